From an optimization exercise on the open Yosys and OpenROAD flow, aimed at small area, a short achievable clock period and few clock cycles per item; shortcuts taken in it are not production practice. The RTL was checked by simulation tests, not by an equivalence proof against the original design. The runs stand in the order in which they began. Some may have run side by side, so a run need not build on the results above it, and the first need not be the original design. The series may have gaps, and a smaller design here may also do less where the tests do not look.

==> design/flow/design.v <==
package csat_pkg;
  localparam int MAX_VERTICES_DEF = 16;
  localparam int COORD_BITS_DEF   = 16;
  localparam int FIELD_W          = 16;
  localparam int CMD_W            = 2;
  localparam int STATUS_W         = 2;
  typedef enum logic [CMD_W-1:0] {
    CMD_ADD_A = 2'd0,
    CMD_ADD_B = 2'd1,
    CMD_TEST  = 2'd2,
    CMD_NONE  = 2'd3
  } cmd_e;
  typedef enum logic [STATUS_W-1:0] {
    ST_OK    = 2'd0,
    ST_DROP  = 2'd1,
    ST_EMPTY = 2'd2
  } status_e;
  typedef struct packed {
    logic mul_x;
    logic mul_y;
    logic cmp_en;
    logic cmp_first;
    logic cmp_b;
  } proj_ctrl_t;
endpackage
module csat_ram #(
  parameter int WIDTH = 32,
  parameter int DEPTH = 16,
  localparam int AW = (DEPTH > 1) ? $clog2(DEPTH) : 1
) (
  input  logic             clk_i,
  input  logic             we_i,
  input  logic [AW-1:0]    waddr_i,
  input  logic [WIDTH-1:0] wdata_i,
  input  logic [AW-1:0]    raddr_i,
  output logic [WIDTH-1:0] rdata_o
);
  logic [WIDTH-1:0] mem_q [DEPTH];
  logic [WIDTH-1:0] rdata_q;
  always_ff @(posedge clk_i) begin
    if (we_i) begin
      mem_q[waddr_i] <= wdata_i;
    end
    rdata_q <= mem_q[raddr_i];
  end
  assign rdata_o = rdata_q;
endmodule
module csat_proj #(
  parameter int COORD_BITS = csat_pkg::COORD_BITS_DEF
) (
  input  logic                    clk_i,
  input  csat_pkg::proj_ctrl_t    ctrl_i,
  input  logic signed [COORD_BITS-1:0] rd_x_i,
  input  logic signed [COORD_BITS-1:0] rd_y_i,
  input  logic signed [COORD_BITS:0]   nx_i,
  input  logic signed [COORD_BITS:0]   ny_i,
  output logic                    sep_o
);
  localparam int PROD_W = 2 * COORD_BITS + 1;
  localparam int DOT_W  = 2 * COORD_BITS + 2;
  logic signed [COORD_BITS-1:0] y_q;
  logic signed [PROD_W-1:0]     prod_q;
  logic signed [DOT_W-1:0]      dot_q;
  logic signed [DOT_W-1:0]      a_lo_q, a_hi_q, b_lo_q, b_hi_q;
  logic signed [DOT_W-1:0]      lo_s, hi_s;
  logic signed [COORD_BITS-1:0] mul_a;
  logic signed [COORD_BITS:0]   mul_b;
  logic signed [PROD_W-1:0]     mul_p;
  assign mul_a = ctrl_i.mul_y ? y_q : rd_x_i;
  assign mul_b = ctrl_i.mul_y ? ny_i : nx_i;
  assign mul_p = PROD_W'(mul_a * mul_b);
  assign lo_s = ctrl_i.cmp_b ? b_lo_q : a_lo_q;
  assign hi_s = ctrl_i.cmp_b ? b_hi_q : a_hi_q;
  always_ff @(posedge clk_i) begin
    if (ctrl_i.mul_x) begin
      prod_q <= mul_p;
      y_q    <= rd_y_i;
    end
    if (ctrl_i.mul_y) begin
      dot_q <= DOT_W'(prod_q) + DOT_W'(mul_p);
    end
    if (ctrl_i.cmp_en) begin
      if (ctrl_i.cmp_b) begin
        b_lo_q <= (ctrl_i.cmp_first || dot_q < lo_s) ? dot_q : lo_s;
        b_hi_q <= (ctrl_i.cmp_first || dot_q > hi_s) ? dot_q : hi_s;
      end else begin
        a_lo_q <= (ctrl_i.cmp_first || dot_q < lo_s) ? dot_q : lo_s;
        a_hi_q <= (ctrl_i.cmp_first || dot_q > hi_s) ? dot_q : hi_s;
      end
    end
  end
  assign sep_o = (a_lo_q >= b_hi_q) || (b_lo_q >= a_hi_q);
endmodule
module convex_polygon_sat_overlap_core #(
  parameter int MAX_VERTICES = csat_pkg::MAX_VERTICES_DEF,
  parameter int COORD_BITS   = csat_pkg::COORD_BITS_DEF
) (
  input  logic                            clk_i,
  input  logic                            rst_ni,
  input  logic                            in_valid_i,
  output logic                            in_ready_o,
  input  logic [csat_pkg::CMD_W-1:0]      in_command_i,
  input  logic [csat_pkg::FIELD_W-1:0]    in_vertex_x_i,
  input  logic [csat_pkg::FIELD_W-1:0]    in_vertex_y_i,
  output logic                            out_valid_o,
  input  logic                            out_ready_i,
  output logic                            out_overlap_o,
  output logic [csat_pkg::STATUS_W-1:0]   out_status_o
);
  localparam int IDX_W = $clog2(MAX_VERTICES);
  localparam int CNT_W = $clog2(MAX_VERTICES + 1);
  localparam int EXT_W = (COORD_BITS > csat_pkg::FIELD_W) ? COORD_BITS : csat_pkg::FIELD_W;
  localparam int ENT_W = 2 * COORD_BITS;
  localparam int N_W   = COORD_BITS + 1;
  typedef enum logic [3:0] {
    S_IDLE, S_E0, S_E1, S_E2, S_PRD, S_PMX, S_PMY, S_PCMP, S_CHK
  } state_e;
  state_e                  state_q, state_d;
  logic [CNT_W-1:0]        cnt_a_q, cnt_a_d, cnt_b_q, cnt_b_d;
  logic                    ovf_q, ovf_d;
  logic                    src_b_q, src_b_d;
  logic                    pb_q, pb_d;
  logic [IDX_W-1:0]        i_q, i_d, k_q, k_d;
  logic signed [COORD_BITS-1:0] p0x_q, p0x_d, p0y_q, p0y_d;
  logic signed [N_W-1:0]   nx_q, nx_d, ny_q, ny_d;
  logic                    out_valid_q, out_valid_d;
  logic                    overlap_q, overlap_d;
  logic [csat_pkg::STATUS_W-1:0]     status_q, status_d;
  logic                    in_ready, accept;
  csat_pkg::cmd_e                    cmd;
  logic [EXT_W-1:0]        x_ext, y_ext;
  logic signed [COORD_BITS-1:0] in_x, in_y;
  logic [ENT_W-1:0]        wdata;
  logic                    we_a, we_b;
  logic [IDX_W-1:0]        raddr, j_idx;
  logic [ENT_W-1:0]        rdata_a, rdata_b, rd_ent;
  logic                    rd_sel;
  logic signed [COORD_BITS-1:0] rd_x, rd_y;
  logic signed [N_W-1:0]   dx, dy;
  logic [CNT_W-1:0]        n_src, n_cur, i_next, k_next;
  logic                    i_last, k_last;
  logic                    sep;
  csat_pkg::proj_ctrl_t              pctrl;
  csat_pkg::status_e                 run_status;
  assign in_ready = (state_q == S_IDLE) && (!out_valid_q || out_ready_i);
  assign accept   = in_valid_i && in_ready;
  assign cmd      = csat_pkg::cmd_e'(in_command_i);
  assign x_ext = EXT_W'($unsigned(in_vertex_x_i));
  assign y_ext = EXT_W'($unsigned(in_vertex_y_i));
  assign in_x  = x_ext[COORD_BITS-1:0];
  assign in_y  = y_ext[COORD_BITS-1:0];
  assign wdata = {in_y, in_x};
  assign we_a = accept && (cmd == csat_pkg::CMD_ADD_A) && (cnt_a_q != CNT_W'(MAX_VERTICES));
  assign we_b = accept && (cmd == csat_pkg::CMD_ADD_B) && (cnt_b_q != CNT_W'(MAX_VERTICES));
  assign n_src  = src_b_q ? cnt_b_q : cnt_a_q;
  assign n_cur  = pb_q ? cnt_b_q : cnt_a_q;
  assign i_next = CNT_W'(i_q) + CNT_W'(1);
  assign k_next = CNT_W'(k_q) + CNT_W'(1);
  assign i_last = (i_next == n_src);
  assign k_last = (k_next == n_cur);
  assign j_idx  = i_last ? '0 : i_next[IDX_W-1:0];
  always_comb begin
    case (state_q)
      S_E0:    raddr = i_q;
      S_E1:    raddr = j_idx;
      default: raddr = k_q;
    endcase
  end
  assign rd_sel = ((state_q == S_E1) || (state_q == S_E2)) ? src_b_q : pb_q;
  assign rd_ent = rd_sel ? rdata_b : rdata_a;
  assign rd_x   = rd_ent[COORD_BITS-1:0];
  assign rd_y   = rd_ent[ENT_W-1:COORD_BITS];
  assign dx     = N_W'(rd_x) - N_W'(p0x_q);
  assign dy     = N_W'(rd_y) - N_W'(p0y_q);
  assign pctrl.mul_x     = (state_q == S_PMX);
  assign pctrl.mul_y     = (state_q == S_PMY);
  assign pctrl.cmp_en    = (state_q == S_PCMP);
  assign pctrl.cmp_first = (k_q == '0);
  assign pctrl.cmp_b     = pb_q;
  assign run_status = ovf_q ? csat_pkg::ST_DROP : csat_pkg::ST_OK;
  csat_ram #(.WIDTH(ENT_W), .DEPTH(MAX_VERTICES)) u_ram_a (
    .clk_i   (clk_i),
    .we_i    (we_a),
    .waddr_i (cnt_a_q[IDX_W-1:0]),
    .wdata_i (wdata),
    .raddr_i (raddr),
    .rdata_o (rdata_a)
  );
  csat_ram #(.WIDTH(ENT_W), .DEPTH(MAX_VERTICES)) u_ram_b (
    .clk_i   (clk_i),
    .we_i    (we_b),
    .waddr_i (cnt_b_q[IDX_W-1:0]),
    .wdata_i (wdata),
    .raddr_i (raddr),
    .rdata_o (rdata_b)
  );
  csat_proj #(.COORD_BITS(COORD_BITS)) u_proj (
    .clk_i  (clk_i),
    .ctrl_i (pctrl),
    .rd_x_i (rd_x),
    .rd_y_i (rd_y),
    .nx_i   (nx_q),
    .ny_i   (ny_q),
    .sep_o  (sep)
  );
  always_comb begin
    logic adv_edge;
    logic fin;
    logic fin_overlap;
    csat_pkg::status_e fin_status;
    adv_edge    = 1'b0;
    fin         = 1'b0;
    fin_overlap = 1'b0;
    fin_status  = csat_pkg::ST_OK;
    state_d     = state_q;
    cnt_a_d     = cnt_a_q;
    cnt_b_d     = cnt_b_q;
    ovf_d       = ovf_q;
    src_b_d     = src_b_q;
    pb_d        = pb_q;
    i_d         = i_q;
    k_d         = k_q;
    p0x_d       = p0x_q;
    p0y_d       = p0y_q;
    nx_d        = nx_q;
    ny_d        = ny_q;
    out_valid_d = out_valid_q && !out_ready_i;
    overlap_d   = overlap_q;
    status_d    = status_q;
    case (state_q)
      S_IDLE: begin
        if (accept) begin
          case (cmd)
            csat_pkg::CMD_ADD_A: begin
              if (we_a) cnt_a_d = cnt_a_q + CNT_W'(1);
              else ovf_d = 1'b1;
            end
            csat_pkg::CMD_ADD_B: begin
              if (we_b) cnt_b_d = cnt_b_q + CNT_W'(1);
              else ovf_d = 1'b1;
            end
            csat_pkg::CMD_TEST: begin
              if (cnt_a_q == '0 || cnt_b_q == '0) begin
                fin         = 1'b1;
                fin_overlap = 1'b0;
                fin_status  = csat_pkg::ST_EMPTY;
              end else begin
                src_b_d = 1'b0;
                i_d     = '0;
                state_d = S_E0;
              end
            end
            default: ;
          endcase
        end
      end
      S_E0: state_d = S_E1;
      S_E1: begin
        p0x_d   = rd_x;
        p0y_d   = rd_y;
        state_d = S_E2;
      end
      S_E2: begin
        if (dx == '0 && dy == '0) begin
          adv_edge = 1'b1;
        end else begin
          nx_d    = -dy;
          ny_d    = dx;
          pb_d    = 1'b0;
          k_d     = '0;
          state_d = S_PRD;
        end
      end
      S_PRD:  state_d = S_PMX;
      S_PMX:  state_d = S_PMY;
      S_PMY:  state_d = S_PCMP;
      S_PCMP: begin
        if (!k_last) begin
          k_d     = k_next[IDX_W-1:0];
          state_d = S_PRD;
        end else if (!pb_q) begin
          pb_d    = 1'b1;
          k_d     = '0;
          state_d = S_PRD;
        end else begin
          state_d = S_CHK;
        end
      end
      S_CHK: begin
        if (sep) begin
          fin         = 1'b1;
          fin_overlap = 1'b0;
          fin_status  = run_status;
        end else begin
          adv_edge = 1'b1;
        end
      end
      default: state_d = S_IDLE;
    endcase
    if (adv_edge) begin
      if (!i_last) begin
        i_d     = i_next[IDX_W-1:0];
        state_d = S_E0;
      end else if (!src_b_q) begin
        src_b_d = 1'b1;
        i_d     = '0;
        state_d = S_E0;
      end else begin
        fin         = 1'b1;
        fin_overlap = 1'b1;
        fin_status  = run_status;
      end
    end
    if (fin) begin
      out_valid_d = 1'b1;
      overlap_d   = fin_overlap;
      status_d    = fin_status;
      cnt_a_d     = '0;
      cnt_b_d     = '0;
      ovf_d       = 1'b0;
      state_d     = S_IDLE;
    end
  end
  always_ff @(posedge clk_i or negedge rst_ni) begin
    if (!rst_ni) begin
      state_q     <= S_IDLE;
      cnt_a_q     <= '0;
      cnt_b_q     <= '0;
      ovf_q       <= 1'b0;
      src_b_q     <= 1'b0;
      pb_q        <= 1'b0;
      i_q         <= '0;
      k_q         <= '0;
      p0x_q       <= '0;
      p0y_q       <= '0;
      nx_q        <= '0;
      ny_q        <= '0;
      out_valid_q <= 1'b0;
      overlap_q   <= 1'b0;
      status_q    <= csat_pkg::ST_OK;
    end else begin
      state_q     <= state_d;
      cnt_a_q     <= cnt_a_d;
      cnt_b_q     <= cnt_b_d;
      ovf_q       <= ovf_d;
      src_b_q     <= src_b_d;
      pb_q        <= pb_d;
      i_q         <= i_d;
      k_q         <= k_d;
      p0x_q       <= p0x_d;
      p0y_q       <= p0y_d;
      nx_q        <= nx_d;
      ny_q        <= ny_d;
      out_valid_q <= out_valid_d;
      overlap_q   <= overlap_d;
      status_q    <= status_d;
    end
  end
  assign in_ready_o    = in_ready;
  assign out_valid_o   = out_valid_q;
  assign out_overlap_o = overlap_q;
  assign out_status_o  = status_q;
endmodule
==> design/flow/run.sh <==
#!/bin/bash
# synth_recipe.tcl (not shown) runs the flow's synth.tcl, then flattens the netlist and writes it again
# the make line also repeats each setting of config.mk as NAME=value (left out here)
make -C /OpenROAD-flow-scripts/flow DESIGN_CONFIG=/design/flow/config.mk WORK_HOME=/design/flow/orfs CLKGATE_MAP_FILE= SYNTH_SCRIPT=/design/flow/synth_recipe.tcl finish
==> design/flow/config.mk <==
export PLATFORM = sky130hd
export DESIGN_NAME = convex_polygon_sat_overlap_core
export DESIGN_NICKNAME = convex_polygon_sat_overlap_core
export VERILOG_FILES = /design/flow/design.v
export SDC_FILE = /design/flow/constraint.sdc
export NUM_CORES = 4
export LEC_CHECK = 0
export CAP_MARGIN = 20
export CORE_MARGIN = 2
export CORE_UTILIZATION = 40
export SLEW_MARGIN = 20
==> design/flow/constraint.sdc <==
create_clock -name core_clock -period 10.0 [get_ports {clk_i}]
set_input_delay 2.0000 -clock core_clock [delete_from_list [all_inputs] [get_ports {clk_i}]]
set_output_delay 2.0000 -clock core_clock [all_outputs]
set_load 0.01 [all_outputs]
==> metrics.cfg, run 1 <==
[sta]
post-route-period-util_pct=94.35
fin_skew_ps=48.49
maxSlewViolCount=0
hold_ws_ps=499.6
hold_viol_final=0
setup_viol=0
max_freq_mhz=106.0
finalSetupTns_ps=0
max_slew.worst_pin.slew_ps=1085
period_minus_slack_ps=9435
slew_headroom_pct=27.68
fin_ws_ps=565.2

[clock_tree]
clk_latency_ps=810
post_cts_buffers=0
cts_tree=done
cts_buffer_depth=3
clock_sinks=1402
numCtsBuffers=150
htreeDepth=4
cts.clk_slew.worst_paths_ps=60
cts_root_buf=clkbuf_16
hold_buffers=0

[drt]
wl_mm=179.8
wire_per_inst_um=23.68
drtIter0Drc=3459
ant_nets=0
num_vias=41580
vias_per_cell=5.476
drc=0
first_pass_iters=6

[grt]
grt_pass1_wl_mm=269.5
antenna_found_initial=4
grt_pass1_vias=42320
grt_max_degree=138
track_usage_pct=19.86
overflow=0

[layout]
drive_gt1_share_pct=14.27
num-fill-cells=15560
multi_input_comb_area_um2=27890
layout_commonest_cell=edfxtp_1
stdcell_area_um2=80180
nNetsFinal=5738
area_growth_pct=12.42
final_cell_mix=edfxtp_1, inv_1, nand2_1
regArea_um2=40990

[setup_path]
cp_max_fo=15
crit_path_end_kind=flop
required_ps=10540
cpPeakStageDelay_ps=590
cp_slowest_cell=fa_1
critical_path_arrival_ps=9970
worst_setup_path_start_kind=flop
crit_top_cell=fa_1
critical_path_class=reg2reg

[synth]
synth_top_flop_cell=edfxtp_1
ys.warnings.count=3
synth-edff-count=1243
syn_area_per_cell_um2=14.26
netlist_instances=5000
netlist_area_um2=71320
async_flop_share_pct=6.776
yosysTopAreaCell=edfxtp_1
yosysTopAreaCellShare_pct=52.34
ys_ff_latch=1402
syn-num-nets=5614
synth-seq-area-share_pct=57.47
netlist_top_cells_area=edfxtp_1, mux4_2, fa_1
ys_types=93

[job]
max_cap_viol_count=0

[run_status]
outcome=timing/DRC/antenna clean

[placement]
pre_cts_ws_ps=-31.89
gp_congestion=0.9259
detailed_place_hpwl_mm=110.2
place_area_um2=75050
place.port_buffers=42

[floorplan]
num_rows=154
io_pins=43
fp.dieW_um=426.3
die-area_um2=181700
core-area_um2=176700
die_h_um=426.3
start_util_pct=40.36

[worst_hold_path]
hold_path.class=reg2reg

-- metal layers --
metal | vias to the layer above | GRT usage [%] | wire [um]
met2 | 1141 | 33.90 | 89600
met5 | - | 0 | 13
li1 | 18700 | - | -
met1 | 21500 | 26.63 | 77090
met3 | 232 | 2.828 | 9145
met4 | 2 | 5.230 | 3978
-- cell type report --
type,count,share of cell area [%]
Sequential cell,1402,51.12
Multi-Input combinational cell,2882,34.78
Clock buffer,209,5.172
Tap cell,2340,3.652
Inverter,524,2.453
Timing Repair Buffer,164,1.754
Clock inverter,69,1.056
Antenna cell,3,0.009363
-- what timing repair did --
action | 4_1_cts | 5_1_grt
endpoints found under the setup margin | 1 | 8
gates resized for setup | 1 | 33
pin swaps | 0 | 0
-- worst max-delay path, delay by kind of cell (launching register included) --
family	cells	cell delay (ps)
multiplexers	2	500
flip-flops	1	450
adder cells (fa/ha/maj)	8	3380
buffers and inverters	6	900
XOR/XNOR	2	250
AND/OR/NAND/NOR	5	740
AO/OA/AOI/OAI	14	2900
-- logic make-up (layout without fill, tap and decap cells) --
family | count (synthesis) | after routing | share of synthesized area [%]
flops | 1402 | 1402 | 57.47
simple gates | 1066 | 1066 | 6.923
buf+inv | 716 | 966 | 3.935
compound gates | 682 | 682 | 6.360
fa+ha+maj | 576 | 576 | 13.04
mux | 449 | 449 | 10.92
xor+xnor | 109 | 109 | 1.358
other cells | 0 | 3 | 0
-- metrics by stage --
stage | utilization, % | instances
after floorplan | - | 5000
after global placement | 42.47 | 7312
after detailed placement | 42.47 | 7312
after CTS | 45.30 | 7590
after global routing | 45.37 | 7590
final | 45.38 | 7593
-- sequential cells by signal (all words and copies together), names as in the netlist, 2 cells and up --
name / cells
u_ram_a.mem_q: 512
u_ram_b.mem_q: 512
u_proj.a_hi_q: 34
u_proj.a_lo_q: 34
u_proj.b_hi_q: 34
u_proj.b_lo_q: 34
u_proj.dot_q: 34
u_proj.prod_q: 33
u_ram_a.rdata_q: 32
u_ram_b.rdata_q: 32
nx_q: 17
ny_q: 17
p0x_q: 16
p0y_q: 16
u_proj.y_q: 16
cnt_a_q: 5
cnt_b_q: 5
i_q: 4
k_q: 4
state_q: 4
status_q: 2
-- synth_stat cells, types with 8 or more instances --
cell	instances
edfxtp_1	1243
inv_1	523
nand2_1	344
nor2_1	302
ha_1	297
fa_1	279
mux4_2	256
o21ai_0	159
mux2i_1	152
a22oi_1	130
nor3_1	123
a21oi_1	113
clkbuf_1	112
dfrtp_1	95
xnor2_1	75
nand3_1	69
dfxtp_1	64
buf_2	61
a21o_1	60
nor3b_1	43
a31oi_1	42
o21a_1	42
and2_1	33
xor2_1	33
nand4_1	32
mux2_2	31
nand2b_1	30
nor2b_1	20
and3_1	19
a211oi_1	16
o211ai_1	16
buf_1	12
o21bai_1	11
a2111oi_0	10
or2_2	10
mux2_4	9
o31ai_1	8
or3_1	8
-- final timing paths --
kind / cells after the start / to / slack, ps / start
worst max-delay path: 37 / u_proj.dot_q[32]$_DFFE_PP_ / 570 / state_q[3]$_DFF_PN0_
worst min-delay path: 1 / overlap_q$_DFFE_PN0N_ / 500 / overlap_q$_DFFE_PN0N_
worst max register to register: 37 / u_proj.dot_q[32]$_DFFE_PP_ / 570 / state_q[3]$_DFF_PN0_
worst min register to register: 1 / overlap_q$_DFFE_PN0N_ / 500 / overlap_q$_DFFE_PN0N_
max in group asynchronous: 2 / pb_q$_DFFE_PN0P_ / 7550 / rst_ni
min in group asynchronous: 1 / ovf_q$_DFFE_PN0P_ / 1130 / rst_ni
Testbench counts, summed over its fixed seeds: cycles 351,935, tests 320.
Power of run 1 is not shown: default switching activity piles up to over one toggle a cycle in this logic, so the estimate is an artifact.
==> inputs of run 2 (changes only) <==
==> design/flow/design.v (replaced) <==
package csat_pkg;
  localparam int MAX_VERTICES_DEF = 16;
  localparam int COORD_BITS_DEF   = 16;
  localparam int FIELD_W          = 16;
  localparam int CMD_W            = 2;
  localparam int STATUS_W         = 2;
  typedef enum logic [CMD_W-1:0] {
    CMD_ADD_A = 2'd0,
    CMD_ADD_B = 2'd1,
    CMD_TEST  = 2'd2,
    CMD_NONE  = 2'd3
  } cmd_e;
  typedef enum logic [STATUS_W-1:0] {
    ST_OK    = 2'd0,
    ST_DROP  = 2'd1,
    ST_EMPTY = 2'd2
  } status_e;
  typedef struct packed {
    logic mul_x;
    logic mul_y;
    logic cmp_en;
    logic cmp_first;
    logic cmp_b;
  } proj_ctrl_t;
endpackage
module csat_ram #(
  parameter int WIDTH = 32,
  parameter int DEPTH = 16,
  localparam int AW = (DEPTH > 1) ? $clog2(DEPTH) : 1
) (
  input  logic             clk_i,
  input  logic             we_i,
  input  logic [AW-1:0]    waddr_i,
  input  logic [WIDTH-1:0] wdata_i,
  input  logic [AW-1:0]    raddr0_i,
  output logic [WIDTH-1:0] rdata0_o,
  input  logic [AW-1:0]    raddr1_i,
  output logic [WIDTH-1:0] rdata1_o
);
  logic [WIDTH-1:0] mem_q [DEPTH];
  always_ff @(posedge clk_i) begin
    if (we_i) begin
      mem_q[waddr_i] <= wdata_i;
    end
  end
  assign rdata0_o = mem_q[raddr0_i];
  assign rdata1_o = mem_q[raddr1_i];
endmodule
module csat_proj (
  input  logic signed [16:0] nx_i,
  input  logic signed [16:0] ny_i,
  input  logic signed [16:0] rx_i,
  input  logic signed [16:0] ry_i,
  output logic signed [26:0] lo_o,
  output logic signed [24:0] hi_o
);
  logic signed [9:0] rx_lo, ry_lo;
  logic signed [7:0] rx_hi, ry_hi;
  assign rx_lo = {1'b0, rx_i[8:0]};
  assign ry_lo = {1'b0, ry_i[8:0]};
  assign rx_hi = rx_i[16:9];
  assign ry_hi = ry_i[16:9];
  assign lo_o = nx_i * rx_lo + ny_i * ry_lo;
  assign hi_o = nx_i * rx_hi + ny_i * ry_hi;
endmodule
module convex_polygon_sat_overlap_core #(
  parameter int MAX_VERTICES = csat_pkg::MAX_VERTICES_DEF,
  parameter int COORD_BITS   = csat_pkg::COORD_BITS_DEF
) (
  input  logic                            clk_i,
  input  logic                            rst_ni,
  input  logic                            in_valid_i,
  output logic                            in_ready_o,
  input  logic [csat_pkg::CMD_W-1:0]      in_command_i,
  input  logic [csat_pkg::FIELD_W-1:0]    in_vertex_x_i,
  input  logic [csat_pkg::FIELD_W-1:0]    in_vertex_y_i,
  output logic                            out_valid_o,
  input  logic                            out_ready_i,
  output logic                            out_overlap_o,
  output logic [csat_pkg::STATUS_W-1:0]   out_status_o
);
  localparam logic signed [33:0] POS_MAX = {1'b0, {33{1'b1}}};
  localparam logic signed [33:0] NEG_MIN = {1'b1, {33{1'b0}}};
  logic        rdy_q;
  logic        rq_v_q;
  logic [1:0]  rq_cmd_q;
  logic [31:0] rq_xy_q;
  logic        acc;
  assign acc = in_valid_i && rdy_q;
  always_ff @(posedge clk_i) begin
    rq_cmd_q <= in_command_i;
    rq_xy_q  <= {in_vertex_y_i, in_vertex_x_i};
  end
  logic        run_q;                       
  logic [4:0]  cnt_a_q, cnt_b_q;
  logic        ovf_q;
  logic [4:0]  m_q;                         
  logic        out_valid_q, overlap_q;
  logic [1:0]  status_q;
  logic        rq_add_a, rq_add_b, rq_test;
  logic        we_a, we_b;
  logic        test_empty, test_start;
  logic        fin_sep, fin_ovl, fin;
  logic        res_v_q, res_ovl_q, res_ovl;
  logic [1:0]  res_st_q, res_st;
  assign rq_add_a  = rq_v_q && (rq_cmd_q == csat_pkg::CMD_ADD_A);
  assign rq_add_b  = rq_v_q && (rq_cmd_q == csat_pkg::CMD_ADD_B);
  assign rq_test   = rq_v_q && (rq_cmd_q == csat_pkg::CMD_TEST);
  assign we_a      = rq_add_a && !cnt_a_q[4];
  assign we_b      = rq_add_b && !cnt_b_q[4];
  assign test_empty = rq_test && ((cnt_a_q == '0) || (cnt_b_q == '0));
  assign test_start = rq_test && !test_empty;
  logic [3:0]  ra_a, ra_b, ra_g;
  logic [31:0] rd_a, rd_b, rd_ga, rd_gb;
  csat_ram #(.WIDTH(32), .DEPTH(16)) u_ram_a (
    .clk_i    (clk_i),
    .we_i     (we_a),
    .waddr_i  (cnt_a_q[3:0]),
    .wdata_i  (rq_xy_q),
    .raddr0_i (ra_a),
    .rdata0_o (rd_a),
    .raddr1_i (ra_g),
    .rdata1_o (rd_ga)
  );
  csat_ram #(.WIDTH(32), .DEPTH(16)) u_ram_b (
    .clk_i    (clk_i),
    .we_i     (we_b),
    .waddr_i  (cnt_b_q[3:0]),
    .wdata_i  (rq_xy_q),
    .raddr0_i (ra_b),
    .rdata0_o (rd_b),
    .raddr1_i (ra_g),
    .rdata1_o (rd_gb)
  );
  function automatic logic [3:0] inc_mod(input logic [3:0] x, input logic [4:0] n);
    if (({1'b0, x} + 5'd1) == n) inc_mod = 4'd0;
    else inc_mod = x + 4'd1;
  endfunction
  logic        g_done_a_q, g_done_b_q, g_turn_q;
  logic [3:0]  g_i_a_q, g_i_b_q;
  logic [31:0] g_prev_a_q, g_prev_b_q;
  logic        g1_v_q, g1_p_q;
  logic [3:0]  g1_i_q;
  logic [31:0] g1_v_xy_q;
  logic        ax_v_q, ax_own_q;
  logic [31:0] ax_base_q;
  logic signed [16:0] ax_nx_q, ax_ny_q;
  logic [3:0]  ax_anti_q;
  logic        ax_take;
  logic        g_sel, g_go, g2_go;
  logic [3:0]  g_i, g_j;
  logic [4:0]  g_n;
  logic [31:0] g2_prev;
  logic signed [16:0] g2_dx, g2_dy;
  logic [4:0]  g2_n, g2_half, g2_sum;
  assign g_sel = g_done_a_q ? 1'b1 : (g_done_b_q ? 1'b0 : g_turn_q);
  assign g_i   = g_sel ? g_i_b_q : g_i_a_q;
  assign g_n   = g_sel ? cnt_b_q : cnt_a_q;
  assign g_j   = inc_mod(g_i, g_n);
  assign ra_g  = g_j;
  assign g2_go = g1_v_q && (!ax_v_q || ax_take);
  assign g_go  = run_q && !(g_done_a_q && g_done_b_q) && (!g1_v_q || g2_go);
  assign g2_prev = g1_p_q ? g_prev_b_q : g_prev_a_q;
  assign g2_dx   = {g1_v_xy_q[15], g1_v_xy_q[15:0]}  - {g2_prev[15], g2_prev[15:0]};
  assign g2_dy   = {g1_v_xy_q[31], g1_v_xy_q[31:16]} - {g2_prev[31], g2_prev[31:16]};
  assign g2_n    = g1_p_q ? cnt_b_q : cnt_a_q;
  assign g2_half = (g2_n + 5'd1) >> 1;
  assign g2_sum  = {1'b0, g1_i_q} + g2_half;
  logic [1:0]  c_act_q, c_gen_q, c_own_q;
  logic [31:0] c_base_q [2];
  logic signed [16:0] c_nx_q [2], c_ny_q [2];
  logic [3:0]  c_io_q [2], c_it_q [2];
  logic [4:0]  c_k_q [2];
  logic signed [33:0] c_olo_q [2], c_ohi_q [2], c_tlo_q [2], c_thi_q [2];
  logic        c_old_q;                     
  logic [3:0]  wit_a_q, wit_b_q;            
  logic        p1_v_q, p1_c_q, p1_g_q, p1_last_q;
  logic [3:0]  p1_b_q;
  logic signed [16:0] p1_ox_q, p1_oy_q, p1_tx_q, p1_ty_q;
  logic        p2_v_q, p2_c_q, p2_g_q, p2_last_q;
  logic [3:0]  p2_b_q;
  logic signed [26:0] p2_olo_q, p2_tlo_q;
  logic signed [24:0] p2_ohi_q, p2_thi_q;
  logic        p3_v_q, p3_c_q, p3_g_q, p3_last_q;
  logic [3:0]  p3_b_q;
  logic signed [33:0] p3_po_q, p3_pt_q;
  logic [1:0]  busy, more, rdy_c;
  logic        iss, iss_c, iss_new;
  logic        s_own;
  logic [31:0] s_base;
  logic [3:0]  s_io, s_it;
  logic [4:0]  s_k;
  logic [31:0] v_own, v_oth;
  for (genvar c = 0; c < 2; c++) begin : g_ctx_status
    assign busy[c]  = (p1_v_q && (p1_c_q == c)) || (p2_v_q && (p2_c_q == c)) ||
                      (p3_v_q && (p3_c_q == c));
    assign more[c]  = c_act_q[c] && (c_k_q[c] != m_q);
    assign rdy_c[c] = more[c] && !busy[c];
  end
  always_comb begin
    iss     = 1'b0;
    iss_c   = 1'b0;
    iss_new = 1'b0;
    if (run_q) begin
      if (rdy_c[c_old_q]) begin
        iss = 1'b1; iss_c = c_old_q;
      end else if (rdy_c[!c_old_q]) begin
        iss = 1'b1; iss_c = !c_old_q;
      end else if (ax_v_q && (!c_act_q[0] || !c_act_q[1])) begin
        iss = 1'b1; iss_new = 1'b1; iss_c = c_act_q[0];
      end else if (more[c_old_q]) begin
        iss = 1'b1; iss_c = c_old_q;
      end else if (more[!c_old_q]) begin
        iss = 1'b1; iss_c = !c_old_q;
      end
    end
  end
  assign ax_take = iss_new;
  assign s_own  = iss_new ? ax_own_q  : c_own_q[iss_c];
  assign s_base = iss_new ? ax_base_q : c_base_q[iss_c];
  assign s_io   = iss_new ? ax_anti_q : c_io_q[iss_c];
  assign s_it   = iss_new ? (ax_own_q ? wit_b_q : wit_a_q) : c_it_q[iss_c];
  assign s_k    = iss_new ? 5'd0 : c_k_q[iss_c];
  assign ra_a  = s_own ? s_it : s_io;
  assign ra_b  = s_own ? s_io : s_it;
  assign v_own = s_own ? rd_b : rd_a;
  assign v_oth = s_own ? rd_a : rd_b;
  logic signed [16:0] s1_nx, s1_ny;
  logic signed [26:0] s1_olo, s1_tlo;
  logic signed [24:0] s1_ohi, s1_thi;
  assign s1_nx = c_nx_q[p1_c_q];
  assign s1_ny = c_ny_q[p1_c_q];
  csat_proj u_proj_own (
    .nx_i (s1_nx), .ny_i (s1_ny), .rx_i (p1_ox_q), .ry_i (p1_oy_q),
    .lo_o (s1_olo), .hi_o (s1_ohi)
  );
  csat_proj u_proj_oth (
    .nx_i (s1_nx), .ny_i (s1_ny), .rx_i (p1_tx_q), .ry_i (p1_ty_q),
    .lo_o (s1_tlo), .hi_o (s1_thi)
  );
  logic        s3_ok, s3_c;
  logic signed [33:0] s3_olo, s3_ohi, s3_tlo, s3_thi, po, pt;
  logic        s3_abort;
  assign s3_c   = p3_c_q;
  assign s3_ok  = p3_v_q && c_act_q[s3_c] && (c_gen_q[s3_c] == p3_g_q);
  assign po     = p3_po_q;
  assign pt     = p3_pt_q;
  assign s3_olo = c_olo_q[s3_c];
  assign s3_ohi = c_ohi_q[s3_c];
  assign s3_tlo = c_tlo_q[s3_c];
  assign s3_thi = c_thi_q[s3_c];
  assign s3_abort = ((s3_olo < s3_thi) || (s3_olo < pt) || (po < s3_thi) || (po < pt)) &&
                    ((s3_tlo < s3_ohi) || (s3_tlo < po) || (pt < s3_ohi) || (pt < po));
  assign fin_sep = run_q && s3_ok && !s3_abort && p3_last_q;
  assign fin_ovl = run_q && g_done_a_q && g_done_b_q && !g1_v_q && !ax_v_q &&
                   (c_act_q == 2'b00);
  assign fin     = fin_sep || fin_ovl;
  assign res_ovl = fin_ovl && !test_empty;
  assign res_st  = test_empty ? csat_pkg::ST_EMPTY : (ovf_q ? csat_pkg::ST_DROP : csat_pkg::ST_OK);
  always_ff @(posedge clk_i or negedge rst_ni) begin
    if (!rst_ni) begin
      rdy_q       <= 1'b0;
      rq_v_q      <= 1'b0;
      run_q       <= 1'b0;
      cnt_a_q     <= '0;
      cnt_b_q     <= '0;
      ovf_q       <= 1'b0;
      m_q         <= '0;
      out_valid_q <= 1'b0;
      overlap_q   <= 1'b0;
      status_q    <= 2'd0;
      res_v_q     <= 1'b0;
      res_ovl_q   <= 1'b0;
      res_st_q    <= 2'd0;
    end else begin
      rq_v_q <= acc;
      if (out_ready_i) out_valid_q <= 1'b0;
      if (we_a) cnt_a_q <= cnt_a_q + 5'd1;
      if (we_b) cnt_b_q <= cnt_b_q + 5'd1;
      if ((rq_add_a && cnt_a_q[4]) || (rq_add_b && cnt_b_q[4])) ovf_q <= 1'b1;
      if (test_start) begin
        run_q <= 1'b1;
        m_q   <= (cnt_a_q > cnt_b_q) ? cnt_a_q : cnt_b_q;
      end
      if (test_empty || fin) begin
        run_q   <= 1'b0;
        cnt_a_q <= '0;
        cnt_b_q <= '0;
        ovf_q   <= 1'b0;
        if (!out_valid_q || out_ready_i) begin
          out_valid_q <= 1'b1;
          overlap_q   <= res_ovl;
          status_q    <= res_st;
          rdy_q       <= 1'b1;
        end else begin
          res_v_q   <= 1'b1;
          res_ovl_q <= res_ovl;
          res_st_q  <= res_st;
        end
      end else if (res_v_q && (!out_valid_q || out_ready_i)) begin
        out_valid_q <= 1'b1;
        overlap_q   <= res_ovl_q;
        status_q    <= res_st_q;
        res_v_q     <= 1'b0;
        rdy_q       <= 1'b1;
      end else if (acc && (in_command_i == csat_pkg::CMD_TEST)) begin
        rdy_q <= 1'b0;
      end else if (!rq_test && !run_q && !res_v_q) begin
        rdy_q <= 1'b1;
      end
    end
  end
  always_ff @(posedge clk_i or negedge rst_ni) begin
    if (!rst_ni) begin
      g_done_a_q <= 1'b1;
      g_done_b_q <= 1'b1;
      g_turn_q   <= 1'b0;
      g_i_a_q    <= '0;
      g_i_b_q    <= '0;
      g1_v_q     <= 1'b0;
      ax_v_q     <= 1'b0;
    end else begin
      if (test_start) begin
        g_done_a_q <= (cnt_a_q == 5'd1);
        g_done_b_q <= (cnt_b_q == 5'd1);
        g_turn_q   <= 1'b0;
        g_i_a_q    <= '0;
        g_i_b_q    <= '0;
        g1_v_q     <= 1'b0;
        ax_v_q     <= 1'b0;
      end else if (fin) begin
        g_done_a_q <= 1'b1;
        g_done_b_q <= 1'b1;
        g1_v_q     <= 1'b0;
        ax_v_q     <= 1'b0;
      end else begin
        if (ax_take) ax_v_q <= 1'b0;
        if (g2_go) begin
          if ((g2_dx != '0) || (g2_dy != '0)) ax_v_q <= 1'b1;
        end
        if (g_go) begin
          g1_v_q <= 1'b1;
          g_turn_q <= !g_sel;
          if (g_sel) begin
            g_i_b_q <= g_i_b_q + 4'd1;
            if ({1'b0, g_i_b_q} + 5'd1 == cnt_b_q) g_done_b_q <= 1'b1;
          end else begin
            g_i_a_q <= g_i_a_q + 4'd1;
            if ({1'b0, g_i_a_q} + 5'd1 == cnt_a_q) g_done_a_q <= 1'b1;
          end
        end else if (g2_go) begin
          g1_v_q <= 1'b0;
        end
      end
    end
  end
  always_ff @(posedge clk_i) begin
    if (we_a && (cnt_a_q == '0)) g_prev_a_q <= rq_xy_q;
    if (we_b && (cnt_b_q == '0)) g_prev_b_q <= rq_xy_q;
    if (g2_go) begin
      if (g1_p_q) g_prev_b_q <= g1_v_xy_q;
      else        g_prev_a_q <= g1_v_xy_q;
      ax_own_q  <= g1_p_q;
      ax_base_q <= g2_prev;
      ax_nx_q   <= -g2_dy;
      ax_ny_q   <= g2_dx;
      ax_anti_q <= (g2_sum >= g2_n) ? 4'(g2_sum - g2_n) : g2_sum[3:0];
    end
    if (g_go) begin
      g1_p_q    <= g_sel;
      g1_i_q    <= g_i;
      g1_v_xy_q <= g_sel ? rd_gb : rd_ga;
    end
  end
  always_ff @(posedge clk_i or negedge rst_ni) begin
    if (!rst_ni) begin
      c_act_q <= '0;
      c_gen_q <= '0;
      c_old_q <= 1'b0;
      p1_v_q  <= 1'b0;
      p2_v_q  <= 1'b0;
      p3_v_q  <= 1'b0;
      wit_a_q <= '0;
      wit_b_q <= '0;
    end else begin
      p1_v_q <= iss && !fin;
      p2_v_q <= p1_v_q && !fin;
      p3_v_q <= p2_v_q && !fin;
      if (test_start) begin
        wit_a_q <= '0;
        wit_b_q <= '0;
      end
      if (fin) begin
        c_act_q <= '0;
      end else begin
        if (s3_ok && s3_abort) begin
          c_act_q[s3_c] <= 1'b0;
          if (c_own_q[s3_c]) wit_b_q <= p3_b_q;
          else               wit_a_q <= p3_b_q;
          c_old_q <= !s3_c;
        end
        if (iss_new) begin
          c_act_q[iss_c] <= 1'b1;
          c_gen_q[iss_c] <= !c_gen_q[iss_c];
          if (!c_act_q[!iss_c]) c_old_q <= iss_c;
        end
      end
    end
  end
  logic [4:0] s_n_own, s_n_oth;
  assign s_n_own = s_own ? cnt_b_q : cnt_a_q;
  assign s_n_oth = s_own ? cnt_a_q : cnt_b_q;
  always_ff @(posedge clk_i) begin
    for (int c = 0; c < 2; c++) begin
      if (iss && (iss_c == c)) begin
        c_io_q[c] <= inc_mod(s_io, s_n_own);
        c_it_q[c] <= inc_mod(s_it, s_n_oth);
        c_k_q[c]  <= s_k + 5'd1;
      end
      if (iss_new && (iss_c == c)) begin
        c_own_q[c]  <= ax_own_q;
        c_base_q[c] <= ax_base_q;
        c_nx_q[c]   <= ax_nx_q;
        c_ny_q[c]   <= ax_ny_q;
        c_olo_q[c]  <= '0;
        c_ohi_q[c]  <= '0;
        c_tlo_q[c]  <= POS_MAX;
        c_thi_q[c]  <= NEG_MIN;
      end else if (s3_ok && (s3_c == c)) begin
        if (po < s3_olo) c_olo_q[c] <= po;
        if (po > s3_ohi) c_ohi_q[c] <= po;
        if (pt < s3_tlo) c_tlo_q[c] <= pt;
        if (pt > s3_thi) c_thi_q[c] <= pt;
      end
    end
    p1_c_q    <= iss_c;
    p1_g_q    <= iss_new ? !c_gen_q[iss_c] : c_gen_q[iss_c];
    p1_last_q <= (s_k + 5'd1 == m_q);
    p1_b_q    <= s_it;
    p1_ox_q   <= {v_own[15], v_own[15:0]}  - {s_base[15], s_base[15:0]};
    p1_oy_q   <= {v_own[31], v_own[31:16]} - {s_base[31], s_base[31:16]};
    p1_tx_q   <= {v_oth[15], v_oth[15:0]}  - {s_base[15], s_base[15:0]};
    p1_ty_q   <= {v_oth[31], v_oth[31:16]} - {s_base[31], s_base[31:16]};
    p2_c_q    <= p1_c_q;
    p2_g_q    <= p1_g_q;
    p2_last_q <= p1_last_q;
    p2_b_q    <= p1_b_q;
    p2_olo_q  <= s1_olo;
    p2_ohi_q  <= s1_ohi;
    p2_tlo_q  <= s1_tlo;
    p2_thi_q  <= s1_thi;
    p3_c_q    <= p2_c_q;
    p3_g_q    <= p2_g_q;
    p3_last_q <= p2_last_q;
    p3_b_q    <= p2_b_q;
    p3_po_q   <= 34'(p2_olo_q) + (34'(p2_ohi_q) <<< 9);
    p3_pt_q   <= 34'(p2_tlo_q) + (34'(p2_thi_q) <<< 9);
  end
  assign in_ready_o    = rdy_q;
  assign out_valid_o   = out_valid_q;
  assign out_overlap_o = overlap_q;
  assign out_status_o  = status_q;
endmodule
==> run 2 against run 1 <==
Effect of this change:
- synthesized area grew 98%
- critical path depth shrank 12
- via count rose to 2.6 times the previous value
- register-to-register slack improved by 450 ps
- cell count is 140% higher
- highest routed layer unchanged
==> metrics.cfg, run 2 <==
[setup_path]
critical_path_class=reg2reg
cp_max_fo=31
cpPeakStageDelay_ps=930
required_ps=10810
critical_path_arrival_ps=9790
crit_path_end_kind=flop
cp_slowest_cell=dfxtp_2
crit_top_cell=o21ai_0
worst_setup_path_start_kind=flop

[sta]
maxSlewViolCount=0
max_freq_mhz=111.3
finalSetupTns_ps=0
hold_ws_ps=319.5
setup_viol=0
slew_headroom_pct=17.36
post-route-period-util_pct=89.88
fin_skew_ps=111.1
period_minus_slack_ps=8988
max_slew.worst_pin.slew_ps=1240
hold_viol_final=0
grt_setup_unrepaired=no

[floorplan]
die_h_um=597.7
io_pins=43
start_util_pct=40.28
num_rows=217
fp.dieW_um=597.7
die-area_um2=357200
core-area_um2=350000

[drt]
first_pass_iters=6
drtIter0Drc=12710
vias_per_cell=5.806
wl_mm=488.2
ant_nets=0
drc=0
num_vias=106800
wire_per_inst_um=26.54

[synth]
yosysTopAreaCellShare_pct=27.52
synth_commonest_cells=nand2_1, inv_1, edfxtp_1
synth-seq-area-share_pct=37.48
ys.warnings.count=12
netlist_top_cells_area=edfxtp_1, fa_1, dfxtp_1
syn_area_per_cell_um2=10.20
netlist_area_um2=141000
synth-edff-count=1292
ys_types=99
netlist_instances=13820
synth_top_flop_cell=edfxtp_1
syn-num-nets=15880
async_flop_share_pct=2.830
ys_ff_latch=1979
yosysTopAreaCell=edfxtp_1
yosysMostFrequentCell=nand2_1

[layout]
nNetsFinal=15670
drive_gt1_share_pct=6.633
area_growth_pct=9.419
layout_commonest_cell=nand2_1
largestRegisters=u_ram_a.mem_q x512, u_ram_b.mem_q x512
final_cell_mix=nand2_1, inv_1, edfxtp_1

[grt]
antenna_found_initial=38
overflow=0
grt_pass1_wl_mm=709.5
grt_pass1_vias=104600
grt_max_degree=137
track_usage_pct=26.90

[clock_tree]
post_cts_buffers=0
hold_buffers=0
clk_latency_ps=950
cts_buffer_depth=4
htreeDepth=4
cts.clk_slew.worst_paths_ps=60
numCtsBuffers=215
cts_tree=done
cts_root_buf=clkbuf_16
ctsResizeCount=0
clock_sinks=1979

[placement]
place.port_buffers=42
detailed_place_hpwl_mm=331.0
gp_congestion=0.9484

[run_status]
outcome=timing/DRC/antenna clean

[job]
max_cap_viol_count=0

[worst_hold_path]
hold_path.class=reg2reg

run 2: cell types whose count changed in the layout (fill, tap and decap cells not counted), moves of 424 or more:
| cell | change |
|---|---|
| inv_1 | +1145 |
| nand2_1 | +1494 |
| fa_1 | +867 |
| and2_1 | +555 |
| dfxtp_1 | +558 |
| mux2i_1 | +424 |
| ha_1 | +587 |
run 2: layout make-up:
cell class                 instances  area, um2
clock buffer                     276       6008
fill                           33100     195700
inverter                        1679       6317
timing repair buffer             313       2587
clock inverter                   117       1371
multi-input combinational       9415      79320
tap                             4599       5754
antenna                           20      50.05
sequential                      1979      52850
run 2: final timing paths:
kind	cells after the start	startpoint	endpoint	slack (ps)
max	25	p1_c_q$_DFF_P_	p1_oy_q[16]$_DFF_P_	1010
max reg2reg	25	p1_c_q$_DFF_P_	p1_oy_q[16]$_DFF_P_	1010
min	0	p2_olo_q[2]$_DFF_P_	p3_po_q[2]$_DFF_P_	320
min reg2reg	0	p2_olo_q[2]$_DFF_P_	p3_po_q[2]$_DFF_P_	320
min in group asynchronous	2	rst_ni	ovf_q$_DFFE_PN0P_	1300
max in group asynchronous	2	rst_ni	async pin	8160
run 2: cells by family (layout without fill, tap and decap cells):
logic type,count (synthesis),count (layout),synth area share [%]
buffers and inverters,2422,2385,6.666
AOI/OAI and AO/OA,1989,1989,9.538
xor gates and xnor gates,318,318,1.976
and+or+nand+nor,4360,4360,14.40
DFF,1979,1979,37.48
adders and majority gates,2031,2031,24.13
other,0,20,0
muxes,717,717,5.824
run 2: metal layers:
| metal | vias up | global-route usage [%] | wire length [um] |
|---|---|---|---|
| li1 | 46870 | - | - |
| met1 | 53240 | 35.01 | 192400 |
| met2 | 5420 | 42.67 | 219400 |
| met3 | 1258 | 5.676 | 48670 |
| met4 | 32 | 12.98 | 27600 |
| met5 | - | 0 | 184 |
run 2: critical path, delay by kind of cell (launching register included):
family	cells	cell delay, ps
AO/OA/AOI/OAI	15	3910
AND/OR/NAND/NOR	4	1500
buffers and inverters	3	1060
multiplexers	2	950
flip-flops	1	930
adder cells (fa/ha/maj)	1	510
run 2: through the flow:
step | std cells | instance area [um2] | setup WS [ps] | util [%]
finish | 18400 | 154300 | 1012 | 44.08
floorplan | 13820 | 141000 | 2019 | -
detailed placement | 17990 | 146800 | 1272 | 41.95
global placement | 17990 | 146800 | 1406 | 41.95
CTS | 18380 | 154200 | 1228 | 44.06
global route | 18380 | 154200 | 428.2 | 44.06
Testbench counts for the RTL of run 2, summed over its fixed seeds: cycles 22,810, tests 320.
Power of run 2 is left out for the same reason.
## Run 3: large edit since run 2, in outline
design/flow/design.v: 463 -> 2585 lines; modules unchanged: 1
  csat_proj: edited, 17 -> 2153 lines, shown in part
  convex_polygon_sat_overlap_core: edited, 398 -> 384 lines
==> module csat_proj, changes in run 3, first 80 of 2168 lines <==
@@ -1,17 +1,2153 @@
 module csat_proj (
-  input  logic signed [16:0] nx_i,
-  input  logic signed [16:0] ny_i,
-  input  logic signed [16:0] rx_i,
-  input  logic signed [16:0] ry_i,
-  output logic signed [26:0] lo_o,
-  output logic signed [24:0] hi_o
+  input  logic [16:0] nx_i,
+  input  logic [16:0] ny_i,
+  input  logic [16:0] rx_i,
+  input  logic [16:0] ry_i,
+  output logic [33:0] sum_o,
+  output logic [33:0] carry_o
 );
-  logic signed [9:0] rx_lo, ry_lo;
-  logic signed [7:0] rx_hi, ry_hi;
-  assign rx_lo = {1'b0, rx_i[8:0]};
-  assign ry_lo = {1'b0, ry_i[8:0]};
-  assign rx_hi = rx_i[16:9];
-  assign ry_hi = ry_i[16:9];
-  assign lo_o = nx_i * rx_lo + ny_i * ry_lo;
-  assign hi_o = nx_i * rx_hi + ny_i * ry_hi;
+  logic b0_0_one;
+  logic b0_0_two;
+  logic b0_0_neg;
+  logic pp0_0_0;
+  logic pp0_0_1;
+  logic pp0_0_2;
+  logic pp0_0_3;
+  logic pp0_0_4;
+  logic pp0_0_5;
+  logic pp0_0_6;
+  logic pp0_0_7;
+  logic pp0_0_8;
+  logic pp0_0_9;
+  logic pp0_0_10;
+  logic pp0_0_11;
+  logic pp0_0_12;
+  logic pp0_0_13;
+  logic pp0_0_14;
+  logic pp0_0_15;
+  logic pp0_0_16;
+  logic pp0_0_17;
+  logic pp0_0_18;
+  logic b0_1_one;
+  logic b0_1_two;
+  logic b0_1_neg;
+  logic pp0_1_0;
+  logic pp0_1_1;
+  logic pp0_1_2;
+  logic pp0_1_3;
+  logic pp0_1_4;
+  logic pp0_1_5;
+  logic pp0_1_6;
+  logic pp0_1_7;
+  logic pp0_1_8;
+  logic pp0_1_9;
+  logic pp0_1_10;
+  logic pp0_1_11;
+  logic pp0_1_12;
+  logic pp0_1_13;
+  logic pp0_1_14;
+  logic pp0_1_15;
+  logic pp0_1_16;
+  logic pp0_1_17;
+  logic pp0_1_18;
+  logic b0_2_one;
+  logic b0_2_two;
+  logic b0_2_neg;
+  logic pp0_2_0;
+  logic pp0_2_1;
+  logic pp0_2_2;
+  logic pp0_2_3;
+  logic pp0_2_4;
+  logic pp0_2_5;
+  logic pp0_2_6;
+  logic pp0_2_7;
+  logic pp0_2_8;
+  logic pp0_2_9;
==> module convex_polygon_sat_overlap_core, changes in run 3 <==
@@ -111,14 +111,11 @@
   logic [3:0]  wit_a_q, wit_b_q;            
   logic        p1_v_q, p1_c_q, p1_g_q, p1_last_q;
   logic [3:0]  p1_b_q;
-  logic signed [16:0] p1_ox_q, p1_oy_q, p1_tx_q, p1_ty_q;
+  logic [16:0] p1_nx_q, p1_ny_q;
+  logic [16:0] p1_ox_q, p1_oy_q, p1_tx_q, p1_ty_q;
   logic        p2_v_q, p2_c_q, p2_g_q, p2_last_q;
   logic [3:0]  p2_b_q;
-  logic signed [26:0] p2_olo_q, p2_tlo_q;
-  logic signed [24:0] p2_ohi_q, p2_thi_q;
-  logic        p3_v_q, p3_c_q, p3_g_q, p3_last_q;
-  logic [3:0]  p3_b_q;
-  logic signed [33:0] p3_po_q, p3_pt_q;
+  logic [33:0] p2_os_q, p2_oc_q, p2_ts_q, p2_tc_q;
   logic [1:0]  busy, more, rdy_c;
   logic        iss, iss_c, iss_new;
   logic        s_own;
@@ -127,8 +124,7 @@
   logic [4:0]  s_k;
   logic [31:0] v_own, v_oth;
   for (genvar c = 0; c < 2; c++) begin : g_ctx_status
-    assign busy[c]  = (p1_v_q && (p1_c_q == c)) || (p2_v_q && (p2_c_q == c)) ||
-                      (p3_v_q && (p3_c_q == c));
+    assign busy[c]  = (p1_v_q && (p1_c_q == c)) || (p2_v_q && (p2_c_q == c));
     assign more[c]  = c_act_q[c] && (c_k_q[c] != m_q);
     assign rdy_c[c] = more[c] && !busy[c];
   end
@@ -160,33 +156,29 @@
   assign ra_b  = s_own ? s_io : s_it;
   assign v_own = s_own ? rd_b : rd_a;
   assign v_oth = s_own ? rd_a : rd_b;
-  logic signed [16:0] s1_nx, s1_ny;
-  logic signed [26:0] s1_olo, s1_tlo;
-  logic signed [24:0] s1_ohi, s1_thi;
-  assign s1_nx = c_nx_q[p1_c_q];
-  assign s1_ny = c_ny_q[p1_c_q];
+  logic [33:0] s1_os, s1_oc, s1_ts, s1_tc;
   csat_proj u_proj_own (
-    .nx_i (s1_nx), .ny_i (s1_ny), .rx_i (p1_ox_q), .ry_i (p1_oy_q),
-    .lo_o (s1_olo), .hi_o (s1_ohi)
+    .nx_i (p1_nx_q), .ny_i (p1_ny_q), .rx_i (p1_ox_q), .ry_i (p1_oy_q),
+    .sum_o (s1_os), .carry_o (s1_oc)
   );
   csat_proj u_proj_oth (
-    .nx_i (s1_nx), .ny_i (s1_ny), .rx_i (p1_tx_q), .ry_i (p1_ty_q),
-    .lo_o (s1_tlo), .hi_o (s1_thi)
+    .nx_i (p1_nx_q), .ny_i (p1_ny_q), .rx_i (p1_tx_q), .ry_i (p1_ty_q),
+    .sum_o (s1_ts), .carry_o (s1_tc)
   );
   logic        s3_ok, s3_c;
   logic signed [33:0] s3_olo, s3_ohi, s3_tlo, s3_thi, po, pt;
   logic        s3_abort;
-  assign s3_c   = p3_c_q;
-  assign s3_ok  = p3_v_q && c_act_q[s3_c] && (c_gen_q[s3_c] == p3_g_q);
-  assign po     = p3_po_q;
-  assign pt     = p3_pt_q;
+  assign s3_c   = p2_c_q;
+  assign s3_ok  = p2_v_q && c_act_q[s3_c] && (c_gen_q[s3_c] == p2_g_q);
+  assign po     = p2_os_q + p2_oc_q;
+  assign pt     = p2_ts_q + p2_tc_q;
   assign s3_olo = c_olo_q[s3_c];
   assign s3_ohi = c_ohi_q[s3_c];
   assign s3_tlo = c_tlo_q[s3_c];
   assign s3_thi = c_thi_q[s3_c];
   assign s3_abort = ((s3_olo < s3_thi) || (s3_olo < pt) || (po < s3_thi) || (po < pt)) &&
                     ((s3_tlo < s3_ohi) || (s3_tlo < po) || (pt < s3_ohi) || (pt < po));
-  assign fin_sep = run_q && s3_ok && !s3_abort && p3_last_q;
+  assign fin_sep = run_q && s3_ok && !s3_abort && p2_last_q;
   assign fin_ovl = run_q && g_done_a_q && g_done_b_q && !g1_v_q && !ax_v_q &&
                    (c_act_q == 2'b00);
   assign fin     = fin_sep || fin_ovl;
@@ -314,13 +306,11 @@
       c_old_q <= 1'b0;
       p1_v_q  <= 1'b0;
       p2_v_q  <= 1'b0;
-      p3_v_q  <= 1'b0;
       wit_a_q <= '0;
       wit_b_q <= '0;
     end else begin
       p1_v_q <= iss && !fin;
       p2_v_q <= p1_v_q && !fin;
-      p3_v_q <= p2_v_q && !fin;
       if (test_start) begin
         wit_a_q <= '0;
         wit_b_q <= '0;
@@ -330,8 +320,8 @@
       end else begin
         if (s3_ok && s3_abort) begin
           c_act_q[s3_c] <= 1'b0;
-          if (c_own_q[s3_c]) wit_b_q <= p3_b_q;
-          else               wit_a_q <= p3_b_q;
+          if (c_own_q[s3_c]) wit_b_q <= p2_b_q;
+          else               wit_a_q <= p2_b_q;
           c_old_q <= !s3_c;
         end
         if (iss_new) begin
@@ -372,6 +362,8 @@
     p1_g_q    <= iss_new ? !c_gen_q[iss_c] : c_gen_q[iss_c];
     p1_last_q <= (s_k + 5'd1 == m_q);
     p1_b_q    <= s_it;
+    p1_nx_q   <= iss_new ? ax_nx_q : c_nx_q[iss_c];
+    p1_ny_q   <= iss_new ? ax_ny_q : c_ny_q[iss_c];
     p1_ox_q   <= {v_own[15], v_own[15:0]}  - {s_base[15], s_base[15:0]};
     p1_oy_q   <= {v_own[31], v_own[31:16]} - {s_base[31], s_base[31:16]};
     p1_tx_q   <= {v_oth[15], v_oth[15:0]}  - {s_base[15], s_base[15:0]};
@@ -380,16 +372,10 @@
     p2_g_q    <= p1_g_q;
     p2_last_q <= p1_last_q;
     p2_b_q    <= p1_b_q;
-    p2_olo_q  <= s1_olo;
-    p2_ohi_q  <= s1_ohi;
-    p2_tlo_q  <= s1_tlo;
-    p2_thi_q  <= s1_thi;
-    p3_c_q    <= p2_c_q;
-    p3_g_q    <= p2_g_q;
-    p3_last_q <= p2_last_q;
-    p3_b_q    <= p2_b_q;
-    p3_po_q   <= 34'(p2_olo_q) + (34'(p2_ohi_q) <<< 9);
-    p3_pt_q   <= 34'(p2_tlo_q) + (34'(p2_thi_q) <<< 9);
+    p2_os_q   <= s1_os;
+    p2_oc_q   <= s1_oc;
+    p2_ts_q   <= s1_ts;
+    p2_tc_q   <= s1_tc;
   end
   assign in_ready_o    = rdy_q;
   assign out_valid_o   = out_valid_q;
--- a/design/flow/config.mk
+++ b/design/flow/config.mk
@@ -5,7 +5,9 @@
 export SDC_FILE = /design/flow/constraint.sdc
 export NUM_CORES = 4
 export LEC_CHECK = 0
+export ABC_CLOCK_PERIOD_IN_PS = 4500
 export CAP_MARGIN = 20
 export CORE_MARGIN = 2
 export CORE_UTILIZATION = 40
+export SETUP_SLACK_MARGIN = 5
 export SLEW_MARGIN = 20
==> run 3 against run 2 <==
Effect of this change:
- still clean
- die area decreased by 9.0%
- sequential cell count is 10 lower
- worst setup slack better by 2500 ps
- wire length increased by 8.8%
- critical path depth is 9 higher
- worst hold slack gained 7.6 ps
- synthesized cell count is 12% lower
- non-clock buffer count rose by 684
- clock-buffer cell count increased by 29
- utilization is 4.6 points higher
==> metrics.cfg, run 3 <==
[grt]
grt_pass1_vias=106900
grt_max_degree=83
antenna_found_initial=30
overflow=0
track_usage_pct=31.29
grt_pass1_wl_mm=747.1

[layout]
largestRegisters=u_ram_a.mem_q x512, u_ram_b.mem_q x512
stdcell_area_um2=154800
regArea_um2=52710
layout_commonest_cell=edfxtp_1
area_growth_pct=20.78
multi_input_comb_area_um2=74280
final_cell_mix=edfxtp_1, nand2_1, mux2i_1
drive_gt1_share_pct=17.15
num-fill-cells=27820
nNetsFinal=13760
fin_util_pct=48.64

[setup_path]
cpPeakStageDelay_ps=430
crit_top_cell=o21ai_2
required_ps=10790
crit_path_end_kind=flop
path_delay_family=compound AO/OA/AOI/OAI gates
cp_slowest_cell=edfxtp_1
r2r_cells=34
path_buf_inv=8
critical_path_class=reg2reg
timing.rr.start=c_k_q[1][0]$_DFFE_PP_
r2r_setup_slack_ps=3510
critPathCapture=p1_oy_q[16]$_DFF_P_
r2r-end=p1_oy_q[16]$_DFF_P_
cp.depth=34
worst_setup_path_start_kind=flop
critical_path_arrival_ps=7280
cp_max_fo=5
cp-startpoint=c_k_q[1][0]$_DFFE_PP_

[sta]
post-route-period-util_pct=64.90
fin_skew_ps=131.2
max_slew.worst_pin.slew_ps=1426
maxSlewViolCount=0
slew_headroom_pct=4.381
grt_setup_unrepaired=yes
fin_ws_ps=3510
hold_viol_final=0
max_freq_mhz=154.1
period_minus_slack_ps=6490
setup_viol=0
finalSetupTns_ps=0

[placement]
pre_cts_ws_ps=2007
place_area_um2=134100
place.port_buffers=42
gp_congestion=0.9672
detailed_place_hpwl_mm=312.8

[drt]
ant_nets=0
vias_per_cell=6.396
first_pass_iters=9
drtIter0Drc=13800
wl_mm=531.3
wire_per_inst_um=31.41
drc=0
num_vias=108200

[synth]
yosysMostFrequentCell=edfxtp_1
ys_types=111
netlist_area_um2=128200
yosysTopAreaCell=edfxtp_1
ys_ff_latch=1969
async_flop_share_pct=2.793
netlist_instances=12180
ys.warnings.count=12
yosysTopAreaCellShare_pct=30.27
synth-edff-count=1292
synth-seq-area-share_pct=41.06
synth_commonest_cells=edfxtp_1, nand2_1, mux2i_1
synth_top_flop_cell=edfxtp_1
syn-num-nets=13410
syn_area_per_cell_um2=10.52
netlist_top_cells_area=edfxtp_1, dfxtp_1, fa_1

[floorplan]
die_h_um=570.1
core-area_um2=318300
start_util_pct=40.27
io_pins=43
num_rows=207
die-area_um2=325000
fp.dieW_um=570.1

[clock_tree]
cts_root_buf=clkbuf_16
hold_buffers=0
numCtsBuffers=222
clock_sinks=1969
cts_buffer_depth=4
htreeDepth=4
cts_tree=done
clk_latency_ps=1000
cts.clk_slew.worst_paths_ps=60

[worst_hold_path]
hold_path.class=reg2reg
hp-start=p1_g_q$_DFF_P_

[run_status]
outcome=timing/DRC/antenna clean

[job]
max_cap_viol_count=0

## run 3: worst reg2reg max path, delay by kind of cell (launching register included)
family | cells | cell delay [ps]
DFF | 1 | 430
muxes | 1 | 260
and+or+nand+nor | 5 | 680
AOI/OAI and AO/OA | 17 | 3010
buffers and inverters | 8 | 1240
adders and majority gates | 2 | 510
xor gates and xnor gates | 1 | 200
## run 3: worst min path at each step
stage / to / slack [ps] / cells after the start
after CTS: p2_last_q$_DFF_P_ / 330 / 0
after floorplan: p2_b_q[0]$_DFF_P_ / 310 / 0
after detailed placement: p2_b_q[0]$_DFF_P_ / 310 / 0
after global placement: p2_g_q$_DFF_P_ / 310 / 0
final: p2_g_q$_DFF_P_ / 330 / 0
after global routing: p2_last_q$_DFF_P_ / 330 / 0
## run 3: routing by layer
metal / part of all wire, % / global-route usage, %
met4: 9.2 / 23.66
met5: 0.042 / 0
met3: 11 / 7.782
met2: 45 / 49.52
met1: 35 / 36.63
## run 3: metrics by stage
stage	hold WS (ps)	std cells
floorplan	309.6	12180
global placement	312.7	15830
detailed placement	312.8	15830
CTS	328.7	16750
global route	333.7	16900
finish	327.1	16920
## run 3: area by class of cell
class / count / share of cell area, %
Clock buffer: 305 / 4.050
Antenna cell: 15 / 0.02424
Multi-Input combinational cell: 8654 / 47.97
Timing Repair Buffer: 997 / 7.875
Sequential cell: 1969 / 34.05
Tap cell: 4180 / 3.378
Clock inverter: 111 / 0.9641
Inverter: 685 / 1.688
## run 3: timing repair
item,CTS,global route
resized for setup,736,368
pin swaps,242,196
setup buffers,413,131
gates cloned,91,15
setup endpoints to repair,528,487
## run 3: logic make-up (layout without fill, tap and decap cells)
logic type | Yosys count | in the layout | share of synthesized area, %
adder cells (fa/ha/maj) | 1194 | 1194 | 14.95
XOR/XNOR | 802 | 802 | 5.492
AO/OA/AOI/OAI | 2575 | 2580 | 13.44
multiplexers | 1154 | 1163 | 9.706
AND/OR/NAND/NOR | 2905 | 2915 | 10.53
flip-flops | 1969 | 1969 | 41.06
buffers and inverters | 1584 | 2098 | 4.835
other | 0 | 15 | 0
Testbench counts for the RTL of run 3, summed over its fixed seeds: cycles 20,721, tests 320.
Power of run 3 is left out for the same reason.
==> inputs of run 4 (changes only) <==
--- a/design/flow/design.v
+++ b/design/flow/design.v
@@ -2217,6 +2217,14 @@
 );
   localparam logic signed [33:0] POS_MAX = {1'b0, {33{1'b1}}};
   localparam logic signed [33:0] NEG_MIN = {1'b1, {33{1'b0}}};
+  function automatic logic [3:0] inc_mod(input logic [3:0] x, input logic [4:0] n);
+    if (({1'b0, x} + 5'd1) == n) inc_mod = 4'd0;
+    else inc_mod = x + 4'd1;
+  endfunction
+  function automatic logic [3:0] dec_mod(input logic [3:0] x, input logic [4:0] n);
+    if (x == 4'd0) dec_mod = 4'(n - 5'd1);
+    else dec_mod = x - 4'd1;
+  endfunction
   logic        rdy_q;
   logic        rq_v_q;
   logic [1:0]  rq_cmd_q;
@@ -2229,23 +2237,29 @@
   end
   logic        run_q;                       
   logic [4:0]  cnt_a_q, cnt_b_q;
-  logic        ovf_q;
   logic [4:0]  m_q;                         
+  logic        ovf_q;
   logic        out_valid_q, overlap_q;
   logic [1:0]  status_q;
+  logic        res_v_q, res_ovl_q;
+  logic [1:0]  res_st_q;
   logic        rq_add_a, rq_add_b, rq_test;
   logic        we_a, we_b;
-  logic        test_empty, test_start;
-  logic        fin_sep, fin_ovl, fin;
-  logic        res_v_q, res_ovl_q, res_ovl;
-  logic [1:0]  res_st_q, res_st;
-  assign rq_add_a  = rq_v_q && (rq_cmd_q == csat_pkg::CMD_ADD_A);
-  assign rq_add_b  = rq_v_q && (rq_cmd_q == csat_pkg::CMD_ADD_B);
-  assign rq_test   = rq_v_q && (rq_cmd_q == csat_pkg::CMD_TEST);
-  assign we_a      = rq_add_a && !cnt_a_q[4];
-  assign we_b      = rq_add_b && !cnt_b_q[4];
+  logic        test_empty, test_start, go;
+  logic        fin_sep, fin_ovl, fin, fin_q, clr;
+  logic        res_ovl;
+  logic [1:0]  res_st;
+  logic [4:0]  cnt_a_d, cnt_b_d;
+  assign rq_add_a   = rq_v_q && (rq_cmd_q == csat_pkg::CMD_ADD_A);
+  assign rq_add_b   = rq_v_q && (rq_cmd_q == csat_pkg::CMD_ADD_B);
+  assign rq_test    = rq_v_q && (rq_cmd_q == csat_pkg::CMD_TEST);
+  assign we_a       = rq_add_a && !cnt_a_q[4];
+  assign we_b       = rq_add_b && !cnt_b_q[4];
   assign test_empty = rq_test && ((cnt_a_q == '0) || (cnt_b_q == '0));
   assign test_start = rq_test && !test_empty;
+  assign go         = run_q || rq_test;       
+  assign cnt_a_d    = we_a ? cnt_a_q + 5'd1 : cnt_a_q;
+  assign cnt_b_d    = we_b ? cnt_b_q + 5'd1 : cnt_b_q;
   logic [3:0]  ra_a, ra_b, ra_g;
   logic [31:0] rd_a, rd_b, rd_ga, rd_gb;
   csat_ram #(.WIDTH(32), .DEPTH(16)) u_ram_a (
@@ -2268,44 +2282,88 @@
     .raddr1_i (ra_g),
     .rdata1_o (rd_gb)
   );
-  function automatic logic [3:0] inc_mod(input logic [3:0] x, input logic [4:0] n);
-    if (({1'b0, x} + 5'd1) == n) inc_mod = 4'd0;
-    else inc_mod = x + 4'd1;
-  endfunction
-  logic        g_done_a_q, g_done_b_q, g_turn_q;
-  logic [3:0]  g_i_a_q, g_i_b_q;
+  logic        g_turn_q;
+  logic [4:0]  g_i_a_q, g_i_b_q;
   logic [31:0] g_prev_a_q, g_prev_b_q;
   logic        g1_v_q, g1_p_q;
   logic [3:0]  g1_i_q;
   logic [31:0] g1_v_xy_q;
   logic        ax_v_q, ax_own_q;
   logic [31:0] ax_base_q;
-  logic signed [16:0] ax_nx_q, ax_ny_q;
+  logic [16:0] ax_nx_q, ax_ny_q;
   logic [3:0]  ax_anti_q;
   logic        ax_take;
-  logic        g_sel, g_go, g2_go;
-  logic [3:0]  g_i, g_j;
-  logic [4:0]  g_n;
+  logic        g_final, g_av_a, g_av_b, g_sel, g_go, g2_go, g_clr;
+  logic [4:0]  g_i, g_n;
   logic [31:0] g2_prev;
-  logic signed [16:0] g2_dx, g2_dy;
+  logic [16:0] g2_dx, g2_ndy;
+  logic        g2_nz;
   logic [4:0]  g2_n, g2_half, g2_sum;
-  assign g_sel = g_done_a_q ? 1'b1 : (g_done_b_q ? 1'b0 : g_turn_q);
-  assign g_i   = g_sel ? g_i_b_q : g_i_a_q;
-  assign g_n   = g_sel ? cnt_b_q : cnt_a_q;
-  assign g_j   = inc_mod(g_i, g_n);
-  assign ra_g  = g_j;
-  assign g2_go = g1_v_q && (!ax_v_q || ax_take);
-  assign g_go  = run_q && !(g_done_a_q && g_done_b_q) && (!g1_v_q || g2_go);
+  assign g_final = run_q || rq_test;
+  assign g_av_a  = g_final ? (g_i_a_q != cnt_a_q) : (g_i_a_q + 5'd1 < cnt_a_q);
+  assign g_av_b  = g_final ? (g_i_b_q != cnt_b_q) : (g_i_b_q + 5'd1 < cnt_b_q);
+  assign g_sel   = g_turn_q ? g_av_b : !g_av_a;
+  assign g_i     = g_sel ? g_i_b_q : g_i_a_q;
+  assign g_n     = g_sel ? cnt_b_q : cnt_a_q;
+  assign ra_g    = inc_mod(g_i[3:0], g_n);
+  assign g_clr   = clr;
+  assign g2_go   = g1_v_q && (!ax_v_q || ax_take);
+  assign g_go    = (g_av_a || g_av_b) && (!g1_v_q || g2_go);
   assign g2_prev = g1_p_q ? g_prev_b_q : g_prev_a_q;
-  assign g2_dx   = {g1_v_xy_q[15], g1_v_xy_q[15:0]}  - {g2_prev[15], g2_prev[15:0]};
-  assign g2_dy   = {g1_v_xy_q[31], g1_v_xy_q[31:16]} - {g2_prev[31], g2_prev[31:16]};
+  assign g2_dx   = {g1_v_xy_q[15], g1_v_xy_q[15:0]} - {g2_prev[15], g2_prev[15:0]};
+  assign g2_ndy  = {g2_prev[31], g2_prev[31:16]} - {g1_v_xy_q[31], g1_v_xy_q[31:16]};
+  assign g2_nz   = (g1_v_xy_q != g2_prev);       
   assign g2_n    = g1_p_q ? cnt_b_q : cnt_a_q;
   assign g2_half = (g2_n + 5'd1) >> 1;
   assign g2_sum  = {1'b0, g1_i_q} + g2_half;
-  logic [1:0]  c_act_q, c_gen_q, c_own_q;
+  always_ff @(posedge clk_i or negedge rst_ni) begin
+    if (!rst_ni) begin
+      g_turn_q <= 1'b0;
+      g_i_a_q  <= '0;
+      g_i_b_q  <= '0;
+      g1_v_q   <= 1'b0;
+      ax_v_q   <= 1'b0;
+    end else if (g_clr) begin
+      g_turn_q <= 1'b0;
+      g_i_a_q  <= '0;
+      g_i_b_q  <= '0;
+      g1_v_q   <= 1'b0;
+      ax_v_q   <= 1'b0;
+    end else begin
+      if (ax_take) ax_v_q <= 1'b0;
+      if (g2_go && g2_nz) ax_v_q <= 1'b1;
+      if (g_go) begin
+        g1_v_q   <= 1'b1;
+        g_turn_q <= !g_sel;
+        if (g_sel) g_i_b_q <= g_i_b_q + 5'd1;
+        else       g_i_a_q <= g_i_a_q + 5'd1;
+      end else if (g2_go) begin
+        g1_v_q <= 1'b0;
+      end
+    end
+  end
+  always_ff @(posedge clk_i) begin
+    if (we_a && (cnt_a_q == '0)) g_prev_a_q <= rq_xy_q;
+    if (we_b && (cnt_b_q == '0)) g_prev_b_q <= rq_xy_q;
+    if (g2_go) begin
+      if (g1_p_q) g_prev_b_q <= g1_v_xy_q;
+      else        g_prev_a_q <= g1_v_xy_q;
+      ax_own_q  <= g1_p_q;
+      ax_base_q <= g2_prev;
+      ax_nx_q   <= g2_ndy;
+      ax_ny_q   <= g2_dx;
+      ax_anti_q <= (g2_sum >= g2_n) ? 4'(g2_sum - g2_n) : g2_sum[3:0];
+    end
+    if (g_go) begin
+      g1_p_q    <= g_sel;
+      g1_i_q    <= g_i[3:0];
+      g1_v_xy_q <= g_sel ? rd_gb : rd_ga;
+    end
+  end
+  logic [1:0]  c_act_q, c_gen_q, c_own_q, c_more_q, c_ph_q;
   logic [31:0] c_base_q [2];
-  logic signed [16:0] c_nx_q [2], c_ny_q [2];
-  logic [3:0]  c_io_q [2], c_it_q [2];
+  logic [16:0] c_nx_q [2], c_ny_q [2];
+  logic [3:0]  c_curo_q [2], c_alto_q [2], c_curt_q [2], c_altt_q [2];
   logic [4:0]  c_k_q [2];
   logic signed [33:0] c_olo_q [2], c_ohi_q [2], c_tlo_q [2], c_thi_q [2];
   logic        c_old_q;                     
@@ -2319,21 +2377,21 @@
   logic [33:0] p2_os_q, p2_oc_q, p2_ts_q, p2_tc_q;
   logic [1:0]  busy, more, rdy_c;
   logic        iss, iss_c, iss_new;
-  logic        s_own;
+  logic        s_own, s_ph;
   logic [31:0] s_base;
-  logic [3:0]  s_io, s_it;
-  logic [4:0]  s_k;
+  logic [3:0]  s_io, s_it, s_ao, s_at;
+  logic [4:0]  s_k, s_n_own, s_n_oth;
   logic [31:0] v_own, v_oth;
   for (genvar c = 0; c < 2; c++) begin : g_ctx_status
     assign busy[c]  = (p1_v_q && (p1_c_q == c)) || (p2_v_q && (p2_c_q == c));
-    assign more[c]  = c_act_q[c] && (c_k_q[c] != m_q);
+    assign more[c]  = c_act_q[c] && c_more_q[c];
     assign rdy_c[c] = more[c] && !busy[c];
   end
   always_comb begin
     iss     = 1'b0;
     iss_c   = 1'b0;
     iss_new = 1'b0;
-    if (run_q) begin
+    if (go) begin
       if (rdy_c[c_old_q]) begin
         iss = 1'b1; iss_c = c_old_q;
       end else if (rdy_c[!c_old_q]) begin
@@ -2348,11 +2406,16 @@
     end
   end
   assign ax_take = iss_new;
-  assign s_own  = iss_new ? ax_own_q  : c_own_q[iss_c];
-  assign s_base = iss_new ? ax_base_q : c_base_q[iss_c];
-  assign s_io   = iss_new ? ax_anti_q : c_io_q[iss_c];
-  assign s_it   = iss_new ? (ax_own_q ? wit_b_q : wit_a_q) : c_it_q[iss_c];
-  assign s_k    = iss_new ? 5'd0 : c_k_q[iss_c];
+  assign s_own   = iss_new ? ax_own_q  : c_own_q[iss_c];
+  assign s_base  = iss_new ? ax_base_q : c_base_q[iss_c];
+  assign s_io    = iss_new ? ax_anti_q : c_curo_q[iss_c];
+  assign s_it    = iss_new ? (ax_own_q ? wit_b_q : wit_a_q) : c_curt_q[iss_c];
+  assign s_k     = iss_new ? 5'd0 : c_k_q[iss_c];
+  assign s_n_own = s_own ? cnt_b_q : cnt_a_q;
+  assign s_n_oth = s_own ? cnt_a_q : cnt_b_q;
+  assign s_ph    = c_ph_q[iss_c];
+  assign s_ao    = s_ph ? dec_mod(s_io, s_n_own) : inc_mod(s_io, s_n_own);
+  assign s_at    = s_ph ? dec_mod(s_it, s_n_oth) : inc_mod(s_it, s_n_oth);
   assign ra_a  = s_own ? s_it : s_io;
   assign ra_b  = s_own ? s_io : s_it;
   assign v_own = s_own ? rd_b : rd_a;
@@ -2366,23 +2429,23 @@
     .nx_i (p1_nx_q), .ny_i (p1_ny_q), .rx_i (p1_tx_q), .ry_i (p1_ty_q),
     .sum_o (s1_ts), .carry_o (s1_tc)
   );
-  logic        s3_ok, s3_c;
-  logic signed [33:0] s3_olo, s3_ohi, s3_tlo, s3_thi, po, pt;
-  logic        s3_abort;
-  assign s3_c   = p2_c_q;
-  assign s3_ok  = p2_v_q && c_act_q[s3_c] && (c_gen_q[s3_c] == p2_g_q);
+  logic        s2_ok, s2_c;
+  logic signed [33:0] s2_olo, s2_ohi, s2_tlo, s2_thi, po, pt;
+  logic        s2_abort;
+  assign s2_c   = p2_c_q;
+  assign s2_ok  = p2_v_q && c_act_q[s2_c] && (c_gen_q[s2_c] == p2_g_q);
   assign po     = p2_os_q + p2_oc_q;
   assign pt     = p2_ts_q + p2_tc_q;
-  assign s3_olo = c_olo_q[s3_c];
-  assign s3_ohi = c_ohi_q[s3_c];
-  assign s3_tlo = c_tlo_q[s3_c];
-  assign s3_thi = c_thi_q[s3_c];
-  assign s3_abort = ((s3_olo < s3_thi) || (s3_olo < pt) || (po < s3_thi) || (po < pt)) &&
-                    ((s3_tlo < s3_ohi) || (s3_tlo < po) || (pt < s3_ohi) || (pt < po));
-  assign fin_sep = run_q && s3_ok && !s3_abort && p2_last_q;
-  assign fin_ovl = run_q && g_done_a_q && g_done_b_q && !g1_v_q && !ax_v_q &&
-                   (c_act_q == 2'b00);
-  assign fin     = fin_sep || fin_ovl;
+  assign s2_olo = c_olo_q[s2_c];
+  assign s2_ohi = c_ohi_q[s2_c];
+  assign s2_tlo = c_tlo_q[s2_c];
+  assign s2_thi = c_thi_q[s2_c];
+  assign s2_abort = ((s2_olo < s2_thi) || (s2_olo < pt) || (po < s2_thi) || (po < pt)) &&
+                    ((s2_tlo < s2_ohi) || (s2_tlo < po) || (pt < s2_ohi) || (pt < po));
+  assign fin_sep = run_q && s2_ok && !s2_abort && p2_last_q;
+  assign fin_ovl = run_q && !g_av_a && !g_av_b && !g1_v_q && !ax_v_q && (c_act_q == 2'b00);
+  assign fin     = (fin_sep || fin_ovl) && !fin_q;
+  assign clr     = fin_q || test_empty;
   assign res_ovl = fin_ovl && !test_empty;
   assign res_st  = test_empty ? csat_pkg::ST_EMPTY : (ovf_q ? csat_pkg::ST_DROP : csat_pkg::ST_OK);
   always_ff @(posedge clk_i or negedge rst_ni) begin
@@ -2392,29 +2455,32 @@
       run_q       <= 1'b0;
       cnt_a_q     <= '0;
       cnt_b_q     <= '0;
-      ovf_q       <= 1'b0;
       m_q         <= '0;
+      ovf_q       <= 1'b0;
       out_valid_q <= 1'b0;
       overlap_q   <= 1'b0;
       status_q    <= 2'd0;
       res_v_q     <= 1'b0;
       res_ovl_q   <= 1'b0;
       res_st_q    <= 2'd0;
+      fin_q       <= 1'b0;
     end else begin
       rq_v_q <= acc;
       if (out_ready_i) out_valid_q <= 1'b0;
-      if (we_a) cnt_a_q <= cnt_a_q + 5'd1;
-      if (we_b) cnt_b_q <= cnt_b_q + 5'd1;
+      cnt_a_q <= cnt_a_d;
+      cnt_b_q <= cnt_b_d;
+      m_q     <= (cnt_a_d > cnt_b_d) ? cnt_a_d : cnt_b_d;
       if ((rq_add_a && cnt_a_q[4]) || (rq_add_b && cnt_b_q[4])) ovf_q <= 1'b1;
-      if (test_start) begin
-        run_q <= 1'b1;
-        m_q   <= (cnt_a_q > cnt_b_q) ? cnt_a_q : cnt_b_q;
-      end
-      if (test_empty || fin) begin
+      if (test_start) run_q <= 1'b1;
+      fin_q <= fin;
+      if (clr) begin
         run_q   <= 1'b0;
         cnt_a_q <= '0;
         cnt_b_q <= '0;
+        m_q     <= '0;
         ovf_q   <= 1'b0;
+      end
+      if (fin || test_empty) begin
         if (!out_valid_q || out_ready_i) begin
           out_valid_q <= 1'b1;
           overlap_q   <= res_ovl;
@@ -2440,68 +2506,6 @@
   end
   always_ff @(posedge clk_i or negedge rst_ni) begin
     if (!rst_ni) begin
-      g_done_a_q <= 1'b1;
-      g_done_b_q <= 1'b1;
-      g_turn_q   <= 1'b0;
-      g_i_a_q    <= '0;
-      g_i_b_q    <= '0;
-      g1_v_q     <= 1'b0;
-      ax_v_q     <= 1'b0;
-    end else begin
-      if (test_start) begin
-        g_done_a_q <= (cnt_a_q == 5'd1);
-        g_done_b_q <= (cnt_b_q == 5'd1);
-        g_turn_q   <= 1'b0;
-        g_i_a_q    <= '0;
-        g_i_b_q    <= '0;
-        g1_v_q     <= 1'b0;
-        ax_v_q     <= 1'b0;
-      end else if (fin) begin
-        g_done_a_q <= 1'b1;
-        g_done_b_q <= 1'b1;
-        g1_v_q     <= 1'b0;
-        ax_v_q     <= 1'b0;
-      end else begin
-        if (ax_take) ax_v_q <= 1'b0;
-        if (g2_go) begin
-          if ((g2_dx != '0) || (g2_dy != '0)) ax_v_q <= 1'b1;
-        end
-        if (g_go) begin
-          g1_v_q <= 1'b1;
-          g_turn_q <= !g_sel;
-          if (g_sel) begin
-            g_i_b_q <= g_i_b_q + 4'd1;
-            if ({1'b0, g_i_b_q} + 5'd1 == cnt_b_q) g_done_b_q <= 1'b1;
-          end else begin
-            g_i_a_q <= g_i_a_q + 4'd1;
-            if ({1'b0, g_i_a_q} + 5'd1 == cnt_a_q) g_done_a_q <= 1'b1;
-          end
-        end else if (g2_go) begin
-          g1_v_q <= 1'b0;
-        end
-      end
-    end
-  end
-  always_ff @(posedge clk_i) begin
-    if (we_a && (cnt_a_q == '0)) g_prev_a_q <= rq_xy_q;
-    if (we_b && (cnt_b_q == '0)) g_prev_b_q <= rq_xy_q;
-    if (g2_go) begin
-      if (g1_p_q) g_prev_b_q <= g1_v_xy_q;
-      else        g_prev_a_q <= g1_v_xy_q;
-      ax_own_q  <= g1_p_q;
-      ax_base_q <= g2_prev;
-      ax_nx_q   <= -g2_dy;
-      ax_ny_q   <= g2_dx;
-      ax_anti_q <= (g2_sum >= g2_n) ? 4'(g2_sum - g2_n) : g2_sum[3:0];
-    end
-    if (g_go) begin
-      g1_p_q    <= g_sel;
-      g1_i_q    <= g_i;
-      g1_v_xy_q <= g_sel ? rd_gb : rd_ga;
-    end
-  end
-  always_ff @(posedge clk_i or negedge rst_ni) begin
-    if (!rst_ni) begin
       c_act_q <= '0;
       c_gen_q <= '0;
       c_old_q <= 1'b0;
@@ -2510,20 +2514,18 @@
       wit_a_q <= '0;
       wit_b_q <= '0;
     end else begin
-      p1_v_q <= iss && !fin;
-      p2_v_q <= p1_v_q && !fin;
-      if (test_start) begin
+      p1_v_q <= iss && !clr;
+      p2_v_q <= p1_v_q && !clr;
+      if (clr) begin
+        c_act_q <= '0;
         wit_a_q <= '0;
         wit_b_q <= '0;
-      end
-      if (fin) begin
-        c_act_q <= '0;
       end else begin
-        if (s3_ok && s3_abort) begin
-          c_act_q[s3_c] <= 1'b0;
-          if (c_own_q[s3_c]) wit_b_q <= p2_b_q;
+        if (s2_ok && s2_abort) begin
+          c_act_q[s2_c] <= 1'b0;
+          if (c_own_q[s2_c]) wit_b_q <= p2_b_q;
           else               wit_a_q <= p2_b_q;
-          c_old_q <= !s3_c;
+          c_old_q <= !s2_c;
         end
         if (iss_new) begin
           c_act_q[iss_c] <= 1'b1;
@@ -2533,15 +2535,16 @@
       end
     end
   end
-  logic [4:0] s_n_own, s_n_oth;
-  assign s_n_own = s_own ? cnt_b_q : cnt_a_q;
-  assign s_n_oth = s_own ? cnt_a_q : cnt_b_q;
   always_ff @(posedge clk_i) begin
     for (int c = 0; c < 2; c++) begin
       if (iss && (iss_c == c)) begin
-        c_io_q[c] <= inc_mod(s_io, s_n_own);
-        c_it_q[c] <= inc_mod(s_it, s_n_oth);
-        c_k_q[c]  <= s_k + 5'd1;
+        c_curo_q[c] <= iss_new ? dec_mod(s_io, s_n_own) : c_alto_q[c];
+        c_curt_q[c] <= iss_new ? dec_mod(s_it, s_n_oth) : c_altt_q[c];
+        c_alto_q[c] <= iss_new ? inc_mod(s_io, s_n_own) : s_ao;
+        c_altt_q[c] <= iss_new ? inc_mod(s_it, s_n_oth) : s_at;
+        c_ph_q[c]   <= iss_new ? 1'b1 : !s_ph;
+        c_k_q[c]    <= s_k + 5'd1;
+        c_more_q[c] <= (s_k + 5'd1 != m_q);
       end
       if (iss_new && (iss_c == c)) begin
         c_own_q[c]  <= ax_own_q;
@@ -2552,11 +2555,11 @@
         c_ohi_q[c]  <= '0;
         c_tlo_q[c]  <= POS_MAX;
         c_thi_q[c]  <= NEG_MIN;
-      end else if (s3_ok && (s3_c == c)) begin
-        if (po < s3_olo) c_olo_q[c] <= po;
-        if (po > s3_ohi) c_ohi_q[c] <= po;
-        if (pt < s3_tlo) c_tlo_q[c] <= pt;
-        if (pt > s3_thi) c_thi_q[c] <= pt;
+      end else if (s2_ok && (s2_c == c)) begin
+        if (po < s2_olo) c_olo_q[c] <= po;
+        if (po > s2_ohi) c_ohi_q[c] <= po;
+        if (pt < s2_tlo) c_tlo_q[c] <= pt;
+        if (pt > s2_thi) c_thi_q[c] <= pt;
       end
     end
     p1_c_q    <= iss_c;
--- a/design/flow/config.mk
+++ b/design/flow/config.mk
@@ -5,7 +5,6 @@
 export SDC_FILE = /design/flow/constraint.sdc
 export NUM_CORES = 4
 export LEC_CHECK = 0
-export ABC_CLOCK_PERIOD_IN_PS = 4500
 export CAP_MARGIN = 20
 export CORE_MARGIN = 2
 export CORE_UTILIZATION = 40
==> run 4 against run 3 <==
Effect of this change:
- still clean
- synthesized area is 0.96% lower
- sequential cell count is 21 higher
- first-iteration DRC count is 11% higher
- global-route usage is 0.61 points lower
- synthesized cell count is 3.1% higher
- via count is 0.89% lower
- non-clock buffer count is 27 higher
- sequential share of layout area is 0.27 points higher
- register-to-register slack better by 160 ps
- wire length is 1.7% lower
- clock skew is 15 ps higher
==> metrics.cfg, run 4 <==
[floorplan]
start_util_pct=40.24
die-area_um2=321900
num_rows=206
io_pins=43
die_h_um=567.4
core-area_um2=315500
fp.dieW_um=567.4

[synth]
netlist_instances=12560
yosysTopAreaCellShare_pct=31.03
yosysMostFrequentCell=nand2_1
netlist_area_um2=127000
syn-num-nets=13800
yosysTopAreaCell=edfxtp_1
ys_ff_latch=1990
netlist_top_cells_area=edfxtp_1, dfxtp_1, fa_1
synth_commonest_cells=nand2_1, edfxtp_1, nor2_1
synth-seq-area-share_pct=41.94
synth_top_flop_cell=edfxtp_1
ys_types=105
ys.warnings.count=14
synth-edff-count=1312
async_flop_share_pct=2.814
syn_area_per_cell_um2=10.11

[sta]
grt_setup_unrepaired=yes
setup_viol=0
post-route-period-util_pct=63.27
period_minus_slack_ps=6327
max_slew.worst_pin.slew_ps=1214
hold_viol_final=0
max_freq_mhz=158.0
slew_headroom_pct=16.96
finalSetupTns_ps=0
fin_skew_ps=146.5
maxSlewViolCount=0

[placement]
gp_congestion=0.9029
place.port_buffers=42
detailed_place_hpwl_mm=287.6

[clock_tree]
clock_sinks=1990
htreeDepth=4
clk_latency_ps=960
cts.clk_slew.worst_paths_ps=60
cts_buffer_depth=4
hold_buffers=0
cts_tree=done
cts_root_buf=clkbuf_16
numCtsBuffers=219

[run_status]
outcome=timing/DRC/antenna clean

[drt]
vias_per_cell=6.201
ant_nets=0
drtIter0Drc=15250
first_pass_iters=9
num_vias=107200
wire_per_inst_um=30.20
drc=0
wl_mm=522.3

[setup_path]
cp_slowest_cell=or4_4
crit_top_cell=o31a_1
worst_setup_path_start_kind=flop
cpPeakStageDelay_ps=420
cp_max_fo=5
r2r_setup_slack_ps=3670
crit_path_end_kind=flop
critical_path_class=reg2reg
required_ps=10790
critical_path_arrival_ps=7120

[grt]
met2_usage_pct=46.83
grt_pass1_wl_mm=724.5
grt_pass1_vias=102400
overflow=0
gr-usage-met3_pct=8.565
grt_max_degree=121
antenna_found_initial=39
use_met1_pct=37.68
grt.busiest_layer=met2
track_usage_pct=30.68

[layout]
area_growth_pct=22.37
largestRegisters=u_ram_a.mem_q x512, u_ram_b.mem_q x512
drive_gt1_share_pct=17.77
nNetsFinal=14170
layout_commonest_cell=nand2_1
final_cell_mix=nand2_1, edfxtp_1, nor2_1

[worst_hold_path]
hold_path.class=reg2reg

[job]
max_cap_viol_count=0

## run 4: kinds of logic after synthesis
logic type / after synthesis / share of synthesized area [%]
fa+ha+maj: 1206 / 15.21
compound gates: 2342 / 12.63
buf+inv: 1605 / 4.851
flops: 1990 / 41.94
simple gates: 3817 / 13.43
mux: 821 / 6.573
xor+xnor: 775 / 5.361
## run 4: worst paths after layout
kind                                         end  cells after the start          startpoint
max reg2reg                overlap_q$_DFFE_PN0P_                     26  p2_oc_q[0]$_DFF_P_
max                        overlap_q$_DFFE_PN0P_                     26  p2_oc_q[0]$_DFF_P_
min in group asynchronous   cnt_b_q[1]$_DFF_PN0_                      2              rst_ni
min reg2reg                    p2_b_q[3]$_DFF_P_                      0   p1_b_q[3]$_DFF_P_
max in group asynchronous   cnt_a_q[2]$_DFF_PN0_                      2              rst_ni
min                            p2_b_q[3]$_DFF_P_                      0   p1_b_q[3]$_DFF_P_
## run 4: final cells by class
type	count	area, um2
timing repair inverter	2	17.52
multi-input combinational	8975	73630
tap	4160	5205
timing repair buffer	1024	13200
inverter	721	2773
clock buffer	310	6282
antenna	20	50.05
sequential	1990	53310
clock inverter	92	890.9
fill	28020	160100
## run 4: per-stage QoR
step,cell area [um2],hold WS (ps),setup slack [ps],cells,util [%]
CTS,150400,326.5,3721,17080,47.67
global placement,133000,310.4,2517,16200,42.17
global route,155300,332.4,3430,17280,49.23
finish,155400,324.5,3673,17290,49.25
floorplan,128100,309.6,4517,12560,-
detailed placement,133000,312.1,2405,16200,42.17
## run 4: repair_timing
action / CTS / global route
setup endpoints to repair: 463 / 425
cloned: 104 / 34
setup buffers: 381 / 154
resized for setup: 866 / 588
pin swaps: 261 / 280
## run 4: critical path, delay by kind of cell, from the launching register on
kind                       cells  cell delay, ps
DFF                            1             330
adders and majority gates      3             820
buffers and inverters          2             330
and+or+nand+nor                4             970
AOI/OAI and AO/OA             17            3810
## run 4: metal layers
metal | wire length (um) | vias to the layer above | share of wire (%)
li1 | - | 45450 | -
met1 | 186000 | 52000 | 36
met2 | 224700 | 7538 | 43
met3 | 65570 | 2208 | 13
met4 | 45770 | 36 | 8.8
met5 | 235 | - | 0.045
Testbench counts for the RTL of run 4, summed over its fixed seeds: cycles 19,267, tests 320.
Power of run 4 is left out for the same reason.
==> inputs of run 5 (changes only) <==
--- a/design/flow/design.v
+++ b/design/flow/design.v
@@ -2366,6 +2366,7 @@
   logic [3:0]  c_curo_q [2], c_alto_q [2], c_curt_q [2], c_altt_q [2];
   logic [4:0]  c_k_q [2];
   logic signed [33:0] c_olo_q [2], c_ohi_q [2], c_tlo_q [2], c_thi_q [2];
+  logic [1:0]  c_lt1_q, c_lt2_q;           
   logic        c_old_q;                     
   logic [3:0]  wit_a_q, wit_b_q;            
   logic        p1_v_q, p1_c_q, p1_g_q, p1_last_q;
@@ -2431,7 +2432,7 @@
   );
   logic        s2_ok, s2_c;
   logic signed [33:0] s2_olo, s2_ohi, s2_tlo, s2_thi, po, pt;
-  logic        s2_abort;
+  logic        s2_abort, s2_lt1, s2_lt2;
   assign s2_c   = p2_c_q;
   assign s2_ok  = p2_v_q && c_act_q[s2_c] && (c_gen_q[s2_c] == p2_g_q);
   assign po     = p2_os_q + p2_oc_q;
@@ -2440,10 +2441,13 @@
   assign s2_ohi = c_ohi_q[s2_c];
   assign s2_tlo = c_tlo_q[s2_c];
   assign s2_thi = c_thi_q[s2_c];
-  assign s2_abort = ((s2_olo < s2_thi) || (s2_olo < pt) || (po < s2_thi) || (po < pt)) &&
-                    ((s2_tlo < s2_ohi) || (s2_tlo < po) || (pt < s2_ohi) || (pt < po));
+  assign s2_lt1   = c_lt1_q[s2_c] || (s2_olo < pt) || (po < s2_thi) || (po < pt);
+  assign s2_lt2   = c_lt2_q[s2_c] || (s2_tlo < po) || (pt < s2_ohi) || (pt < po);
+  assign s2_abort = s2_lt1 && s2_lt2;
   assign fin_sep = run_q && s2_ok && !s2_abort && p2_last_q;
-  assign fin_ovl = run_q && !g_av_a && !g_av_b && !g1_v_q && !ax_v_q && (c_act_q == 2'b00);
+  assign fin_ovl = run_q && !g_av_a && !g_av_b && !g1_v_q && !ax_v_q &&
+                   ((c_act_q == 2'b00) ||
+                    (s2_ok && s2_abort && (c_act_q == (s2_c ? 2'b10 : 2'b01))));
   assign fin     = (fin_sep || fin_ovl) && !fin_q;
   assign clr     = fin_q || test_empty;
   assign res_ovl = fin_ovl && !test_empty;
@@ -2555,7 +2559,11 @@
         c_ohi_q[c]  <= '0;
         c_tlo_q[c]  <= POS_MAX;
         c_thi_q[c]  <= NEG_MIN;
+        c_lt1_q[c]  <= 1'b0;
+        c_lt2_q[c]  <= 1'b0;
       end else if (s2_ok && (s2_c == c)) begin
+        c_lt1_q[c]  <= s2_lt1;
+        c_lt2_q[c]  <= s2_lt2;
         if (po < s2_olo) c_olo_q[c] <= po;
         if (po > s2_ohi) c_ohi_q[c] <= po;
         if (pt < s2_tlo) c_tlo_q[c] <= pt;
--- a/design/flow/config.mk
+++ b/design/flow/config.mk
@@ -8,5 +8,5 @@
 export CAP_MARGIN = 20
 export CORE_MARGIN = 2
 export CORE_UTILIZATION = 40
-export SETUP_SLACK_MARGIN = 5
+export SETUP_SLACK_MARGIN = 4
 export SLEW_MARGIN = 20
==> run 5 against run 4 <==
Effect of this change:
- fmax up 0.79%
- die area shrank 0.95%
- global-route usage decreased by 3.3 points
- sequential cell count grew 4
- first-iteration DRC count shrank 26%
- register-to-register slack improved by 50 ps
- critical endpoint is now p1_ty_q[14]$_DFF_P_
- still clean
- cell area is 6.7% lower
- sequential share of layout area grew 2.5 points
- via count down 10%
- synthesized area down 0.96%
- cell count is 8.1% lower
- worst setup slack better by 49 ps
==> metrics.cfg, run 5 <==
[clock_tree]
hold_buffers=0
numCtsBuffers=219
clock_sinks=1994
cts_buffer_depth=4
htreeDepth=4
cts_tree=done
cts.clk_slew.worst_paths_ps=60
cts_root_buf=clkbuf_16
clk_latency_ps=940

[grt]
grt_pass1_vias=97030
track_usage_pct=27.35
grt_max_degree=112
overflow=0
antenna_found_initial=18
grt_pass1_wl_mm=648.8

[floorplan]
fp.dieW_um=564.7
die_h_um=564.7
io_pins=43
die-area_um2=318900
num_rows=205
core-area_um2=312400
start_util_pct=40.25

[drt]
drc=0
wire_per_inst_um=28.40
wl_met3_mm=48.56
num_vias=96560
maxUsedRoutingLayer=met5
first_pass_iters=8
m1WireLength_mm=170.7
wl_mm=451.4
ant_nets=0
drtIter0Drc=11310
dr_wl_met2_mm=202.6
vias_per_cell=6.075

[worst_hold_path]
hold_end=p2_b_q[2]$_DFF_P_
hold_path.class=reg2reg
hp-start=p1_b_q[2]$_DFF_P_
min_path_cells=0

[setup_path]
crit_path_end_kind=flop
r2r-end=p1_ty_q[14]$_DFF_P_
r2r_cells=34
worst_setup_path_start_kind=flop
required_ps=10760
timing.rr.start=c_act_q[1]$_DFF_PN0_
cp_slowest_cell=dfrtp_2
cpPeakStageDelay_ps=380
cp_max_fo=8
crit_top_cell=a21oi_2
r2r_setup_slack_ps=3720
critical_path_class=reg2reg
critical_path_arrival_ps=7040

[sta]
max_slew.worst_pin.slew_ps=1238
grt_setup_unrepaired=yes
period_minus_slack_ps=6278
post-route-period-util_pct=62.78
max_freq_mhz=159.3
slew_headroom_pct=17.34
setup_viol=0
hold_ws_ps=320.7
hold_viol_final=0
maxSlewViolCount=0
finalSetupTns_ps=0
fin_skew_ps=139.8

[layout]
num-fill-cells=28130
multi_input_comb_area_um2=69280
regArea_um2=53370
stdcell_area_um2=144900
largestRegisters=u_ram_a.mem_q x512, u_ram_b.mem_q x512
stdcell_count=15890
layout_commonest_cell=mux2i_1
nNetsFinal=12730
final_cell_mix=mux2i_1, edfxtp_1, nand2_1
drive_gt1_share_pct=13.58
area_growth_pct=15.27

[synth]
yosysMostFrequentCell=mux2i_1
netlist_instances=11440
yosysTopAreaCell=edfxtp_1
ys_ff_latch=1994
synth_commonest_cells=mux2i_1, edfxtp_1, nand2_1
syn-num-nets=12620
synth-seq-area-share_pct=42.41
netlist_area_um2=125700
synth_top_flop_cell=edfxtp_1
syn_area_per_cell_um2=10.99
synth-edff-count=1312
yosysTopAreaCellShare_pct=31.33
netlist_top_cells_area=edfxtp_1, mux2i_1, dfxtp_1
ys_types=98
ys.warnings.count=14
async_flop_share_pct=2.808

[placement]
place.port_buffers=42
gp_congestion=0.9280
place_area_um2=131600
detailed_place_hpwl_mm=280.8
dp_cells=15160

[run_status]
outcome=timing/DRC/antenna clean

[job]
max_cap_viol_count=0

==> run 5: cell types whose count changed after synthesis, moves of 36 or more <==
cell | before | now
mux2i_1 | 728 | 1608
nand2_1 | 1689 | 885
nand3_1 | 597 | 189
nor2_1 | 798 | 596
clkbuf_1 | 664 | 514
nand4_1 | 209 | 68
o21ai_0 | 395 | 289
a2bb2oi_1 | 95 | 12
a31oi_1 | 82 | 158
buf_2 | 81 | 151
ha_1 | 637 | 573
o211ai_1 | 147 | 86
o2111ai_1 | 44 | 8
==> run 5: how the worst max path moves through the flow <==
stage | start | slack, ps | endpoint
2_1_floorplan | p2_c_q$_DFF_P_ | 3970 | p1_tx_q[15]$_DFF_P_
3_3_place_gp | c_act_q[1]$_DFF_PN0_ | 1820 | p1_oy_q[15]$_DFF_P_
3_5_place_dp | c_act_q[1]$_DFF_PN0_ | 1670 | p1_ty_q[15]$_DFF_P_
4_1_cts | c_act_q[1]$_DFF_PN0_ | 3870 | p1_ty_q[15]$_DFF_P_
5_1_grt | c_act_q[1]$_DFF_PN0_ | 3430 | p1_ty_q[14]$_DFF_P_
6_report | c_act_q[1]$_DFF_PN0_ | 3720 | p1_ty_q[14]$_DFF_P_
==> run 5: worst max-delay path, delay by kind of cell, from the launching register on <==
| family | cells | cell delay [ps] |
|---|---|---|
| AOI/OAI and AO/OA | 15 | 2420 |
| adders and majority gates | 1 | 380 |
| buffers and inverters | 6 | 820 |
| DFF | 1 | 380 |
| muxes | 7 | 1510 |
| and+or+nand+nor | 5 | 640 |
==> run 5: through the flow <==
step / worst slack, ps / utilization (%)
2_1_floorplan: 3975 / -
3_3_place_gp: 1820 / 42.09
3_5_place_dp: 1670 / 42.11
4_1_cts: 3874 / 45.64
5_1_grt: 3425 / 46.39
6_report: 3722 / 46.40
==> run 5: metal layers <==
| layer | up-vias | GRT usage (%) |
|---|---|---|
| met2 | 5886 | 43.51 |
| met1 | 47920 | 34.45 |
| met4 | 10 | 15.06 |
| met5 | - | 0 |
| met3 | 1553 | 6.172 |
| li1 | 41190 | - |
==> run 5: cell families after synthesis <==
| family | synth area share (%) |
|---|---|
| and+or+nand+nor | 7.714 |
| AOI/OAI and AO/OA | 11.35 |
| DFF | 42.41 |
| muxes | 13.58 |
| buffers and inverters | 4.632 |
| adders and majority gates | 14.72 |
| xor gates and xnor gates | 5.590 |
==> run 5: final cells by class <==
class | count | area share [%]
clock buffers | 286 | 4.254
inverters | 693 | 1.841
clock inverters | 115 | 0.9072
repair inverters | 1 | 0.006042
multi-input cells | 7951 | 47.79
diodes | 14 | 0.02417
well taps | 4140 | 3.574
repair buffers | 699 | 4.776
flip-flops and latches | 1994 | 36.82
==> run 5: repair_timing <==
item,in CTS,in global routing
setup buffers,201,96
hold endpoints to repair,0,0
pin swaps,117,127
gates resized for setup,342,280
gates cloned,18,8
endpoints found under the setup margin,385,322
Testbench counts for the RTL of run 5, summed over its fixed seeds: cycles 19,100, tests 320.
Power of run 5 is left out for the same reason.
==> inputs of run 6 (changes only) <==
--- a/design/flow/design.v
+++ b/design/flow/design.v
@@ -2257,7 +2257,7 @@
   assign we_b       = rq_add_b && !cnt_b_q[4];
   assign test_empty = rq_test && ((cnt_a_q == '0) || (cnt_b_q == '0));
   assign test_start = rq_test && !test_empty;
-  assign go         = run_q || rq_test;       
+  assign go         = run_q || rq_test || ((cnt_a_q != '0) && (cnt_b_q != '0));
   assign cnt_a_d    = we_a ? cnt_a_q + 5'd1 : cnt_a_q;
   assign cnt_b_d    = we_b ? cnt_b_q + 5'd1 : cnt_b_q;
   logic [3:0]  ra_a, ra_b, ra_g;
@@ -2361,28 +2361,27 @@
     end
   end
   logic [1:0]  c_act_q, c_gen_q, c_own_q, c_more_q, c_ph_q;
+  logic [1:0]  c_rst_q;                     
   logic [31:0] c_base_q [2];
   logic [16:0] c_nx_q [2], c_ny_q [2];
-  logic [3:0]  c_curo_q [2], c_alto_q [2], c_curt_q [2], c_altt_q [2];
+  logic [3:0]  c_cura_q [2], c_alta_q [2], c_curb_q [2], c_altb_q [2];
   logic [4:0]  c_k_q [2];
-  logic signed [33:0] c_olo_q [2], c_ohi_q [2], c_tlo_q [2], c_thi_q [2];
+  logic signed [33:0] c_alo_q [2], c_ahi_q [2], c_blo_q [2], c_bhi_q [2];
   logic [1:0]  c_lt1_q, c_lt2_q;           
   logic        c_old_q;                     
   logic [3:0]  wit_a_q, wit_b_q;            
   logic        p1_v_q, p1_c_q, p1_g_q, p1_last_q;
-  logic [3:0]  p1_b_q;
+  logic [3:0]  p1_ia_q, p1_ib_q;
   logic [16:0] p1_nx_q, p1_ny_q;
-  logic [16:0] p1_ox_q, p1_oy_q, p1_tx_q, p1_ty_q;
+  logic [16:0] p1_ax_q, p1_ay_q, p1_bx_q, p1_by_q;
   logic        p2_v_q, p2_c_q, p2_g_q, p2_last_q;
-  logic [3:0]  p2_b_q;
-  logic [33:0] p2_os_q, p2_oc_q, p2_ts_q, p2_tc_q;
+  logic [3:0]  p2_ia_q, p2_ib_q;
+  logic [33:0] p2_as_q, p2_ac_q, p2_bs_q, p2_bc_q;
   logic [1:0]  busy, more, rdy_c;
-  logic        iss, iss_c, iss_new;
-  logic        s_own, s_ph;
+  logic        iss, iss_c, iss_new, s_ph, s_fresh;
   logic [31:0] s_base;
-  logic [3:0]  s_io, s_it, s_ao, s_at;
-  logic [4:0]  s_k, s_n_own, s_n_oth;
-  logic [31:0] v_own, v_oth;
+  logic [3:0]  s_ia, s_ib, n_ia, n_ib, s_aa, s_ab;
+  logic [4:0]  s_k;
   for (genvar c = 0; c < 2; c++) begin : g_ctx_status
     assign busy[c]  = (p1_v_q && (p1_c_q == c)) || (p2_v_q && (p2_c_q == c));
     assign more[c]  = c_act_q[c] && c_more_q[c];
@@ -2407,42 +2406,40 @@
     end
   end
   assign ax_take = iss_new;
-  assign s_own   = iss_new ? ax_own_q  : c_own_q[iss_c];
-  assign s_base  = iss_new ? ax_base_q : c_base_q[iss_c];
-  assign s_io    = iss_new ? ax_anti_q : c_curo_q[iss_c];
-  assign s_it    = iss_new ? (ax_own_q ? wit_b_q : wit_a_q) : c_curt_q[iss_c];
-  assign s_k     = iss_new ? 5'd0 : c_k_q[iss_c];
-  assign s_n_own = s_own ? cnt_b_q : cnt_a_q;
-  assign s_n_oth = s_own ? cnt_a_q : cnt_b_q;
-  assign s_ph    = c_ph_q[iss_c];
-  assign s_ao    = s_ph ? dec_mod(s_io, s_n_own) : inc_mod(s_io, s_n_own);
-  assign s_at    = s_ph ? dec_mod(s_it, s_n_oth) : inc_mod(s_it, s_n_oth);
-  assign ra_a  = s_own ? s_it : s_io;
-  assign ra_b  = s_own ? s_io : s_it;
-  assign v_own = s_own ? rd_b : rd_a;
-  assign v_oth = s_own ? rd_a : rd_b;
-  logic [33:0] s1_os, s1_oc, s1_ts, s1_tc;
-  csat_proj u_proj_own (
-    .nx_i (p1_nx_q), .ny_i (p1_ny_q), .rx_i (p1_ox_q), .ry_i (p1_oy_q),
-    .sum_o (s1_os), .carry_o (s1_oc)
+  assign n_ia   = ax_own_q ? wit_b_q : ax_anti_q;
+  assign n_ib   = ax_own_q ? ax_anti_q : wit_a_q;
+  assign s_base = iss_new ? ax_base_q : c_base_q[iss_c];
+  assign s_ia   = iss_new ? n_ia : c_cura_q[iss_c];
+  assign s_ib   = iss_new ? n_ib : c_curb_q[iss_c];
+  assign s_fresh = iss_new || rq_test || c_rst_q[iss_c];
+  assign s_k    = s_fresh ? 5'd0 : c_k_q[iss_c];
+  assign s_ph   = c_ph_q[iss_c];
+  assign s_aa   = s_ph ? dec_mod(s_ia, cnt_a_q) : inc_mod(s_ia, cnt_a_q);
+  assign s_ab   = s_ph ? dec_mod(s_ib, cnt_b_q) : inc_mod(s_ib, cnt_b_q);
+  assign ra_a = s_ia;
+  assign ra_b = s_ib;
+  logic [33:0] s1_as, s1_ac, s1_bs, s1_bc;
+  csat_proj u_proj_a (
+    .nx_i (p1_nx_q), .ny_i (p1_ny_q), .rx_i (p1_ax_q), .ry_i (p1_ay_q),
+    .sum_o (s1_as), .carry_o (s1_ac)
   );
-  csat_proj u_proj_oth (
-    .nx_i (p1_nx_q), .ny_i (p1_ny_q), .rx_i (p1_tx_q), .ry_i (p1_ty_q),
-    .sum_o (s1_ts), .carry_o (s1_tc)
+  csat_proj u_proj_b (
+    .nx_i (p1_nx_q), .ny_i (p1_ny_q), .rx_i (p1_bx_q), .ry_i (p1_by_q),
+    .sum_o (s1_bs), .carry_o (s1_bc)
   );
   logic        s2_ok, s2_c;
-  logic signed [33:0] s2_olo, s2_ohi, s2_tlo, s2_thi, po, pt;
+  logic signed [33:0] s2_alo, s2_ahi, s2_blo, s2_bhi, pa, pb;
   logic        s2_abort, s2_lt1, s2_lt2;
   assign s2_c   = p2_c_q;
   assign s2_ok  = p2_v_q && c_act_q[s2_c] && (c_gen_q[s2_c] == p2_g_q);
-  assign po     = p2_os_q + p2_oc_q;
-  assign pt     = p2_ts_q + p2_tc_q;
-  assign s2_olo = c_olo_q[s2_c];
-  assign s2_ohi = c_ohi_q[s2_c];
-  assign s2_tlo = c_tlo_q[s2_c];
-  assign s2_thi = c_thi_q[s2_c];
-  assign s2_lt1   = c_lt1_q[s2_c] || (s2_olo < pt) || (po < s2_thi) || (po < pt);
-  assign s2_lt2   = c_lt2_q[s2_c] || (s2_tlo < po) || (pt < s2_ohi) || (pt < po);
+  assign pa     = p2_as_q + p2_ac_q;
+  assign pb     = p2_bs_q + p2_bc_q;
+  assign s2_alo = c_alo_q[s2_c];
+  assign s2_ahi = c_ahi_q[s2_c];
+  assign s2_blo = c_blo_q[s2_c];
+  assign s2_bhi = c_bhi_q[s2_c];
+  assign s2_lt1   = c_lt1_q[s2_c] || (s2_alo < pb) || (pa < s2_bhi) || (pa < pb);
+  assign s2_lt2   = c_lt2_q[s2_c] || (s2_blo < pa) || (pb < s2_ahi) || (pb < pa);
   assign s2_abort = s2_lt1 && s2_lt2;
   assign fin_sep = run_q && s2_ok && !s2_abort && p2_last_q;
   assign fin_ovl = run_q && !g_av_a && !g_av_b && !g1_v_q && !ax_v_q &&
@@ -2527,8 +2524,8 @@
       end else begin
         if (s2_ok && s2_abort) begin
           c_act_q[s2_c] <= 1'b0;
-          if (c_own_q[s2_c]) wit_b_q <= p2_b_q;
-          else               wit_a_q <= p2_b_q;
+          if (c_own_q[s2_c]) wit_b_q <= p2_ia_q;
+          else               wit_a_q <= p2_ib_q;
           c_old_q <= !s2_c;
         end
         if (iss_new) begin
@@ -2542,12 +2539,19 @@
   always_ff @(posedge clk_i) begin
     for (int c = 0; c < 2; c++) begin
       if (iss && (iss_c == c)) begin
-        c_curo_q[c] <= iss_new ? dec_mod(s_io, s_n_own) : c_alto_q[c];
-        c_curt_q[c] <= iss_new ? dec_mod(s_it, s_n_oth) : c_altt_q[c];
-        c_alto_q[c] <= iss_new ? inc_mod(s_io, s_n_own) : s_ao;
-        c_altt_q[c] <= iss_new ? inc_mod(s_it, s_n_oth) : s_at;
-        c_ph_q[c]   <= iss_new ? 1'b1 : !s_ph;
+        c_cura_q[c] <= s_fresh ? dec_mod(s_ia, cnt_a_q) : c_alta_q[c];
+        c_curb_q[c] <= s_fresh ? dec_mod(s_ib, cnt_b_q) : c_altb_q[c];
+        c_alta_q[c] <= s_fresh ? inc_mod(s_ia, cnt_a_q) : s_aa;
+        c_altb_q[c] <= s_fresh ? inc_mod(s_ib, cnt_b_q) : s_ab;
+        c_ph_q[c]   <= s_fresh ? 1'b1 : !s_ph;
         c_k_q[c]    <= s_k + 5'd1;
+      end
+      if (test_start) begin
+        c_rst_q[c]  <= 1'b1;
+        c_more_q[c] <= 1'b1;
+      end
+      if (iss && (iss_c == c)) begin
+        c_rst_q[c]  <= 1'b0;
         c_more_q[c] <= (s_k + 5'd1 != m_q);
       end
       if (iss_new && (iss_c == c)) begin
@@ -2555,39 +2559,41 @@
         c_base_q[c] <= ax_base_q;
         c_nx_q[c]   <= ax_nx_q;
         c_ny_q[c]   <= ax_ny_q;
-        c_olo_q[c]  <= '0;
-        c_ohi_q[c]  <= '0;
-        c_tlo_q[c]  <= POS_MAX;
-        c_thi_q[c]  <= NEG_MIN;
+        c_alo_q[c]  <= ax_own_q ? POS_MAX : '0;
+        c_ahi_q[c]  <= ax_own_q ? NEG_MIN : '0;
+        c_blo_q[c]  <= ax_own_q ? '0 : POS_MAX;
+        c_bhi_q[c]  <= ax_own_q ? '0 : NEG_MIN;
         c_lt1_q[c]  <= 1'b0;
         c_lt2_q[c]  <= 1'b0;
       end else if (s2_ok && (s2_c == c)) begin
         c_lt1_q[c]  <= s2_lt1;
         c_lt2_q[c]  <= s2_lt2;
-        if (po < s2_olo) c_olo_q[c] <= po;
-        if (po > s2_ohi) c_ohi_q[c] <= po;
-        if (pt < s2_tlo) c_tlo_q[c] <= pt;
-        if (pt > s2_thi) c_thi_q[c] <= pt;
+        if (pa < s2_alo) c_alo_q[c] <= pa;
+        if (pa > s2_ahi) c_ahi_q[c] <= pa;
+        if (pb < s2_blo) c_blo_q[c] <= pb;
+        if (pb > s2_bhi) c_bhi_q[c] <= pb;
       end
     end
     p1_c_q    <= iss_c;
     p1_g_q    <= iss_new ? !c_gen_q[iss_c] : c_gen_q[iss_c];
-    p1_last_q <= (s_k + 5'd1 == m_q);
-    p1_b_q    <= s_it;
+    p1_last_q <= (s_k + 5'd1 == m_q) && (run_q || rq_test);
+    p1_ia_q   <= s_ia;
+    p1_ib_q   <= s_ib;
     p1_nx_q   <= iss_new ? ax_nx_q : c_nx_q[iss_c];
     p1_ny_q   <= iss_new ? ax_ny_q : c_ny_q[iss_c];
-    p1_ox_q   <= {v_own[15], v_own[15:0]}  - {s_base[15], s_base[15:0]};
-    p1_oy_q   <= {v_own[31], v_own[31:16]} - {s_base[31], s_base[31:16]};
-    p1_tx_q   <= {v_oth[15], v_oth[15:0]}  - {s_base[15], s_base[15:0]};
-    p1_ty_q   <= {v_oth[31], v_oth[31:16]} - {s_base[31], s_base[31:16]};
+    p1_ax_q   <= {rd_a[15], rd_a[15:0]}  - {s_base[15], s_base[15:0]};
+    p1_ay_q   <= {rd_a[31], rd_a[31:16]} - {s_base[31], s_base[31:16]};
+    p1_bx_q   <= {rd_b[15], rd_b[15:0]}  - {s_base[15], s_base[15:0]};
+    p1_by_q   <= {rd_b[31], rd_b[31:16]} - {s_base[31], s_base[31:16]};
     p2_c_q    <= p1_c_q;
     p2_g_q    <= p1_g_q;
     p2_last_q <= p1_last_q;
-    p2_b_q    <= p1_b_q;
-    p2_os_q   <= s1_os;
-    p2_oc_q   <= s1_oc;
-    p2_ts_q   <= s1_ts;
-    p2_tc_q   <= s1_tc;
+    p2_ia_q   <= p1_ia_q;
+    p2_ib_q   <= p1_ib_q;
+    p2_as_q   <= s1_as;
+    p2_ac_q   <= s1_ac;
+    p2_bs_q   <= s1_bs;
+    p2_bc_q   <= s1_bc;
   end
   assign in_ready_o    = rdy_q;
   assign out_valid_o   = out_valid_q;
--- a/design/flow/config.mk
+++ b/design/flow/config.mk
@@ -8,5 +8,7 @@
 export CAP_MARGIN = 20
 export CORE_MARGIN = 2
 export CORE_UTILIZATION = 40
+export PLACE_DENSITY = 0.5
 export SETUP_SLACK_MARGIN = 4
 export SLEW_MARGIN = 20
+export TNS_END_PERCENT = 10
==> run 6 against run 5 <==
Effect of this change:
- still clean on timing, DRC and antenna
- synthesized cell count is 9.3% lower
- critical path depth decreased by 1
- cell area shrank 3.1%
- wire length is 1.7% higher
- first-iteration DRC count shrank 6.8%
- non-clock buffer count fell by 86
- die area shrank 2.8%
- critical path type unchanged
- highest routed layer unchanged
==> metrics.cfg, run 6 <==
[run_status]
outcome=timing/DRC/antenna clean

[clock_tree]
cts_tree=done
cts.clk_slew.worst_paths_ps=60
cts_root_buf=clkbuf_16
hold_buffers=0
htreeDepth=4
numCtsBuffers=227
clk_latency_ps=940
cts_buffer_depth=4
clock_sinks=2004

[grt]
grt_max_degree=105
antenna_found_initial=26
grt_pass1_vias=91230
track_usage_pct=29.11
overflow=0
grt_pass1_wl_mm=655.5

[synth]
synth-compound-area-share_pct=11.74
yosysMostFrequentCell=edfxtp_1
ys_ff_latch=2004
synth_commonest_cells=edfxtp_1, nand2_1, inv_1
syn-num-nets=11550
netlist_instances=10380
synth-edff-count=1584
ys_types=105
yosysTopAreaCell=edfxtp_1
netlist_area_um2=122200
yosysTopAreaCellShare_pct=38.94
synth-adder-area-share_pct=15.17
netlist_top_cells_area=edfxtp_1, fa_1, dfxtp_1
synth_top_flop_cell=edfxtp_1
synth-xor-area-share_pct=5.622
yosys.area_share.simple_pct=7.816
async_flop_share_pct=2.794
synth-seq-area-share_pct=46.05
syn_area_per_cell_um2=11.77
synth_comb_area_leader=adder cells
synth_mux_area_share_pct=9.027
ys.warnings.count=14

[sta]
slew_headroom_pct=19.71
finalSetupTns_ps=0
grt_setup_unrepaired=yes
max_slew.worst_pin.slew_ps=1204
max_freq_mhz=156.7
fin_skew_ps=103.1
maxSlewViolCount=0
setup_viol=0
hold_viol_final=0
period_minus_slack_ps=6380
post-route-period-util_pct=63.80

[placement]
detailed_place_hpwl_mm=292.3
gp_congestion=0.8992
place.port_buffers=42

[layout]
largestRegisters=u_ram_a.mem_q x512, u_ram_b.mem_q x512
nNetsFinal=11680
drive_gt1_share_pct=16.22
multi_input_comb_area_um2=62880
final_cell_mix=edfxtp_1, nand2_1, inv_1
area_growth_pct=14.91
layout_commonest_cell=edfxtp_1
regArea_um2=56290
num-fill-cells=27390

[setup_path]
cp_max_fo=5
crit_path_end_kind=flop
critical_path_arrival_ps=7190
crit_top_cell=a21o_1
cp_slowest_cell=and4b_4
required_ps=10810
worst_setup_path_start_kind=flop
critical_path_class=reg2reg
path_buf_inv=5
cpPeakStageDelay_ps=470
path_delay_family=compound AO/OA/AOI/OAI gates

[drt]
vias_per_cell=6.101
wl_mm=459.2
ant_nets=0
num_vias=89670
wire_per_inst_um=31.25
drtIter0Drc=10540
first_pass_iters=8
drc=0

[floorplan]
die-area_um2=309900
num_rows=202
fp.dieW_um=556.6
core-area_um2=303300
start_util_pct=40.28
io_pins=43
die_h_um=556.6

[worst_hold_path]
hold_path.class=reg2reg

[job]
max_cap_viol_count=0

-- run 6: cell count changes in the layout (fill, tap and decap cells not counted), moves of 58 or more --
cell	before	now
o21ai_0	234	379
mux4_2	1	280
o211ai_1	86	28
edfxtp_1	1312	1584
mux2i_1	1576	431
dfxtp_1	603	353
a21oi_1	424	358
-- run 6: per-layer routing --
| layer | part of all wire (%) | wire length [um] | vias up | global-route usage, % |
|---|---|---|---|---|
| li1 | - | - | 37870 | - |
| met1 | 39 | 180100 | 45630 | 37.84 |
| met4 | 5.9 | 27090 | 12 | 14.95 |
| met2 | 46 | 211400 | 4935 | 46.54 |
| met3 | 8.8 | 40580 | 1220 | 5.185 |
| met5 | 0.018 | 82 | - | 0 |
-- run 6: worst reg2reg max path: cells and delay by family (launching register included) --
| kind | cells | cell delay (ps) |
|---|---|---|
| simple gates | 7 | 1310 |
| compound gates | 17 | 3050 |
| fa+ha+maj | 3 | 800 |
| flops | 1 | 320 |
| buf+inv | 5 | 660 |
| xor+xnor | 1 | 200 |
-- run 6: final timing paths --
| path | slack [ps] | startpoint | end | cells past startpoint |
|---|---|---|---|---|
| setup / recovery | 3620 | p2_as_q[0]$_DFF_P_ | rdy_q$_DFFE_PN0P_ | 33 |
| hold / removal | 310 | p1_g_q$_DFF_P_ | p2_g_q$_DFF_P_ | 0 |
| setup reg to reg | 3620 | p2_as_q[0]$_DFF_P_ | rdy_q$_DFFE_PN0P_ | 33 |
| hold reg to reg | 310 | p1_g_q$_DFF_P_ | p2_g_q$_DFF_P_ | 0 |
| max in group asynchronous | 8130 | rst_ni | cnt_b_q[4]$_DFF_PN0_ | 2 |
| min in group asynchronous | 1280 | rst_ni | async pin | 2 |
-- run 6: cell families after synthesis --
group | after synthesis
multiplexers | 748
AND/OR/NAND/NOR | 2107
XOR/XNOR | 780
AO/OA/AOI/OAI | 2139
buffers and inverters | 1457
flip-flops | 2004
adder cells (fa/ha/maj) | 1144
-- run 6: cell type report --
cell class | instances | share of cell area, %
Inverter | 732 | 2.022
Tap cell | 3978 | 3.545
Timing Repair inverter | 4 | 0.05526
Clock buffer | 300 | 4.462
Timing Repair Buffer | 613 | 3.923
Clock inverter | 128 | 1.079
Sequential cell | 2004 | 40.10
Antenna cell | 12 | 0.02139
Multi-Input combinational cell | 6925 | 44.79
-- run 6: repair_timing --
item / in CTS / in global routing
gates cloned: 11 / 3
endpoints found under the setup margin: 564 / 375
setup buffers: 130 / 121
gates resized for setup: 264 / 283
pin swaps: 92 / 151
-- run 6: through the flow --
| stage | hold WS, ps | util [%] | area, um2 | cells | setup slack (ps) |
|---|---|---|---|---|---|
| after CTS | 306.5 | 45.58 | 138200 | 14560 | 3637 |
| after detailed placement | 312.1 | 42.20 | 128000 | 13990 | 1588 |
| after global routing | 319.0 | 46.28 | 140400 | 14690 | 3373 |
| after global placement | 311.8 | 42.20 | 128000 | 13990 | 1657 |
| after floorplan | 309.6 | - | 122200 | 10380 | 3479 |
| final | 305.8 | 46.29 | 140400 | 14700 | 3620 |
Testbench counts for the RTL of run 6, summed over its fixed seeds: cycles 18,133, tests 320.
Power of run 6 is left out for the same reason.
==> inputs of run 7 (changes only) <==
--- a/design/flow/config.mk
+++ b/design/flow/config.mk
@@ -8,7 +8,5 @@
 export CAP_MARGIN = 20
 export CORE_MARGIN = 2
 export CORE_UTILIZATION = 40
-export PLACE_DENSITY = 0.5
 export SETUP_SLACK_MARGIN = 4
 export SLEW_MARGIN = 20
-export TNS_END_PERCENT = 10
==> run 7 against run 6 <==
Effect of this change:
- cell area decreased by 0.22%
- clock skew decreased by 13 ps
- die area unchanged
- via count increased by 0.62%
==> metrics.cfg, run 7 <==
[layout]
num-fill-cells=27070
final_cell_mix=edfxtp_1, nand2_1, inv_1
nNetsFinal=11620
area_growth_pct=14.66
drive_gt1_share_pct=15.95
layout_commonest_cell=edfxtp_1
largestRegisters=u_ram_a.mem_q x512, u_ram_b.mem_q x512

[synth]
synth-adder-area-share_pct=15.17
netlist_top_cells_area=edfxtp_1, fa_1, dfxtp_1
synth_top_flop_cell=edfxtp_1
syn_area_per_cell_um2=11.77
yosysTopAreaCell=edfxtp_1
synth_mux_area_share_pct=9.027
synth-compound-area-share_pct=11.74
yosys.area_share.simple_pct=7.816
synth_commonest_cells=edfxtp_1, nand2_1, inv_1
yosysMostFrequentCell=edfxtp_1
ys_ff_latch=2004
synth-seq-area-share_pct=46.05
synth_comb_area_leader=adder cells
syn-num-nets=11550
synth-edff-count=1584
netlist_instances=10380
ys_types=105
netlist_area_um2=122200
ys.warnings.count=14
yosysTopAreaCellShare_pct=38.94
async_flop_share_pct=2.794
synth-xor-area-share_pct=5.622

[drt]
first_pass_iters=9
wl_mm=431.5
num_vias=90220
wire_per_inst_um=29.53
drtIter0Drc=12410
vias_per_cell=6.173
drc=0
ant_nets=0

[setup_path]
critical_path_class=reg2reg
crit_top_cell=a21o_1
required_ps=10750
cp_slowest_cell=and4b_4
critical_path_arrival_ps=7370
r2r_cells=30
crit_path_end_kind=flop
cpPeakStageDelay_ps=460
cp_max_fo=8
worst_setup_path_start_kind=flop

[worst_hold_path]
min_path_cells=0
hold_path.class=reg2reg

[sta]
post-route-period-util_pct=66.17
grt_setup_unrepaired=yes
fin_skew_ps=89.92
hold_viol_final=0
finalSetupTns_ps=0
slew_headroom_pct=15.30
period_minus_slack_ps=6617
max_freq_mhz=151.1
max_slew.worst_pin.slew_ps=1269
maxSlewViolCount=0
setup_viol=0

[grt]
antenna_found_initial=26
grt_pass1_wl_mm=618.2
grt_pass1_vias=91480
grt_max_degree=113
track_usage_pct=26.93
overflow=0

[floorplan]
fp.dieW_um=556.6
num_rows=202
start_util_pct=40.28
die-area_um2=309900
io_pins=43
core-area_um2=303300
die_h_um=556.6

[clock_tree]
hold_buffers=0
numCtsBuffers=217
htreeDepth=4
cts_tree=done
clk_latency_ps=920
cts.clk_slew.worst_paths_ps=70
cts_buffer_depth=4
clock_sinks=2004
cts_root_buf=clkbuf_16

[placement]
detailed_place_hpwl_mm=269.7
place.port_buffers=42
gp_congestion=0.9226

[run_status]
outcome=timing/DRC/antenna clean

[job]
max_cap_viol_count=0

## run 7: cell counts after synthesis
No cell type changed its count.
## run 7: what timing repair did
action | CTS | global route
setup endpoints to repair | 489 | 355
gates resized for setup | 392 | 208
setup buffers | 162 | 81
pin swaps | 135 | 124
gates cloned | 23 | 9
## run 7: path summary, 6_finish.rpt
path | from | endpoint | slack, ps
worst min register to register | p1_ib_q[3]$_DFF_P_ | p2_ib_q[3]$_DFF_P_ | 330
worst max register to register | p2_ac_q[0]$_DFF_P_ | status_q[1]$_DFFE_PN0P_ | 3380
max in group asynchronous | rst_ni | c_act_q[1]$_DFF_PN0_ | 8110
worst max-delay path | p2_ac_q[0]$_DFF_P_ | status_q[1]$_DFFE_PN0P_ | 3380
min in group asynchronous | rst_ni | g_i_a_q[1]$_DFFE_PN0P_ | 1330
worst min-delay path | p1_ib_q[3]$_DFF_P_ | p2_ib_q[3]$_DFF_P_ | 330
## run 7: cell type report
cell class | count | area [um2] | share of cell area (%)
multi-input cells | 6922 | 62950 | 44.94
flip-flops and latches | 2004 | 56310 | 40.20
clock buffers | 284 | 5951 | 4.248
repair buffers | 564 | 5677 | 4.053
well taps | 3978 | 4977 | 3.553
inverters | 732 | 2855 | 2.038
clock inverters | 115 | 1247 | 0.8906
repair inverters | 7 | 80.08 | 0.05717
diodes | 9 | 22.52 | 0.01608
## run 7: worst max-delay path: cells and delay by family, from the launching register on
kind / cells / cell delay [ps]
buf+inv: 2 / 290
flops: 1 / 330
xor+xnor: 1 / 260
simple gates: 5 / 1210
compound gates: 19 / 3640
fa+ha+maj: 3 / 800
## run 7: kinds of logic (layout without fill, tap and decap cells)
group           after synthesis  in the layout
flops                      2004           2004
simple gates               2107           2110
buf+inv                    1457           1702
compound gates             2139           2139
xor+xnor                    780            780
fa+ha+maj                  1144           1144
mux                         748            749
other cells                   0              9
## run 7: through the flow
stage	util (%)	worst slack, ps	cell area (um2)	instances	hold WS (ps)
floorplan	-	3704	122500	10380	309.6
global placement	42.06	1901	127600	13930	310.1
detailed placement	42.07	1767	127600	13930	315.3
CTS	45.62	3417	138300	14520	329.8
global route	46.18	3221	140100	14610	333.3
finish	46.18	3383	140100	14620	328.4
## run 7: routing by layer
metal,vias up,routed length [um],track usage [%]
met3,1380,48530,6.322
met4,24,26640,14.05
met2,5922,195800,42.58
met5,-,165,0
li1,37750,-,-
met1,45150,160400,34.30
Power of run 7 is left out for the same reason.
==> inputs of run 8 (changes only) <==
--- a/design/flow/design.v
+++ b/design/flow/design.v
@@ -2552,7 +2552,7 @@
       end
       if (iss && (iss_c == c)) begin
         c_rst_q[c]  <= 1'b0;
-        c_more_q[c] <= (s_k + 5'd1 != m_q);
+        c_more_q[c] <= (s_k + 5'd1 != m_q) || !(run_q || rq_test);
       end
       if (iss_new && (iss_c == c)) begin
         c_own_q[c]  <= ax_own_q;
--- a/design/flow/config.mk
+++ b/design/flow/config.mk
@@ -8,5 +8,7 @@
 export CAP_MARGIN = 20
 export CORE_MARGIN = 2
 export CORE_UTILIZATION = 40
+export PLACE_DENSITY = 0.5
 export SETUP_SLACK_MARGIN = 4
 export SLEW_MARGIN = 20
+export TNS_END_PERCENT = 10
==> run 8 against run 7 <==
Effect of this change:
- clock-buffer cell count grew 12
- largest cell class unchanged
- sequential cell count unchanged
- critical path depth is 1 higher
- wire length rose by 13%
- die area up 0.32%
- cell area up 0.87%
==> metrics.cfg, run 8 <==
[floorplan]
num_rows=203
die-area_um2=310900
die_h_um=557.5
start_util_pct=40.15
core-area_um2=305300
io_pins=43
fp.dieW_um=557.5

[sta]
period_minus_slack_ps=6460
max_slew.worst_pin.slew_ps=1260
grt_setup_unrepaired=yes
maxSlewViolCount=0
finalSetupTns_ps=0
hold_viol_final=0
setup_viol=0
max_freq_mhz=154.8
post-route-period-util_pct=64.60
fin_skew_ps=151.5
slew_headroom_pct=16.01

[setup_path]
cpPeakStageDelay_ps=550
required_ps=10770
r2r_cells=31
cp_max_fo=6
crit_top_cell=buf_4
critical_path_class=reg2reg
cp_slowest_cell=or4_4
crit_path_end_kind=flop
critical_path_arrival_ps=7230
worst_setup_path_start_kind=flop

[drt]
wire_per_inst_um=31.88
first_pass_iters=8
maxUsedRoutingLayer=met5
drtIter0Drc=10890
ant_nets=0
m1WireLength_mm=185.4
vias_per_cell=6.132
num_vias=93400
drc=0
dr_wl_met2_mm=222.7
wl_mm=485.6
wl_met3_mm=43.25

[grt]
track_usage_pct=30.63
antenna_found_initial=26
grt_pass1_vias=93660
grt_max_degree=152
grt_pass1_wl_mm=685.8
overflow=0

[synth]
ys_ff_latch=2004
synth-seq-area-share_pct=45.90
yosysMostFrequentCell=edfxtp_1
synth_commonest_cells=edfxtp_1, nand2_1, inv_1
yosysTopAreaCellShare_pct=38.81
synth-edff-count=1584
netlist_instances=10830
netlist_top_cells_area=edfxtp_1, fa_1, dfxtp_1
netlist_area_um2=122600
ys.warnings.count=14
synth_top_flop_cell=edfxtp_1
yosysTopAreaCell=edfxtp_1
ys_types=98
syn_area_per_cell_um2=11.32
syn-num-nets=12000
async_flop_share_pct=2.794

[placement]
detailed_place_hpwl_mm=299.8
dp_cells=14550
place.port_buffers=42
gp_congestion=0.9172

[layout]
drive_gt1_share_pct=14.38
largestRegisters=u_ram_a.mem_q x512, u_ram_b.mem_q x512
final_cell_mix=edfxtp_1, nand2_1, inv_1
layout_commonest_cell=edfxtp_1
num-fill-cells=27790
multi_input_comb_area_um2=63300
stdcell_count=15230
area_growth_pct=15.28
regArea_um2=56290
nNetsFinal=12100

[clock_tree]
cts_tree=done
clock_sinks=2004
clk_latency_ps=970
hold_buffers=0
htreeDepth=4
cts.clk_slew.worst_paths_ps=60
numCtsBuffers=224
cts_root_buf=clkbuf_16
cts_buffer_depth=4

[worst_hold_path]
hold_path.class=reg2reg
min_path_cells=0

[run_status]
outcome=timing/DRC/antenna clean

[job]
max_cap_viol_count=0

run 8: changes by cell type after synthesis, sizes merged, moves of 42 or more:
cell / delta
a21oi: +43
a31oi: +42
clkbuf: +53
mux4: -81
nand2: +292
nor3: +55
run 8: timing repair:
item | CTS | global route
setup endpoints to repair | 414 | 356
pin swaps | 131 | 73
gates resized for setup | 469 | 110
cloned | 29 | 4
setup buffers | 179 | 38
run 8: logic make-up (layout without fill, tap and decap cells):
logic type / count (synthesis) / after routing / share of synthesized area [%]
AOI/OAI and AO/OA: 2304 / 2308 / 12.51
xor gates and xnor gates: 789 / 789 / 5.650
adders and majority gates: 1141 / 1141 / 15.09
buffers and inverters: 1478 / 1769 / 4.620
DFF: 2004 / 2004 / 45.90
muxes: 650 / 650 / 7.373
other: 0 / 9 / 0
and+or+nand+nor: 2460 / 2462 / 8.860
run 8: worst max-delay path, delay by kind of cell (launching register included):
| kind | cells | cell delay [ps] |
|---|---|---|
| fa+ha+maj | 3 | 810 |
| compound gates | 15 | 2530 |
| flops | 1 | 330 |
| simple gates | 6 | 1520 |
| buf+inv | 5 | 790 |
| mux | 1 | 260 |
| xor+xnor | 1 | 80 |
run 8: area by class of cell:
cell class | instances | area share, %
inverters | 715 | 1.980
repair inverters | 8 | 0.06464
clock inverters | 124 | 1.037
diodes | 9 | 0.01594
clock buffers | 296 | 4.331
repair buffers | 626 | 4.300
multi-input cells | 7350 | 44.80
well taps | 4100 | 3.631
flip-flops and latches | 2004 | 39.84
run 8: metal layers:
metal | vias to the layer above | global-route usage [%]
li1 | 39340 | -
met1 | 47260 | 38.60
met2 | 5350 | 49.22
met3 | 1431 | 5.541
met4 | 22 | 18.14
met5 | - | 0
run 8: path summary, 6_finish.rpt:
path,from,endpoint,slack [ps]
setup / recovery,p2_ac_q[0]$_DFF_P_,res_v_q$_DFFE_PN0P_,3540
hold / removal,p1_last_q$_DFF_P_,p2_last_q$_DFF_P_,330
setup reg to reg,p2_ac_q[0]$_DFF_P_,res_v_q$_DFFE_PN0P_,3540
hold reg to reg,p1_last_q$_DFF_P_,p2_last_q$_DFF_P_,330
max in group asynchronous,rst_ni,c_act_q[0]$_DFF_PN0_,8070
min in group asynchronous,rst_ni,cnt_b_q[4]$_DFF_PN0_,1290
run 8: through the flow:
step	area (um2)	hold WS (ps)	setup WS, ps	utilization [%]
after floorplan	122600	309.6	3098	-
after global placement	128700	311.4	1237	42.15
after detailed placement	128700	312.1	1235	42.16
after CTS	140400	325.9	3333	45.99
after global routing	141300	331.3	3365	46.28
final	141300	326.1	3540	46.28
Testbench counts for the RTL of run 8, summed over its fixed seeds: cycles 18,017, tests 320.
Power of run 8 is left out for the same reason.
==> inputs of run 9 (changes only) <==
--- a/design/flow/config.mk
+++ b/design/flow/config.mk
@@ -5,6 +5,7 @@
 export SDC_FILE = /design/flow/constraint.sdc
 export NUM_CORES = 4
 export LEC_CHECK = 0
+export ABC_AREA = 1
 export CAP_MARGIN = 20
 export CORE_MARGIN = 2
 export CORE_UTILIZATION = 40
==> run 9 against run 8 <==
Effect of this change:
- still clean
- sequential share of layout area fell by 0.67 points
- clock skew fell by 19 ps
- synthesized cell count rose by 23%
- via count rose by 10%
- first-iteration DRC count fell by 1.6%
- clock-buffer cell count rose by 16
- register-to-register slack improved by 230 ps
- wire length rose by 1.4%
- fmax rose by 3.7%
- critical path type unchanged
==> metrics.cfg, run 9 <==
[run_status]
outcome=timing/DRC/antenna clean

[job]
max_cap_viol_count=0

[synth]
synth-adder-area-share_pct=14.64
ys_types=63
netlist_instances=13320
syn_area_per_cell_um2=9.464
synth-compound-area-share_pct=12.83
synth-xor-area-share_pct=5.737
ys_ff_latch=2004
synth_mux_area_share_pct=0.6649
synth_comb_area_leader=adder cells
async_flop_share_pct=2.794
syn-num-nets=14500
yosysTopAreaCell=edfxtp_1
synth-seq-area-share_pct=44.62
ys.warnings.count=14
netlist_area_um2=126100
synth_commonest_cells=nand2_1, edfxtp_1, inv_1
synth_top_flop_cell=edfxtp_1
yosysMostFrequentCell=nand2_1
netlist_top_cells_area=edfxtp_1, fa_1, nand2_1
synth-edff-count=1584
yosysTopAreaCellShare_pct=37.73
yosys.area_share.simple_pct=14.04

[sta]
fin_skew_ps=133.0
period_minus_slack_ps=6227
grt_setup_unrepaired=yes
setup_viol=0
maxSlewViolCount=0
finalSetupTns_ps=0
max_slew.worst_pin.slew_ps=1257
post-route-period-util_pct=62.27
slew_headroom_pct=15.90
hold_viol_final=0
max_freq_mhz=160.6
fin_ws_ps=3773

[clock_tree]
cts.clk_slew.worst_paths_ps=60
cts_root_buf=clkbuf_16
numCtsBuffers=234
htreeDepth=4
clock_sinks=2004
cts_tree=done
cts_buffer_depth=4
clk_latency_ps=960

[floorplan]
core-area_um2=314200
io_pins=43
die-area_um2=319700
fp.dieW_um=565.4
die_h_um=565.4
num_rows=206
start_util_pct=40.13

[worst_hold_path]
hold_path.class=reg2reg
min_path_cells=0

[setup_path]
cpPeakStageDelay_ps=460
crit_top_cell=nand2_1
required_ps=10610
worst_setup_path_start_kind=flop
critical_path_class=reg2reg
critical_path_arrival_ps=6840
r2r_cells=27
cp_max_fo=88
crit_path_end_kind=flop
cp_slowest_cell=dfrtp_1

[layout]
area_growth_pct=13.95
drive_gt1_share_pct=10.25
nNetsFinal=14470
layout_commonest_cell=nand2_1
fin_util_pct=45.73
largestRegisters=u_ram_a.mem_q x512, u_ram_b.mem_q x512
final_cell_mix=nand2_1, edfxtp_1, inv_1

[grt]
overflow=0
antenna_found_initial=22
grt_pass1_wl_mm=703.0
grt_pass1_vias=100200
track_usage_pct=30.04
grt_max_degree=147

[drt]
drc=0
num_vias=103000
wire_per_inst_um=27.87
ant_nets=0
drtIter0Drc=10720
vias_per_cell=5.827
first_pass_iters=9
wl_mm=492.5

[placement]
gp_congestion=0.9221
pre_cts_ws_ps=1715
detailed_place_hpwl_mm=311.1
place.port_buffers=42

==> run 9: worst max-delay path: cells and delay by family (launching register included) <==
family	cells	cell delay (ps)
compound gates	4	770
xor+xnor	2	660
fa+ha+maj	3	780
buf+inv	4	790
flops	1	460
simple gates	14	2100
==> run 9: area by class of cell <==
class / count / area (um2)
Timing Repair Buffer: 522 / 5099
Sequential cell: 2004 / 56270
Timing Repair inverter: 7 / 73.82
Clock inverter: 128 / 1453
Clock buffer: 312 / 6518
Fill cell: 29530 / 170500
Multi-Input combinational cell: 8900 / 62730
Tap cell: 4160 / 5205
Inverter: 1625 / 6280
Antenna cell: 15 / 37.54
==> run 9: kinds of logic after synthesis <==
group / after synthesis
mux: 83
fa+ha+maj: 1137
compound gates: 2693
flops: 2004
xor+xnor: 825
simple gates: 4154
buf+inv: 2426
==> run 9: through the flow <==
step | hold slack [ps] | cells | cell area, um2
after floorplan | 309.6 | 13320 | 126100
after global placement | 311.0 | 17010 | 131400
after detailed placement | 312.1 | 17010 | 131400
after CTS | 325.4 | 17570 | 141600
after global routing | 327.8 | 17660 | 143600
final | 325.2 | 17670 | 143700
==> run 9: worst paths after layout <==
kind                                        start                      end  slack [ps]
setup / recovery           g_i_a_q[0]$_DFFE_PN0P_  g1_v_xy_q[20]$_DFFE_PP_        3770
hold / removal                 p1_ib_q[3]$_DFF_P_       p2_ib_q[3]$_DFF_P_         330
setup reg to reg           g_i_a_q[0]$_DFFE_PN0P_  g1_v_xy_q[20]$_DFFE_PP_        3770
hold reg to reg                p1_ib_q[3]$_DFF_P_       p2_ib_q[3]$_DFF_P_         330
max in group asynchronous                  rst_ni                async pin        8200
min in group asynchronous                  rst_ni   g_i_b_q[0]$_DFFE_PN0P_        1210
==> run 9: routing by layer <==
metal	GRT usage, %	wire [um]	up-vias
li1	-	-	45620
met1	38.49	194500	50880
met2	48.66	227700	5078
met3	4.871	39310	1385
met4	16.20	30880	16
met5	0	103	-
==> run 9: timing repair <==
item                                   4_1_cts  5_1_grt
hold buffers                                 0        0
pin swaps                                   45      114
gates cloned                                25        5
gates resized for setup                    218      269
endpoints found under the hold margin        0        0
setup endpoints to repair                  438      336
setup buffers                               96       84
Power of run 9 is left out for the same reason.
==> inputs of run 10 (changes only) <==
--- a/design/flow/config.mk
+++ b/design/flow/config.mk
@@ -5,11 +5,10 @@
 export SDC_FILE = /design/flow/constraint.sdc
 export NUM_CORES = 4
 export LEC_CHECK = 0
-export ABC_AREA = 1
 export CAP_MARGIN = 20
 export CORE_MARGIN = 2
-export CORE_UTILIZATION = 40
-export PLACE_DENSITY = 0.5
+export CORE_UTILIZATION = 48
+export PLACE_DENSITY = 0.55
 export SETUP_SLACK_MARGIN = 4
 export SLEW_MARGIN = 20
 export TNS_END_PERCENT = 10
==> run 10 against run 9 <==
Effect of this change:
- still clean
- fmax fell by 2.7%
- utilization rose by 9.3 points
- sequential share of layout area rose by 1.1 points
- cell count fell by 18%
- die area fell by 19%
- worst hold slack got worse by 5.8 ps
- register-to-register slack got worse by 170 ps
- clock skew fell by 45 ps
- synthesized area fell by 2.8%
- critical path depth rose by 4
- global-route usage rose by 5.1 points
- non-clock buffer count rose by 73
- highest routed layer unchanged
==> metrics.cfg, run 10 <==
[run_status]
outcome=timing/DRC/antenna clean

[floorplan]
num_rows=185
core-area_um2=253900
die-area_um2=259400
start_util_pct=48.27
die_h_um=509.3
io_pins=43
fp.dieW_um=509.3

[layout]
num-fill-cells=21310
multi_input_comb_area_um2=63170
area_growth_pct=14.07
nNetsFinal=12070
final_cell_mix=edfxtp_1, nand2_1, inv_1
regArea_um2=56310
layout_commonest_cell=edfxtp_1
largestRegisters=u_ram_a.mem_q x512, u_ram_b.mem_q x512
drive_gt1_share_pct=14.32

[setup_path]
required_ps=10770
crit_path_end_kind=flop
critical_path_arrival_ps=7170
worst_setup_path_start_kind=flop
cp_slowest_cell=or4b_1
critical_path_class=reg2reg
cp_max_fo=4
cpPeakStageDelay_ps=560

[synth]
yosysMostFrequentCell=edfxtp_1
synth_commonest_cells=edfxtp_1, nand2_1, inv_1
yosysTopAreaCellShare_pct=38.81
synth_mux_area_share_pct=7.373
syn-num-nets=12000
netlist_area_um2=122600
ys.warnings.count=14
netlist_instances=10830
synth-compound-area-share_pct=12.51
syn_area_per_cell_um2=11.32
async_flop_share_pct=2.794
synth_comb_area_leader=adder cells
yosysTopAreaCell=edfxtp_1
synth_top_flop_cell=edfxtp_1
yosys.area_share.simple_pct=8.860
synth-xor-area-share_pct=5.650
synth-adder-area-share_pct=15.09
synth-seq-area-share_pct=45.90
ys_ff_latch=2004
netlist_top_cells_area=edfxtp_1, fa_1, dfxtp_1
ys_types=98
synth-edff-count=1584

[placement]
detailed_place_hpwl_mm=294.6
place.port_buffers=42
gp_congestion=0.9419

[clock_tree]
cts_root_buf=clkbuf_16
cts_tree=done
htreeDepth=4
clock_sinks=2004
cts_buffer_depth=3
hold_buffers=0
numCtsBuffers=219
cts.clk_slew.worst_paths_ps=70
clk_latency_ps=900

[job]
max_cap_viol_count=0

[sta]
grt_setup_unrepaired=yes
finalSetupTns_ps=0
hold_viol_final=0
hold_ws_ps=319.4
fin_skew_ps=88.31
maxSlewViolCount=0
period_minus_slack_ps=6399
slew_headroom_pct=12.47
max_slew.worst_pin.slew_ps=1311
setup_viol=0
post-route-period-util_pct=63.99
max_freq_mhz=156.3

[drt]
m1WireLength_mm=172.6
ant_nets=0
first_pass_iters=9
num_vias=93250
drtIter0Drc=11110
wire_per_inst_um=31.87
drc=0
dr_wl_met2_mm=214.2
wl_met3_mm=43.04
maxUsedRoutingLayer=met5
wl_mm=462.1
vias_per_cell=6.431

[grt]
grt_pass1_wl_mm=660.4
overflow=0
antenna_found_initial=32
track_usage_pct=35.18
grt_pass1_vias=93770
grt_max_degree=152

[worst_hold_path]
hold_path.class=reg2reg

run 10: per-layer routing:
metal  vias to the layer above  global-route usage [%]
met1                     46690                   44.27
met5                         -                       0
li1                      39290                       -
met2                      5757                   56.58
met3                      1492                   6.671
met4                        20                   20.97
run 10: cell type report:
cell class / instances / area share, %
tap: 3366 / 3.012
timing repair buffer: 595 / 3.879
antenna: 48 / 0.08591
sequential: 2004 / 40.28
clock buffer: 268 / 4.197
clock inverter: 148 / 1.265
timing repair inverter: 10 / 0.08502
multi-input combinational: 7345 / 45.19
inverter: 715 / 2.012
run 10: logic make-up (layout without fill, tap and decap cells):
kind of cell / count (synthesis) / count (layout)
muxes: 650 / 651
buffers and inverters: 1478 / 1736
and+or+nand+nor: 2460 / 2460
adders and majority gates: 1141 / 1141
DFF: 2004 / 2004
xor gates and xnor gates: 789 / 789
AOI/OAI and AO/OA: 2304 / 2304
other: 0 / 48
run 10: final timing paths:
check                                                to  slack [ps]                from  cells past startpoint
worst max-delay path            status_q[0]$_DFFE_PN0P_        3600  p2_as_q[0]$_DFF_P_                     31
worst min-delay path                 p2_ib_q[1]$_DFF_P_         320  p1_ib_q[1]$_DFF_P_                      0
worst max register to register  status_q[0]$_DFFE_PN0P_        3600  p2_as_q[0]$_DFF_P_                     31
worst min register to register       p2_ib_q[1]$_DFF_P_         320  p1_ib_q[1]$_DFF_P_                      0
max in group asynchronous          c_act_q[0]$_DFF_PN0_        8110              rst_ni                      2
min in group asynchronous              m_q[4]$_DFF_PN0_        1280              rst_ni                      2
run 10: worst max-delay path, delay by kind of cell (launching register included):
family | cells | cell delay (ps)
simple gates | 6 | 1360
compound gates | 16 | 2830
flops | 1 | 330
xor+xnor | 1 | 90
buf+inv | 4 | 650
mux | 1 | 250
fa+ha+maj | 3 | 770
run 10: through the flow:
stage	utilization, %	cell area [um2]	instances	setup slack (ps)
6_report	55.06	139800	14500	3601
5_1_grt	55.05	139800	14490	3373
4_1_cts	54.63	138700	14400	3527
3_5_place_dp	50.30	127700	13820	1530
3_3_place_gp	50.30	127700	13820	1607
2_1_floorplan	-	122600	10830	3098
run 10: what timing repair did:
item	in CTS	in global routing
resized for setup	424	112
pin swaps	109	81
setup buffers	150	52
endpoints found under the setup margin	409	360
gates cloned	15	2
Power of run 10 is left out for the same reason.
==> inputs of run 11 (changes only) <==
--- a/design/flow/config.mk
+++ b/design/flow/config.mk
@@ -5,6 +5,7 @@
 export SDC_FILE = /design/flow/constraint.sdc
 export NUM_CORES = 4
 export LEC_CHECK = 0
+export ABC_AREA = 1
 export CAP_MARGIN = 20
 export CORE_MARGIN = 2
 export CORE_UTILIZATION = 48
==> run 11 against run 10 <==
Effect of this change:
- still clean on timing, DRC and antenna
- via count is 13% higher
- cell area is 1.4% higher
- clock-buffer cell count is 38 higher
- first-iteration DRC count is 24% higher
- sequential share of layout area is 0.58 points lower
- die area is 2.8% higher
- worst hold slack better by 8.6 ps
- global-route usage is 2.7 points higher
- synthesized area is 2.9% higher
- utilization is 0.92 points lower
- fmax is 2.9% higher
- wire length is 14% higher
- critical path type unchanged
- largest cell class unchanged
==> metrics.cfg, run 11 <==
[drt]
dr_wl_met2_mm=228.0
vias_per_cell=6.200
num_vias=105300
first_pass_iters=8
m1WireLength_mm=203.5
drc=0
maxUsedRoutingLayer=met5
drtIter0Drc=13800
wl_met3_mm=63.76
ant_nets=0
wire_per_inst_um=31.03
wl_mm=527.1

[run_status]
outcome=timing/DRC/antenna clean

[placement]
pre_cts_ws_ps=1855
detailed_place_hpwl_mm=332.6
place_area_um2=130700
place.port_buffers=42
gp_congestion=0.9542

[synth]
yosysTopAreaCellShare_pct=37.73
syn-num-nets=14500
synth-seq-area-share_pct=44.62
netlist_area_um2=126100
synth_commonest_cells=nand2_1, edfxtp_1, inv_1
async_flop_share_pct=2.794
syn_area_per_cell_um2=9.464
netlist_instances=13320
synth_top_flop_cell=edfxtp_1
ys_types=63
yosysMostFrequentCell=nand2_1
synth-edff-count=1584
yosysTopAreaCell=edfxtp_1
netlist_top_cells_area=edfxtp_1, fa_1, nand2_1
ys.warnings.count=14
ys_ff_latch=2004

[sta]
hold_ws_ps=328.0
period_minus_slack_ps=6220
setup_viol=0
max_slew.worst_pin.slew_ps=1260
finalSetupTns_ps=0
hold_viol_final=0
fin_ws_ps=3780
post-route-period-util_pct=62.20
slew_headroom_pct=15.54
fin_skew_ps=117.8
grt_setup_unrepaired=yes
max_freq_mhz=160.8
maxSlewViolCount=0

[job]
max_cap_viol_count=0

[floorplan]
die-area_um2=266800
die_h_um=516.5
io_pins=43
num_rows=188
start_util_pct=48.16
core-area_um2=261800
fp.dieW_um=516.5

[grt]
track_usage_pct=37.90
overflow=0
grt_max_degree=197
antenna_found_initial=37
grt_pass1_vias=100300
grt_pass1_wl_mm=725.0

[worst_hold_path]
hold_path.class=reg2reg

[setup_path]
critical_path_class=reg2reg
path_cells=inv_4 > ha_1 > inv_2 > nor3_4 > nor2_2 > nor2_2 > bufinv_8 > nand2_8 > clkinv_8 > o211ai_1 > buf_6 > buf_12 > nand2_4 > inv_6 > ha_1 > nand3_1 > nand2_1 > o21ai_0 > ha_1 > xnor2_1 > or2_2 > nand2_1
required_ps=10650
worst_setup_path_start_kind=flop
crit_path_end_kind=flop
path_buf_inv=7
path_delay_family=simple AND/OR/NAND/NOR gates
critical_path_arrival_ps=6870
cp_slowest_cell=nand2_1
crit_top_cell=ha_1
cpPeakStageDelay_ps=840
cp_max_fo=19

[layout]
num-fill-cells=23170
largestRegisters=u_ram_a.mem_q x512, u_ram_b.mem_q x512
final_cell_mix=nand2_1, edfxtp_1, inv_1
nNetsFinal=14440
area_growth_pct=12.43
layout_commonest_cell=nand2_1
drive_gt1_share_pct=9.448
stdcell_area_um2=141800

[clock_tree]
cts_tree=done
cts.clk_slew.worst_paths_ps=60
numCtsBuffers=223
htreeDepth=4
cts_buffer_depth=4
clock_sinks=2004
clk_latency_ps=990
cts_root_buf=clkbuf_16

[run 11: cell count changes after synthesis, moves of 199 or more]
cell      previous run  this run
nand2_1           1142      2304
inv_1              703      1578
nand3_1            148       868
o22ai_1             55       539
a22oi_1            469         0
o211ai_1            17       470
o21ai_0            432       832
xor2_1             363       753
xnor2_1            424        71
mux2i_1            421        77
mux4_2             199         0
[run 11: worst reg2reg max path: stages, from the launching register on]
cell      delay, ps
dfrtp_2         440
inv_4            90
ha_1            160
inv_2            80
nor3_4          220
nor2_2           80
nor2_2          140
bufinv_8        220
nand2_8         130
clkinv_8         90
o211ai_1        210
buf_6           170
buf_12          150
nand2_4         130
inv_6           210
ha_1            720
nand3_1         830
nand2_1         850
o21ai_0         350
ha_1            280
xnor2_1         200
or2_2           160
nand2_1          50
[run 11: metrics by stage]
step	util, %	cells
global placement	49.89	16350
detailed placement	49.90	16360
finish	54.14	16990
floorplan	-	13320
global route	54.14	16980
CTS	53.19	16830
[run 11: layout make-up]
type / count / area (um2) / share of cell area [%]
Timing Repair inverter: 9 / 81.33 / 0.05737
Timing Repair Buffer: 491 / 4776 / 3.369
Inverter: 1625 / 6324 / 4.461
Sequential cell: 2004 / 56270 / 39.69
Clock buffer: 306 / 6386 / 4.505
Antenna cell: 21 / 52.55 / 0.03707
Tap cell: 3515 / 4398 / 3.103
Clock inverter: 110 / 1036 / 0.7309
Multi-Input combinational cell: 8907 / 62430 / 44.04
[run 11: cell families (layout without fill, tap and decap cells)]
logic type	count (synthesis)	in the layout	synth area share, %
other	0	21	0
muxes	83	83	0.6649
and+or+nand+nor	4154	4169	14.04
DFF	2004	2004	44.62
buffers and inverters	2426	2541	7.471
xor gates and xnor gates	825	825	5.737
AOI/OAI and AO/OA	2693	2693	12.83
adders and majority gates	1137	1137	14.64
[run 11: metal layers]
metal | track usage [%] | vias to the layer above
met4 | 19.23 | 14
met2 | 57.36 | 6552
met3 | 10.56 | 1435
li1 | - | 45510
met1 | 49.71 | 51820
met5 | 0 | -
[run 11: worst paths after layout]
| path | from | end | slack, ps | cells past startpoint |
|---|---|---|---|---|
| hold reg to reg | p1_ib_q[0]$_DFF_P_ | p2_ib_q[0]$_DFF_P_ | 330 | 0 |
| min in group asynchronous | rst_ni | res_v_q$_DFFE_PN0P_ | 1210 | 1 |
| setup / recovery | cnt_b_q[0]$_DFF_PN0_ | c_cura_q[1][2]$_DFFE_PP_ | 3780 | 22 |
| max in group asynchronous | rst_ni | cnt_b_q[1]$_DFF_PN0_ | 8120 | 1 |
| hold / removal | p1_ib_q[0]$_DFF_P_ | p2_ib_q[0]$_DFF_P_ | 330 | 0 |
| setup reg to reg | cnt_b_q[0]$_DFF_PN0_ | c_cura_q[1][2]$_DFFE_PP_ | 3780 | 22 |
[run 11: repair_timing]
action,in CTS,in global routing
setup buffers,43,113
resized for setup,153,226
hold buffers,0,0
pin swaps,30,83
endpoints found under the setup margin,427,353
gates cloned,15,23
Power of run 11 is left out for the same reason.
==> inputs of run 12 (changes only) <==
--- a/design/flow/config.mk
+++ b/design/flow/config.mk
@@ -8,8 +8,8 @@
 export ABC_AREA = 1
 export CAP_MARGIN = 20
 export CORE_MARGIN = 2
-export CORE_UTILIZATION = 48
-export PLACE_DENSITY = 0.55
+export CORE_UTILIZATION = 55
+export PLACE_DENSITY = 0.62
 export SETUP_SLACK_MARGIN = 4
 export SLEW_MARGIN = 20
 export TNS_END_PERCENT = 10
==> run 12 against run 11 <==
Effect of this change:
- via count down 0.26%
- die area down 13%
- first-iteration DRC count down 0.71%
- wire length down 8.3%
- fmax up 0.42%
- critical path depth up 7
- cell count down 3.5%
- global-route usage up 2.7 points
- clock-buffer cell count down 29
- critical path type unchanged
- still clean on timing, DRC and antenna
- clock skew up 11 ps
==> metrics.cfg, run 12 <==
[run_status]
outcome=timing/DRC/antenna clean

[drt]
wire_per_inst_um=29.47
ant_nets=0
first_pass_iters=9
vias_per_cell=6.406
drc=0
num_vias=105100
wl_mm=483.2
drtIter0Drc=13710

[worst_hold_path]
min_path_cells=0
hold_path.class=reg2reg
hold_end=p2_ia_q[3]$_DFF_P_
hp-start=p1_ia_q[3]$_DFF_P_

[synth]
synth-edff-count=1584
synth_commonest_cells=nand2_1, edfxtp_1, inv_1
async_flop_share_pct=2.794
synth-seq-area-share_pct=44.62
ys.warnings.count=14
netlist_area_um2=126100
netlist_top_cells_area=edfxtp_1, fa_1, nand2_1
yosysTopAreaCellShare_pct=37.73
ys_types=63
yosysMostFrequentCell=nand2_1
syn-num-nets=14500
synth_top_flop_cell=edfxtp_1
ys_ff_latch=2004
syn_area_per_cell_um2=9.464
yosysTopAreaCell=edfxtp_1
netlist_instances=13320

[layout]
stdcell_count=16400
drive_gt1_share_pct=9.009
largestRegisters=u_ram_a.mem_q x512, u_ram_b.mem_q x512
layout_commonest_cell=nand2_1
stdcell_area_um2=140600
nNetsFinal=14380
fin_util_pct=61.76
num-fill-cells=18920
area_growth_pct=11.55
final_cell_mix=nand2_1, edfxtp_1, inv_1

[floorplan]
start_util_pct=55.37
die-area_um2=233100
fp.dieW_um=482.8
core-area_um2=227700
io_pins=43
num_rows=175
die_h_um=482.8

[sta]
maxSlewViolCount=0
slew_headroom_pct=16.69
setup_viol=0
finalSetupTns_ps=0
hold_viol_final=0
post-route-period-util_pct=61.94
period_minus_slack_ps=6194
fin_skew_ps=128.4
max_slew.worst_pin.slew_ps=1250
max_freq_mhz=161.4
grt_setup_unrepaired=yes

[setup_path]
required_ps=10670
r2r-end=g1_v_xy_q[7]$_DFFE_PP_
cp.depth=29
worst_setup_path_start_kind=flop
crit_top_cell=nand2_1
cp_slowest_cell=dfrtp_1
r2r_cells=29
crit_path_end_kind=flop
path_buf_inv=4
path_delay_family=simple AND/OR/NAND/NOR gates
cpPeakStageDelay_ps=450
timing.rr.start=g_i_a_q[0]$_DFFE_PN0P_
cp_max_fo=105
critical_path_arrival_ps=6860
r2r_setup_slack_ps=3810
critical_path_class=reg2reg

[grt]
track_usage_pct=40.60
grt_pass1_wl_mm=692.0
grt_max_degree=143
grt_pass1_vias=102500
overflow=0
antenna_found_initial=23

[placement]
dp_cells=15850
gp_congestion=1.002
detailed_place_hpwl_mm=300.9
place.port_buffers=42
place_area_um2=130000

[clock_tree]
cts.clk_slew.worst_paths_ps=70
cts_root_buf=clkbuf_16
cts_tree=done
numCtsBuffers=213
clk_latency_ps=940
htreeDepth=4
clock_sinks=2004
cts_buffer_depth=3

[job]
max_cap_viol_count=0

-- run 12: cell counts after synthesis --
Identical to the previous run, type by type.
-- run 12: layer usage --
metal  global-route usage [%]  wire length [um]  up-vias  part of all wire, %
met3                    10.41             56610     1790                   12
met4                    25.23             37490       30                  7.8
met2                    62.41            211600     6936                   44
met5                   0.6740               437        -                0.090
li1                         -                 -    45330                    -
met1                    51.38            177100    50980                   37
-- run 12: repair_timing --
item | in CTS | in global routing
setup buffers | 60 | 56
pin swaps | 60 | 26
setup endpoints to repair | 404 | 223
resized for setup | 268 | 75
hold buffers | 0 | 0
cloned | 22 | 8
-- run 12: how the worst max path moves through the flow --
stage | end | slack (ps) | from
after floorplan | c_blo_q[0][0]$_DFFE_PP_ | 3350 | p2_bs_q[0]$_DFF_P_
after global placement | rdy_q$_DFFE_PN0P_ | 1970 | p2_as_q[19]$_DFF_P_
after detailed placement | rdy_q$_DFFE_PN0P_ | 1980 | p2_as_q[19]$_DFF_P_
after CTS | p1_ax_q[16]$_DFF_P_ | 3890 | cnt_b_q[1]$_DFF_PN0_
after global routing | wit_b_q[2]$_DFFE_PN0P_ | 3520 | p2_bs_q[2]$_DFF_P_
final | g1_v_xy_q[7]$_DFFE_PP_ | 3810 | g_i_a_q[0]$_DFFE_PN0P_
-- run 12: cell type report --
cell class / count / area [um2] / share of cell area, %
diodes: 5 / 12.51 / 0.008896
clock buffers: 277 / 5783 / 4.112
clock inverters: 124 / 1639 / 1.165
inverters: 1625 / 6256 / 4.448
multi-input cells: 8898 / 62340 / 44.33
flip-flops and latches: 2004 / 56270 / 40.01
well taps: 3009 / 3765 / 2.677
repair buffers: 454 / 4527 / 3.219
repair inverters: 4 / 50.05 / 0.03558
-- run 12: cell families (layout without fill, tap and decap cells) --
group / after synthesis / count (layout) / share of synthesized area, %
mux: 83 / 83 / 0.6649
fa+ha+maj: 1137 / 1137 / 14.64
xor+xnor: 825 / 825 / 5.737
other cells: 0 / 5 / 0
compound gates: 2693 / 2693 / 12.83
flops: 2004 / 2004 / 44.62
buf+inv: 2426 / 2484 / 7.471
simple gates: 4154 / 4160 / 14.04
-- run 12: metrics by stage --
step / hold slack, ps / worst slack [ps]
after detailed placement: 312.1 / 1982
after CTS: 322.6 / 3886
after floorplan: 309.6 / 3349
after global routing: 329.6 / 3518
after global placement: 310.3 / 1975
final: 325.4 / 3806
Power of run 12 is left out for the same reason.
==> inputs of run 13 (changes only) <==
--- a/design/flow/config.mk
+++ b/design/flow/config.mk
@@ -8,8 +8,8 @@
 export ABC_AREA = 1
 export CAP_MARGIN = 20
 export CORE_MARGIN = 2
-export CORE_UTILIZATION = 55
-export PLACE_DENSITY = 0.62
+export CORE_UTILIZATION = 45
+export PLACE_DENSITY = 0.5
 export SETUP_SLACK_MARGIN = 4
 export SLEW_MARGIN = 20
 export TNS_END_PERCENT = 10
==> run 13 against run 12 <==
Effect of this change:
- worst setup slack lost 130 ps
- fmax shrank 2.0%
- utilization fell by 11 points
- worst hold slack better by 1.0 ps
==> metrics.cfg, run 13 <==
[run_status]
outcome=timing/DRC/antenna clean

[drt]
drtIter0Drc=11800
vias_per_cell=6.034
wl_mm=512.1
drc=0
wire_per_inst_um=29.78
ant_nets=0
first_pass_iters=12
num_vias=103800

[sta]
finalSetupTns_ps=0
setup_viol=0
grt_setup_unrepaired=yes
max_slew.worst_pin.slew_ps=1162
hold_viol_final=0
post-route-period-util_pct=63.21
period_minus_slack_ps=6321
slew_headroom_pct=21.51
fin_skew_ps=154.8
max_freq_mhz=158.2
fin_ws_ps=3679
maxSlewViolCount=0

[setup_path]
path_buf_inv=3
cp_max_fo=28
r2r_setup_slack_ps=3680
cp_slowest_cell=clkinv_2
cp-startpoint=p1_nx_q[3]$_DFF_P_
timing.rr.start=p1_nx_q[3]$_DFF_P_
critical_path_class=reg2reg
cpPeakStageDelay_ps=920
crit_path_end_kind=flop
cp.depth=12
path_delay_family=adder cells
crit_top_cell=fa_1
worst_setup_path_start_kind=flop
required_ps=10690
path_cells=ha_1 > nor2_1 > buf_4 > clkinv_2 > xor2_1 > fa_1 > fa_1 > fa_1 > fa_1 > fa_1 > inv_1 > fa_1
r2r_cells=12
critical_path_arrival_ps=7010

[worst_hold_path]
hp-start=p1_ia_q[0]$_DFF_P_
hold_path.class=reg2reg
min_path_cells=0

[floorplan]
die-area_um2=284400
fp.dieW_um=533.3
io_pins=43
die_h_um=533.3
start_util_pct=45.17
num_rows=194
core-area_um2=279100

[layout]
drive_gt1_share_pct=9.832
largestRegisters=u_ram_a.mem_q x512, u_ram_b.mem_q x512
final_cell_mix=nand2_1, edfxtp_1, inv_1
nNetsFinal=14440
area_growth_pct=13.05
layout_commonest_cell=nand2_1
num-fill-cells=25400

[clock_tree]
numCtsBuffers=230
cts_root_buf=clkbuf_16
hold_buffers=0
htreeDepth=4
cts.clk_slew.worst_paths_ps=60
clock_sinks=2004
cts_buffer_depth=4
cts_tree=done
clk_latency_ps=980

[synth]
ys_ff_latch=2004
synth-edff-count=1584
synth_commonest_cells=nand2_1, edfxtp_1, inv_1
yosysTopAreaCellShare_pct=37.73
netlist_area_um2=126100
netlist_instances=13320
ys_types=63
yosysMostFrequentCell=nand2_1
yosysTopAreaCell=edfxtp_1
synth-seq-area-share_pct=44.62
ys.warnings.count=14
synth_top_flop_cell=edfxtp_1
syn-num-nets=14500
syn_area_per_cell_um2=9.464
async_flop_share_pct=2.794
netlist_top_cells_area=edfxtp_1, fa_1, nand2_1

[grt]
antenna_found_initial=25
overflow=0
grt_max_degree=132
grt_pass1_vias=100700
track_usage_pct=34.47
grt_pass1_wl_mm=717.3

[placement]
detailed_place_hpwl_mm=323.1
place.port_buffers=42
pre_cts_ws_ps=1373
gp_congestion=0.9818

[job]
max_cap_viol_count=0

-- run 13: cell counts after synthesis --
Identical to the previous run, type by type.
-- run 13: cells by family after synthesis --
group	count (synthesis)	synth area share, %
buf+inv	2426	7.471
xor+xnor	825	5.737
simple gates	4154	14.04
compound gates	2693	12.83
flops	2004	44.62
fa+ha+maj	1137	14.64
mux	83	0.6649
-- run 13: cell type report --
cell class	count	area [um2]	share of cell area [%]
clock inverter	121	1267	0.8892
clock buffer	308	6321	4.435
multi-input combinational	8900	62530	43.87
tap	3724	4659	3.269
timing repair inverter	6	50.05	0.03511
sequential	2004	56270	39.48
antenna	8	20.02	0.01404
inverter	1625	6277	4.404
timing repair buffer	502	5144	3.609
-- run 13: per-stage QoR --
step                instance area (um2)  hold slack (ps)  utilization [%]  instances
CTS                              140300            326.6            50.27      17080
finish                           142500            326.5            51.06      17200
global route                     142500            333.7            51.06      17190
detailed placement               130900            312.1            46.91      16580
global placement                 130900            310.7            46.89      16570
floorplan                        126100            309.6                -      13320
-- run 13: final timing paths --
check,to
worst max-delay path,p2_bs_q[22]$_DFF_P_
worst min-delay path,p2_ia_q[0]$_DFF_P_
worst max register to register,p2_bs_q[22]$_DFF_P_
worst min register to register,p2_ia_q[0]$_DFF_P_
max in group asynchronous,wit_a_q[1]$_DFFE_PN0P_
min in group asynchronous,g_i_b_q[0]$_DFFE_PN0P_
-- run 13: routing by layer --
metal / vias to the layer above / track usage (%) / share of wire [%]
met1: 51140 / 44.01 / 39
met4: 20 / 18.17 / 6.4
li1: 45500 / - / -
met5: - / 0.1832 / 0.032
met3: 1404 / 5.794 / 8.7
met2: 5713 / 56.16 / 46
-- run 13: what timing repair did --
action | 4_1_cts | 5_1_grt
gates cloned | 16 | 20
gates resized for setup | 209 | 252
pin swaps | 42 | 91
endpoints found under the setup margin | 424 | 250
setup buffers | 61 | 87
Power of run 13 is left out for the same reason.

re-timing with driven ports:
The results above use ideal ports. As a check the final layouts listed here were re-extracted and re-timed, cells and wires unchanged. Step 1, drivers: a clkbuf_16 drives clk_i and a buf_2 each remaining input, both assumed. Step 2 adds t to the input delays and takes it off the output delays; t is the mean of the earliest and latest rising clock arrival at the registers after step 1. Input paths then give back, and output paths get back, about the clock's delay inside the block. Three values: ideal, step 1, step 2; two values: the first two.
run | shift t [ns] | setup WS [ns] | worst hold slack (ns) | pins driven straight from the clock port
run 1 | 0.875 | 0.565 / 0.565 / 0.565 | 0.500 / 0.500 / 0.500 | 1
run 2 | 0.997 | 1.012 / 1.012 / 1.012 | 0.319 / 0.319 / 0.319 | 1
run 3 | 1.053 | 3.510 / 3.510 / 3.510 | 0.327 / 0.327 / 0.327 | 1
run 4 | 1.001 | 3.673 / 3.673 / 3.673 | 0.324 / 0.324 / 0.324 | 1
run 5 | 0.983 | 3.722 / 3.722 / 3.722 | 0.321 / 0.321 / 0.321 | 1
run 6 | 0.991 | 3.620 / 3.620 / 3.620 | 0.306 / 0.306 / 0.306 | 1
run 7 | 0.975 | 3.383 / 3.383 / 3.383 | 0.328 / 0.328 / 0.328 | 1
run 8 | 1.003 | 3.540 / 3.540 / 3.540 | 0.326 / 0.326 / 0.326 | 1
run 9 | 1.009 | 3.773 / 3.773 / 3.773 | 0.325 / 0.325 / 0.325 | 1
run 10 | 0.961 | 3.601 / 3.601 / 3.601 | 0.319 / 0.319 / 0.319 | 1
run 11 | 1.019 | 3.780 / 3.780 / 3.780 | 0.328 / 0.328 / 0.328 | 1
run 12 | 0.980 | 3.806 / 3.806 / 3.806 | 0.325 / 0.325 / 0.325 | 1
run 13 | 1.001 | 3.679 / 3.679 / 3.679 | 0.326 / 0.326 / 0.326 | 1
After both steps every run listed still meets setup and hold.
